What follows belongs to an exercise in optimizing a design on an open flow for small area, a short achievable clock period and few clock cycles per item; a production flow would make more cautious choices.
RTL that was checked went through simulation tests only; none was proved equivalent to the original.
Runs are listed by start time; runs that overlapped did not see each other's results, and the first one shown may already differ from the original design.
Not every run is shown, and edits may drop behaviour that the tests do not exercise.
Only the layout flow was run in runs 3 to 7, 10 to 14, 19 and 20; the RTL was not checked for function there.
Power and IR drop assume default switching activity.

## flow/constraint.sdc

```tcl
create_clock -name core_clock -period 10.0 [get_ports {i_clk}]
set_input_delay 2.0000 -clock core_clock [delete_from_list [all_inputs] [get_ports {i_clk}]]
set_output_delay 2.0000 -clock core_clock [all_outputs]
set_load 0.01 [all_outputs]
```

## flow/run.sh

```bash
#!/bin/bash
# synth_recipe.tcl (not shown) runs the flow's synth.tcl, then flattens the netlist and writes it again
# the make line also repeats each setting of config.mk as NAME=value (left out here)
make -C /OpenROAD-flow-scripts/flow DESIGN_CONFIG=/design/flow/config.mk WORK_HOME=/design/flow/orfs CLKGATE_MAP_FILE= SYNTH_SCRIPT=/design/flow/synth_recipe.tcl finish
```

## flow/design.v

```verilog
module msw_ring (
    input  logic        i_clk,
    input  logic        i_wr_en,
    input  logic [7:0]  i_wr_addr,
    input  logic [15:0] i_wr_data,
    input  logic        i_rd_en,
    input  logic [7:0]  i_rd_addr,
    output logic [15:0] o_rd_data
);
    localparam int MAX_WINDOW = 256;
    logic [15:0] mem [0:MAX_WINDOW-1];
    logic [15:0] r_rd_data;
    always_ff @(posedge i_clk) begin
        if (i_wr_en) begin
            mem[i_wr_addr] <= i_wr_data;
        end
        if (i_rd_en) begin
            if (i_wr_en && (i_wr_addr == i_rd_addr)) begin
                r_rd_data <= i_wr_data;
            end else begin
                r_rd_data <= mem[i_rd_addr];
            end
        end
    end
    assign o_rd_data = r_rd_data;
endmodule
module max_sum_sliding_window (
    input  logic              i_clk,
    input  logic              i_rst_n,
    input  logic              i_cfg_we,
    input  logic [8:0]        i_cfg_data,
    input  logic              i_in_valid,
    output logic              o_in_ready,
    input  logic [15:0]       i_in_sample,
    input  logic              i_in_last,
    output logic              o_res_valid,
    input  logic              i_res_ready,
    output logic [15:0]       o_res_best_start,
    output logic [23:0]       o_res_best_sum,
    output logic [1:0]        o_res_status
);
    localparam int MAX_WINDOW  = 256;
    localparam int MAX_LEN     = 65536;
    localparam int SAMPLE_BITS = 16;
    localparam int CFG_W    = 9;
    localparam int START_W  = 16;
    localparam int SUM_W    = 24;
    localparam int STATUS_W = 2;
    localparam int ADDR_W = 8;    
    localparam int LEN_W  = 9;    
    localparam int CNT_W  = 17;   
    localparam int ACC_W  = SAMPLE_BITS + LEN_W + 1;
    localparam int START_MAX = (1 << START_W) - 1;
    typedef logic signed [SAMPLE_BITS-1:0] t_sample;
    typedef logic signed [ACC_W-1:0]       t_acc;
    typedef logic signed [SUM_W-1:0]       t_sum;
    typedef logic [START_W-1:0]            t_start;
    typedef logic [STATUS_W-1:0]           t_status;
    typedef logic [CFG_W-1:0]              t_cfg;
    typedef logic [LEN_W-1:0]              t_len;
    typedef logic [CNT_W-1:0]              t_cnt;
    typedef logic [ADDR_W-1:0]             t_addr;
    localparam t_status ST_OK    = 2'd0;
    localparam t_status ST_SHORT = 2'd1;
    localparam t_status ST_LONG  = 2'd2;
    function automatic t_len eff_len(input t_cfg w);
        if (w == '0) begin
            eff_len = LEN_W'(1);
        end else if (w > CFG_W'(MAX_WINDOW)) begin
            eff_len = LEN_W'(MAX_WINDOW);
        end else begin
            eff_len = LEN_W'(w);
        end
    endfunction
    function automatic t_sum sat_sum(input t_acc v);
        if (!v[ACC_W-1] && (v[ACC_W-2:SUM_W-1] != '0)) begin
            sat_sum = {1'b0, {(SUM_W-1){1'b1}}};
        end else if (v[ACC_W-1] && (v[ACC_W-2:SUM_W-1] != '1)) begin
            sat_sum = {1'b1, {(SUM_W-1){1'b0}}};
        end else begin
            sat_sum = v[SUM_W-1:0];
        end
    endfunction
    t_cfg    r_cfg_len;
    t_len    r_active_len;
    t_cnt    r_count;
    t_addr   r_wp;
    logic    r_s1_valid;
    t_sample r_s1_sample;
    logic    r_s1_last;
    logic    r_s1_live;
    logic    r_s1_first;
    logic    r_s1_sub;
    logic    r_s1_set;
    logic    r_s1_cmp;
    t_start  r_s1_start;
    t_status r_s1_status;
    t_addr   r_s1_wp;
    t_acc    r_sum;
    t_acc    r_best;
    t_start  r_best_idx;
    logic    r_out_valid;
    t_start  r_out_start;
    t_sum    r_out_sum;
    t_status r_out_status;
    logic    in_accept;
    logic    s1_go;
    logic    s0_first;
    t_len    s0_len;
    logic    s0_live;
    logic    s0_sub;
    t_cnt    s0_cnt_nx;
    t_cnt    s0_diff;
    t_status s0_status;
    t_start  s0_start;
    t_addr   s0_rd_addr;
    t_addr   s0_wp_nx;
    logic    s0_set;
    logic    s0_cmp;
    t_sample  old_sample;
    t_acc     n_sum;
    t_acc     n_best;
    t_start   n_best_idx;
    t_acc     s1_base;
    t_acc     s1_old;
    assign s1_go     = r_s1_valid && (!r_s1_last || !r_out_valid || i_res_ready);
    assign o_in_ready = !r_s1_valid || s1_go;
    assign in_accept = i_in_valid && o_in_ready;
    always_comb begin
        s0_first  = (r_count == '0);
        s0_len    = s0_first ? eff_len(r_cfg_len) : r_active_len;
        s0_live   = (r_count < CNT_W'(MAX_LEN));
        s0_sub    = s0_live && (r_count >= CNT_W'(s0_len));
        s0_cnt_nx = s0_live ? (r_count + CNT_W'(1)) : CNT_W'(MAX_LEN + 1);
        s0_set    = s0_live && (s0_cnt_nx == CNT_W'(s0_len));
        s0_cmp    = s0_live && (s0_cnt_nx > CNT_W'(s0_len));
        s0_diff   = s0_cnt_nx - CNT_W'(s0_len);
        s0_start  = (s0_diff > CNT_W'(START_MAX)) ? START_W'(START_MAX) : START_W'(s0_diff);
        if (s0_cnt_nx > CNT_W'(MAX_LEN)) begin
            s0_status = ST_LONG;
        end else if (s0_cnt_nx < CNT_W'(s0_len)) begin
            s0_status = ST_SHORT;
        end else begin
            s0_status = ST_OK;
        end
        if (LEN_W'(r_wp) >= s0_len) begin
            s0_rd_addr = ADDR_W'(LEN_W'(r_wp) - s0_len);
        end else begin
            s0_rd_addr = ADDR_W'(LEN_W'(r_wp) + LEN_W'(MAX_WINDOW) - s0_len);
        end
        if (LEN_W'(r_wp) + LEN_W'(1) >= LEN_W'(MAX_WINDOW)) begin
            s0_wp_nx = '0;
        end else begin
            s0_wp_nx = r_wp + ADDR_W'(1);
        end
    end
    always_ff @(posedge i_clk) begin
        if (!i_rst_n) begin
            r_cfg_len <= CFG_W'(1);
        end else if (i_cfg_we) begin
            r_cfg_len <= i_cfg_data;
        end
    end
    always_ff @(posedge i_clk) begin
        if (!i_rst_n) begin
            r_active_len <= LEN_W'(1);
            r_count      <= '0;
            r_wp         <= '0;
        end else if (in_accept) begin
            r_active_len <= s0_len;
            if (i_in_last) begin
                r_count <= '0;
                r_wp    <= '0;
            end else begin
                r_count <= s0_cnt_nx;
                if (s0_live) begin
                    r_wp <= s0_wp_nx;
                end
            end
        end
    end
    always_ff @(posedge i_clk) begin
        if (!i_rst_n) begin
            r_s1_valid <= 1'b0;
        end else if (in_accept) begin
            r_s1_valid <= 1'b1;
        end else if (s1_go) begin
            r_s1_valid <= 1'b0;
        end
    end
    always_ff @(posedge i_clk) begin
        if (in_accept) begin
            r_s1_sample <= i_in_sample;
            r_s1_last   <= i_in_last;
            r_s1_live   <= s0_live;
            r_s1_first  <= s0_first;
            r_s1_sub    <= s0_sub;
            r_s1_set    <= s0_set;
            r_s1_cmp    <= s0_cmp;
            r_s1_start  <= s0_start;
            r_s1_status <= s0_status;
            r_s1_wp     <= r_wp;
        end
    end
    msw_ring u_ring (
        .i_clk     (i_clk),
        .i_wr_en   (s1_go && r_s1_live),
        .i_wr_addr (r_s1_wp),
        .i_wr_data (r_s1_sample),
        .i_rd_en   (in_accept),
        .i_rd_addr (s0_rd_addr),
        .o_rd_data (old_sample)
    );
    always_comb begin
        s1_base = r_s1_first ? '0 : r_sum;
        s1_old  = r_s1_sub ? {{(ACC_W-SAMPLE_BITS){old_sample[SAMPLE_BITS-1]}}, old_sample} : '0;
        n_sum   = s1_base - s1_old + {{(ACC_W-SAMPLE_BITS){r_s1_sample[SAMPLE_BITS-1]}}, r_s1_sample};
        if (r_s1_set) begin
            n_best     = n_sum;
            n_best_idx = '0;
        end else if (r_s1_cmp && ($signed(n_sum) >= $signed(r_best))) begin
            n_best     = n_sum;
            n_best_idx = r_s1_start;
        end else begin
            n_best     = r_best;
            n_best_idx = r_best_idx;
        end
    end
    always_ff @(posedge i_clk) begin
        if (s1_go && r_s1_live) begin
            r_sum      <= n_sum;
            r_best     <= n_best;
            r_best_idx <= n_best_idx;
        end
    end
    always_ff @(posedge i_clk) begin
        if (!i_rst_n) begin
            r_out_valid <= 1'b0;
        end else if (s1_go && r_s1_last) begin
            r_out_valid <= 1'b1;
        end else if (i_res_ready) begin
            r_out_valid <= 1'b0;
        end
    end
    always_ff @(posedge i_clk) begin
        if (s1_go && r_s1_last) begin
            r_out_status <= r_s1_status;
            if (r_s1_status == ST_OK) begin
                r_out_start <= n_best_idx;
                r_out_sum   <= sat_sum(n_best);
            end else begin
                r_out_start <= '0;
                r_out_sum   <= '0;
            end
        end
    end
    assign o_res_valid      = r_out_valid;
    assign o_res_best_start = r_out_start;
    assign o_res_best_sum   = r_out_sum;
    assign o_res_status     = r_out_status;
endmodule
```

## flow/config.mk

```make
export PLATFORM = sky130hd
export DESIGN_NAME = max_sum_sliding_window
export DESIGN_NICKNAME = max_sum_sliding_window
export VERILOG_FILES = /design/flow/design.v
export SDC_FILE = /design/flow/constraint.sdc
export NUM_CORES = 4
export LEC_CHECK = 0
export CAP_MARGIN = 20
export CORE_MARGIN = 2
export CORE_UTILIZATION = 45
export PLACE_DENSITY = 0.6
export SLEW_MARGIN = 20
```

==> flow_summary.yaml, run 1 <==
setup_path:
  cpLargestDelayFamily: "simple AND/OR/NAND/NOR gates"
  worstPathMaxFanout: 59
  critical_path_arrival_ps: 8840
  crit_required_ps: 10670
  crit_path_top_delay_cell: "fa_4"
  path_buf_inv: 4
  max_stage_delay_ps: 1490
  cp_cell_sequence: "inv_2 -> nand3_1 -> nor3_2 -> mux2_2 -> ha_4 -> inv_1 -> fa_4 -> buf_12 -> buf_4 -> mux4_2 -> mux4_2 -> a22oi_1 -> a31oi_1 -> nor3_1 -> o31ai_1"
  worst-setup-path-type: "reg2reg"
  startpoint_type: "register"
  cp_common_cell: "mux4_2"
  end_kind: "register"
layout:
  final_cell_mix: "edfxtp_1, mux4_2, clkbuf_16"
  drive_above_1_share_pct: 29.11
  final_common_cell: "edfxtp_1"
  register_area_mm2: 0.1291
  n_fill_cell: 28990
  syn_to_final_growth_pct: 13.57
  instances_no_fill: 13400
  nNetsFinal: 8196
  multi_input_area_mm2: 0.03857
floorplanning:
  die_area_mm2: 0.3815
  io_pins: 75
  core_mm2: 0.3753
  start_util_pct: 45.16
  rows: 225
  dieHeight_um: 617.7
  die_w_um: 617.7
clock_network:
  hold_buffers: 0
  cts.path.max_buffers: 4
  htreeDepth: 5
  clk_latency_ps: 990
  cts_buffers: 440
  cts.sinks: 4315
  post_cts_resize_count: 0
  clk_pin_slew_worst_paths_ps: 60
  cts_setup_buffers: 0
  cts_root_buf: "clkbuf_16"
  cts_tree: "built"
hold_path:
  worstHoldPathType: "reg2reg"
place:
  hpwl_mm: 247.0
  io_buffer_count: 74
  routabilityCongestion: 0.8257
  dp.cells: 12600
  pre_cts_ws_ps: 1796
timing:
  rsz0062_at_grt: "false"
  hold_ws_ps: 488.4
  finalCritPeriodShare_pct: 81.70
  tightest_slew_ps: 1311
  hold_violations: 0
  max_freq_mhz: 122.4
  setup_ws_ps: 1830
  min_period_ps: 8170
  setup_tns_ps: 0
  setup_violations: 0
  slew_viol_final: 0
  slew-limit-headroom_pct: 12.58
  finClkSkew_ps: 79.37
drt:
  drt_wl_total_mm: 435.6
  dr_total_vias: 81630
  via_per_inst: 6.090
  drc: 0
  wl_per_cell_um: 32.50
  ant_nets: 0
  drt_iter0_drc: 10600
  dr.pass1.iters: 5
power_and_ir_drop:
  cellLeakagePower_nw: 59.92
  peakVddDrop_mv: 0.1701
  power_mw: 44.08
  p_per_area_mw_per_mm2: 229.0
global_route:
  grt_pass1_vias: 82240
  grt-ovfl-total: 0
  grt_max_degree: 202
  grt_util_all_layers_pct: 22.71
  antenna_found_initial: 21
  grt_pass1_wl_mm: 619.7
logic_synthesis:
  synth_area_mm2: 0.1695
  ys_ff_latch: 4315
  synthArstFlopShare_pct: 0
  ys_types: 73
  synth-edff-count: 4270
  syn_area_per_cell_um2: 22.38
  yosysWarnings: 2
  synthCells: 7573
  ys_dominant_reg_cell: "edfxtp_1"
  syn_nets: 7712
  ys_seq_area_share_pct: 76.19
run_status:
  status: "finished clean"
job:
  cap_violations: 0
==> state kept, by name (all words and copies together), names as in the netlist, 17 cells and up <==
signal,count
u_ring.mem,4096
r_count,17
r_sum,26
r_best,26
r_out_sum,24
==> worst reg2reg max path, stage by stage, from the launching register on <==
cell     delay [ps]
dfxtp_1         550
inv_2           250
nand3_1         120
nor3_2          830
mux2_2          410
ha_4            150
inv_1            40
fa_4           1490
buf_12          480
buf_4           640
mux4_2          440
mux4_2          560
a22oi_1         540
a31oi_1         260
nor3_1          860
o31ai_1         220
==> final cells by class <==
| class | count | share of cell area [%] |
|---|---|---|
| flip-flops and latches | 4315 | 67.09 |
| clock inverters | 245 | 1.232 |
| repair buffers | 460 | 2.178 |
| clock buffers | 546 | 5.988 |
| inverters | 115 | 0.2249 |
| multi-input cells | 2725 | 20.04 |
| diodes | 3 | 0.003900 |
| well taps | 4994 | 3.246 |
==> cells by family (layout without fill, tap and decap cells) <==
logic type,after synthesis,after routing,synth area share [%]
adders and majority gates,108,108,0.9170
and+or+nand+nor,863,863,2.374
xor gates and xnor gates,65,65,0.3492
AOI/OAI and AO/OA,348,348,1.421
buffers and inverters,533,1366,1.355
other,0,3,0
muxes,1341,1341,17.39
DFF,4315,4315,76.19
==> power by group <==
group,internal (mW),switching [mW],total (mW)
Combinational,3.19,4.63,7.82
Clock,9.14,6.88,16.0
Sequential,20.1,0.0947,20.2
Total,32.5,11.6,44.1
==> path summary, 6_finish.rpt <==
check | from | to | slack [ps] | cells past startpoint
setup / recovery | r_count[16] | u_ring.r_rd_data[11] | 1830 | 15
hold / removal | r_active_len[0] | r_active_len[0] | 490 | 2
setup reg to reg | r_count[16] | u_ring.r_rd_data[11] | 1830 | 15
hold reg to reg | r_active_len[0] | r_active_len[0] | 490 | 2
==> layer usage <==
layer | part of all wire (%) | vias up | track usage, %
met2 | 48 | 3622 | 36.34
met4 | 2.7 | 0 | 5.820
met5 | 0 | - | 0
met3 | 8.2 | 662 | 4.261
li1 | - | 32930 | -
met1 | 41 | 44410 | 32.38
==> per-stage QoR <==
stage               utilization (%)  instance area [um2]
CTS                           51.22               192200
global placement              47.49               178200
finish                        51.29               192500
global route                  51.29               192500
floorplan                         -               169500
detailed placement            47.52               178300
==> synthesized netlist by cell type, types with 3 or more instances <==
cell type,n,area [um2]
a211o_1,3,26.28
a211oi_1,8,60.06
a21boi_0,4,30.03
a21o_1,12,90.09
a21oi_1,48,240.2
a21oi_2,5,43.79
a22oi_1,78,585.6
a311oi_1,4,35.03
a31oi_1,70,437.9
and2_1,21,131.4
and3_1,5,31.28
and4_1,3,26.28
buf_1,12,45.04
buf_2,128,640.6
buf_4,24,180.2
buf_6,6,67.56
clkbuf_1,248,930.9
dfxtp_1,45,900.9
edfxtp_1,4270,128200
fa_1,27,540.5
ha_1,81,1013
inv_1,114,427.9
mux2_2,20,225.2
mux2i_1,40,400.4
mux4_2,1280,28830
nand2_1,132,495.5
nand2b_1,30,187.7
nand3_1,164,820.8
nand4_1,16,100.1
nor2_1,331,1242
nor2b_1,52,325.3
nor3_1,72,360.4
nor3b_1,3,22.52
nor4_1,9,56.30
o211a_1,9,90.09
o211ai_1,4,30.03
o21a_1,7,52.55
o21ai_0,36,180.2
o21ai_1,8,40.04
o21ai_2,16,140.1
o31ai_1,18,135.1
or3_1,11,68.82
xnor2_1,31,271.5
xor2_1,32,280.3
Testbench counts, summed over its fixed seeds: cycles 59,102, items 59,080.
==> run 2, diff against run 1 <==
==> flow/design.v (replaced) <==
module msw_ring (
    input  logic        i_clk,
    input  logic        i_push,
    input  logic [15:0] i_data,
    input  logic [7:0]  i_wm1,
    output logic [15:0] o_data
);
    logic [3*16-1:0]   r_s0;
    logic [12*16-1:0]  r_s1;
    logic [48*16-1:0]  r_s2;
    logic [192*16-1:0] r_s3;
    logic [15:0]       r_out;
    logic [15:0] in0, out0, out1, out2, out3;
    assign in0 = i_push ? i_data : r_out;
    always_comb begin
        case (i_wm1[1:0])
            2'd0:    out0 = in0;
            2'd1:    out0 = r_s0[0*16 +: 16];
            2'd2:    out0 = r_s0[1*16 +: 16];
            default: out0 = r_s0[2*16 +: 16];
        endcase
        case (i_wm1[3:2])
            2'd0:    out1 = out0;
            2'd1:    out1 = r_s1[3*16 +: 16];
            2'd2:    out1 = r_s1[7*16 +: 16];
            default: out1 = r_s1[11*16 +: 16];
        endcase
        case (i_wm1[5:4])
            2'd0:    out2 = out1;
            2'd1:    out2 = r_s2[15*16 +: 16];
            2'd2:    out2 = r_s2[31*16 +: 16];
            default: out2 = r_s2[47*16 +: 16];
        endcase
        case (i_wm1[7:6])
            2'd0:    out3 = out2;
            2'd1:    out3 = r_s3[63*16 +: 16];
            2'd2:    out3 = r_s3[127*16 +: 16];
            default: out3 = r_s3[191*16 +: 16];
        endcase
    end
    always_ff @(posedge i_clk) begin
        r_s0  <= {r_s0[0 +: 2*16], in0};
        r_s1  <= {r_s1[0 +: 11*16], out0};
        r_s2  <= {r_s2[0 +: 47*16], out1};
        r_s3  <= {r_s3[0 +: 191*16], out2};
        r_out <= out3;
    end
    assign o_data = r_out;
endmodule
module max_sum_sliding_window (
    input  logic              i_clk,
    input  logic              i_rst_n,
    input  logic              i_cfg_we,
    input  logic [8:0]        i_cfg_data,
    input  logic              i_in_valid,
    output logic              o_in_ready,
    input  logic [15:0]       i_in_sample,
    input  logic              i_in_last,
    output logic              o_res_valid,
    input  logic              i_res_ready,
    output logic [15:0]       o_res_best_start,
    output logic [23:0]       o_res_best_sum,
    output logic [1:0]        o_res_status
);
    localparam logic [1:0] ST_OK    = 2'd0;
    localparam logic [1:0] ST_SHORT = 2'd1;
    localparam logic [1:0] ST_LONG  = 2'd2;
    logic [8:0]  r_cfg;
    logic [7:0]  r_wm1;
    logic [7:0]  eff_wm1;
    logic        r_ready;
    logic        r_mid;        
    logic [7:0]  r_gc;         
    logic        acc;
    logic        take;
    logic        r_in_valid;
    logic [15:0] r_in_sample;
    logic        r_in_last;
    logic        r_in_first;
    logic [16:0] r_kc;         
    logic [16:0] r_t;          
    logic [15:0] old_sample;
    logic [16:0] kc_cur;
    logic [16:0] t_cur;
    logic        s1_sub;
    logic        s1_set;
    logic [1:0]  s1_status;
    logic        r2_valid;
    logic [16:0] r2_d;
    logic        r2_first;
    logic        r2_set;
    logic        r2_cmp;
    logic [15:0] r2_kidx;
    logic        r2_last;
    logic [1:0]  r2_status;
    logic        r3_valid;
    logic [23:0] r_sum;
    logic        r3_set;
    logic        r3_cmp;
    logic [15:0] r3_kidx;
    logic        r3_last;
    logic [1:0]  r3_status;
    logic [23:0] r_best;
    logic [15:0] r_bidx;
    logic        s3_upd;
    logic [23:0] n_best;
    logic [15:0] n_idx;
    logic        new_res;
    logic [41:0] new_val;
    logic        r_oval;
    logic [41:0] r_out;
    logic        r_sval;
    logic [41:0] r_skid;
    logic [2:0]  pend_reg;
    logic [2:0]  pend_next;
    always_comb begin
        if (r_cfg == 9'd0) begin
            eff_wm1 = 8'd0;
        end else if (r_cfg > 9'd256) begin
            eff_wm1 = 8'd255;
        end else begin
            eff_wm1 = 8'(r_cfg - 9'd1);
        end
    end
    always_ff @(posedge i_clk) begin
        if (!i_rst_n) begin
            r_cfg <= 9'd1;
        end else if (i_cfg_we) begin
            r_cfg <= i_cfg_data;
        end
    end
    always_ff @(posedge i_clk) begin
        if (!r_mid) begin
            r_wm1 <= eff_wm1;
        end
    end
    assign acc  = i_in_valid && r_ready;
    assign take = r_oval && i_res_ready;
    assign pend_reg = 3'(r_in_valid && r_in_last) + 3'(r2_valid && r2_last)
                    + 3'(r3_valid && r3_last) + 3'(r_oval) + 3'(r_sval);
    assign pend_next = pend_reg + 3'(acc && i_in_last) - 3'(take);
    always_ff @(posedge i_clk) begin
        if (!i_rst_n) begin
            r_ready <= 1'b1;
            r_mid   <= 1'b0;
        end else begin
            r_ready <= (acc || !r_mid || (r_gc == r_wm1)) && (pend_next <= 3'd1);
            if (acc) begin
                r_mid <= !i_in_last;
            end
        end
    end
    always_ff @(posedge i_clk) begin
        if (acc || (r_gc == r_wm1)) begin
            r_gc <= 8'd0;
        end else begin
            r_gc <= r_gc + 8'd1;
        end
    end
    always_ff @(posedge i_clk) begin
        if (!i_rst_n) begin
            r_in_valid <= 1'b0;
        end else begin
            r_in_valid <= acc;
        end
        r_in_sample <= i_in_sample;
        r_in_last   <= i_in_last;
        r_in_first  <= !r_mid;
    end
    msw_ring u_ring (
        .i_clk  (i_clk),
        .i_push (r_in_valid),
        .i_data (r_in_sample),
        .i_wm1  (r_wm1),
        .o_data (old_sample)
    );
    always_comb begin
        kc_cur = r_in_first ? (17'd0 - {9'd0, r_wm1}) : r_kc;
        t_cur  = r_in_first ? 17'd0 : r_t;
        s1_sub = !kc_cur[16] && (kc_cur != 17'd0);
        s1_set = (kc_cur == 17'd0);
        if (t_cur[16]) begin
            s1_status = ST_LONG;
        end else if (kc_cur[16]) begin
            s1_status = ST_SHORT;
        end else begin
            s1_status = ST_OK;
        end
    end
    always_ff @(posedge i_clk) begin
        if (r_in_valid) begin
            r_kc <= kc_cur + 17'd1;
            r_t  <= t_cur[16] ? t_cur : (t_cur + 17'd1);
        end
    end
    always_ff @(posedge i_clk) begin
        if (!i_rst_n) begin
            r2_valid <= 1'b0;
        end else begin
            r2_valid <= r_in_valid;
        end
        r2_d      <= {r_in_sample[15], r_in_sample}
                   - (s1_sub ? {old_sample[15], old_sample} : 17'd0);
        r2_first  <= r_in_first;
        r2_set    <= s1_set;
        r2_cmp    <= s1_sub;
        r2_kidx   <= kc_cur[15:0];
        r2_last   <= r_in_last;
        r2_status <= s1_status;
    end
    always_ff @(posedge i_clk) begin
        if (r2_valid) begin
            r_sum <= (r2_first ? 24'd0 : r_sum) + {{7{r2_d[16]}}, r2_d};
        end
    end
    always_ff @(posedge i_clk) begin
        if (!i_rst_n) begin
            r3_valid <= 1'b0;
        end else begin
            r3_valid <= r2_valid;
        end
        r3_set    <= r2_set;
        r3_cmp    <= r2_cmp;
        r3_kidx   <= r2_kidx;
        r3_last   <= r2_last;
        r3_status <= r2_status;
    end
    always_comb begin
        s3_upd = r3_set || (r3_cmp && ($signed(r_sum) >= $signed(r_best)));
        n_best = s3_upd ? r_sum : r_best;
        n_idx  = s3_upd ? r3_kidx : r_bidx;
        new_res = r3_valid && r3_last;
        if (r3_status == ST_OK) begin
            new_val = {n_idx, n_best, r3_status};
        end else begin
            new_val = {16'd0, 24'd0, r3_status};
        end
    end
    always_ff @(posedge i_clk) begin
        if (r3_valid && s3_upd) begin
            r_best <= r_sum;
            r_bidx <= r3_kidx;
        end
    end
    always_ff @(posedge i_clk) begin
        if (!i_rst_n) begin
            r_oval <= 1'b0;
            r_sval <= 1'b0;
        end else begin
            if (!r_oval || i_res_ready) begin
                r_oval <= r_sval || new_res;
                r_sval <= r_sval && new_res;
            end else begin
                r_sval <= r_sval || new_res;
            end
        end
    end
    always_ff @(posedge i_clk) begin
        if (!r_oval || i_res_ready) begin
            r_out <= r_sval ? r_skid : new_val;
        end
        if (new_res && (r_sval || (r_oval && !i_res_ready))) begin
            r_skid <= new_val;
        end
    end
    assign o_in_ready       = r_ready;
    assign o_res_valid      = r_oval;
    assign o_res_best_start = r_out[41:26];
    assign o_res_best_sum   = r_out[25:2];
    assign o_res_status     = r_out[1:0];
endmodule
==> flow_summary.yaml, run 2 <==
logic_synthesis:
  synth-edff-count: 190
  ys_seq_area_share_pct: 92.13
  ys_ff_latch: 4388
  synth.most_common_cell: "dfxtp_1"
  synth_commonest_cells: "dfxtp_1, edfxtp_1, nand2_1"
  synth.area.top_cells: "dfxtp_1, edfxtp_1, mux4_2"
  ys_types: 74
  synthCells: 5419
  synth.top_cell.area_share_pct: 86.28
  synthArstFlopShare_pct: 0
  yosysWarnings: 2
  synth_top_area_cell: "dfxtp_1"
  syn_area_per_cell_um2: 17.98
  synth_area_mm2: 0.09741
  ys_dominant_reg_cell: "dfxtp_1"
  syn_nets: 5531
setup_path:
  rr_startpoint: "r_wm1[0]"
  crit_required_ps: 10750
  startpoint_type: "register"
  end_kind: "register"
  worst-setup-path-type: "reg2reg"
  rrSetupSlack_ps: 4200
  rr_endpoint: "r2_d[14]"
  worstPathMaxFanout: 18
  critical_path_arrival_ps: 6550
  r2r_cells: 19
run_status:
  status: "finished clean"
global_route:
  grt_max_degree: 83
  grt_pass1_wl_mm: 199.5
  grt_util_all_layers_pct: 11.17
  antenna_found_initial: 3
  grt-ovfl-total: 0
  grt_pass1_vias: 36980
place:
  routabilityCongestion: 0.7689
  io_buffer_count: 74
  pre_cts_ws_ps: 4166
  dpl_cell_area_mm2: 0.1016
  hpwl_mm: 66.04
floorplanning:
  die_w_um: 469.3
  io_pins: 75
  rows: 170
  dieHeight_um: 469.3
  die_area_mm2: 0.2202
  start_util_pct: 45.34
  core_mm2: 0.2148
clock_network:
  cts_setup_buffers: 0
  clk_latency_ps: 940
  post_cts_resize_count: 0
  clk_pin_slew_worst_paths_ps: 60
  cts.sinks: 4388
  cts_buffers: 389
  htreeDepth: 5
  hold_buffers: 0
  cts.path.max_buffers: 4
  cts_tree: "built"
  cts_root_buf: "clkbuf_16"
drt:
  wl_per_cell_um: 13.70
  drc: 0
  ant_nets: 0
  drt_wl_total_mm: 123.0
  dr.pass1.iters: 5
  dr_total_vias: 36530
  via_per_inst: 4.071
  drt_iter0_drc: 1831
layout:
  largestRegisters: "u_ring.r_s3 (3072), u_ring.r_s2 (768), u_ring.r_s1 (192)"
  fin_area_mm2: 0.1146
  largest_reg_flops: 3072
  drive_above_1_share_pct: 11.82
  final_cell_mix: "dfxtp_1, clkbuf_16, edfxtp_1"
  final_common_cell: "dfxtp_1"
  top_register: "u_ring.r_s3"
  finalCoreUtilization_pct: 53.33
  nNetsFinal: 5954
  syn_to_final_growth_pct: 17.61
timing:
  tightest_slew_ps: 1062
  min_period_ps: 5799
  rsz0062_at_grt: "false"
  slew_viol_final: 0
  setup_tns_ps: 0
  setup_violations: 0
  setup_ws_ps: 4201
  hold_violations: 0
  finalCritPeriodShare_pct: 57.99
  slew-limit-headroom_pct: 29.22
  finClkSkew_ps: 67.92
  max_freq_mhz: 172.4
hold_path:
  whs_path_depth: 0
  worstHoldPathType: "reg2reg"
  hold_path_end: "u_ring.r_s3[1443]"
  min_from: "u_ring.r_s3[1427]"
power_and_ir_drop:
  cellLeakagePower_nw: 45.69
  peakVddDrop_mv: 0.1931
  p_per_area_mw_per_mm2: 313.3
job:
  cap_violations: 0
## run 2: cell types whose count changed after synthesis, sizes merged, moves of 78 or more
cell and change:
dfxtp +4153, edfxtp -4080, mux4 -1232, nor2 -235
clkbuf -212, buf -147, nand3 -145, a22oi -78
## run 2: power by group
group          internal [mW]  switching [mW]
combinational          0.346           0.409
clock                   8.78            5.97
sequential              19.8           0.620
total                   28.9            6.99
## run 2: metal layers
layer  track usage (%)  vias up  part of all wire (%)
li1                  -    18400                     -
met3             2.592      318                   3.9
met1             16.46    17260                    52
met4             4.840        0                   3.1
met2             15.67      554                    41
met5                 0        -                     0
## run 2: kinds of logic after synthesis
kind of cell / count (synthesis) / share of synthesized area (%)
AOI/OAI and AO/OA: 239 / 1.669
xor gates and xnor gates: 79 / 0.7103
adders and majority gates: 82 / 1.089
buffers and inverters: 138 / 0.5960
DFF: 4388 / 92.13
muxes: 123 / 1.949
and+or+nand+nor: 370 / 1.852
## run 2: metrics by stage
step	hold slack, ps	instances	total power, mW
after global placement	309.5	8289	21.49
after floorplan	309.6	5419	20.99
after global routing	267.8	8972	37.27
after detailed placement	312.1	8289	21.52
after CTS	260.2	8971	36.37
final	265.8	8975	35.89
## run 2: worst max-delay path by stage
stage	from	end	slack (ps)	cells after the start
6_report	r_wm1[0]	r2_d[14]	4200	19
5_1_grt	r_wm1[1]	r2_d[14]	3630	19
4_1_cts	r_wm1[0]	r2_d[14]	4140	19
3_5_place_dp	r_wm1[0]	r2_d[14]	4170	19
3_3_place_gp	r_wm1[0]	r2_d[14]	4040	19
2_1_floorplan	i_res_ready	r_skid[0]	4470	3
## run 2: layout make-up
type,count,area (um2)
inverters,79,296.5
clock inverters,117,1465
clock buffers,565,11530
multi-input cells,893,7092
diodes,4,10.01
fillers,16950,100300
well taps,2838,3551
repair buffers,91,868.3
flip-flops and latches,4388,89750
## run 2: worst max-delay path: stages, from the launching register on
cell and delay (ps):
edfxtp_1 500, inv_1 120, ha_1 870, or3b_1 500, o41ai_2 310, buf_4 260
a21boi_1 260, nor2b_1 180, buf_4 260, and2_1 160, ha_1 180, fa_1 220
nor2b_1 70, o31a_1 270, o211ai_1 260, a21oi_1 140, a2111oi_0 420, nor3_1 170
a2111oi_0 420, nor3_1 90
Testbench counts for the RTL of run 2, summed over its fixed seeds: cycles 59,126, items 59,080.
==> run 3, diff against run 2 <==
==> flow/design.v (replaced) <==
module msw_ring (
    input  logic        i_clk,
    input  logic        i_acc,
    input  logic [15:0] i_data,
    input  logic        i_w1,
    input  logic [7:0]  i_wm2,
    output logic [15:0] o_old
);
    logic [15:0]       r_x;
    logic [3*16-1:0]   r_s0;
    logic [12*16-1:0]  r_s1;
    logic [48*16-1:0]  r_s2;
    logic [192*16-1:0] r_s3;
    logic [15:0]       r_out;
    logic [15:0] out0, out1, out2, out3;
    always_comb begin
        case (i_wm2[1:0])
            2'd0:    out0 = r_x;
            2'd1:    out0 = r_s0[0*16 +: 16];
            2'd2:    out0 = r_s0[1*16 +: 16];
            default: out0 = r_s0[2*16 +: 16];
        endcase
        case (i_wm2[3:2])
            2'd0:    out1 = out0;
            2'd1:    out1 = r_s1[3*16 +: 16];
            2'd2:    out1 = r_s1[7*16 +: 16];
            default: out1 = r_s1[11*16 +: 16];
        endcase
        case (i_wm2[5:4])
            2'd0:    out2 = out1;
            2'd1:    out2 = r_s2[15*16 +: 16];
            2'd2:    out2 = r_s2[31*16 +: 16];
            default: out2 = r_s2[47*16 +: 16];
        endcase
        case (i_wm2[7:6])
            2'd0:    out3 = out2;
            2'd1:    out3 = r_s3[63*16 +: 16];
            2'd2:    out3 = r_s3[127*16 +: 16];
            default: out3 = r_s3[191*16 +: 16];
        endcase
    end
    always_ff @(posedge i_clk) begin
        if (i_acc) begin
            r_x <= i_data;
        end else if (!i_w1) begin
            r_x <= r_out;
        end
        r_s0  <= {r_s0[0 +: 2*16], r_x};
        r_s1  <= {r_s1[0 +: 11*16], out0};
        r_s2  <= {r_s2[0 +: 47*16], out1};
        r_s3  <= {r_s3[0 +: 191*16], out2};
        r_out <= out3;
    end
    assign o_old = i_w1 ? r_x : r_out;
endmodule
module max_sum_sliding_window (
    input  logic              i_clk,
    input  logic              i_rst_n,
    input  logic              i_cfg_we,
    input  logic [8:0]        i_cfg_data,
    input  logic              i_in_valid,
    output logic              o_in_ready,
    input  logic [15:0]       i_in_sample,
    input  logic              i_in_last,
    output logic              o_res_valid,
    input  logic              i_res_ready,
    output logic [15:0]       o_res_best_start,
    output logic [23:0]       o_res_best_sum,
    output logic [1:0]        o_res_status
);
    localparam logic [1:0] ST_OK    = 2'd0;
    localparam logic [1:0] ST_SHORT = 2'd1;
    localparam logic [1:0] ST_LONG  = 2'd2;
    logic [8:0]  r_cfg;
    logic [8:0]  cfg_nx;
    logic [7:0]  eff_wm2;
    logic [7:0]  r_ewm2;
    logic [7:0]  r_wm2;
    logic        w1;
    logic        r_ready;
    logic        r_mid;        
    logic [7:0]  r_gc;         
    logic        aligned;
    logic        acc;
    logic        take;
    logic [16:0] r_kc;         
    logic [16:0] r_t;          
    logic [23:0] r_sum;        
    logic [15:0] old_sample;
    logic        sub;
    logic [23:0] part;
    logic        r_s_valid;
    logic        r_s_last;
    logic [23:0] r_best;
    logic [15:0] r_bidx;
    logic        s_set;
    logic        s_upd;
    logic [1:0]  s_status;
    logic [23:0] n_best;
    logic [15:0] n_idx;
    logic        new_res;
    logic        r_oval;
    logic [41:0] r_out;
    assign cfg_nx = i_cfg_we ? i_cfg_data : r_cfg;
    always_comb begin
        if (cfg_nx <= 9'd1) begin
            eff_wm2 = 8'hFF;
        end else if (cfg_nx >= 9'd256) begin
            eff_wm2 = 8'd254;
        end else begin
            eff_wm2 = 8'(cfg_nx - 9'd2);
        end
    end
    always_ff @(posedge i_clk) begin
        if (!i_rst_n) begin
            r_cfg  <= 9'd1;
            r_ewm2 <= 8'hFF;
        end else begin
            r_cfg  <= cfg_nx;
            r_ewm2 <= eff_wm2;
        end
    end
    always_ff @(posedge i_clk) begin
        if (!r_mid) begin
            r_wm2 <= r_ewm2;
        end
    end
    assign w1 = (r_wm2 == 8'hFF);
    assign acc     = i_in_valid && r_ready;
    assign take    = r_oval && i_res_ready;
    assign aligned = (r_gc == r_wm2);
    always_ff @(posedge i_clk) begin
        if (!i_rst_n) begin
            r_ready <= 1'b1;
            r_mid   <= 1'b0;
        end else begin
            r_ready <= (acc || !r_mid || aligned)
                    && !(acc && i_in_last) && !(r_s_valid && r_s_last)
                    && !(r_oval && !i_res_ready);
            if (acc) begin
                r_mid <= !i_in_last;
            end
        end
    end
    always_ff @(posedge i_clk) begin
        if (acc || aligned) begin
            r_gc <= 8'hFF;
        end else begin
            r_gc <= r_gc + 8'd1;
        end
    end
    msw_ring u_ring (
        .i_clk  (i_clk),
        .i_acc  (acc),
        .i_data (i_in_sample),
        .i_w1   (w1),
        .i_wm2  (r_wm2),
        .o_old  (old_sample)
    );
    assign sub  = r_mid && !r_kc[16];
    assign part = (r_mid ? r_sum : 24'd0) - (sub ? {{8{old_sample[15]}}, old_sample} : 24'd0);
    always_ff @(posedge i_clk) begin
        if (acc) begin
            r_sum <= part + {{8{i_in_sample[15]}}, i_in_sample};
            if (!r_mid) begin
                r_kc <= (r_ewm2 == 8'hFF) ? 17'd0 : {9'h1FF, ~r_ewm2};
                r_t  <= 17'd0;
            end else begin
                r_kc <= r_kc + 17'd1;
                r_t  <= r_t[16] ? r_t : (r_t + 17'd1);
            end
        end
    end
    always_ff @(posedge i_clk) begin
        if (!i_rst_n) begin
            r_s_valid <= 1'b0;
        end else begin
            r_s_valid <= acc;
        end
        r_s_last <= i_in_last;
    end
    always_comb begin
        s_set  = (r_kc == 17'd0);
        s_upd  = !r_kc[16] && (s_set || ($signed(r_sum) >= $signed(r_best)));
        n_best = s_upd ? r_sum : r_best;
        n_idx  = s_upd ? r_kc[15:0] : r_bidx;
        if (r_t[16]) begin
            s_status = ST_LONG;
        end else if (r_kc[16]) begin
            s_status = ST_SHORT;
        end else begin
            s_status = ST_OK;
        end
        new_res = r_s_valid && r_s_last;
    end
    always_ff @(posedge i_clk) begin
        if (r_s_valid && s_upd) begin
            r_best <= r_sum;
            r_bidx <= r_kc[15:0];
        end
    end
    always_ff @(posedge i_clk) begin
        if (!i_rst_n) begin
            r_oval <= 1'b0;
        end else begin
            r_oval <= new_res || (r_oval && !i_res_ready);
        end
    end
    always_ff @(posedge i_clk) begin
        if (new_res) begin
            if (s_status == ST_OK) begin
                r_out <= {n_idx, n_best, s_status};
            end else begin
                r_out <= {16'd0, 24'd0, s_status};
            end
        end
    end
    assign o_in_ready       = r_ready;
    assign o_res_valid      = r_oval;
    assign o_res_best_start = r_out[41:26];
    assign o_res_best_sum   = r_out[25:2];
    assign o_res_status     = r_out[1:0];
endmodule
==> flow_summary.yaml, run 3 <==
run_status:
  status: "finished clean"
drt:
  ant_nets: 0
  drt_iter0_drc: 1544
  drt_wl_total_mm: 118.9
  via_per_inst: 4.009
  drc: 0
  dr_total_vias: 35000
  wl_per_cell_um: 13.62
  dr.pass1.iters: 5
power_and_ir_drop:
  p_comb_share_pct: 2.4
  p_per_area_mw_per_mm2: 309.7
  peakVddDrop_mv: 0.2102
  cellLeakagePower_nw: 44.92
  p_switching_mw: 6.819
  power_frac_seq_pct: 54.8
  p_clk_share_pct: 42.8
  p_sw_share_pct: 19.73
  p_int_mw: 27.74
logic_synthesis:
  synth_commonest_cells: "dfxtp_1, nand2_1, edfxtp_1"
  synth-edff-count: 148
  ys_types: 56
  synth.top_cell.area_share_pct: 88.05
  yosys.area_share.simple_pct: 1.625
  synth_area_mm2: 0.09417
  synth-xor-area-share_pct: 0.5952
  syn_area_per_cell_um2: 18.14
  synthCells: 5192
  synth_mux_area_share_pct: 2.276
  synth_comb_area_leader: "multiplexers"
  ys_seq_area_share_pct: 92.77
  synth_compound_area_share_pct: 0.8995
  syn_nets: 5300
  synth.most_common_cell: "dfxtp_1"
  synth_top_area_cell: "dfxtp_1"
  yosysWarnings: 2
  ys_dominant_reg_cell: "dfxtp_1"
  synthAdderAreaFrac_pct: 1.206
  ys_ff_latch: 4290
  synth.area.top_cells: "dfxtp_1, edfxtp_1, mux4_2"
  synthArstFlopShare_pct: 0
setup_path:
  critical_path_arrival_ps: 6170
  setup.worst_path.start: "r_wm2[1]"
  r2r_cells: 14
  worstPathMaxFanout: 18
  crit_required_ps: 10640
  rr_startpoint: "r_wm2[1]"
  end_kind: "register"
  startpoint_type: "register"
  worst-setup-path-type: "reg2reg"
clock_network:
  clk_pin_slew_worst_paths_ps: 60
  cts_tree: "built"
  clk_latency_ps: 940
  cts_buffers: 398
  cts.sinks: 4290
  hold_buffers: 0
  cts_setup_buffers: 0
  cts_root_buf: "clkbuf_16"
  post_cts_resize_count: 0
  cts.path.max_buffers: 4
  htreeDepth: 5
timing:
  finClkSkew_ps: 94.68
  setup_ws_ps: 4471
  setup_violations: 0
  hold_violations: 0
  max_freq_mhz: 180.8
  slew_viol_final: 0
  slew-limit-headroom_pct: 34.90
  tightest_slew_ps: 976.5
  setup_tns_ps: 0
  rsz0062_at_grt: "false"
  min_period_ps: 5529
  finalCritPeriodShare_pct: 55.29
layout:
  largest_reg_flops: 3072
  nNetsFinal: 5737
  n_fill_cell: 16220
  finalCoreUtilization_pct: 53.78
  multi_input_area_mm2: 0.006231
  drive_above_1_share_pct: 12.11
  final_common_cell: "dfxtp_1"
  largestRegisters: "u_ring.r_s3 (3072), u_ring.r_s2 (768), u_ring.r_s1 (192)"
  top_register: "u_ring.r_s3"
  final_cell_mix: "dfxtp_1, clkbuf_16, nand2_1"
  register_area_mm2: 0.08736
  syn_to_final_growth_pct: 18.48
  fin_area_mm2: 0.1116
place:
  hpwl_mm: 64.01
  routabilityCongestion: 0.7696
  pre_cts_ws_ps: 4075
  io_buffer_count: 74
  dpl_cell_area_mm2: 0.09829
job:
  cap_violations: 0
global_route:
  grt_pass1_vias: 35380
  grt_max_degree: 81
  grt-ovfl-total: 0
  grt_pass1_wl_mm: 191.6
  grt_util_all_layers_pct: 11.36
  antenna_found_initial: 18
floorplanning:
  die_w_um: 461.5
  start_util_pct: 45.39
  die_area_mm2: 0.2129
  io_pins: 75
  core_mm2: 0.2075
  dieHeight_um: 461.5
  rows: 167
hold_path:
  worstHoldPathType: "reg2reg"
  whs_path_depth: 0
  min_from: "u_ring.r_s3[3010]"
run 3: area by class of cell:
class | instances | area share, %
diodes | 10 | 0.02243
clock buffers | 571 | 10.50
clock inverters | 131 | 1.370
inverters | 97 | 0.3263
multi-input cells | 753 | 5.584
flip-flops and latches | 4290 | 78.30
well taps | 2788 | 3.126
repair buffers | 89 | 0.7715
run 3: layer usage:
metal / vias up / share of wire (%) / GRT usage [%]
met2: 613 / 39 / 15.28
met1: 16540 / 53 / 16.85
met5: - / 0.011 / 0
li1: 17500 / - / -
met4: 2 / 3.5 / 5.533
met3: 343 / 4.8 / 2.925
run 3: path summary, 6_finish.rpt:
check                                         end  slack (ps)
worst max-delay path                    r_sum[20]        4470
worst min-delay path            u_ring.r_s3[3026]         230
worst max register to register          r_sum[20]        4470
worst min register to register  u_ring.r_s3[3026]         230
run 3: cell families after synthesis:
group,after synthesis
buffers and inverters,149
and+or+nand+nor,339
AOI/OAI and AO/OA,139
DFF,4290
xor gates and xnor gates,64
adders and majority gates,77
muxes,134
run 3: worst max-delay path, stage by stage (launching register included):
cell	delay, ps
edfxtp_1	980
nand4_1	200
nor2_2	260
buf_4	340
mux2i_1	270
nor2_1	90
fa_1	530
inv_1	80
fa_1	480
a211oi_1	360
o31ai_1	160
o21ai_0	580
a311oi_1	360
o41ai_1	450
xnor2_1	100
run 3: power groups by stage:
stage | combinational (mW) | sequential (mW) | clock (mW)
after floorplan | 0.631 | 19.1 | 0
after global placement | 0.840 | 19.3 | 0
after detailed placement | 0.844 | 19.3 | 0
after CTS | 0.851 | 19.0 | 15.2
after global routing | 0.936 | 19.0 | 15.9
final | 0.841 | 18.9 | 14.8
run 3: metrics by stage:
step | cells | power [mW] | hold slack (ps)
2_1_floorplan | 5192 | 19.71 | 309.6
3_3_place_gp | 8016 | 20.11 | 309.6
3_5_place_dp | 8016 | 20.15 | 312.1
4_1_cts | 8718 | 35.03 | 222.0
5_1_grt | 8723 | 35.92 | 231.0
6_report | 8729 | 34.56 | 234.1
==> run 4, diff against run 3 <==
--- a/flow/config.mk
+++ b/flow/config.mk
@@ -8,5 +8,6 @@
 export CAP_MARGIN = 20
 export CORE_MARGIN = 2
 export CORE_UTILIZATION = 45
+export CTS_BUF_LIST = sky130_fd_sc_hd__clkbuf_8
 export PLACE_DENSITY = 0.6
 export SLEW_MARGIN = 20
==> flow_summary.yaml, run 4 <==
run_status:
  status: "finished clean"
global_route:
  grt_pass1_wl_mm: 196.3
  use_met2_pct: 15.18
  met3_usage_pct: 3.721
  grt_util_all_layers_pct: 11.62
  busiest_layer: "met1"
  grt_pass1_vias: 37590
  grt-ovfl-total: 0
  grt_max_degree: 81
  met1_usage_pct: 16.76
  antenna_found_initial: 20
clock_network:
  post_cts_resize_count: 0
  cts_tree: "built"
  hold_buffers: 0
  cts.sinks: 4290
  clk_latency_ps: 1020
  cts.path.max_buffers: 4
  htreeDepth: 6
  cts_buffers: 626
  cts_setup_buffers: 0
  clk_pin_slew_worst_paths_ps: 60
  cts_root_buf: "clkbuf_8"
layout:
  syn_to_final_growth_pct: 17.27
  final_cell_mix: "dfxtp_1, clkbuf_8, inv_1"
  nNetsFinal: 5965
  finalCoreUtilization_pct: 53.23
  drive_above_1_share_pct: 14.86
  final_common_cell: "dfxtp_1"
  largestRegisters: "u_ring.r_s3 (3072), u_ring.r_s2 (768), u_ring.r_s1 (192)"
  largest_reg_flops: 3072
  n_fill_cell: 16520
  top_register: "u_ring.r_s3"
timing:
  hold_violations: 0
  setup_violations: 0
  finalCritPeriodShare_pct: 55.02
  rsz0062_at_grt: "false"
  setup_ws_ps: 4498
  slew_viol_final: 0
  setup_tns_ps: 0
  slew-limit-headroom_pct: 33.55
  tightest_slew_ps: 996.7
  max_freq_mhz: 181.7
  min_period_ps: 5502
  finClkSkew_ps: 63.38
drt:
  ant_nets: 0
  wl_per_cell_um: 13.32
  drt_wl_total_mm: 121.1
  dr.pass1.iters: 5
  via_per_inst: 3.988
  dr_total_vias: 36250
  drt_iter0_drc: 1540
  drc: 0
setup_path:
  rr_endpoint: "r_sum[20]"
  worst-setup-path-type: "reg2reg"
  critical_path_arrival_ps: 6270
  worstPathMaxFanout: 18
  crit_required_ps: 10760
  end_kind: "register"
  rr_startpoint: "r_wm2[1]"
  r2r_cells: 14
  startpoint_type: "register"
  rrSetupSlack_ps: 4500
logic_synthesis:
  synth-edff-count: 148
  ys_types: 56
  synth.area.top_cells: "dfxtp_1, edfxtp_1, mux4_2"
  synthCells: 5192
  syn_nets: 5300
  synthAdderAreaFrac_pct: 1.206
  synth_mux_area_share_pct: 2.276
  synth-xor-area-share_pct: 0.5952
  synth.top_cell.area_share_pct: 88.05
  yosys.area_share.simple_pct: 1.625
  ys_ff_latch: 4290
  synth_area_mm2: 0.09417
  synth_top_area_cell: "dfxtp_1"
  syn_area_per_cell_um2: 18.14
  synth_compound_area_share_pct: 0.8995
  synth_commonest_cells: "dfxtp_1, nand2_1, edfxtp_1"
  ys_seq_area_share_pct: 92.77
  yosysWarnings: 2
  synthArstFlopShare_pct: 0
  synth.most_common_cell: "dfxtp_1"
  ys_dominant_reg_cell: "dfxtp_1"
  synth_comb_area_leader: "multiplexers"
hold_path:
  min_from: "u_ring.r_s3[1742]"
  worstHoldPathType: "reg2reg"
  hold_path_end: "u_ring.r_s3[1758]"
  whs_path_depth: 0
floorplanning:
  rows: 167
  io_pins: 75
  start_util_pct: 45.39
  dieHeight_um: 461.5
  die_area_mm2: 0.2129
  die_w_um: 461.5
  core_mm2: 0.2075
power_and_ir_drop:
  p_per_area_mw_per_mm2: 297.4
  peakVddDrop_mv: 0.1701
  cellLeakagePower_nw: 45.40
place:
  pre_cts_ws_ps: 4075
  io_buffer_count: 74
  routabilityCongestion: 0.7696
  hpwl_mm: 64.01
job:
  cap_violations: 0
[run 4: cell count changes in the layout (fill, tap and decap cells not counted), moves of 12 or more]
cell / before / now
bufinv_16: 28 / 10
clkbuf_1: 75 / 0
clkbuf_16: 410 / 0
clkbuf_8: 85 / 759
clkinv_2: 59 / 38
clkinv_4: 12 / 0
inv_1: 96 / 310
[run 4: kinds of logic (layout without fill, tap and decap cells)]
kind of cell    count (synthesis)  after routing
compound gates                139            139
xor+xnor                       64             64
fa+ha+maj                      77             77
buf+inv                       149           1249
flops                        4290           4290
mux                           134            134
other cells                     0             11
simple gates                  339            339
[run 4: final cells by class]
cell class	count	area (um2)	share of cell area [%]
sequential	4290	87360	79.11
clock buffer	759	10450	9.459
multi-input combinational	753	6231	5.642
tap	2788	3488	3.159
clock inverter	304	1655	1.499
timing repair buffer	89	860.8	0.7795
inverter	97	364.1	0.3297
antenna	11	27.53	0.02492
[run 4: stage by stage]
| step | cell area, um2 | power [mW] | hold slack [ps] | cells |
|---|---|---|---|---|
| floorplan | 94170 | 19.71 | 309.6 | 5192 |
| global placement | 98290 | 20.11 | 309.6 | 8016 |
| detailed placement | 98290 | 20.15 | 312.1 | 8016 |
| CTS | 110400 | 33.39 | 245.0 | 9079 |
| global route | 110400 | 34.37 | 269.2 | 9087 |
| finish | 110400 | 32.84 | 262.9 | 9091 |
[run 4: how the worst max path moves through the flow]
stage           endpoint  slack (ps)      startpoint  depth (start not counted)
2_1_floorplan  r_sum[20]        5110        r_wm2[4]                         17
3_3_place_gp   r_sum[20]        3990  i_in_sample[1]                         11
3_5_place_dp   r_sum[20]        4080  i_in_sample[1]                         11
4_1_cts        r_sum[20]        4350        r_wm2[3]                         14
5_1_grt        r_sum[20]        4070        r_wm2[1]                         14
6_report       r_sum[20]        4500        r_wm2[1]                         14
[run 4: critical path, cell delays in order (launching register included)]
cell and delay, ps:
edfxtp_1 1000, nand4_1 200, nor2_2 260, buf_4 350, mux2i_1 270, nor2_1 90
fa_1 530, inv_1 80, fa_1 480, a211oi_1 360, o31ai_1 150, o21ai_0 570
a311oi_1 370, o41ai_1 450, xnor2_1 100
[run 4: power by group]
group / internal, mW / switching [mW]
registers: 18.5 / 0.430
logic: 0.384 / 0.458
clock network: 7.11 / 5.96
[run 4: layer usage]
metal / routed length [um] / part of all wire [%]
met4: 4706 / 3.9
met5: 13 / 0.011
met2: 46890 / 39
met1: 62940 / 52
met3: 6523 / 5.4
==> run 5, diff against run 4 <==
--- a/flow/config.mk
+++ b/flow/config.mk
@@ -8,6 +8,7 @@
 export CAP_MARGIN = 20
 export CORE_MARGIN = 2
 export CORE_UTILIZATION = 45
-export CTS_BUF_LIST = sky130_fd_sc_hd__clkbuf_8
+export CTS_CLUSTER_DIAMETER = 80
+export CTS_CLUSTER_SIZE = 28
 export PLACE_DENSITY = 0.6
 export SLEW_MARGIN = 20
==> flow_summary.yaml, run 5 <==
clock_network:
  cts_buffers: 180
  clk_latency_ps: 850
  cts.path.max_buffers: 3
  post_cts_resize_count: 0
  cts_root_buf: "clkbuf_16"
  hold_buffers: 0
  htreeDepth: 4
  cts_tree: "built"
  cts_setup_buffers: 0
  cts.sinks: 4290
  clk_pin_slew_worst_paths_ps: 100
logic_synthesis:
  synth_commonest_cells: "dfxtp_1, nand2_1, edfxtp_1"
  synth_top_area_cell: "dfxtp_1"
  syn_area_per_cell_um2: 18.14
  synth.area.top_cells: "dfxtp_1, edfxtp_1, mux4_2"
  ys_seq_area_share_pct: 92.77
  synth-edff-count: 148
  synth.top_cell.area_share_pct: 88.05
  yosysWarnings: 2
  synthArstFlopShare_pct: 0
  synthCells: 5192
  synth_area_mm2: 0.09417
  ys_dominant_reg_cell: "dfxtp_1"
  syn_nets: 5300
  ys_types: 56
  ys_ff_latch: 4290
  synth.most_common_cell: "dfxtp_1"
timing:
  slew_viol_final: 0
  setup_tns_ps: 0
  finClkSkew_ps: 65.10
  hold_ws_ps: 289.7
  min_period_ps: 5574
  max_freq_mhz: 179.4
  finalCritPeriodShare_pct: 55.74
  setup_violations: 0
  hold_violations: 0
  tightest_slew_ps: 969.9
  rsz0062_at_grt: "false"
  setup_ws_ps: 4426
  slew-limit-headroom_pct: 35.34
layout:
  nNetsFinal: 5519
  largest_reg_flops: 3072
  instances_no_fill: 8248
  largestRegisters: "u_ring.r_s3 (3072), u_ring.r_s2 (768), u_ring.r_s1 (192)"
  syn_to_final_growth_pct: 9.937
  final_common_cell: "dfxtp_1"
  drive_above_1_share_pct: 5.614
  n_fill_cell: 16930
  final_cell_mix: "dfxtp_1, clkbuf_16, nand2_1"
  top_register: "u_ring.r_s3"
  fin_area_mm2: 0.1035
setup_path:
  worst-setup-path-type: "reg2reg"
  cp_cell_sequence: "nand4_1 -> nor2_2 -> buf_4 -> mux2i_1 -> nor2_1 -> fa_1 -> inv_1 -> fa_1 -> a211oi_1 -> o31ai_1 -> o21ai_0 -> a311oi_1 -> o41ai_1 -> xnor2_1"
  worstPathMaxFanout: 18
  max_stage_delay_ps: 980
  startpoint_type: "register"
  crit_path_top_delay_cell: "edfxtp_1"
  crit_required_ps: 10580
  cp_common_cell: "fa_1"
  critical_path_arrival_ps: 6150
  end_kind: "register"
global_route:
  grt-ovfl-total: 0
  grt_util_all_layers_pct: 10.72
  antenna_found_initial: 19
  grt_pass1_vias: 32470
  grt_pass1_wl_mm: 179.9
  grt_max_degree: 81
drt:
  wl_per_cell_um: 13.67
  dr.pass1.iters: 5
  drt_iter0_drc: 1742
  ant_nets: 0
  highest_layer: "met5"
  via_per_inst: 4.028
  dr_total_vias: 33220
  wl_met3_mm: 4.351
  drt-met1-wl_mm: 62.02
  drt_wl_total_mm: 112.7
  wl_met2_mm: 43.23
  drc: 0
job:
  cap_violations: 0
floorplanning:
  die_area_mm2: 0.2129
  start_util_pct: 45.39
  rows: 167
  dieHeight_um: 461.5
  io_pins: 75
  core_mm2: 0.2075
  die_w_um: 461.5
power_and_ir_drop:
  cellLeakagePower_nw: 40.91
  peakVddDrop_mv: 0.2076
  p_per_area_mw_per_mm2: 271.1
place:
  hpwl_mm: 64.01
  dpl_cell_area_mm2: 0.09829
  pre_cts_ws_ps: 4075
  io_buffer_count: 74
  routabilityCongestion: 0.7696
  dp.cells: 8016
hold_path:
  worstHoldPathType: "reg2reg"
run_status:
  status: "finished clean"
[run 5: cell counts after synthesis]
No cell type changed its count.
[run 5: critical path, delay by kind of cell (launching register included)]
kind / cells / cell delay (ps)
and+or+nand+nor: 3 / 550
muxes: 1 / 270
xor gates and xnor gates: 1 / 100
AOI/OAI and AO/OA: 5 / 1980
adders and majority gates: 2 / 1010
buffers and inverters: 2 / 430
DFF: 1 / 980
[run 5: kinds of logic (layout without fill, tap and decap cells)]
| kind of cell | Yosys count | count (layout) | synth area share (%) |
|---|---|---|---|
| fa+ha+maj | 77 | 77 | 1.206 |
| simple gates | 339 | 339 | 1.625 |
| compound gates | 139 | 139 | 0.8995 |
| flops | 4290 | 4290 | 92.77 |
| xor+xnor | 64 | 64 | 0.5952 |
| mux | 134 | 134 | 2.276 |
| other cells | 0 | 9 | 0 |
| buf+inv | 149 | 408 | 0.6271 |
[run 5: path summary, 6_finish.rpt]
path                         from         endpoint  slack (ps)  cells past startpoint
setup reg to reg         r_wm2[1]        r_sum[20]        4430                     14
hold / removal    u_ring.r_s2[32]  u_ring.r_s2[48]         290                      0
setup / recovery         r_wm2[1]        r_sum[20]        4430                     14
hold reg to reg   u_ring.r_s2[32]  u_ring.r_s2[48]         290                      0
[run 5: layer usage]
layer	vias up	global-route usage (%)
met5	-	0
met2	400	14.43
li1	16790	-
met1	15820	16.65
met4	2	3.950
met3	216	2.403
[run 5: cell type report]
| class | instances | area (um2) | share of cell area (%) |
|---|---|---|---|
| clock inverters | 34 | 643.1 | 0.6212 |
| diodes | 9 | 22.52 | 0.02175 |
| repair buffers | 89 | 860.8 | 0.8315 |
| well taps | 2788 | 3488 | 3.369 |
| inverters | 97 | 364.1 | 0.3517 |
| multi-input cells | 753 | 6231 | 6.019 |
| clock buffers | 188 | 4556 | 4.400 |
| flip-flops and latches | 4290 | 87360 | 84.39 |
[run 5: power breakdown]
part / internal [mW] / switching [mW] / total [mW]
registers: 18.5 / 0.428 / 18.9
logic: 0.384 / 0.457 / 0.841
clock network: 3.40 / 4.93 / 8.32
[run 5: through the flow]
step	utilization (%)	total power, mW
final	49.90	28.06
after global routing	49.89	29.25
after CTS	49.88	28.44
after detailed placement	47.37	20.15
after global placement	47.37	20.11
after floorplan	-	19.71
==> run 6, diff against run 5 <==
--- a/flow/design.v
+++ b/flow/design.v
@@ -75,8 +75,9 @@
     logic [8:0]  cfg_nx;
     logic [7:0]  eff_wm2;
     logic [7:0]  r_ewm2;
+    logic        r_ew1;        
     logic [7:0]  r_wm2;
-    logic        w1;
+    logic        r_w1;
     logic        r_ready;
     logic        r_mid;        
     logic [7:0]  r_gc;         
@@ -115,17 +116,19 @@
         if (!i_rst_n) begin
             r_cfg  <= 9'd1;
             r_ewm2 <= 8'hFF;
+            r_ew1  <= 1'b1;
         end else begin
             r_cfg  <= cfg_nx;
             r_ewm2 <= eff_wm2;
+            r_ew1  <= (cfg_nx <= 9'd1);
         end
     end
     always_ff @(posedge i_clk) begin
         if (!r_mid) begin
             r_wm2 <= r_ewm2;
-        end
-    end
-    assign w1 = (r_wm2 == 8'hFF);
+            r_w1  <= r_ew1;
+        end
+    end
     assign acc     = i_in_valid && r_ready;
     assign take    = r_oval && i_res_ready;
     assign aligned = (r_gc == r_wm2);
@@ -153,7 +156,7 @@
         .i_clk  (i_clk),
         .i_acc  (acc),
         .i_data (i_in_sample),
-        .i_w1   (w1),
+        .i_w1   (r_w1),
         .i_wm2  (r_wm2),
         .o_old  (old_sample)
     );
@@ -163,7 +166,7 @@
         if (acc) begin
             r_sum <= part + {{8{i_in_sample[15]}}, i_in_sample};
             if (!r_mid) begin
-                r_kc <= (r_ewm2 == 8'hFF) ? 17'd0 : {9'h1FF, ~r_ewm2};
+                r_kc <= r_ew1 ? 17'd0 : {9'h1FF, ~r_ewm2};
                 r_t  <= 17'd0;
             end else begin
                 r_kc <= r_kc + 17'd1;
==> flow/flow/run.sh (new file) <==
#!/bin/bash
# Own layout flow: the standard ORFS flow (standard.sh, standard synthesis unchanged)
# with two changes to how the layout is optimised (constraints and clock period unchanged):
#  - ports are buffered with buf_4 cells instead of the default delay-cell buffer,
#  - timing repair aims at a setup slack margin, so it also speeds up paths that
#    already meet the period.
# The make output goes to standard_flow.log; ORFS keeps each tool's log under orfs/logs.
set -euo pipefail
export BUFFER_PORTS_ARGS="-buffer_cell sky130_fd_sc_hd__buf_4"
export SETUP_SLACK_MARGIN=6.4
bash standard.sh > standard_flow.log 2>&1
==> flow/standard.sh (new file) <==
#!/bin/bash
# synth_recipe.tcl (not shown) runs the flow's synth.tcl, then flattens the netlist and writes it again
# the make line also repeats each setting of config.mk as NAME=value (left out here)
make -C /OpenROAD-flow-scripts/flow DESIGN_CONFIG=/design/flow/config.mk WORK_HOME=/design/flow/orfs CLKGATE_MAP_FILE= SYNTH_SCRIPT=/design/flow/synth_recipe.tcl "${@:-finish}"
removed: flow/run.sh
==> flow_summary.yaml, run 6 <==
place:
  dp.cells: 7946
  pre_cts_ws_ps: 5206
  hpwl_mm: 63.33
  routabilityCongestion: 0.7842
  dpl_cell_area_mm2: 0.09801
  io_buffer_count: 74
setup_path:
  startpoint_type: "input pin"
  worst-setup-path-type: "in2reg"
  worstPathMaxFanout: 4
  critical_path_arrival_ps: 4420
  end_kind: "register"
  crit_required_ps: 10590
layout:
  top_register: "u_ring.r_s3"
  largestRegisters: "u_ring.r_s3 (3072), u_ring.r_s2 (768), u_ring.r_s1 (192)"
  drive_above_1_share_pct: 8.454
  nNetsFinal: 5470
  n_fill_cell: 16890
  syn_to_final_growth_pct: 10.41
  finalCoreUtilization_pct: 50.00
  instances_no_fill: 8198
  final_cell_mix: "dfxtp_1, clkbuf_16, edfxtp_1"
  largest_reg_flops: 3072
  final_common_cell: "dfxtp_1"
  fin_area_mm2: 0.1036
drt:
  ant_nets: 0
  dr.pass1.iters: 5
  via_per_inst: 4.009
  drt_iter0_drc: 1895
  drt_wl_total_mm: 112.2
  dr_total_vias: 32870
  wl_per_cell_um: 13.68
  drc: 0
floorplanning:
  die_area_mm2: 0.2123
  die_w_um: 460.7
  start_util_pct: 45.29
  rows: 167
  core_mm2: 0.2073
  io_pins: 75
  dieHeight_um: 460.7
clock_network:
  htreeDepth: 4
  cts_root_buf: "clkbuf_16"
  cts.sinks: 4292
  hold_buffers: 0
  clk_latency_ps: 840
  cts_tree: "built"
  cts.path.max_buffers: 3
  clk_pin_slew_worst_paths_ps: 100
  cts_buffers: 176
power_and_ir_drop:
  power_mw: 28.26
  p_per_area_mw_per_mm2: 272.7
  peakVddDrop_mv: 0.1993
  cellLeakagePower_nw: 41.18
timing:
  slew-limit-headroom_pct: 36.39
  max_freq_mhz: 261.2
  setup_violations: 0
  slew_viol_final: 0
  rsz0062_at_grt: "true"
  finClkSkew_ps: 43.30
  setup_tns_ps: 0
  finalCritPeriodShare_pct: 38.29
  hold_ws_ps: 292.5
  hold_violations: 0
  setup_ws_ps: 6172
  min_period_ps: 3829
  tightest_slew_ps: 954.1
job:
  cap_violations: 0
global_route:
  grt_max_degree: 44
  grt_util_all_layers_pct: 10.57
  grt-ovfl-total: 0
  grt_pass1_wl_mm: 177.2
  antenna_found_initial: 20
  grt_pass1_vias: 31850
logic_synthesis:
  synthArstFlopShare_pct: 0
  synth_commonest_cells: "dfxtp_1, edfxtp_1, nor2_1"
  synth.top_cell.area_share_pct: 88.36
  yosysWarnings: 2
  ys_ff_latch: 4292
  syn_area_per_cell_um2: 18.34
  synth_top_area_cell: "dfxtp_1"
  synth_area_mm2: 0.09387
  synth.most_common_cell: "dfxtp_1"
  ys_seq_area_share_pct: 93.12
  ys_dominant_reg_cell: "dfxtp_1"
  synth.area.top_cells: "dfxtp_1, edfxtp_1, mux4_2"
  synthCells: 5117
  ys_types: 50
  syn_nets: 5225
  synth-edff-count: 149
hold_path:
  worstHoldPathType: "reg2reg"
run_status:
  status: "finished clean"
## run 6: logic make-up after synthesis
| family | after synthesis | synth area share [%] |
|---|---|---|
| simple gates | 280 | 1.369 |
| compound gates | 128 | 0.8104 |
| xor+xnor | 68 | 0.6345 |
| mux | 132 | 2.261 |
| flops | 4292 | 93.12 |
| fa+ha+maj | 77 | 1.210 |
| buf+inv | 140 | 0.5931 |
## run 6: repair_timing
item	in CTS	in global routing
gates cloned	1	0
setup buffers	16	9
endpoints found under the setup margin	31	10
resized for setup	17	40
pin swaps	11	24
## run 6: final timing paths
check | endpoint | start | cells after the start | slack [ps]
max | r_sum[21] | i_in_sample[4] | 13 | 6170
min | u_ring.r_s2[322] | u_ring.r_s2[306] | 0 | 290
max reg2reg | r_sum[21] | r_mid | 13 | 6370
min reg2reg | u_ring.r_s2[322] | u_ring.r_s2[306] | 0 | 290
## run 6: worst max-delay path: stages
cell,delay (ps)
buf_8,90
inv_8,20
fa_1,480
inv_2,50
ha_4,250
a21o_1,190
a31o_4,220
o211ai_1,180
buf_4,160
a21oi_4,70
o311ai_4,300
mux2i_2,280
xor2_1,100
## run 6: final cells by class
type / instances / area, um2 / share of cell area [%]
tap: 2788 / 3488 / 3.366
clock inverter: 28 / 511.7 / 0.4938
multi-input combinational: 685 / 6349 / 6.125
inverter: 93 / 375.4 / 0.3622
timing repair buffer: 113 / 878.3 / 0.8475
sequential: 4292 / 87410 / 84.34
antenna: 4 / 10.01 / 0.009658
clock buffer: 194 / 4608 / 4.446
timing repair inverter: 1 / 7.507 / 0.007243
## run 6: power by group
| group | switching (mW) | total (mW) | internal (mW) |
|---|---|---|---|
| Clock | 4.82 | 8.25 | 3.43 |
| Combinational | 0.534 | 1.01 | 0.474 |
| Sequential | 0.437 | 19.0 | 18.6 |
| Total | 5.79 | 28.3 | 22.5 |
## run 6: per-layer routing
metal  GRT usage [%]  vias up  part of all wire (%)
met1           16.56    15630                    55
met4           3.304        2                   2.7
met3           2.329      235                   4.2
met2           14.38      426                    39
met5               0        -                0.0071
li1                -    16570                     -
==> run 7, diff against run 6 <==
--- a/flow/flow/run.sh
+++ b/flow/flow/run.sh
@@ -7,5 +7,5 @@
 # The make output goes to standard_flow.log; ORFS keeps each tool's log under orfs/logs.
 set -euo pipefail
 export BUFFER_PORTS_ARGS="-buffer_cell sky130_fd_sc_hd__buf_4"
-export SETUP_SLACK_MARGIN=6.4
+export SETUP_SLACK_MARGIN=0
 bash standard.sh > standard_flow.log 2>&1
==> flow_summary.yaml, run 7 <==
run_status:
  status: "finished clean"
layout:
  fin_area_mm2: 0.1030
  largest_reg_flops: 3072
  n_fill_cell: 17070
  final_common_cell: "dfxtp_1"
  multi_input_area_mm2: 0.005912
  register_area_mm2: 0.08741
  nNetsFinal: 5447
  finalCoreUtilization_pct: 49.70
  final_cell_mix: "dfxtp_1, clkbuf_16, edfxtp_1"
  largestRegisters: "u_ring.r_s3 (3072), u_ring.r_s2 (768), u_ring.r_s1 (192)"
  syn_to_final_growth_pct: 9.742
  drive_above_1_share_pct: 6.970
  top_register: "u_ring.r_s3"
drt:
  highest_layer: "met5"
  dr_total_vias: 32710
  via_per_inst: 4.001
  wl_met2_mm: 42.80
  dr.pass1.iters: 6
  ant_nets: 0
  drt_iter0_drc: 2043
  drt-met1-wl_mm: 60.86
  wl_met3_mm: 4.765
  wl_per_cell_um: 13.72
  drt_wl_total_mm: 112.1
  drc: 0
setup_path:
  worstPathMaxFanout: 16
  critical_path_arrival_ps: 5150
  rr_endpoint: "r_sum[22]"
  end_kind: "register"
  r2r_cells: 12
  startpoint_type: "register"
  rr_startpoint: "r_kc[16]"
  rrSetupSlack_ps: 5430
  crit_required_ps: 10590
  worst-setup-path-type: "reg2reg"
clock_network:
  cts_buffers: 179
  cts_root_buf: "clkbuf_16"
  hold_buffers: 0
  cts_tree: "built"
  clk_latency_ps: 840
  cts.path.max_buffers: 3
  cts.sinks: 4292
  cts_setup_buffers: 0
  clk_pin_slew_worst_paths_ps: 100
  htreeDepth: 4
  post_cts_resize_count: 0
logic_synthesis:
  ys_dominant_reg_cell: "dfxtp_1"
  ys_ff_latch: 4292
  synth.most_common_cell: "dfxtp_1"
  synth_area_mm2: 0.09387
  syn_area_per_cell_um2: 18.34
  syn_nets: 5225
  synthCells: 5117
  synth_commonest_cells: "dfxtp_1, edfxtp_1, nor2_1"
  synth.area.top_cells: "dfxtp_1, edfxtp_1, mux4_2"
  synth_top_area_cell: "dfxtp_1"
  synth.top_cell.area_share_pct: 88.36
  yosysWarnings: 2
  ys_types: 50
  ys_seq_area_share_pct: 93.12
  synth-edff-count: 149
  synthArstFlopShare_pct: 0
floorplanning:
  rows: 167
  core_mm2: 0.2073
  die_w_um: 460.7
  start_util_pct: 45.29
  io_pins: 75
  dieHeight_um: 460.7
  die_area_mm2: 0.2123
hold_path:
  min_from: "u_ring.r_s3[35]"
  whs_path_depth: 0
  worstHoldPathType: "reg2reg"
  hold_path_end: "u_ring.r_s3[51]"
timing:
  finalCritPeriodShare_pct: 45.66
  min_period_ps: 4566
  tightest_slew_ps: 1072
  hold_ws_ps: 292.9
  hold_violations: 0
  setup_ws_ps: 5434
  max_freq_mhz: 219.0
  rsz0062_at_grt: "false"
  finClkSkew_ps: 56.35
  slew-limit-headroom_pct: 28.51
  setup_tns_ps: 0
  slew_viol_final: 0
  setup_violations: 0
place:
  hpwl_mm: 63.01
  io_buffer_count: 74
  dpl_cell_area_mm2: 0.09782
  routabilityCongestion: 0.7663
  pre_cts_ws_ps: 4693
power_and_ir_drop:
  cellLeakagePower_nw: 41.04
  peakVddDrop_mv: 0.1899
  p_per_area_mw_per_mm2: 273.4
job:
  cap_violations: 0
global_route:
  grt_max_degree: 47
  grt-ovfl-total: 0
  grt_pass1_wl_mm: 177.6
  antenna_found_initial: 14
  grt_pass1_vias: 32090
  grt_util_all_layers_pct: 10.64
-- run 7: cells by family after synthesis --
kind of cell    after synthesis  share of synthesized area, %
flops                      4292                         93.12
compound gates              128                        0.8104
xor+xnor                     68                        0.6345
simple gates                280                         1.369
fa+ha+maj                    77                         1.210
mux                         132                         2.261
buf+inv                     140                        0.5931
-- run 7: metal layers --
layer / global-route usage [%] / up-vias
met5: 0 / -
li1: - / 16530
met1: 16.46 / 15490
met3: 2.280 / 242
met4: 4.015 / 2
met2: 14.45 / 447
-- run 7: per-stage QoR --
stage | total power, mW | std cells
after floorplan | 19.85 | 5117
after global placement | 20.25 | 7945
after detailed placement | 20.31 | 7945
after CTS | 28.53 | 8167
after global routing | 29.36 | 8170
final | 28.17 | 8174
-- run 7: how the worst max path moves through the flow --
stage | startpoint | endpoint | cells past startpoint
6_report | r_kc[16] | r_sum[22] | 12
5_1_grt | r_kc[16] | r_sum[22] | 12
4_1_cts | r_w1 | r_sum[22] | 12
3_5_place_dp | i_in_sample[1] | r_sum[22] | 12
3_3_place_gp | i_in_sample[1] | r_sum[22] | 12
2_1_floorplan | r_sum[19] | r_best[0] | 9
-- run 7: area by class of cell --
class,count,area share [%]
sequential,4292,84.86
multi-input combinational,685,5.739
clock buffer,190,4.430
tap,2788,3.386
timing repair buffer,88,0.6607
clock inverter,32,0.5757
inverter,93,0.3389
antenna,6,0.01457
-- run 7: where the power goes --
group          internal [mW]  total [mW]  switching, mW
sequential              18.6        19.0          0.417
clock                   3.39        8.26           4.88
combinational          0.397       0.914          0.517
total                   22.4        28.2           5.81
-- run 7: critical path, cell delays in order (launching register included) --
cell and delay (ps):
edfxtp_1 470, nand2b_1 700, nor2_1 160, fa_1 540
inv_1 70, fa_1 450, a21o_1 190, a221oi_1 430
a21boi_0 310, a41oi_1 490, o21ai_0 210, a21oi_1 200
xnor2_1 80
==> run 8, diff against run 7 <==
--- a/flow/design.v
+++ b/flow/design.v
@@ -4,6 +4,7 @@
     input  logic [15:0] i_data,
     input  logic        i_w1,
     input  logic [7:0]  i_wm2,
+    output logic [15:0] o_x,
     output logic [15:0] o_old
 );
     logic [15:0]       r_x;
@@ -51,6 +52,7 @@
         r_s3  <= {r_s3[0 +: 191*16], out2};
         r_out <= out3;
     end
+    assign o_x   = r_x;
     assign o_old = i_w1 ? r_x : r_out;
 endmodule
 module max_sum_sliding_window (
@@ -86,10 +88,10 @@
     logic        take;
     logic [16:0] r_kc;         
     logic [16:0] r_t;          
-    logic [23:0] r_sum;        
+    logic [24:0] r_part;       
+    logic [15:0] last_sample;  
     logic [15:0] old_sample;
     logic        sub;
-    logic [23:0] part;
     logic        r_s_valid;
     logic        r_s_last;
     logic [23:0] r_best;
@@ -97,11 +99,13 @@
     logic        s_set;
     logic        s_upd;
     logic [1:0]  s_status;
+    logic [23:0] s_sum;
+    logic [25:0] s_diff;
     logic [23:0] n_best;
     logic [15:0] n_idx;
     logic        new_res;
     logic        r_oval;
-    logic [41:0] r_out;
+    logic [1:0]  r_status;
     assign cfg_nx = i_cfg_we ? i_cfg_data : r_cfg;
     always_comb begin
         if (cfg_nx <= 9'd1) begin
@@ -158,13 +162,14 @@
         .i_data (i_in_sample),
         .i_w1   (r_w1),
         .i_wm2  (r_wm2),
+        .o_x    (last_sample),
         .o_old  (old_sample)
     );
-    assign sub  = r_mid && !r_kc[16];
-    assign part = (r_mid ? r_sum : 24'd0) - (sub ? {{8{old_sample[15]}}, old_sample} : 24'd0);
+    assign sub = r_mid && !r_kc[16];
     always_ff @(posedge i_clk) begin
         if (acc) begin
-            r_sum <= part + {{8{i_in_sample[15]}}, i_in_sample};
+            r_part <= (r_mid ? (r_part + {{9{last_sample[15]}}, last_sample}) : 25'd0)
+                    - (sub ? {{9{old_sample[15]}}, old_sample} : 25'd0);
             if (!r_mid) begin
                 r_kc <= r_ew1 ? 17'd0 : {9'h1FF, ~r_ewm2};
                 r_t  <= 17'd0;
@@ -183,9 +188,12 @@
         r_s_last <= i_in_last;
     end
     always_comb begin
+        s_sum  = 24'(r_part + {{9{last_sample[15]}}, last_sample});
+        s_diff = {r_part[24], r_part} + {{10{last_sample[15]}}, last_sample}
+               - {{2{r_best[23]}}, r_best};
         s_set  = (r_kc == 17'd0);
-        s_upd  = !r_kc[16] && (s_set || ($signed(r_sum) >= $signed(r_best)));
-        n_best = s_upd ? r_sum : r_best;
+        s_upd  = !r_kc[16] && (s_set || !s_diff[25]);
+        n_best = s_upd ? s_sum : r_best;
         n_idx  = s_upd ? r_kc[15:0] : r_bidx;
         if (r_t[16]) begin
             s_status = ST_LONG;
@@ -197,8 +205,17 @@
         new_res = r_s_valid && r_s_last;
     end
     always_ff @(posedge i_clk) begin
-        if (r_s_valid && s_upd) begin
-            r_best <= r_sum;
+        if (new_res) begin
+            r_status <= s_status;
+            if (s_status == ST_OK) begin
+                r_best <= n_best;
+                r_bidx <= n_idx;
+            end else begin
+                r_best <= 24'd0;
+                r_bidx <= 16'd0;
+            end
+        end else if (r_s_valid && s_upd) begin
+            r_best <= s_sum;
             r_bidx <= r_kc[15:0];
         end
     end
@@ -207,20 +224,11 @@
             r_oval <= 1'b0;
         end else begin
             r_oval <= new_res || (r_oval && !i_res_ready);
-        end
-    end
-    always_ff @(posedge i_clk) begin
-        if (new_res) begin
-            if (s_status == ST_OK) begin
-                r_out <= {n_idx, n_best, s_status};
-            end else begin
-                r_out <= {16'd0, 24'd0, s_status};
-            end
         end
     end
     assign o_in_ready       = r_ready;
     assign o_res_valid      = r_oval;
-    assign o_res_best_start = r_out[41:26];
-    assign o_res_best_sum   = r_out[25:2];
-    assign o_res_status     = r_out[1:0];
+    assign o_res_best_start = r_bidx;
+    assign o_res_best_sum   = r_best;
+    assign o_res_status     = r_status;
 endmodule
--- a/flow/flow/run.sh
+++ b/flow/flow/run.sh
@@ -7,5 +7,5 @@
 # The make output goes to standard_flow.log; ORFS keeps each tool's log under orfs/logs.
 set -euo pipefail
 export BUFFER_PORTS_ARGS="-buffer_cell sky130_fd_sc_hd__buf_4"
-export SETUP_SLACK_MARGIN=0
+export SETUP_SLACK_MARGIN=6.4
 bash standard.sh > standard_flow.log 2>&1
==> flow_summary.yaml, run 8 <==
power_and_ir_drop:
  cellLeakagePower_nw: 41.57
  power_mw: 29.68
  p_per_area_mw_per_mm2: 285.1
  peakVddDrop_mv: 0.1907
floorplanning:
  core_mm2: 0.2071
  rows: 167
  dieHeight_um: 460.6
  start_util_pct: 45.30
  io_pins: 75
  die_area_mm2: 0.2121
  die_w_um: 460.6
logic_synthesis:
  ys_seq_area_share_pct: 91.94
  synthCells: 5224
  synth.top_cell.area_share_pct: 88.42
  ys_dominant_reg_cell: "dfxtp_1"
  synthArstFlopShare_pct: 0
  synth_top_area_cell: "dfxtp_1"
  ys_types: 60
  syn_nets: 5360
  synth_commonest_cells: "dfxtp_1, edfxtp_1, inv_1"
  synth.most_common_cell: "dfxtp_1"
  syn_area_per_cell_um2: 17.96
  synth-edff-count: 110
  synth.area.top_cells: "dfxtp_1, edfxtp_1, mux4_2"
  ys_ff_latch: 4253
  yosysWarnings: 2
  synth_area_mm2: 0.09380
layout:
  register_area_mm2: 0.08625
  largestRegisters: "u_ring.r_s3 (3072), u_ring.r_s2 (768), u_ring.r_s1 (192)"
  largest_reg_flops: 3072
  drive_above_1_share_pct: 9.604
  top_register: "u_ring.r_s3"
  final_cell_mix: "dfxtp_1, clkbuf_16, buf_4"
  instances_no_fill: 8343
  multi_input_area_mm2: 0.007503
  n_fill_cell: 16990
  final_common_cell: "dfxtp_1"
  nNetsFinal: 5646
  syn_to_final_growth_pct: 10.98
  finalCoreUtilization_pct: 50.27
setup_path:
  worst-setup-path-type: "reg2reg"
  end_kind: "register"
  worstPathMaxFanout: 4
  startpoint_type: "register"
  crit_required_ps: 10570
  critical_path_arrival_ps: 4940
timing:
  setup_tns_ps: 0
  setup_violations: 0
  min_period_ps: 4365
  max_freq_mhz: 229.1
  tightest_slew_ps: 935.6
  hold_violations: 0
  rsz0062_at_grt: "true"
  finClkSkew_ps: 62.01
  slew-limit-headroom_pct: 37.63
  slew_viol_final: 0
  finalCritPeriodShare_pct: 43.65
  setup_ws_ps: 5635
drt:
  wl_per_cell_um: 14.54
  via_per_inst: 4.057
  drt_iter0_drc: 1574
  dr_total_vias: 33850
  drc: 0
  ant_nets: 0
  drt_wl_total_mm: 121.3
  dr.pass1.iters: 5
run_status:
  status: "finished clean"
global_route:
  grt_pass1_vias: 33570
  grt_util_all_layers_pct: 11.48
  grt_max_degree: 53
  antenna_found_initial: 6
  grt_pass1_wl_mm: 190.1
  grt-ovfl-total: 0
job:
  cap_violations: 0
place:
  pre_cts_ws_ps: 5333
  routabilityCongestion: 0.8207
  io_buffer_count: 74
  dp.cells: 8058
  hpwl_mm: 69.83
clock_network:
  hold_buffers: 0
  cts.sinks: 4253
  cts_root_buf: "clkbuf_16"
  clk_latency_ps: 850
  htreeDepth: 4
  cts_tree: "built"
  cts.path.max_buffers: 3
  clk_pin_slew_worst_paths_ps: 100
  cts_buffers: 177
hold_path:
  worstHoldPathType: "reg2reg"
==> run 8: metal layers <==
layer	global-route usage (%)	vias up	wire, um
met1	16.79	16240	62730
met4	4.307	0	3755
li1	-	17050	-
met2	16.83	345	50650
met5	0	-	0
met3	2.289	220	4213
==> run 8: through the flow <==
stage,hold WS [ps],cell area (um2)
after floorplan,309.6,93960
after global placement,309.6,97920
after detailed placement,312.1,97920
after CTS,292.8,103600
after global routing,292.0,104100
final,302.2,104100
==> run 8: final cells by class <==
class / instances / share of cell area [%]
Clock inverter: 31 / 0.5781
Timing Repair Buffer: 152 / 1.216
Antenna cell: 5 / 0.01202
Multi-Input combinational cell: 815 / 7.208
Clock buffer: 188 / 4.375
Sequential cell: 4253 / 82.86
Inverter: 111 / 0.4038
Tap cell: 2788 / 3.351
==> run 8: cells by family (layout without fill, tap and decap cells) <==
kind of cell,Yosys count,in the layout,share of synthesized area [%]
other cells,0,5,0
mux,98,98,1.910
xor+xnor,79,79,0.7376
flops,4253,4253,91.94
simple gates,342,342,1.837
buf+inv,156,482,0.6549
compound gates,191,191,1.310
fa+ha+maj,105,105,1.609
==> run 8: what timing repair did <==
action	4_1_cts	5_1_grt
gates cloned	0	4
pin swaps	34	50
setup buffers	34	23
resized for setup	58	50
setup endpoints to repair	71	61
endpoints found under the hold margin	0	0
==> run 8: path summary, 6_finish.rpt <==
path | startpoint | end | slack (ps) | cells past startpoint
min | u_ring.r_s3[1997] | u_ring.r_s3[2013] | 300 | 0
min reg2reg | u_ring.r_s3[1997] | u_ring.r_s3[2013] | 300 | 0
max | r_part[5] | r_part[23] | 5630 | 19
max reg2reg | r_part[5] | r_part[23] | 5630 | 19
==> run 8: report_power, final <==
group	leakage [nW]	total (mW)	internal [mW]	switching [mW]
combinational	4.25	2.52	1.17	1.36
sequential	34.8	18.9	18.5	0.443
clock	2.49	8.25	3.37	4.88
==> run 8: worst max-delay path, stage by stage (launching register included) <==
cell and delay (ps):
edfxtp_1 400, ha_1 360, o21ai_0 450, a21oi_2 90, o21ai_2 220, a21boi_2 90, o21ai_2 180, nor3b_4 240
nor3_2 70, ha_1 310, buf_4 150, buf_6 110, a211o_1 250, o211ai_1 140, a21oi_2 130, o21ai_4 200
a31oi_4 140, a41oi_2 280, mux2i_1 210, nand2_1 60
Testbench counts for the RTL of run 8, summed over its fixed seeds: cycles 59,560, items 59,080.
==> run 9, diff against run 8 <==
--- a/flow/flow/run.sh
+++ b/flow/flow/run.sh
@@ -7,5 +7,5 @@
 # The make output goes to standard_flow.log; ORFS keeps each tool's log under orfs/logs.
 set -euo pipefail
 export BUFFER_PORTS_ARGS="-buffer_cell sky130_fd_sc_hd__buf_4"
-export SETUP_SLACK_MARGIN=6.4
+export SETUP_SLACK_MARGIN=6.8
 bash standard.sh > standard_flow.log 2>&1
--- a/flow/config.mk
+++ b/flow/config.mk
@@ -8,7 +8,7 @@
 export CAP_MARGIN = 20
 export CORE_MARGIN = 2
 export CORE_UTILIZATION = 45
-export CTS_CLUSTER_DIAMETER = 80
-export CTS_CLUSTER_SIZE = 28
+export CTS_CLUSTER_DIAMETER = 90
+export CTS_CLUSTER_SIZE = 32
 export PLACE_DENSITY = 0.6
 export SLEW_MARGIN = 20
==> flow_summary.yaml, run 9 <==
run_status:
  status: "finished clean"
logic_synthesis:
  syn_area_per_cell_um2: 17.96
  syn_nets: 5360
  synth_commonest_cells: "dfxtp_1, edfxtp_1, inv_1"
  synth.area.top_cells: "dfxtp_1, edfxtp_1, mux4_2"
  yosysWarnings: 2
  synth_area_mm2: 0.09380
  synth.most_common_cell: "dfxtp_1"
  synth_top_area_cell: "dfxtp_1"
  ys_types: 60
  ys_seq_area_share_pct: 91.94
  ys_dominant_reg_cell: "dfxtp_1"
  synthArstFlopShare_pct: 0
  ys_ff_latch: 4253
  synth-edff-count: 110
  synth.top_cell.area_share_pct: 88.42
  synthCells: 5224
timing:
  hold_ws_ps: 306.3
  tightest_slew_ps: 901.6
  slew-limit-headroom_pct: 39.90
  rsz0062_at_grt: "true"
  setup_violations: 0
  setup_ws_ps: 5728
  finClkSkew_ps: 68.94
  setup_tns_ps: 0
  min_period_ps: 4272
  slew_viol_final: 0
  finalCritPeriodShare_pct: 42.72
  max_freq_mhz: 234.1
  hold_violations: 0
floorplanning:
  die_area_mm2: 0.2121
  rows: 167
  dieHeight_um: 460.6
  die_w_um: 460.6
  core_mm2: 0.2071
  io_pins: 75
  start_util_pct: 45.30
global_route:
  antenna_found_initial: 2
  met3_usage_pct: 2.240
  grt_pass1_vias: 33420
  busiest_layer: "met1"
  grt_util_all_layers_pct: 11.52
  grt_max_degree: 54
  met1_usage_pct: 17.33
  grt-ovfl-total: 0
  use_met2_pct: 16.63
  grt_pass1_wl_mm: 190.7
setup_path:
  rr_endpoint: "r_part[20]"
  end_kind: "register"
  rr_startpoint: "r_part[0]"
  worstPathMaxFanout: 3
  critical_path_arrival_ps: 4830
  rrSetupSlack_ps: 5730
  path_buf_inv: 2
  cpLargestDelayFamily: "compound AO/OA/AOI/OAI gates"
  setup.worst_path.start: "r_part[0]"
  crit_required_ps: 10560
  cp_cell_sequence: "ha_4 -> inv_2 -> fa_2 -> nor2b_4 -> o31ai_4 -> a21oi_2 -> o21ai_2 -> a21boi_1 -> o21ai_1 -> a21boi_1 -> nor3_2 -> ha_1 -> a31o_2 -> a21oi_2 -> or3b_4 -> o221ai_4 -> o21ai_4 -> a221oi_4 -> buf_4 -> xnor2_1"
  r2r_cells: 20
  worst-setup-path-type: "reg2reg"
  max_stage_delay_ps: 410
  crit_path_top_delay_cell: "or3b_4"
  startpoint_type: "register"
clock_network:
  clk_pin_slew_worst_paths_ps: 120
  htreeDepth: 4
  clk_latency_ps: 850
  cts.sinks: 4253
  cts_buffers: 159
  cts_tree: "built"
  cts.path.max_buffers: 3
  cts_root_buf: "clkbuf_16"
hold_path:
  whs_path_depth: 0
  worstHoldPathType: "reg2reg"
  min_from: "u_ring.r_s3[415]"
  hold_path_end: "u_ring.r_s3[431]"
layout:
  final_cell_mix: "dfxtp_1, clkbuf_16, edfxtp_1"
  final_common_cell: "dfxtp_1"
  syn_to_final_growth_pct: 10.96
  drive_above_1_share_pct: 9.966
  fin_area_mm2: 0.1041
  instances_no_fill: 8342
  top_register: "u_ring.r_s3"
  largestRegisters: "u_ring.r_s3 (3072), u_ring.r_s2 (768), u_ring.r_s1 (192)"
  nNetsFinal: 5648
  finalCoreUtilization_pct: 50.26
  largest_reg_flops: 3072
  n_fill_cell: 16830
place:
  dpl_cell_area_mm2: 0.09801
  dp.cells: 8058
  pre_cts_ws_ps: 5242
  routabilityCongestion: 0.7803
  hpwl_mm: 69.99
  io_buffer_count: 74
drt:
  dr_total_vias: 33630
  wl_per_cell_um: 14.47
  drt_wl_total_mm: 120.7
  drc: 0
  ant_nets: 0
  drt_iter0_drc: 1779
  dr.pass1.iters: 5
  via_per_inst: 4.031
power_and_ir_drop:
  p_switching_mw: 6.602
  cellLeakagePower_nw: 41.52
  p_int_mw: 22.77
  p_per_area_mw_per_mm2: 282.2
  p_sw_share_pct: 22.48
  power_frac_seq_pct: 64.4
  p_comb_share_pct: 8.9
  p_clk_share_pct: 26.7
  peakVddDrop_mv: 0.2043
  power_mw: 29.37
job:
  cap_violations: 0
run 9: cell counts after synthesis:
No cell type changed its count.
run 9: logic make-up after synthesis:
group | synth area share (%)
simple gates | 1.837
xor+xnor | 0.7376
compound gates | 1.310
mux | 1.910
fa+ha+maj | 1.609
buf+inv | 0.6549
flops | 91.94
run 9: worst max-delay path by stage:
stage          slack (ps)  depth (start not counted)          to
6_report             5730                         20  r_part[20]
5_1_grt              5420                         20  r_part[22]
3_5_place_dp         5240                         11   r_bidx[8]
2_1_floorplan        5930                         20  r_part[24]
3_3_place_gp         5320                         20  r_part[24]
4_1_cts              5700                         20  r_part[22]
run 9: what timing repair did:
action / CTS / global route
setup endpoints to repair: 116 / 106
gates resized for setup: 136 / 33
gates cloned: 3 / 1
hold buffers: 0 / 0
setup buffers: 56 / 21
pin swaps: 44 / 31
run 9: cell type report:
type	instances	area (um2)	area share, %
antenna	5	12.51	0.01202
clock buffer	165	4023	3.865
clock inverter	33	623.1	0.5987
inverter	111	420.4	0.4039
multi-input combinational	815	7624	7.325
sequential	4253	86260	82.88
tap	2788	3488	3.352
timing repair buffer	172	1625	1.562
run 9: per-layer routing:
metal	vias to the layer above	routed length [um]
met5	-	13
met4	2	3167
met3	207	3953
met2	333	49400
met1	16030	64190
li1	17050	-
run 9: power groups by stage:
stage                     Clock [mW]  Sequential (mW)  Combinational [mW]
final                           7.85             18.9                2.61
after detailed placement           0             19.3                2.07
after floorplan                    0             19.1                1.44
after CTS                       8.14             18.9                2.49
after global routing            8.74             19.1                2.89
after global placement             0             19.3                2.09
run 9: worst reg2reg max path: cells and delay by family (launching register included):
family	cells	cell delay, ps
buffers and inverters	2	220
adders and majority gates	3	830
and+or+nand+nor	3	640
DFF	1	400
xor gates and xnor gates	1	60
AOI/OAI and AO/OA	11	1840
==> run 10, diff against run 9 <==
--- a/flow/design.v
+++ b/flow/design.v
@@ -73,8 +73,6 @@
     localparam logic [1:0] ST_OK    = 2'd0;
     localparam logic [1:0] ST_SHORT = 2'd1;
     localparam logic [1:0] ST_LONG  = 2'd2;
-    logic [8:0]  r_cfg;
-    logic [8:0]  cfg_nx;
     logic [7:0]  eff_wm2;
     logic [7:0]  r_ewm2;
     logic        r_ew1;        
@@ -86,8 +84,8 @@
     logic        aligned;
     logic        acc;
     logic        take;
-    logic [16:0] r_kc;         
-    logic [16:0] r_t;          
+    logic [17:0] r_kc;         
+    logic [17:0] kc_end;       
     logic [24:0] r_part;       
     logic [15:0] last_sample;  
     logic [15:0] old_sample;
@@ -106,25 +104,22 @@
     logic        new_res;
     logic        r_oval;
     logic [1:0]  r_status;
-    assign cfg_nx = i_cfg_we ? i_cfg_data : r_cfg;
     always_comb begin
-        if (cfg_nx <= 9'd1) begin
+        if (i_cfg_data <= 9'd1) begin
             eff_wm2 = 8'hFF;
-        end else if (cfg_nx >= 9'd256) begin
+        end else if (i_cfg_data >= 9'd256) begin
             eff_wm2 = 8'd254;
         end else begin
-            eff_wm2 = 8'(cfg_nx - 9'd2);
-        end
-    end
-    always_ff @(posedge i_clk) begin
-        if (!i_rst_n) begin
-            r_cfg  <= 9'd1;
+            eff_wm2 = 8'(i_cfg_data - 9'd2);
+        end
+    end
+    always_ff @(posedge i_clk) begin
+        if (!i_rst_n) begin
             r_ewm2 <= 8'hFF;
             r_ew1  <= 1'b1;
-        end else begin
-            r_cfg  <= cfg_nx;
+        end else if (i_cfg_we) begin
             r_ewm2 <= eff_wm2;
-            r_ew1  <= (cfg_nx <= 9'd1);
+            r_ew1  <= (i_cfg_data <= 9'd1);
         end
     end
     always_ff @(posedge i_clk) begin
@@ -165,17 +160,15 @@
         .o_x    (last_sample),
         .o_old  (old_sample)
     );
-    assign sub = r_mid && !r_kc[16];
+    assign sub = r_mid && !r_kc[17];
     always_ff @(posedge i_clk) begin
         if (acc) begin
             r_part <= (r_mid ? (r_part + {{9{last_sample[15]}}, last_sample}) : 25'd0)
                     - (sub ? {{9{old_sample[15]}}, old_sample} : 25'd0);
             if (!r_mid) begin
-                r_kc <= r_ew1 ? 17'd0 : {9'h1FF, ~r_ewm2};
-                r_t  <= 17'd0;
-            end else begin
-                r_kc <= r_kc + 17'd1;
-                r_t  <= r_t[16] ? r_t : (r_t + 17'd1);
+                r_kc <= r_ew1 ? 18'd0 : {10'h3FF, ~r_ewm2};
+            end else if (r_kc[17:16] != 2'b01) begin
+                r_kc <= r_kc + 18'd1;
             end
         end
     end
@@ -191,13 +184,14 @@
         s_sum  = 24'(r_part + {{9{last_sample[15]}}, last_sample});
         s_diff = {r_part[24], r_part} + {{10{last_sample[15]}}, last_sample}
                - {{2{r_best[23]}}, r_best};
-        s_set  = (r_kc == 17'd0);
-        s_upd  = !r_kc[16] && (s_set || !s_diff[25]);
+        s_set  = (r_kc == 18'd0);
+        s_upd  = !r_kc[17] && (s_set || !s_diff[25]);
+        kc_end = r_kc + {10'd0, r_wm2} + 18'h30001;
         n_best = s_upd ? s_sum : r_best;
         n_idx  = s_upd ? r_kc[15:0] : r_bidx;
-        if (r_t[16]) begin
+        if (r_w1 ? (r_kc[17:16] == 2'b01) : !kc_end[17]) begin
             s_status = ST_LONG;
-        end else if (r_kc[16]) begin
+        end else if (r_kc[17]) begin
             s_status = ST_SHORT;
         end else begin
             s_status = ST_OK;
--- a/flow/config.mk
+++ b/flow/config.mk
@@ -5,6 +5,7 @@
 export SDC_FILE = /design/flow/constraint.sdc
 export NUM_CORES = 4
 export LEC_CHECK = 0
+export ABC_CLOCK_PERIOD_IN_PS = 3000
 export CAP_MARGIN = 20
 export CORE_MARGIN = 2
 export CORE_UTILIZATION = 45
==> flow_summary.yaml, run 10 <==
clock_network:
  cts_root_buf: "clkbuf_16"
  cts.sinks: 4228
  hold_buffers: 0
  cts_tree: "built"
  htreeDepth: 4
  cts.path.max_buffers: 3
  clk_pin_slew_worst_paths_ps: 120
  cts_buffers: 154
  clk_latency_ps: 840
power_and_ir_drop:
  power_mw: 28.80
  p_per_area_mw_per_mm2: 280.5
  peakVddDrop_mv: 0.1631
  p_int_mw: 22.30
  p_comb_share_pct: 9.7
  p_switching_mw: 6.496
  cellLeakagePower_nw: 41.03
  power_frac_seq_pct: 63.9
  p_sw_share_pct: 22.56
  p_clk_share_pct: 26.3
setup_path:
  startpoint_type: "register"
  end_kind: "register"
  critical_path_arrival_ps: 4950
  rr_startpoint: "r_part[3]"
  worst-setup-path-type: "reg2reg"
  r2r_cells: 18
  rrSetupSlack_ps: 5600
  setup.worst_path.start: "r_part[3]"
  crit_required_ps: 10560
  rr_endpoint: "r_part[20]"
  worstPathMaxFanout: 7
logic_synthesis:
  synthCells: 5164
  synth.top_cell.area_share_pct: 89.01
  synth.area.top_cells: "dfxtp_1, edfxtp_1, mux4_2"
  yosysWarnings: 2
  ys_seq_area_share_pct: 92.05
  synth_top_area_cell: "dfxtp_1"
  syn_nets: 5306
  synth_commonest_cells: "dfxtp_1, inv_1, edfxtp_1"
  synth-edff-count: 94
  ys_ff_latch: 4228
  synth_area_mm2: 0.09297
  ys_types: 63
  syn_area_per_cell_um2: 18.00
  synthArstFlopShare_pct: 0
  ys_dominant_reg_cell: "dfxtp_1"
  synth.most_common_cell: "dfxtp_1"
layout:
  finalCoreUtilization_pct: 50.08
  syn_to_final_growth_pct: 10.41
  nNetsFinal: 5574
  final_common_cell: "dfxtp_1"
  drive_above_1_share_pct: 9.114
  largestRegisters: "u_ring.r_s3 (3072), u_ring.r_s2 (768), u_ring.r_s1 (192)"
  largest_reg_flops: 3072
  top_register: "u_ring.r_s3"
  final_cell_mix: "dfxtp_1, clkbuf_16, inv_1"
  instances_no_fill: 8153
drt:
  drt_wl_total_mm: 118.9
  dr.pass1.iters: 4
  wl_per_cell_um: 14.58
  drt_iter0_drc: 1793
  via_per_inst: 4.079
  ant_nets: 0
  dr_total_vias: 33260
  drc: 0
place:
  io_buffer_count: 74
  hpwl_mm: 66.86
  routabilityCongestion: 0.7483
  dp.cells: 7899
global_route:
  met3_usage_pct: 2.216
  grt_util_all_layers_pct: 11.42
  antenna_found_initial: 5
  grt_max_degree: 47
  grt_pass1_wl_mm: 189.1
  busiest_layer: "met1"
  use_met2_pct: 16.51
  grt-ovfl-total: 0
  met1_usage_pct: 17.26
  grt_pass1_vias: 33100
timing:
  slew_viol_final: 0
  slew-limit-headroom_pct: 36.65
  max_freq_mhz: 227.5
  tightest_slew_ps: 940.3
  min_period_ps: 4395
  hold_ws_ps: 285.3
  rsz0062_at_grt: "true"
  finClkSkew_ps: 67.22
  hold_violations: 0
  setup_violations: 0
  finalCritPeriodShare_pct: 43.95
  setup_tns_ps: 0
hold_path:
  min_from: "u_ring.r_s1[144]"
  hold_path_end: "u_ring.r_s1[160]"
  whs_path_depth: 0
  worstHoldPathType: "reg2reg"
floorplanning:
  dieHeight_um: 458.5
  start_util_pct: 45.35
  io_pins: 75
  die_w_um: 458.5
  die_area_mm2: 0.2103
  rows: 166
  core_mm2: 0.2050
job:
  cap_violations: 0
run_status:
  status: "finished clean"
-- run 10: per-layer routing --
layer	part of all wire, %	vias to the layer above	routed length [um]
li1	-	16830	-
met1	53	15930	63520
met2	41	322	48720
met3	3.3	182	3865
met4	2.3	2	2771
met5	0.011	-	13
-- run 10: area by class of cell --
type | instances | area, um2
well taps | 2688 | 3363
inverters | 116 | 456.7
diodes | 1 | 2.502
repair buffers | 150 | 1513
flip-flops and latches | 4228 | 85600
multi-input cells | 782 | 7368
clock buffers | 167 | 3966
fillers | 16760 | 102300
clock inverters | 21 | 387.9
-- run 10: worst max-delay path: stages (launching register included) --
cell and delay, ps:
edfxtp_1 460, ha_4 320, nand3_1 110, o2111ai_4 290
nand3_2 140, a21boi_2 210, o21ai_2 90, a21oi_1 190
xor2_1 210, and2_4 190, ha_4 220, a21o_1 190
a21o_1 180, a2111o_1 450, a211oi_4 360, nor3b_2 100
o21a_1 200, nor2_1 120, xnor2_1 80
-- run 10: cells by family after synthesis --
group                    synth area share (%)
AO/OA/AOI/OAI                           1.447
XOR/XNOR                               0.6594
adder cells (fa/ha/maj)                 1.704
buffers and inverters                  0.6554
flip-flops                              92.05
multiplexers                            1.797
AND/OR/NAND/NOR                         1.688
-- run 10: power groups by stage --
stage / combinational, mW / clock [mW] / sequential (mW)
floorplan: 1.57 / 0 / 18.7
global placement: 2.28 / 0 / 18.8
detailed placement: 2.27 / 0 / 18.8
CTS: 2.70 / 7.89 / 18.4
global route: 3.10 / 8.47 / 18.5
finish: 2.80 / 7.58 / 18.4
-- run 10: through the flow --
| stage | setup WS [ps] | instance area [um2] |
|---|---|---|
| after floorplan | 5926 | 93170 |
| after global placement | 5342 | 96990 |
| after detailed placement | 5333 | 96990 |
| after CTS | 5578 | 102300 |
| after global routing | 5388 | 102700 |
| final | 5605 | 102700 |
-- run 10: worst max-delay path by stage --
stage	end	depth (start not counted)	slack (ps)
4_1_cts	r_part[20]	19	5580
6_report	r_part[20]	18	5600
3_5_place_dp	r_part[24]	18	5330
2_1_floorplan	r_part[23]	20	5930
3_3_place_gp	r_part[24]	18	5340
5_1_grt	r_part[24]	18	5390
-- run 10: timing repair --
| action | in CTS | in global routing |
|---|---|---|
| hold endpoints to repair | 0 | 0 |
| endpoints found under the setup margin | 120 | 124 |
| gates cloned | 7 | 1 |
| gates resized for setup | 114 | 42 |
| pin swaps | 26 | 44 |
| setup buffers | 40 | 17 |
==> run 11, diff against run 10 <==
--- a/flow/design.v
+++ b/flow/design.v
@@ -90,6 +90,8 @@
     logic [15:0] last_sample;  
     logic [15:0] old_sample;
     logic        sub;
+    logic [24:0] p_a, p_b, p_c, p_s, p_cy, p_nxt;
+    logic [25:0] d_a, d_b, d_c, d_s, d_cy;
     logic        r_s_valid;
     logic        r_s_last;
     logic [23:0] r_best;
@@ -161,10 +163,17 @@
         .o_old  (old_sample)
     );
     assign sub = r_mid && !r_kc[17];
+    always_comb begin
+        p_a   = r_mid ? r_part : 25'd0;
+        p_b   = r_mid ? {{9{last_sample[15]}}, last_sample} : 25'd0;
+        p_c   = sub ? ~{{9{old_sample[15]}}, old_sample} : 25'h1FFFFFF;
+        p_s   = p_a ^ p_b ^ p_c;
+        p_cy  = {(p_a[23:0] & p_b[23:0]) | (p_a[23:0] & p_c[23:0]) | (p_b[23:0] & p_c[23:0]), 1'b1};
+        p_nxt = p_s + p_cy;
+    end
     always_ff @(posedge i_clk) begin
         if (acc) begin
-            r_part <= (r_mid ? (r_part + {{9{last_sample[15]}}, last_sample}) : 25'd0)
-                    - (sub ? {{9{old_sample[15]}}, old_sample} : 25'd0);
+            r_part <= p_nxt;
             if (!r_mid) begin
                 r_kc <= r_ew1 ? 18'd0 : {10'h3FF, ~r_ewm2};
             end else if (r_kc[17:16] != 2'b01) begin
@@ -182,8 +191,12 @@
     end
     always_comb begin
         s_sum  = 24'(r_part + {{9{last_sample[15]}}, last_sample});
-        s_diff = {r_part[24], r_part} + {{10{last_sample[15]}}, last_sample}
-               - {{2{r_best[23]}}, r_best};
+        d_a    = {r_part[24], r_part};
+        d_b    = {{10{last_sample[15]}}, last_sample};
+        d_c    = ~{{2{r_best[23]}}, r_best};
+        d_s    = d_a ^ d_b ^ d_c;
+        d_cy   = {(d_a[24:0] & d_b[24:0]) | (d_a[24:0] & d_c[24:0]) | (d_b[24:0] & d_c[24:0]), 1'b1};
+        s_diff = d_s + d_cy;
         s_set  = (r_kc == 18'd0);
         s_upd  = !r_kc[17] && (s_set || !s_diff[25]);
         kc_end = r_kc + {10'd0, r_wm2} + 18'h30001;
--- a/flow/config.mk
+++ b/flow/config.mk
@@ -5,7 +5,6 @@
 export SDC_FILE = /design/flow/constraint.sdc
 export NUM_CORES = 4
 export LEC_CHECK = 0
-export ABC_CLOCK_PERIOD_IN_PS = 3000
 export CAP_MARGIN = 20
 export CORE_MARGIN = 2
 export CORE_UTILIZATION = 45
==> flow_summary.yaml, run 11 <==
floorplanning:
  die_area_mm2: 0.2107
  rows: 167
  die_w_um: 459.1
  core_mm2: 0.2064
  io_pins: 75
  dieHeight_um: 459.1
  start_util_pct: 45.14
clock_network:
  cts.sinks: 4228
  hold_buffers: 0
  cts.path.max_buffers: 3
  htreeDepth: 4
  cts_root_buf: "clkbuf_16"
  clk_latency_ps: 860
  clk_pin_slew_worst_paths_ps: 120
  cts_buffers: 155
  cts_tree: "built"
drt:
  drc: 0
  wl_per_cell_um: 14.28
  via_per_inst: 4.078
  dr_total_vias: 33410
  drt_wl_total_mm: 117.0
  ant_nets: 0
  drt_iter0_drc: 1793
  dr.pass1.iters: 5
global_route:
  grt-ovfl-total: 0
  antenna_found_initial: 4
  grt_pass1_wl_mm: 185.1
  grt_pass1_vias: 32920
  grt_util_all_layers_pct: 11.12
  grt_max_degree: 39
logic_synthesis:
  synth_top_area_cell: "dfxtp_1"
  syn_area_per_cell_um2: 18.00
  synth.top_cell.area_share_pct: 88.81
  synth_commonest_cells: "dfxtp_1, inv_1, edfxtp_1"
  ys_types: 57
  synth.most_common_cell: "dfxtp_1"
  yosysWarnings: 2
  ys_seq_area_share_pct: 91.84
  synth_area_mm2: 0.09318
  syn_nets: 5342
  synthCells: 5178
  synthArstFlopShare_pct: 0
  ys_dominant_reg_cell: "dfxtp_1"
  synth-edff-count: 94
  ys_ff_latch: 4228
  synth.area.top_cells: "dfxtp_1, edfxtp_1, mux4_2"
setup_path:
  worstPathMaxFanout: 5
  startpoint_type: "register"
  rrSetupSlack_ps: 6280
  crit_required_ps: 10580
  end_kind: "register"
  worst-setup-path-type: "reg2reg"
  critical_path_arrival_ps: 4300
  crit_path_top_delay_cell: "fa_1"
  cp_cell_sequence: "buf_6 -> buf_12 -> buf_16 -> mux2i_4 -> nor2_2 -> fa_1 -> inv_2 -> ha_4 -> and3_4 -> nand3_4 -> a211oi_4 -> nor4bb_4 -> buf_4 -> buf_4 -> buf_6 -> nor3b_2 -> o21a_1 -> nor2_1 -> xnor2_1"
  max_stage_delay_ps: 500
hold_path:
  worstHoldPathType: "reg2reg"
place:
  pre_cts_ws_ps: 5305
  io_buffer_count: 74
  hpwl_mm: 64.81
  routabilityCongestion: 0.7785
timing:
  tightest_slew_ps: 1097
  rsz0062_at_grt: "true"
  slew-limit-headroom_pct: 26.12
  setup_ws_ps: 6278
  min_period_ps: 3722
  hold_violations: 0
  finalCritPeriodShare_pct: 37.22
  max_freq_mhz: 268.6
  setup_violations: 0
  setup_tns_ps: 0
  slew_viol_final: 0
  finClkSkew_ps: 56.31
power_and_ir_drop:
  power_mw: 28.46
  p_sw_share_pct: 22.37
  p_clk_share_pct: 27.0
  p_per_area_mw_per_mm2: 276.1
  p_switching_mw: 6.368
  p_comb_share_pct: 8.2
  power_frac_seq_pct: 64.8
  peakVddDrop_mv: 0.1847
  p_int_mw: 22.09
  cellLeakagePower_nw: 41.20
layout:
  finalCoreUtilization_pct: 49.93
  syn_to_final_growth_pct: 10.61
  final_common_cell: "dfxtp_1"
  largestRegisters: "u_ring.r_s3 (3072), u_ring.r_s2 (768), u_ring.r_s1 (192)"
  final_cell_mix: "dfxtp_1, clkbuf_16, inv_1"
  top_register: "u_ring.r_s3"
  drive_above_1_share_pct: 9.098
  largest_reg_flops: 3072
  nNetsFinal: 5619
job:
  cap_violations: 0
run_status:
  status: "finished clean"
## run 11: cell count changes after synthesis, sizes merged, moves of 5 or more
cell and delta:
nand2 +22, a21oi +16, o21ai +8, nand3 -9, nor2 +20, xor2 +5, o21a -8, mux2 -7
or3 -10, fa +25, o211ai -6, and2 -22
## run 11: logic make-up after synthesis
group	synth area share, %
adders and majority gates	2.197
and+or+nand+nor	1.594
xor gates and xnor gates	0.6862
muxes	1.751
buffers and inverters	0.6539
DFF	91.84
AOI/OAI and AO/OA	1.274
## run 11: area by class of cell
class / count / area, um2
Fill cell: 16900 / 103400
Sequential cell: 4228 / 85600
Multi-Input combinational cell: 795 / 7518
Clock buffer: 161 / 3911
Tap cell: 2704 / 3383
Timing Repair Buffer: 158 / 1618
Clock inverter: 26 / 575.6
Inverter: 115 / 445.4
Timing Repair inverter: 2 / 10.01
Antenna cell: 3 / 7.507
## run 11: through the flow
| stage | hold WS (ps) | instances | cell area [um2] |
|---|---|---|---|
| floorplan | 309.6 | 5178 | 93440 |
| global placement | 309.5 | 7929 | 97240 |
| detailed placement | 312.1 | 7929 | 97240 |
| CTS | 290.3 | 8169 | 102600 |
| global route | 296.4 | 8190 | 103100 |
| finish | 299.8 | 8192 | 103100 |
## run 11: routing by layer
metal / track usage [%] / wire length [um] / vias to the layer above
met4: 3.649 / 2986 / 0
li1: - / - / 16820
met5: 0 / 0 / -
met3: 2.220 / 4043 / 186
met1: 16.93 / 63060 / 16040
met2: 15.80 / 46900 / 356
## run 11: path summary, 6_finish.rpt
path	start	cells after the start	to
max	r_w1	19	r_part[13]
min	u_ring.r_s3[2634]	0	u_ring.r_s3[2650]
max reg2reg	r_w1	19	r_part[13]
min reg2reg	u_ring.r_s3[2634]	0	u_ring.r_s3[2650]
## run 11: power by group through the flow
stage	registers [mW]	logic, mW	clock network [mW]
2_1_floorplan	18.7	1.39	0
3_3_place_gp	18.8	1.91	0
3_5_place_dp	18.9	1.93	0
4_1_cts	18.5	2.18	7.97
5_1_grt	18.6	2.58	8.55
6_report	18.4	2.33	7.68
## run 11: worst max-delay path: cells and delay by family (launching register included)
| kind | cells | cell delay (ps) |
|---|---|---|
| AND/OR/NAND/NOR | 6 | 670 |
| XOR/XNOR | 1 | 120 |
| adder cells (fa/ha/maj) | 2 | 790 |
| AO/OA/AOI/OAI | 2 | 370 |
| buffers and inverters | 7 | 880 |
| multiplexers | 1 | 210 |
| flip-flops | 1 | 430 |
## run 11: repair_timing
item                                    in CTS  in global routing
resized for setup                           96                 53
gates cloned                                 5                  6
setup buffers                               48                 14
pin swaps                                   10                 22
endpoints found under the setup margin     159                109
==> run 12, diff against run 11 <==
--- a/flow/config.mk
+++ b/flow/config.mk
@@ -7,8 +7,8 @@
 export LEC_CHECK = 0
 export CAP_MARGIN = 20
 export CORE_MARGIN = 2
-export CORE_UTILIZATION = 45
-export CTS_CLUSTER_DIAMETER = 90
-export CTS_CLUSTER_SIZE = 32
-export PLACE_DENSITY = 0.6
+export CORE_UTILIZATION = 60
+export CTS_CLUSTER_DIAMETER = 80
+export CTS_CLUSTER_SIZE = 28
+export PLACE_DENSITY = 0.7
 export SLEW_MARGIN = 20
==> flow_summary.yaml, run 12 <==
clock_network:
  clk_pin_slew_worst_paths_ps: 100
  cts.path.max_buffers: 3
  clk_latency_ps: 830
  cts.sinks: 4228
  cts_root_buf: "clkbuf_16"
  cts_tree: "built"
  hold_buffers: 0
  cts_buffers: 172
  htreeDepth: 4
logic_synthesis:
  synth_top_area_cell: "dfxtp_1"
  synth_area_mm2: 0.09318
  synthCells: 5178
  ys_seq_area_share_pct: 91.84
  syn_area_per_cell_um2: 18.00
  ys_types: 57
  ys_ff_latch: 4228
  ys_dominant_reg_cell: "dfxtp_1"
  synth.most_common_cell: "dfxtp_1"
  synth-edff-count: 94
  synth.top_cell.area_share_pct: 88.81
  yosysWarnings: 2
  syn_nets: 5342
  synth_commonest_cells: "dfxtp_1, inv_1, edfxtp_1"
  synthArstFlopShare_pct: 0
  synth.area.top_cells: "dfxtp_1, edfxtp_1, mux4_2"
timing:
  min_period_ps: 3746
  slew_viol_final: 0
  finClkSkew_ps: 38.84
  setup_violations: 0
  rsz0062_at_grt: "true"
  finalCritPeriodShare_pct: 37.46
  setup_tns_ps: 0
  tightest_slew_ps: 729.3
  hold_violations: 0
  slew-limit-headroom_pct: 51.20
  max_freq_mhz: 266.9
  hold_ws_ps: 300.5
setup_path:
  cpLargestDelayFamily: "adder cells"
  worstPathMaxFanout: 5
  startpoint_type: "register"
  path_buf_inv: 4
  crit_required_ps: 10560
  end_kind: "register"
  crit_path_top_delay_cell: "fa_1"
  critical_path_arrival_ps: 4300
  max_stage_delay_ps: 480
  worst-setup-path-type: "reg2reg"
  cp_cell_sequence: "buf_12 -> buf_12 -> buf_4 -> mux2i_2 -> nor2_1 -> fa_1 -> fa_2 -> nand2b_4 -> a21oi_4 -> o211ai_1 -> buf_4 -> a21oi_4 -> o31ai_4 -> o21ai_4 -> and4_1 -> nor3_1"
layout:
  final_common_cell: "dfxtp_1"
  drive_above_1_share_pct: 9.200
  largest_reg_flops: 3072
  top_register: "u_ring.r_s3"
  n_fill_cell: 10370
  register_area_mm2: 0.08560
  finalCoreUtilization_pct: 66.36
  fin_area_mm2: 0.1023
  nNetsFinal: 5636
  syn_to_final_growth_pct: 9.827
  largestRegisters: "u_ring.r_s3 (3072), u_ring.r_s2 (768), u_ring.r_s1 (192)"
  final_cell_mix: "dfxtp_1, clkbuf_16, inv_1"
  multi_input_area_mm2: 0.007443
drt:
  dr.pass1.iters: 5
  dr_total_vias: 33520
  drt_iter0_drc: 1983
  drc: 0
  via_per_inst: 4.443
  wl_per_cell_um: 15.67
  ant_nets: 0
  drt_wl_total_mm: 118.2
global_route:
  grt_max_degree: 36
  grt_pass1_wl_mm: 185.7
  antenna_found_initial: 4
  grt-ovfl-total: 0
  grt_util_all_layers_pct: 15.08
  grt_pass1_vias: 33340
place:
  dpl_cell_area_mm2: 0.09641
  hpwl_mm: 66.36
  routabilityCongestion: 0.8431
  io_buffer_count: 74
floorplanning:
  die_area_mm2: 0.1585
  die_w_um: 398.1
  core_mm2: 0.1542
  start_util_pct: 60.42
  rows: 144
  io_pins: 75
  dieHeight_um: 398.1
job:
  cap_violations: 0
hold_path:
  worstHoldPathType: "reg2reg"
power_and_ir_drop:
  p_per_area_mw_per_mm2: 279.8
  cellLeakagePower_nw: 41.29
  power_mw: 28.63
  peakVddDrop_mv: 0.2053
run_status:
  status: "finished clean"
[run 12: cell count changes in the layout (fill, tap and decap cells not counted), sizes merged]
cell and delta:
diode -1, inv +5, clkinvlp +1, clkinv -8, clkbuf +14, buf +2, bufinv +1
[run 12: path summary, 6_finish.rpt]
check,depth (start not counted),to,slack (ps),start
max,16,r_part[24],6250,r_w1
min,0,u_ring.r_s3[303],300,u_ring.r_s3[287]
max reg2reg,16,r_part[24],6250,r_w1
min reg2reg,0,u_ring.r_s3[303],300,u_ring.r_s3[287]
[run 12: kinds of logic after synthesis]
| family | share of synthesized area [%] |
|---|---|
| flip-flops | 91.84 |
| AND/OR/NAND/NOR | 1.594 |
| AO/OA/AOI/OAI | 1.274 |
| buffers and inverters | 0.6539 |
| adder cells (fa/ha/maj) | 2.197 |
| multiplexers | 1.751 |
| XOR/XNOR | 0.6862 |
[run 12: per-stage QoR]
| step | worst slack (ps) | std cells |
|---|---|---|
| 6_report | 6254 | 7546 |
| 5_1_grt | 6120 | 7544 |
| 4_1_cts | 6314 | 7523 |
| 3_5_place_dp | 5652 | 7269 |
| 3_3_place_gp | 5703 | 7269 |
| 2_1_floorplan | 6485 | 5178 |
[run 12: layer usage]
layer / vias to the layer above / part of all wire [%] / routed length, um / global-route usage (%)
li1: 16850 / - / - / -
met1: 15990 / 54 / 64140 / 24.26
met2: 482 / 39 / 46120 / 20.50
met3: 198 / 4.4 / 5189 / 2.819
met4: 0 / 2.4 / 2787 / 4.845
met5: - / 0 / 0 / 0
[run 12: cell type report]
cell class	count	area share, %
multi-input cells	795	7.273
well taps	2044	2.499
clock inverters	25	0.4083
repair inverters	2	0.01223
inverters	115	0.4389
diodes	2	0.004890
clock buffers	177	4.234
repair buffers	158	1.490
flip-flops and latches	4228	83.64
[run 12: timing repair]
action	CTS	global route
cloned	5	2
endpoints found under the setup margin	132	125
setup buffers	47	19
gates resized for setup	67	64
pin swaps	8	23
[run 12: power by group]
group / internal (mW) / switching (mW) / total, mW
clock network: 3.21 / 4.71 / 7.92
logic: 1.07 / 1.18 / 2.25
registers: 18.0 / 0.416 / 18.5
==> run 13, diff against run 12 <==
--- a/flow/design.v
+++ b/flow/design.v
@@ -2,7 +2,6 @@
     input  logic        i_clk,
     input  logic        i_acc,
     input  logic [15:0] i_data,
-    input  logic        i_w1,
     input  logic [7:0]  i_wm2,
     output logic [15:0] o_x,
     output logic [15:0] o_old
@@ -43,7 +42,7 @@
     always_ff @(posedge i_clk) begin
         if (i_acc) begin
             r_x <= i_data;
-        end else if (!i_w1) begin
+        end else begin
             r_x <= r_out;
         end
         r_s0  <= {r_s0[0 +: 2*16], r_x};
@@ -53,7 +52,7 @@
         r_out <= out3;
     end
     assign o_x   = r_x;
-    assign o_old = i_w1 ? r_x : r_out;
+    assign o_old = r_out;
 endmodule
 module max_sum_sliding_window (
     input  logic              i_clk,
@@ -105,10 +104,11 @@
     logic [15:0] n_idx;
     logic        new_res;
     logic        r_oval;
+    logic [23:0] r_osum;
     logic [1:0]  r_status;
     always_comb begin
         if (i_cfg_data <= 9'd1) begin
-            eff_wm2 = 8'hFF;
+            eff_wm2 = 8'd0;
         end else if (i_cfg_data >= 9'd256) begin
             eff_wm2 = 8'd254;
         end else begin
@@ -117,7 +117,7 @@
     end
     always_ff @(posedge i_clk) begin
         if (!i_rst_n) begin
-            r_ewm2 <= 8'hFF;
+            r_ewm2 <= 8'd0;
             r_ew1  <= 1'b1;
         end else if (i_cfg_we) begin
             r_ewm2 <= eff_wm2;
@@ -157,16 +157,15 @@
         .i_clk  (i_clk),
         .i_acc  (acc),
         .i_data (i_in_sample),
-        .i_w1   (r_w1),
         .i_wm2  (r_wm2),
         .o_x    (last_sample),
         .o_old  (old_sample)
     );
     assign sub = r_mid && !r_kc[17];
     always_comb begin
-        p_a   = r_mid ? r_part : 25'd0;
-        p_b   = r_mid ? {{9{last_sample[15]}}, last_sample} : 25'd0;
-        p_c   = sub ? ~{{9{old_sample[15]}}, old_sample} : 25'h1FFFFFF;
+        p_a   = (r_mid && !r_w1) ? r_part : 25'd0;
+        p_b   = (r_mid && !r_w1) ? {{9{last_sample[15]}}, last_sample} : 25'd0;
+        p_c   = (sub && !r_w1) ? ~{{9{old_sample[15]}}, old_sample} : 25'h1FFFFFF;
         p_s   = p_a ^ p_b ^ p_c;
         p_cy  = {(p_a[23:0] & p_b[23:0]) | (p_a[23:0] & p_c[23:0]) | (p_b[23:0] & p_c[23:0]), 1'b1};
         p_nxt = p_s + p_cy;
@@ -212,17 +211,21 @@
         new_res = r_s_valid && r_s_last;
     end
     always_ff @(posedge i_clk) begin
+        if (r_s_valid && s_upd) begin
+            r_best <= s_sum;
+        end
+    end
+    always_ff @(posedge i_clk) begin
         if (new_res) begin
             r_status <= s_status;
             if (s_status == ST_OK) begin
-                r_best <= n_best;
+                r_osum <= n_best;
                 r_bidx <= n_idx;
             end else begin
-                r_best <= 24'd0;
+                r_osum <= 24'd0;
                 r_bidx <= 16'd0;
             end
         end else if (r_s_valid && s_upd) begin
-            r_best <= s_sum;
             r_bidx <= r_kc[15:0];
         end
     end
@@ -236,6 +239,6 @@
     assign o_in_ready       = r_ready;
     assign o_res_valid      = r_oval;
     assign o_res_best_start = r_bidx;
-    assign o_res_best_sum   = r_best;
+    assign o_res_best_sum   = r_osum;
     assign o_res_status     = r_status;
 endmodule
--- a/flow/flow/run.sh
+++ b/flow/flow/run.sh
@@ -7,5 +7,5 @@
 # The make output goes to standard_flow.log; ORFS keeps each tool's log under orfs/logs.
 set -euo pipefail
 export BUFFER_PORTS_ARGS="-buffer_cell sky130_fd_sc_hd__buf_4"
-export SETUP_SLACK_MARGIN=6.8
+export SETUP_SLACK_MARGIN=7.0
 bash standard.sh > standard_flow.log 2>&1
--- a/flow/config.mk
+++ b/flow/config.mk
@@ -7,8 +7,8 @@
 export LEC_CHECK = 0
 export CAP_MARGIN = 20
 export CORE_MARGIN = 2
-export CORE_UTILIZATION = 60
-export CTS_CLUSTER_DIAMETER = 80
-export CTS_CLUSTER_SIZE = 28
-export PLACE_DENSITY = 0.7
+export CORE_UTILIZATION = 45
+export CTS_CLUSTER_DIAMETER = 85
+export CTS_CLUSTER_SIZE = 30
+export PLACE_DENSITY = 0.6
 export SLEW_MARGIN = 20
==> flow_summary.yaml, run 13 <==
logic_synthesis:
  synth.top_cell.area_share_pct: 87.92
  ys_types: 63
  syn_nets: 5377
  synthCells: 5213
  synth.area.top_cells: "dfxtp_1, edfxtp_1, mux4_2"
  yosysWarnings: 2
  synth_top_area_cell: "dfxtp_1"
  synth_commonest_cells: "dfxtp_1, edfxtp_1, inv_1"
  ys_seq_area_share_pct: 91.68
  syn_area_per_cell_um2: 18.06
  synthArstFlopShare_pct: 0
  ys_ff_latch: 4252
  synth.most_common_cell: "dfxtp_1"
  synth_area_mm2: 0.09413
  ys_dominant_reg_cell: "dfxtp_1"
  synth-edff-count: 118
power_and_ir_drop:
  peakVddDrop_mv: 0.2649
  p_per_area_mw_per_mm2: 287.4
  cellLeakagePower_nw: 41.78
  power_mw: 30.14
clock_network:
  cts_buffers: 168
  cts_root_buf: "clkbuf_16"
  htreeDepth: 4
  clk_latency_ps: 840
  hold_buffers: 0
  cts.sinks: 4252
  cts.path.max_buffers: 3
  clk_pin_slew_worst_paths_ps: 100
  cts_tree: "built"
place:
  pre_cts_ws_ps: 5010
  routabilityCongestion: 0.7724
  io_buffer_count: 74
  hpwl_mm: 64.68
setup_path:
  rr_startpoint: "r_w1"
  rrSetupSlack_ps: 6170
  crit_required_ps: 10580
  critical_path_arrival_ps: 4410
  startpoint_type: "register"
  rr_endpoint: "r_part[20]"
  r2r_cells: 16
  worstPathMaxFanout: 5
  worst-setup-path-type: "reg2reg"
  end_kind: "register"
hold_path:
  whs_path_depth: 0
  worstHoldPathType: "reg2reg"
  hold_path_end: "u_ring.r_s3[521]"
  min_from: "u_ring.r_s3[505]"
timing:
  setup_tns_ps: 0
  setup_violations: 0
  slew_viol_final: 0
  finalCritPeriodShare_pct: 38.31
  rsz0062_at_grt: "true"
  finClkSkew_ps: 40.18
  max_freq_mhz: 261.0
  slew-limit-headroom_pct: 44.55
  hold_violations: 0
  tightest_slew_ps: 831.7
  min_period_ps: 3831
  setup_ws_ps: 6169
layout:
  nNetsFinal: 5685
  final_common_cell: "dfxtp_1"
  final_cell_mix: "dfxtp_1, clkbuf_16, edfxtp_1"
  largestRegisters: "u_ring.r_s3 (3072), u_ring.r_s2 (768), u_ring.r_s1 (192)"
  drive_above_1_share_pct: 11.18
  syn_to_final_growth_pct: 11.41
  top_register: "u_ring.r_s3"
  largest_reg_flops: 3072
floorplanning:
  start_util_pct: 45.37
  die_w_um: 461.4
  rows: 167
  dieHeight_um: 461.4
  die_area_mm2: 0.2129
  io_pins: 75
  core_mm2: 0.2075
job:
  cap_violations: 0
drt:
  dr_total_vias: 34010
  ant_nets: 0
  dr.pass1.iters: 5
  drc: 0
  wl_per_cell_um: 14.05
  drt_wl_total_mm: 117.3
  drt_iter0_drc: 1783
  via_per_inst: 4.076
global_route:
  grt_max_degree: 47
  grt_pass1_vias: 34030
  grt_util_all_layers_pct: 11.18
  grt_pass1_wl_mm: 188.7
  grt-ovfl-total: 0
  antenna_found_initial: 9
run_status:
  status: "finished clean"
run 13: cell count changes after synthesis, sizes merged, moves of 15 or more:
cell / previous run / this run
a21oi: 80 / 63
edfxtp: 94 / 118
mux2: 0 / 17
mux2i: 19 / 3
nor2: 91 / 66
nor2b: 7 / 22
run 13: cells by family (layout without fill, tap and decap cells):
kind of cell	after synthesis	count (layout)	synth area share, %
flops	4252	4252	91.68
simple gates	299	307	1.538
compound gates	212	213	1.465
buf+inv	155	488	0.6473
fa+ha+maj	133	133	2.175
mux	84	84	1.767
xor+xnor	78	78	0.7257
other cells	0	2	0
run 13: cell type report:
cell class	instances	area [um2]
repair buffers	176	1729
multi-input cells	815	8065
fillers	16780	102600
clock inverters	27	534.3
clock buffers	177	4302
inverters	108	419.2
diodes	2	5.005
well taps	2788	3488
flip-flops and latches	4252	86330
run 13: layer usage:
metal | track usage (%) | part of all wire [%] | up-vias | wire, um
met1 | 17.36 | 55 | 16360 | 64430
met2 | 15.35 | 39 | 394 | 45420
met4 | 3.929 | 2.7 | 0 | 3216
li1 | - | - | 17050 | -
met3 | 2.212 | 3.6 | 209 | 4196
met5 | 0 | 0 | - | 0
run 13: power breakdown:
part | switching, mW | leakage, nW | internal [mW]
registers | 0.589 | 34.8 | 19.0
logic | 1.33 | 4.60 | 1.23
clock network | 4.80 | 2.34 | 3.20
total | 6.72 | 41.8 | 23.4
run 13: worst max-delay path by stage:
| stage | end | from | slack (ps) | depth (start not counted) |
|---|---|---|---|---|
| global route | r_part[20] | r_w1 | 6020 | 17 |
| floorplan | r_part[24] | r_w1 | 6390 | 16 |
| finish | r_part[20] | r_w1 | 6170 | 16 |
| global placement | r_part[24] | r_mid | 5040 | 15 |
| detailed placement | r_part[24] | r_mid | 5010 | 15 |
| CTS | r_part[24] | r_w1 | 6280 | 16 |
run 13: what timing repair did:
item                                    4_1_cts  5_1_grt
endpoints found under the setup margin      167      149
gates resized for setup                     167       85
setup buffers                                61       25
gates cloned                                 12        0
pin swaps                                    53       43
run 13: worst max-delay path: stages, from the launching register on:
cell	delay, ps
edfxtp_1	410
buf_6	160
nor3_4	180
buf_6	150
and2_1	150
fa_1	490
fa_2	410
nor2b_4	150
o2111ai_2	140
a21oi_2	210
o2111ai_2	170
buf_4	190
a211oi_2	250
and2_4	190
a31o_4	140
a21oi_2	50
xnor2_1	130
run 13: metrics by stage:
step	area (um2)	instances	util [%]	hold slack [ps]
global placement	98270	8040	47.36	309.7
detailed placement	98270	8040	47.36	312.1
CTS	104300	8317	50.28	298.4
finish	104900	8345	50.54	300.4
floorplan	94450	5213	-	309.6
global route	104900	8344	50.54	292.3
==> run 14, diff against run 13 <==
--- a/flow/flow/run.sh
+++ b/flow/flow/run.sh
@@ -7,5 +7,5 @@
 # The make output goes to standard_flow.log; ORFS keeps each tool's log under orfs/logs.
 set -euo pipefail
 export BUFFER_PORTS_ARGS="-buffer_cell sky130_fd_sc_hd__buf_4"
-export SETUP_SLACK_MARGIN=7.0
+export SETUP_SLACK_MARGIN=6.8
 bash standard.sh > standard_flow.log 2>&1
==> flow_summary.yaml, run 14 <==
power_and_ir_drop:
  peakVddDrop_mv: 0.2024
  cellLeakagePower_nw: 41.66
  p_per_area_mw_per_mm2: 287.8
  power_mw: 30.08
timing:
  finClkSkew_ps: 23.81
  finalCritPeriodShare_pct: 37.60
  tightest_slew_ps: 892.2
  setup_ws_ps: 6240
  slew-limit-headroom_pct: 40.35
  setup_violations: 0
  hold_violations: 0
  max_freq_mhz: 266.0
  slew_viol_final: 0
  rsz0062_at_grt: "true"
  min_period_ps: 3760
  setup_tns_ps: 0
logic_synthesis:
  synth-edff-count: 118
  synthArstFlopShare_pct: 0
  ys_dominant_reg_cell: "dfxtp_1"
  syn_area_per_cell_um2: 18.06
  synth.most_common_cell: "dfxtp_1"
  synth_area_mm2: 0.09413
  yosysWarnings: 2
  ys_types: 63
  synthCells: 5213
  synth_commonest_cells: "dfxtp_1, edfxtp_1, inv_1"
  synth.top_cell.area_share_pct: 87.92
  synth_top_area_cell: "dfxtp_1"
  synth.area.top_cells: "dfxtp_1, edfxtp_1, mux4_2"
  syn_nets: 5377
  ys_seq_area_share_pct: 91.68
  ys_ff_latch: 4252
setup_path:
  cp_common_cell: "a21oi_2"
  worstPathMaxFanout: 6
  rr_endpoint: "r_part[20]"
  worst-setup-path-type: "reg2reg"
  rrSetupSlack_ps: 6240
  r2r_cells: 18
  crit_path_top_delay_cell: "fa_1"
  crit_required_ps: 10580
  startpoint_type: "register"
  end_kind: "register"
  cp_cell_sequence: "inv_4 -> buf_12 -> nor3_4 -> buf_4 -> buf_6 -> nand2_4 -> fa_1 -> ha_4 -> a21o_1 -> a21oi_2 -> a21oi_2 -> o2111ai_2 -> buf_4 -> a211oi_2 -> and2_4 -> a31o_4 -> a21oi_2 -> xnor2_1"
  rr_startpoint: "r_mid"
  critical_path_arrival_ps: 4340
  max_stage_delay_ps: 580
drt:
  ant_nets: 0
  drt_iter0_drc: 2019
  via_per_inst: 4.037
  dr.pass1.iters: 7
  wl_per_cell_um: 14.13
  dr_total_vias: 33620
  drc: 0
  drt_wl_total_mm: 117.7
global_route:
  busiest_layer: "met1"
  met3_usage_pct: 2.245
  met1_usage_pct: 17.53
  grt_max_degree: 47
  grt-ovfl-total: 0
  grt_pass1_wl_mm: 186.1
  use_met2_pct: 15.06
  grt_util_all_layers_pct: 11.14
  grt_pass1_vias: 32970
  antenna_found_initial: 12
floorplanning:
  rows: 167
  start_util_pct: 45.37
  core_mm2: 0.2075
  die_area_mm2: 0.2129
  io_pins: 75
  dieHeight_um: 461.4
  die_w_um: 461.4
hold_path:
  min_from: "u_ring.r_s3[2555]"
  whs_path_depth: 0
  hold_path_end: "u_ring.r_s3[2571]"
  worstHoldPathType: "reg2reg"
layout:
  largest_reg_flops: 3072
  multi_input_area_mm2: 0.007969
  instances_no_fill: 8327
  nNetsFinal: 5666
  final_cell_mix: "dfxtp_1, clkbuf_16, edfxtp_1"
  syn_to_final_growth_pct: 11.01
  drive_above_1_share_pct: 10.44
  largestRegisters: "u_ring.r_s3 (3072), u_ring.r_s2 (768), u_ring.r_s1 (192)"
  final_common_cell: "dfxtp_1"
  register_area_mm2: 0.08632
  n_fill_cell: 16750
  top_register: "u_ring.r_s3"
clock_network:
  clk_pin_slew_worst_paths_ps: 100
  cts.sinks: 4252
  htreeDepth: 4
  cts.path.max_buffers: 3
  cts_buffers: 166
  cts_tree: "built"
  clk_latency_ps: 840
  cts_root_buf: "clkbuf_16"
place:
  pre_cts_ws_ps: 5068
  hpwl_mm: 65.46
  routabilityCongestion: 0.7527
  io_buffer_count: 74
  dp.cells: 8042
job:
  cap_violations: 0
run_status:
  status: "finished clean"
-- run 14: cell counts after synthesis --
No cell type changed its count.
-- run 14: worst max-delay path by stage --
stage | from | to | cells past startpoint
after floorplan | r_w1 | r_part[24] | 16
after global placement | r_mid | r_part[24] | 16
after detailed placement | r_mid | r_part[24] | 16
after CTS | r_w1 | r_part[24] | 15
after global routing | r_mid | r_part[24] | 17
final | r_mid | r_part[20] | 18
-- run 14: layout make-up --
cell class / count / area share, %
Sequential cell: 4252 / 82.61
Multi-Input combinational cell: 814 / 7.626
Clock buffer: 172 / 4.057
Tap cell: 2788 / 3.338
Timing Repair Buffer: 160 / 1.508
Clock inverter: 28 / 0.4442
Inverter: 108 / 0.4011
Antenna cell: 5 / 0.01197
-- run 14: cells by family after synthesis --
family | count (synthesis) | share of synthesized area [%]
muxes | 84 | 1.767
DFF | 4252 | 91.68
adders and majority gates | 133 | 2.175
AOI/OAI and AO/OA | 212 | 1.465
xor gates and xnor gates | 78 | 0.7257
and+or+nand+nor | 299 | 1.538
buffers and inverters | 155 | 0.6473
-- run 14: layer usage --
metal / routed length (um) / up-vias
met5: 0 / -
met4: 3175 / 0
met3: 4702 / 200
met2: 45160 / 448
met1: 64640 / 15960
li1: - / 17010
-- run 14: metrics by stage --
stage	area, um2	hold WS (ps)	util [%]
after floorplan	94320	309.6	-
after global placement	98210	309.5	47.33
after detailed placement	98210	312.1	47.33
after CTS	103900	317.8	50.06
after global routing	104500	317.8	50.36
final	104500	316.7	50.36
-- run 14: worst max-delay path: cells and delay by family (launching register included) --
| kind | cells | cell delay [ps] |
|---|---|---|
| compound gates | 7 | 1130 |
| xor+xnor | 1 | 70 |
| fa+ha+maj | 2 | 820 |
| buf+inv | 5 | 620 |
| flops | 1 | 380 |
| simple gates | 3 | 500 |
-- run 14: repair_timing --
action / CTS / global route
setup buffers: 48 / 21
gates cloned: 10 / 1
setup endpoints to repair: 149 / 125
pin swaps: 39 / 39
endpoints found under the hold margin: 0 / 0
hold buffers: 0 / 0
gates resized for setup: 125 / 106
-- run 14: where the power goes --
part           internal (mW)  switching, mW
clock network           3.16           4.77
registers               19.0          0.595
logic                   1.23           1.34
==> run 15, diff against run 14 <==
--- a/flow/design.v
+++ b/flow/design.v
@@ -84,11 +84,15 @@
     logic        acc;
     logic        take;
     logic [17:0] r_kc;         
-    logic [17:0] kc_end;       
     logic [24:0] r_part;       
     logic [15:0] last_sample;  
     logic [15:0] old_sample;
     logic        sub;
+    logic        r_mab;        
+    logic        r_mc;         
+    logic        mid_nx;
+    logic        w1_nx;
+    logic        kcneg_nx;
     logic [24:0] p_a, p_b, p_c, p_s, p_cy, p_nxt;
     logic [25:0] d_a, d_b, d_c, d_s, d_cy;
     logic        r_s_valid;
@@ -162,10 +166,22 @@
         .o_old  (old_sample)
     );
     assign sub = r_mid && !r_kc[17];
-    always_comb begin
-        p_a   = (r_mid && !r_w1) ? r_part : 25'd0;
-        p_b   = (r_mid && !r_w1) ? {{9{last_sample[15]}}, last_sample} : 25'd0;
-        p_c   = (sub && !r_w1) ? ~{{9{old_sample[15]}}, old_sample} : 25'h1FFFFFF;
+    assign mid_nx   = acc ? !i_in_last : r_mid;
+    assign w1_nx    = r_mid ? r_w1 : r_ew1;
+    assign kcneg_nx = acc ? (r_mid ? (r_kc[17] && (r_kc != 18'h3FFFF)) : !r_ew1) : r_kc[17];
+    always_ff @(posedge i_clk) begin
+        if (!i_rst_n) begin
+            r_mab <= 1'b0;
+            r_mc  <= 1'b0;
+        end else begin
+            r_mab <= mid_nx && !w1_nx;
+            r_mc  <= mid_nx && !w1_nx && !kcneg_nx;
+        end
+    end
+    always_comb begin
+        p_a   = r_mab ? r_part : 25'd0;
+        p_b   = r_mab ? {{9{last_sample[15]}}, last_sample} : 25'd0;
+        p_c   = r_mc ? ~{{9{old_sample[15]}}, old_sample} : 25'h1FFFFFF;
         p_s   = p_a ^ p_b ^ p_c;
         p_cy  = {(p_a[23:0] & p_b[23:0]) | (p_a[23:0] & p_c[23:0]) | (p_b[23:0] & p_c[23:0]), 1'b1};
         p_nxt = p_s + p_cy;
@@ -198,10 +214,10 @@
         s_diff = d_s + d_cy;
         s_set  = (r_kc == 18'd0);
         s_upd  = !r_kc[17] && (s_set || !s_diff[25]);
-        kc_end = r_kc + {10'd0, r_wm2} + 18'h30001;
         n_best = s_upd ? s_sum : r_best;
         n_idx  = s_upd ? r_kc[15:0] : r_bidx;
-        if (r_w1 ? (r_kc[17:16] == 2'b01) : !kc_end[17]) begin
+        if ((r_kc[17:16] == 2'b01)
+            || (!r_w1 && (r_kc[17:8] == 10'h0FF) && (r_kc[7:0] >= ~r_wm2))) begin
             s_status = ST_LONG;
         end else if (r_kc[17]) begin
             s_status = ST_SHORT;
--- a/flow/config.mk
+++ b/flow/config.mk
@@ -8,7 +8,7 @@
 export CAP_MARGIN = 20
 export CORE_MARGIN = 2
 export CORE_UTILIZATION = 45
-export CTS_CLUSTER_DIAMETER = 85
-export CTS_CLUSTER_SIZE = 30
+export CTS_CLUSTER_DIAMETER = 90
+export CTS_CLUSTER_SIZE = 32
 export PLACE_DENSITY = 0.6
 export SLEW_MARGIN = 20
==> flow_summary.yaml, run 15 <==
drt:
  dr.pass1.iters: 7
  via_per_inst: 4.055
  ant_nets: 0
  drc: 0
  drt_iter0_drc: 1790
  wl_per_cell_um: 14.56
  drt_wl_total_mm: 122.1
  dr_total_vias: 33990
floorplanning:
  io_pins: 75
  core_mm2: 0.2089
  rows: 168
  die_w_um: 461.8
  die_area_mm2: 0.2133
  start_util_pct: 45.14
  dieHeight_um: 461.8
power_and_ir_drop:
  p_int_mw: 22.90
  peakVddDrop_mv: 0.1557
  cellLeakagePower_nw: 41.78
  p_sw_share_pct: 21.79
  power_frac_seq_pct: 66.4
  p_comb_share_pct: 7.4
  p_per_area_mw_per_mm2: 280.5
  p_switching_mw: 6.383
  p_clk_share_pct: 26.3
setup_path:
  worst-setup-path-type: "reg2reg"
  critical_path_arrival_ps: 4190
  startpoint_type: "register"
  rrSetupSlack_ps: 6390
  crit_required_ps: 10580
  end_kind: "register"
  worstPathMaxFanout: 6
logic_synthesis:
  yosysWarnings: 2
  synthCells: 5264
  ys_seq_area_share_pct: 91.54
  synthArstFlopShare_pct: 0
  synth-edff-count: 117
  ys_dominant_reg_cell: "dfxtp_1"
  synth_commonest_cells: "dfxtp_1, nand2_1, inv_1"
  synth_area_mm2: 0.09431
  synth.top_cell.area_share_pct: 87.81
  synth.most_common_cell: "dfxtp_1"
  syn_area_per_cell_um2: 17.92
  synth.area.top_cells: "dfxtp_1, edfxtp_1, mux4_2"
  ys_types: 60
  ys_ff_latch: 4254
  synth_top_area_cell: "dfxtp_1"
  syn_nets: 5429
layout:
  nNetsFinal: 5709
  drive_above_1_share_pct: 9.078
  largestRegisters: "u_ring.r_s3 (3072), u_ring.r_s2 (768), u_ring.r_s1 (192)"
  final_cell_mix: "dfxtp_1, clkbuf_16, nand2_1"
  finalCoreUtilization_pct: 49.98
  largest_reg_flops: 3072
  syn_to_final_growth_pct: 10.72
  final_common_cell: "dfxtp_1"
  top_register: "u_ring.r_s3"
  fin_area_mm2: 0.1044
clock_network:
  cts.path.max_buffers: 3
  cts_buffers: 157
  cts_root_buf: "clkbuf_16"
  cts_tree: "built"
  clk_latency_ps: 840
  cts.sinks: 4254
  clk_pin_slew_worst_paths_ps: 110
  htreeDepth: 4
timing:
  min_period_ps: 3609
  slew_viol_final: 0
  tightest_slew_ps: 1066
  rsz0062_at_grt: "true"
  finClkSkew_ps: 60.79
  setup_violations: 0
  finalCritPeriodShare_pct: 36.09
  setup_tns_ps: 0
  hold_violations: 0
  max_freq_mhz: 277.1
  slew-limit-headroom_pct: 28.87
place:
  routabilityCongestion: 0.8002
  hpwl_mm: 68.14
  dpl_cell_area_mm2: 0.09837
  io_buffer_count: 74
global_route:
  busiest_layer: "met1"
  use_met2_pct: 16.73
  grt-ovfl-total: 0
  grt_util_all_layers_pct: 11.59
  grt_pass1_wl_mm: 193.3
  grt_max_degree: 47
  grt_pass1_vias: 33770
  met3_usage_pct: 2.259
  met1_usage_pct: 17.57
  antenna_found_initial: 4
run_status:
  status: "finished clean"
job:
  cap_violations: 0
hold_path:
  worstHoldPathType: "reg2reg"
==> run 15: what timing repair did <==
item                                   in CTS  in global routing
pin swaps                                  27                 26
endpoints found under the hold margin       0                  0
gates resized for setup                   125                 50
setup buffers                              50                 13
cloned                                     12                  0
hold buffers                                0                  0
setup endpoints to repair                 150                142
==> run 15: final timing paths <==
path              cells past startpoint               from                end
setup reg to reg                     14          r_part[1]         r_osum[10]
hold / removal                        0  u_ring.r_s3[1408]  u_ring.r_s3[1424]
setup / recovery                     14          r_part[1]         r_osum[10]
hold reg to reg                       0  u_ring.r_s3[1408]  u_ring.r_s3[1424]
==> run 15: per-layer routing <==
metal / vias to the layer above / routed length, um
li1: 17090 / -
met1: 16360 / 65270
met2: 356 / 49850
met3: 182 / 4143
met4: 0 / 2840
met5: - / 0
==> run 15: layout make-up <==
type | instances | area (um2)
Fill cell | 17180 | 104500
Timing Repair Buffer | 161 | 1790
Clock inverter | 25 | 422.9
Multi-Input combinational cell | 842 | 7820
Antenna cell | 4 | 10.01
Inverter | 128 | 484.2
Tap cell | 2805 | 3510
Clock buffer | 164 | 4029
Sequential cell | 4254 | 86350
==> run 15: through the flow <==
| step | std cells | power [mW] | hold slack [ps] | setup slack, ps |
|---|---|---|---|---|
| after floorplan | 5264 | 20.73 | 309.6 | 6570 |
| after global placement | 8114 | 21.46 | 309.6 | 5889 |
| after detailed placement | 8114 | 21.47 | 312.1 | 5830 |
| after CTS | 8365 | 29.54 | 302.4 | 6304 |
| after global routing | 8380 | 30.55 | 300.7 | 6278 |
| final | 8383 | 29.29 | 300.2 | 6391 |
==> run 15: logic make-up (layout without fill, tap and decap cells) <==
kind of cell | after synthesis | in the layout | share of synthesized area, %
AOI/OAI and AO/OA | 194 | 194 | 1.319
xor gates and xnor gates | 79 | 79 | 0.7336
adders and majority gates | 134 | 134 | 2.184
buffers and inverters | 170 | 478 | 0.7137
DFF | 4254 | 4254 | 91.54
muxes | 83 | 83 | 1.730
other | 0 | 4 | 0
and+or+nand+nor | 350 | 352 | 1.782
==> run 15: critical path, cell delays in order, from the launching register on <==
cell and delay [ps]:
edfxtp_1 390, inv_2 60, fa_1 550, inv_1 50
ha_1 260, a211o_1 250, o211ai_1 170, a21oi_2 150
o211a_1 250, or4_4 490, and3_4 230, buf_12 140
buf_16 140, mux2i_2 170, nor2_1 50
==> run 15: power groups by stage <==
stage	combinational [mW]	clock (mW)	sequential, mW
3_3_place_gp	1.65	0	19.8
5_1_grt	2.35	8.57	19.6
2_1_floorplan	1.17	0	19.6
6_report	2.16	7.69	19.4
4_1_cts	2.07	7.99	19.5
3_5_place_dp	1.64	0	19.8
Testbench counts for the RTL of run 15, summed over its fixed seeds: cycles 59,560, items 59,080.
==> run 16, diff against run 15 <==
--- a/flow/config.mk
+++ b/flow/config.mk
@@ -8,7 +8,7 @@
 export CAP_MARGIN = 20
 export CORE_MARGIN = 2
 export CORE_UTILIZATION = 45
-export CTS_CLUSTER_DIAMETER = 90
-export CTS_CLUSTER_SIZE = 32
+export CTS_CLUSTER_DIAMETER = 80
+export CTS_CLUSTER_SIZE = 28
 export PLACE_DENSITY = 0.6
 export SLEW_MARGIN = 20
==> flow_summary.yaml, run 16 <==
clock_network:
  cts_tree: "built"
  cts_root_buf: "clkbuf_16"
  htreeDepth: 4
  cts.path.max_buffers: 3
  hold_buffers: 0
  cts_buffers: 179
  clk_latency_ps: 840
  clk_pin_slew_worst_paths_ps: 100
  cts.sinks: 4254
timing:
  max_freq_mhz: 279.3
  slew-limit-headroom_pct: 29.74
  hold_violations: 0
  slew_viol_final: 0
  rsz0062_at_grt: "true"
  finClkSkew_ps: 31.52
  min_period_ps: 3580
  setup_tns_ps: 0
  setup_violations: 0
  finalCritPeriodShare_pct: 35.80
  tightest_slew_ps: 1053
logic_synthesis:
  synth_top_area_cell: "dfxtp_1"
  yosys.area_share.simple_pct: 1.782
  ys_dominant_reg_cell: "dfxtp_1"
  synth_compound_area_share_pct: 1.319
  syn_area_per_cell_um2: 17.92
  synth-xor-area-share_pct: 0.7336
  synth-edff-count: 117
  ys_types: 60
  synthArstFlopShare_pct: 0
  synthAdderAreaFrac_pct: 2.184
  synth_comb_area_leader: "adder cells"
  synth.most_common_cell: "dfxtp_1"
  synth_mux_area_share_pct: 1.730
  synth.area.top_cells: "dfxtp_1, edfxtp_1, mux4_2"
  synth.top_cell.area_share_pct: 87.81
  synthCells: 5264
  synth_commonest_cells: "dfxtp_1, nand2_1, inv_1"
  ys_seq_area_share_pct: 91.54
  ys_ff_latch: 4254
  yosysWarnings: 2
  syn_nets: 5429
  synth_area_mm2: 0.09431
setup_path:
  crit_path_top_delay_cell: "fa_1"
  worstPathMaxFanout: 5
  cp_cell_sequence: "inv_2 -> fa_1 -> inv_1 -> ha_1 -> a211o_1 -> o211ai_1 -> a21oi_2 -> o211a_1 -> or4_4 -> and3_4 -> buf_4 -> buf_12 -> mux2i_2 -> nor2_1"
  end_kind: "register"
  startpoint_type: "register"
  max_stage_delay_ps: 550
  crit_required_ps: 10570
  worst-setup-path-type: "reg2reg"
  critical_path_arrival_ps: 4150
drt:
  ant_nets: 0
  drt_wl_total_mm: 122.8
  drt_iter0_drc: 1878
  dr_total_vias: 34170
  wl_per_cell_um: 14.60
  dr.pass1.iters: 5
  drc: 0
  via_per_inst: 4.062
run_status:
  status: "finished clean"
layout:
  drive_above_1_share_pct: 9.930
  final_common_cell: "dfxtp_1"
  top_register: "u_ring.r_s3"
  final_cell_mix: "dfxtp_1, clkbuf_16, edfxtp_1"
  syn_to_final_growth_pct: 11.36
  n_fill_cell: 17130
  finalCoreUtilization_pct: 50.27
  largest_reg_flops: 3072
  largestRegisters: "u_ring.r_s3 (3072), u_ring.r_s2 (768), u_ring.r_s1 (192)"
  instances_no_fill: 8411
  nNetsFinal: 5731
power_and_ir_drop:
  peakVddDrop_mv: 0.1934
  p_switching_mw: 6.481
  p_per_area_mw_per_mm2: 283.4
  p_sw_share_pct: 21.77
  power_frac_seq_pct: 65.3
  p_comb_share_pct: 7.3
  cellLeakagePower_nw: 42.06
  p_int_mw: 23.29
  p_clk_share_pct: 27.4
floorplanning:
  dieHeight_um: 461.8
  start_util_pct: 45.14
  core_mm2: 0.2089
  die_area_mm2: 0.2133
  die_w_um: 461.8
  io_pins: 75
  rows: 168
place:
  io_buffer_count: 74
  dp.cells: 8114
  hpwl_mm: 68.14
  routabilityCongestion: 0.8002
job:
  cap_violations: 0
global_route:
  grt-ovfl-total: 0
  grt_pass1_vias: 33730
  antenna_found_initial: 4
  grt_util_all_layers_pct: 11.64
  grt_max_degree: 47
  grt_pass1_wl_mm: 193.7
hold_path:
  worstHoldPathType: "reg2reg"
==> run 16: cell counts after synthesis <==
No cell type changed its count.
==> run 16: final cells by class <==
type / instances / area, um2 / area share (%)
Clock buffer: 186 / 4578 / 4.359
Sequential cell: 4254 / 86350 / 82.22
Multi-Input combinational cell: 843 / 7909 / 7.530
Timing Repair Buffer: 160 / 1737 / 1.654
Inverter: 128 / 486.7 / 0.4634
Antenna cell: 7 / 17.52 / 0.01668
Tap cell: 2805 / 3510 / 3.342
Clock inverter: 28 / 434.2 / 0.4134
==> run 16: kinds of logic (layout without fill, tap and decap cells) <==
logic type,count (synthesis),count (layout)
flops,4254,4254
simple gates,350,353
compound gates,194,194
buf+inv,170,502
fa+ha+maj,134,134
mux,83,83
xor+xnor,79,79
other cells,0,7
==> run 16: what timing repair did <==
action,4_1_cts,5_1_grt
cloned,13,0
pin swaps,34,26
endpoints found under the hold margin,0,0
setup buffers,46,17
setup endpoints to repair,150,151
resized for setup,143,58
==> run 16: worst paths after layout <==
| check | from | to | slack (ps) | cells after the start |
|---|---|---|---|---|
| max | r_part[1] | r_osum[11] | 6420 | 14 |
| min | u_ring.r_s1[35] | u_ring.r_s1[51] | 310 | 0 |
| max reg2reg | r_part[1] | r_osum[11] | 6420 | 14 |
| min reg2reg | u_ring.r_s1[35] | u_ring.r_s1[51] | 310 | 0 |
==> run 16: through the flow <==
stage                     setup WS, ps  hold WS, ps  power (mW)  cell area (um2)
after global routing              6299        310.7       31.06           105000
after detailed placement          5830        312.1       21.47            98370
final                             6420        308.7       29.77           105000
after global placement            5889        309.6       21.46            98370
after floorplan                   6570        309.6       20.73            94450
after CTS                         6320        305.6       30.02           104700
==> run 16: metal layers <==
metal / GRT usage (%) / wire length, um
met5: 0 / 0
met3: 2.353 / 4819
met1: 17.64 / 64820
met4: 4.022 / 3523
met2: 16.53 / 49610
==> run 16: critical path: cells and delay by family, from the launching register on <==
kind	cells	cell delay [ps]
DFF	1	380
AOI/OAI and AO/OA	4	820
adders and majority gates	2	810
buffers and inverters	4	400
muxes	1	160
and+or+nand+nor	3	740
==> run 16: power by group through the flow <==
stage / registers (mW) / logic [mW] / clock network, mW
global route: 19.6 / 2.37 / 9.06
CTS: 19.5 / 2.08 / 8.47
floorplan: 19.6 / 1.17 / 0
global placement: 19.8 / 1.65 / 0
detailed placement: 19.8 / 1.64 / 0
finish: 19.4 / 2.18 / 8.15
==> run 17, diff against run 16 <==
--- a/flow/config.mk
+++ b/flow/config.mk
@@ -5,6 +5,7 @@
 export SDC_FILE = /design/flow/constraint.sdc
 export NUM_CORES = 4
 export LEC_CHECK = 0
+export ABC_CLOCK_PERIOD_IN_PS = 2500
 export CAP_MARGIN = 20
 export CORE_MARGIN = 2
 export CORE_UTILIZATION = 45
==> flow_summary.yaml, run 17 <==
setup_path:
  worst-setup-path-type: "reg2reg"
  crit_path_top_delay_cell: "fa_1"
  rr_startpoint: "r_part[1]"
  r2r_cells: 14
  setup.worst_path.end: "r_osum[11]"
  startpoint_type: "register"
  end_kind: "register"
  cp_cell_sequence: "inv_2 -> fa_1 -> inv_1 -> ha_1 -> a211o_1 -> o211ai_1 -> a21oi_2 -> o211a_1 -> or4_4 -> and3_4 -> buf_4 -> buf_12 -> mux2i_2 -> nor2_1"
  max_stage_delay_ps: 550
  crit_required_ps: 10570
  setup.worst_path.start: "r_part[1]"
  rrSetupSlack_ps: 6420
  rr_endpoint: "r_osum[11]"
  critical_path_arrival_ps: 4150
  worstPathMaxFanout: 5
global_route:
  grt_util_all_layers_pct: 11.64
  grt_pass1_wl_mm: 193.7
  grt_pass1_vias: 33730
  grt-ovfl-total: 0
  antenna_found_initial: 4
  grt_max_degree: 47
drt:
  drc: 0
  wl_per_cell_um: 14.60
  dr.pass1.iters: 5
  dr_total_vias: 34170
  ant_nets: 0
  drt_wl_total_mm: 122.8
  via_per_inst: 4.062
  drt_iter0_drc: 1878
logic_synthesis:
  syn_area_per_cell_um2: 17.92
  yosysWarnings: 2
  synthArstFlopShare_pct: 0
  synth_top_area_cell: "dfxtp_1"
  synthCells: 5264
  ys_ff_latch: 4254
  synth.area.top_cells: "dfxtp_1, edfxtp_1, mux4_2"
  ys_dominant_reg_cell: "dfxtp_1"
  synth-edff-count: 117
  synth.most_common_cell: "dfxtp_1"
  synth_commonest_cells: "dfxtp_1, nand2_1, inv_1"
  syn_nets: 5429
  synth.top_cell.area_share_pct: 87.81
  ys_types: 60
  synth_area_mm2: 0.09431
  ys_seq_area_share_pct: 91.54
timing:
  rsz0062_at_grt: "true"
  hold_violations: 0
  setup_tns_ps: 0
  max_freq_mhz: 279.3
  finalCritPeriodShare_pct: 35.80
  min_period_ps: 3580
  hold_ws_ps: 308.7
  slew-limit-headroom_pct: 29.74
  finClkSkew_ps: 31.52
  setup_ws_ps: 6420
  slew_viol_final: 0
  tightest_slew_ps: 1053
  setup_violations: 0
floorplanning:
  start_util_pct: 45.14
  dieHeight_um: 461.8
  rows: 168
  die_area_mm2: 0.2133
  io_pins: 75
  core_mm2: 0.2089
  die_w_um: 461.8
clock_network:
  clk_pin_slew_worst_paths_ps: 100
  htreeDepth: 4
  cts.sinks: 4254
  cts_tree: "built"
  hold_buffers: 0
  cts_buffers: 179
  cts.path.max_buffers: 3
  cts_root_buf: "clkbuf_16"
  clk_latency_ps: 840
place:
  routabilityCongestion: 0.8002
  hpwl_mm: 68.14
  io_buffer_count: 74
  pre_cts_ws_ps: 5830
layout:
  largestRegisters: "u_ring.r_s3 (3072), u_ring.r_s2 (768), u_ring.r_s1 (192)"
  syn_to_final_growth_pct: 11.36
  top_register: "u_ring.r_s3"
  finalCoreUtilization_pct: 50.27
  final_cell_mix: "dfxtp_1, clkbuf_16, edfxtp_1"
  nNetsFinal: 5731
  final_common_cell: "dfxtp_1"
  n_fill_cell: 17130
  drive_above_1_share_pct: 9.930
  largest_reg_flops: 3072
power_and_ir_drop:
  p_comb_share_pct: 7.3
  p_per_area_mw_per_mm2: 283.4
  p_clk_share_pct: 27.4
  cellLeakagePower_nw: 42.06
  peakVddDrop_mv: 0.1934
  p_sw_share_pct: 21.77
  p_switching_mw: 6.481
  p_int_mw: 23.29
  power_frac_seq_pct: 65.3
hold_path:
  worstHoldPathType: "reg2reg"
job:
  cap_violations: 0
run_status:
  status: "finished clean"
run 17: cell counts in the layout (fill, tap and decap cells not counted):
No cell type changed its count.
run 17: worst min-delay path by stage:
stage	start	to	slack, ps	depth (start not counted)
floorplan	u_ring.r_s1[84]	u_ring.r_s1[100]	310	0
global placement	u_ring.r_s2[610]	u_ring.r_s2[626]	310	0
detailed placement	u_ring.r_s1[141]	u_ring.r_s1[157]	310	0
CTS	u_ring.r_s1[35]	u_ring.r_s1[51]	310	0
global route	u_ring.r_s3[1504]	u_ring.r_s3[1520]	310	0
finish	u_ring.r_s1[35]	u_ring.r_s1[51]	310	0
run 17: stage by stage:
step / cell area [um2] / std cells / power, mW
floorplan: 94450 / 5264 / 20.73
global placement: 98370 / 8114 / 21.46
detailed placement: 98370 / 8114 / 21.47
CTS: 104700 / 8387 / 30.02
global route: 105000 / 8409 / 31.06
finish: 105000 / 8411 / 29.77
run 17: cell type report:
cell class	instances	area (um2)	area share, %
inverters	128	486.7	0.4634
flip-flops and latches	4254	86350	82.22
multi-input cells	843	7909	7.530
repair buffers	160	1737	1.654
well taps	2805	3510	3.342
clock buffers	186	4578	4.359
clock inverters	28	434.2	0.4134
diodes	7	17.52	0.01668
run 17: cell families (layout without fill, tap and decap cells):
family	count (synthesis)	after routing	synth area share (%)
XOR/XNOR	79	79	0.7336
AO/OA/AOI/OAI	194	194	1.319
multiplexers	83	83	1.730
buffers and inverters	170	502	0.7137
other	0	7	0
flip-flops	4254	4254	91.54
AND/OR/NAND/NOR	350	353	1.782
adder cells (fa/ha/maj)	134	134	2.184
run 17: power groups by stage:
| stage | clock network, mW | logic (mW) | registers [mW] |
|---|---|---|---|
| floorplan | 0 | 1.17 | 19.6 |
| global placement | 0 | 1.65 | 19.8 |
| detailed placement | 0 | 1.64 | 19.8 |
| CTS | 8.47 | 2.08 | 19.5 |
| global route | 9.06 | 2.37 | 19.6 |
| finish | 8.15 | 2.18 | 19.4 |
run 17: routing by layer:
layer | GRT usage, % | part of all wire, %
met1 | 17.64 | 53
met3 | 2.353 | 3.9
met4 | 4.022 | 2.9
met2 | 16.53 | 40
met5 | 0 | 0
run 17: what timing repair did:
item | in CTS | in global routing
endpoints found under the setup margin | 150 | 151
setup buffers | 46 | 17
gates resized for setup | 143 | 58
pin swaps | 34 | 26
cloned | 13 | 0
run 17: critical path: cells and delay by family (launching register included):
kind,cells,cell delay [ps]
AO/OA/AOI/OAI,4,820
adder cells (fa/ha/maj),2,810
buffers and inverters,4,400
flip-flops,1,380
multiplexers,1,160
AND/OR/NAND/NOR,3,740
==> run 18, diff against run 17 <==
==> flow/config.mk (replaced) <==
export PLATFORM = sky130hd
export DESIGN_NAME = max_sum_sliding_window
export DESIGN_NICKNAME = max_sum_sliding_window
export VERILOG_FILES = /design/flow/design.v
export SDC_FILE = /design/flow/constraint.sdc
export NUM_CORES = 4
export LEC_CHECK = 0
export CAP_MARGIN = 20
export CORE_MARGIN = 2
export CORE_UTILIZATION = 65
export CTS_CLUSTER_DIAMETER = 80
export CTS_CLUSTER_SIZE = 28
export PLACE_DENSITY = 0.75
export SLEW_MARGIN = 20
==> flow_summary.yaml, run 18 <==
timing:
  finalCritPeriodShare_pct: 35.78
  setup_tns_ps: 0
  setup_violations: 0
  setup_ws_ps: 6422
  tightest_slew_ps: 1020
  min_period_ps: 3578
  slew_viol_final: 0
  hold_ws_ps: 300.6
  slew-limit-headroom_pct: 31.90
  hold_violations: 0
  finClkSkew_ps: 48.23
  rsz0062_at_grt: "true"
  max_freq_mhz: 279.5
drt:
  via_per_inst: 4.627
  drt_iter0_drc: 1872
  wl_per_cell_um: 18.23
  ant_nets: 0
  dr.pass1.iters: 5
  drt_wl_total_mm: 136.3
  drc: 0
  dr_total_vias: 34620
setup_path:
  max_stage_delay_ps: 510
  worst-setup-path-type: "reg2reg"
  worstPathMaxFanout: 8
  crit_path_top_delay_cell: "or4_4"
  crit_required_ps: 10550
  critical_path_arrival_ps: 4130
  startpoint_type: "register"
  cp_cell_sequence: "buf_6 -> inv_4 -> fa_1 -> inv_1 -> ha_1 -> a211o_1 -> o211ai_1 -> a21oi_2 -> o211a_1 -> or4_4 -> and3_4 -> and2_4 -> or2_4"
  end_kind: "register"
layout:
  top_register: "u_ring.r_s3"
  multi_input_area_mm2: 0.007745
  antenna_cells: 0
  syn_to_final_growth_pct: 9.550
  largest_reg_flops: 3072
  drive_above_1_share_pct: 9.053
  largestRegisters: "u_ring.r_s3 (3072), u_ring.r_s2 (768), u_ring.r_s1 (192)"
  register_area_mm2: 0.08637
  finalCoreUtilization_pct: 71.84
  n_fill_cell: 8301
  final_common_cell: "dfxtp_1"
  final_cell_mix: "dfxtp_1, clkbuf_16, nand2_1"
  nNetsFinal: 5714
global_route:
  grt_pass1_vias: 36180
  grt-ovfl-total: 0
  grt_max_degree: 47
  grt_util_all_layers_pct: 18.73
  grt_pass1_wl_mm: 210.9
  antenna_found_initial: 13
clock_network:
  htreeDepth: 4
  cts_buffers: 174
  cts.sinks: 4254
  cts_tree: "built"
  cts.path.max_buffers: 3
  hold_buffers: 0
  cts_root_buf: "clkbuf_16"
  clk_latency_ps: 830
  clk_pin_slew_worst_paths_ps: 100
logic_synthesis:
  synth_area_mm2: 0.09431
  yosysWarnings: 2
  synth-edff-count: 117
  syn_area_per_cell_um2: 17.92
  synth_top_area_cell: "dfxtp_1"
  synthArstFlopShare_pct: 0
  synth.area.top_cells: "dfxtp_1, edfxtp_1, mux4_2"
  synth.most_common_cell: "dfxtp_1"
  ys_seq_area_share_pct: 91.54
  synth.top_cell.area_share_pct: 87.81
  synth_commonest_cells: "dfxtp_1, nand2_1, inv_1"
  ys_types: 60
  syn_nets: 5429
  ys_dominant_reg_cell: "dfxtp_1"
  synthCells: 5264
  ys_ff_latch: 4254
place:
  io_buffer_count: 74
  hpwl_mm: 70.02
  routabilityCongestion: 0.8147
  pre_cts_ws_ps: 5956
floorplanning:
  die_w_um: 384.9
  start_util_pct: 65.57
  die_area_mm2: 0.1482
  io_pins: 75
  core_mm2: 0.1438
  dieHeight_um: 384.9
  rows: 139
job:
  cap_violations: 0
run_status:
  status: "finished clean"
power_and_ir_drop:
  cellLeakagePower_nw: 41.82
  p_per_area_mw_per_mm2: 287.2
  peakVddDrop_mv: 0.2099
  power_mw: 29.68
hold_path:
  worstHoldPathType: "reg2reg"
run 18: area by class of cell:
cell class,count,area share [%]
Clock buffer,180,4.257
Clock inverter,25,0.4444
Inverter,128,0.4747
Multi-Input combinational cell,842,7.496
Sequential cell,4254,83.59
Tap cell,1903,2.305
Timing Repair Buffer,149,1.433
run 18: worst max-delay path, delay by kind of cell (launching register included):
| family | cells | cell delay [ps] |
|---|---|---|
| flip-flops | 1 | 380 |
| AND/OR/NAND/NOR | 4 | 1200 |
| adder cells (fa/ha/maj) | 2 | 780 |
| buffers and inverters | 3 | 190 |
| AO/OA/AOI/OAI | 4 | 740 |
run 18: layer usage:
layer | global-route usage [%] | up-vias | part of all wire (%) | wire length [um]
met5 | 0 | - | 0.0081 | 11
met4 | 5.650 | 2 | 2.5 | 3431
met3 | 2.704 | 209 | 3.3 | 4523
met2 | 28.59 | 518 | 44 | 60570
met1 | 28.13 | 16770 | 50 | 67810
li1 | - | 17120 | - | -
run 18: logic make-up after synthesis:
kind of cell / Yosys count / synth area share (%)
compound gates: 194 / 1.319
mux: 83 / 1.730
buf+inv: 170 / 0.7137
xor+xnor: 79 / 0.7336
fa+ha+maj: 134 / 2.184
flops: 4254 / 91.54
simple gates: 350 / 1.782
run 18: what timing repair did:
action | CTS | global route
resized for setup | 112 | 50
cloned | 5 | 0
endpoints found under the setup margin | 147 | 142
setup buffers | 43 | 16
pin swaps | 32 | 39
run 18: per-stage QoR:
stage | instances | cell area, um2
floorplan | 5264 | 94450
global placement | 7212 | 97240
detailed placement | 7212 | 97240
CTS | 7465 | 103000
global route | 7481 | 103300
finish | 7481 | 103300
run 18: final timing paths:
| path | start | end | slack [ps] | depth (start not counted) |
|---|---|---|---|---|
| worst max-delay path | r_part[1] | r_bidx[7] | 6420 | 13 |
| worst min-delay path | u_ring.r_s2[270] | u_ring.r_s2[286] | 300 | 0 |
| worst max register to register | r_part[1] | r_bidx[7] | 6420 | 13 |
| worst min register to register | u_ring.r_s2[270] | u_ring.r_s2[286] | 300 | 0 |
run 18: where the power goes:
part	total (mW)	internal [mW]	switching, mW
clock	8.12	3.27	4.85
combinational	2.02	0.947	1.07
sequential	19.5	18.9	0.664
total	29.7	23.1	6.59
==> run 19, diff against run 18 <==
--- a/flow/design.v
+++ b/flow/design.v
@@ -96,10 +96,12 @@
     logic [24:0] p_a, p_b, p_c, p_s, p_cy, p_nxt;
     logic [25:0] d_a, d_b, d_c, d_s, d_cy;
     logic        r_s_valid;
+    logic        r_s_set;      
+    logic        r_s_cmp;      
+    logic [24:0] r_sp;         
     logic        r_s_last;
     logic [23:0] r_best;
     logic [15:0] r_bidx;
-    logic        s_set;
     logic        s_upd;
     logic [1:0]  s_status;
     logic [23:0] s_sum;
@@ -199,21 +201,25 @@
     always_ff @(posedge i_clk) begin
         if (!i_rst_n) begin
             r_s_valid <= 1'b0;
+            r_s_set   <= 1'b0;
+            r_s_cmp   <= 1'b0;
         end else begin
             r_s_valid <= acc;
-        end
+            r_s_set   <= acc && (r_mid ? (r_kc == 18'h3FFFF) : r_ew1);
+            r_s_cmp   <= acc && r_mid && !r_kc[17];
+        end
+        r_sp <= p_nxt;
         r_s_last <= i_in_last;
     end
     always_comb begin
-        s_sum  = 24'(r_part + {{9{last_sample[15]}}, last_sample});
-        d_a    = {r_part[24], r_part};
+        s_sum  = 24'(r_sp + {{9{last_sample[15]}}, last_sample});
+        d_a    = {r_sp[24], r_sp};
         d_b    = {{10{last_sample[15]}}, last_sample};
         d_c    = ~{{2{r_best[23]}}, r_best};
         d_s    = d_a ^ d_b ^ d_c;
         d_cy   = {(d_a[24:0] & d_b[24:0]) | (d_a[24:0] & d_c[24:0]) | (d_b[24:0] & d_c[24:0]), 1'b1};
         s_diff = d_s + d_cy;
-        s_set  = (r_kc == 18'd0);
-        s_upd  = !r_kc[17] && (s_set || !s_diff[25]);
+        s_upd  = r_s_set || (r_s_cmp && !s_diff[25]);
         n_best = s_upd ? s_sum : r_best;
         n_idx  = s_upd ? r_kc[15:0] : r_bidx;
         if ((r_kc[17:16] == 2'b01)
@@ -227,7 +233,7 @@
         new_res = r_s_valid && r_s_last;
     end
     always_ff @(posedge i_clk) begin
-        if (r_s_valid && s_upd) begin
+        if (s_upd) begin
             r_best <= s_sum;
         end
     end
@@ -241,7 +247,7 @@
                 r_osum <= 24'd0;
                 r_bidx <= 16'd0;
             end
-        end else if (r_s_valid && s_upd) begin
+        end else if (s_upd) begin
             r_bidx <= r_kc[15:0];
         end
     end
==> flow_summary.yaml, run 19 <==
drt:
  drt_wl_total_mm: 134.6
  drt_iter0_drc: 1695
  dr.pass1.iters: 7
  wl_per_cell_um: 17.74
  drc: 0
  via_per_inst: 4.623
  dr_total_vias: 35100
  ant_nets: 0
timing:
  setup_ws_ps: 6383
  setup_tns_ps: 0
  setup_violations: 0
  hold_violations: 0
  rsz0062_at_grt: "true"
  finClkSkew_ps: 71.89
  tightest_slew_ps: 1048
  finalCritPeriodShare_pct: 36.17
  max_freq_mhz: 276.5
  slew-limit-headroom_pct: 30.12
  min_period_ps: 3617
  slew_viol_final: 0
layout:
  final_cell_mix: "dfxtp_1, clkbuf_16, nand2_1"
  syn_to_final_growth_pct: 10.50
  largestRegisters: "u_ring.r_s3 (3072), u_ring.r_s2 (768), u_ring.r_s1 (192)"
  antenna_cells: 0
  largest_reg_flops: 3072
  drive_above_1_share_pct: 10.77
  final_common_cell: "dfxtp_1"
  top_register: "u_ring.r_s3"
  nNetsFinal: 5807
logic_synthesis:
  syn_nets: 5501
  synth_commonest_cells: "dfxtp_1, nand2_1, inv_1"
  synth.most_common_cell: "dfxtp_1"
  syn_area_per_cell_um2: 17.75
  synth-xor-area-share_pct: 0.6193
  synth_compound_area_share_pct: 1.451
  synthArstFlopShare_pct: 0
  synth_mux_area_share_pct: 1.919
  ys_types: 63
  synthAdderAreaFrac_pct: 2.160
  synth_comb_area_leader: "adder cells"
  synth.area.top_cells: "dfxtp_1, edfxtp_1, mux4_2"
  synthCells: 5337
  ys_dominant_reg_cell: "dfxtp_1"
  synth_area_mm2: 0.09476
  synth_top_area_cell: "dfxtp_1"
  synth.top_cell.area_share_pct: 88.82
  yosys.area_share.simple_pct: 1.841
  ys_seq_area_share_pct: 91.26
  ys_ff_latch: 4281
  synth-edff-count: 77
  yosysWarnings: 2
clock_network:
  htreeDepth: 4
  cts_tree: "built"
  cts.sinks: 4281
  clk_pin_slew_worst_paths_ps: 100
  cts_buffers: 177
  cts_root_buf: "clkbuf_16"
  cts.path.max_buffers: 3
  hold_buffers: 0
  clk_latency_ps: 860
floorplanning:
  start_util_pct: 65.25
  dieHeight_um: 385.8
  die_w_um: 385.8
  core_mm2: 0.1452
  die_area_mm2: 0.1488
  io_pins: 75
  rows: 140
place:
  hpwl_mm: 69.10
  pre_cts_ws_ps: 5330
  io_buffer_count: 74
  routabilityCongestion: 0.8598
global_route:
  antenna_found_initial: 5
  met1_usage_pct: 26.63
  grt-ovfl-total: 0
  grt_pass1_wl_mm: 210.1
  grt_pass1_vias: 36710
  grt_util_all_layers_pct: 18.38
  grt_max_degree: 46
  met3_usage_pct: 3.297
  busiest_layer: "met2"
  use_met2_pct: 28.65
setup_path:
  worstPathMaxFanout: 7
  crit_required_ps: 10550
  startpoint_type: "register"
  worst-setup-path-type: "reg2reg"
  critical_path_arrival_ps: 4170
  end_kind: "register"
power_and_ir_drop:
  peakVddDrop_mv: 0.2069
  cellLeakagePower_nw: 42.54
  p_per_area_mw_per_mm2: 291.2
hold_path:
  worstHoldPathType: "reg2reg"
run_status:
  status: "finished clean"
job:
  cap_violations: 0
==> run 19: cell count changes after synthesis, moves of 12 or more <==
| cell | delta |
|---|---|
| mux2_2 | +13 |
| edfxtp_1 | -40 |
| dfxtp_1 | +67 |
| xnor2_1 | -12 |
| nand2_1 | +22 |
| nor4b_1 | +12 |
| o21ai_0 | +16 |
| a21o_1 | -16 |
==> run 19: power by group <==
part / internal (mW) / switching [mW] / total (mW) / leakage [nW]
registers: 19.0 / 0.674 / 19.7 / 35.0
clock network: 3.32 / 4.98 / 8.30 / 2.44
logic: 1.22 / 1.29 / 2.51 / 5.07
==> run 19: kinds of logic after synthesis <==
family	after synthesis
AO/OA/AOI/OAI	212
flip-flops	4281
AND/OR/NAND/NOR	363
buffers and inverters	181
XOR/XNOR	67
adder cells (fa/ha/maj)	133
multiplexers	100
==> run 19: repair_timing <==
action | 4_1_cts | 5_1_grt
setup buffers | 48 | 33
cloned | 6 | 1
endpoints found under the setup margin | 146 | 142
pin swaps | 49 | 50
resized for setup | 192 | 73
==> run 19: path summary, 6_finish.rpt <==
| path | from | to | slack (ps) | depth (start not counted) |
|---|---|---|---|---|
| worst max-delay path | r_best[6] | r_osum[0] | 6380 | 13 |
| worst min-delay path | u_ring.r_s3[2422] | u_ring.r_s3[2438] | 290 | 0 |
| worst max register to register | r_best[6] | r_osum[0] | 6380 | 13 |
| worst min register to register | u_ring.r_s3[2422] | u_ring.r_s3[2438] | 290 | 0 |
==> run 19: critical path, cell delays in order (launching register included) <==
cell       delay [ps]
dfxtp_2           340
inv_2              40
fa_1              550
ha_4              240
a2111oi_4         350
o21ai_1           130
a211oi_2          270
o211ai_1          180
a21o_1            220
a31oi_4           300
buf_6             170
buf_16            120
mux2_4            300
nor2b_1           120
==> run 19: final cells by class <==
cell class,count,area [um2]
Tap cell,1917,2399
Fill cell,8525,40510
Timing Repair Buffer,176,1846
Clock inverter,29,583.1
Sequential cell,4281,86530
Inverter,132,503.0
Clock buffer,181,4454
Multi-Input combinational cell,875,8397
==> run 19: through the flow <==
stage               total power [mW]  hold WS (ps)  instances  util (%)  cell area [um2]
detailed placement             21.87         312.1       7293     67.28            97700
floorplan                      21.05         309.6       5337         -            94870
global route                   31.69         305.0       7591     72.10           104700
CTS                            30.55         283.4       7557     71.70           104100
global placement               21.82         309.8       7293     67.28            97700
finish                         30.49         292.3       7591     72.10           104700
==> run 19: routing by layer <==
layer  up-vias  part of all wire [%]
met5         -                 0.020
met4         4                   2.3
met3       223                   3.5
met2       543                    45
met1     16930                    49
li1      17390                     -
==> run 20, diff against run 19 <==
--- a/flow/design.v
+++ b/flow/design.v
@@ -181,12 +181,12 @@
         end
     end
     always_comb begin
-        p_a   = r_mab ? r_part : 25'd0;
-        p_b   = r_mab ? {{9{last_sample[15]}}, last_sample} : 25'd0;
+        p_a   = r_part;
+        p_b   = {{9{last_sample[15]}}, last_sample};
         p_c   = r_mc ? ~{{9{old_sample[15]}}, old_sample} : 25'h1FFFFFF;
         p_s   = p_a ^ p_b ^ p_c;
         p_cy  = {(p_a[23:0] & p_b[23:0]) | (p_a[23:0] & p_c[23:0]) | (p_b[23:0] & p_c[23:0]), 1'b1};
-        p_nxt = p_s + p_cy;
+        p_nxt = r_mab ? (p_s + p_cy) : 25'd0;
     end
     always_ff @(posedge i_clk) begin
         if (acc) begin
==> flow_summary.yaml, run 20 <==
timing:
  slew-limit-headroom_pct: 28.48
  tightest_slew_ps: 1071
  finalCritPeriodShare_pct: 35.73
  setup_tns_ps: 0
  min_period_ps: 3573
  hold_violations: 0
  max_freq_mhz: 279.9
  slew_viol_final: 0
  rsz0062_at_grt: "true"
  finClkSkew_ps: 57.51
  setup_violations: 0
global_route:
  grt_pass1_wl_mm: 221.7
  grt_max_degree: 46
  antenna_found_initial: 6
  grt_util_all_layers_pct: 19.51
  grt_pass1_vias: 37750
  grt-ovfl-total: 0
logic_synthesis:
  synthCells: 5330
  synth_commonest_cells: "dfxtp_1, inv_1, nand2_1"
  ys_seq_area_share_pct: 91.32
  syn_area_per_cell_um2: 17.76
  synth.most_common_cell: "dfxtp_1"
  ys_types: 67
  yosys.area_share.simple_pct: 1.757
  synth-edff-count: 77
  synth-xor-area-share_pct: 0.5920
  yosysWarnings: 2
  syn_nets: 5494
  synth_comb_area_leader: "adder cells"
  synth_area_mm2: 0.09469
  synthAdderAreaFrac_pct: 2.162
  ys_ff_latch: 4281
  synth_compound_area_share_pct: 1.491
  synth.top_cell.area_share_pct: 88.88
  synth.area.top_cells: "dfxtp_1, edfxtp_1, mux4_2"
  synth_mux_area_share_pct: 1.825
  synthArstFlopShare_pct: 0
  synth_top_area_cell: "dfxtp_1"
  ys_dominant_reg_cell: "dfxtp_1"
hold_path:
  worstHoldPathType: "reg2reg"
  min_from: "u_ring.r_s3[1337]"
  hold_path_end: "u_ring.r_s3[1353]"
  whs_path_depth: 0
layout:
  finalCoreUtilization_pct: 72.05
  drive_above_1_share_pct: 10.48
  largestRegisters: "u_ring.r_s3 (3072), u_ring.r_s2 (768), u_ring.r_s1 (192)"
  syn_to_final_growth_pct: 10.50
  final_common_cell: "dfxtp_1"
  largest_reg_flops: 3072
  nNetsFinal: 5799
  final_cell_mix: "dfxtp_1, clkbuf_16, inv_1"
  n_fill_cell: 8164
  top_register: "u_ring.r_s3"
  fin_area_mm2: 0.1046
power_and_ir_drop:
  peakVddDrop_mv: 0.2263
  cellLeakagePower_nw: 42.46
  p_per_area_mw_per_mm2: 284.8
clock_network:
  cts.path.max_buffers: 3
  htreeDepth: 4
  cts_buffers: 177
  hold_buffers: 0
  cts_root_buf: "clkbuf_16"
  cts_tree: "built"
  clk_latency_ps: 830
  cts.sinks: 4281
  clk_pin_slew_worst_paths_ps: 110
setup_path:
  rr_startpoint: "u_ring.r_x[15]"
  rrSetupSlack_ps: 6430
  crit_required_ps: 10590
  critical_path_arrival_ps: 4170
  cp_cell_sequence: "clkinvlp_4 -> buf_6 -> fa_1 -> inv_1 -> ha_4 -> nand4_1 -> a2111o_1 -> o2111a_1 -> nor4_4 -> buf_6 -> buf_6 -> buf_6 -> mux2_4 -> and2_1"
  r2r_cells: 14
  end_kind: "register"
  worstPathMaxFanout: 4
  cpLargestDelayFamily: "buffers and inverters"
  path_buf_inv: 6
  cp_common_cell: "buf_6"
  rr_endpoint: "r_osum[12]"
  crit_path_top_delay_cell: "fa_1"
  path_depth: 14
  worst-setup-path-type: "reg2reg"
  startpoint_type: "register"
  max_stage_delay_ps: 480
floorplanning:
  die_w_um: 385.7
  core_mm2: 0.1452
  rows: 140
  dieHeight_um: 385.7
  io_pins: 75
  die_area_mm2: 0.1487
  start_util_pct: 65.21
drt:
  dr_total_vias: 35240
  wl_per_cell_um: 18.65
  drt_wl_total_mm: 141.4
  drc: 0
  drt_iter0_drc: 1737
  dr.pass1.iters: 6
  via_per_inst: 4.647
  ant_nets: 0
place:
  hpwl_mm: 69.26
  io_buffer_count: 74
  routabilityCongestion: 0.8301
  dpl_cell_area_mm2: 0.09761
job:
  cap_violations: 0
run_status:
  status: "finished clean"
[run 20: cell types whose count changed after synthesis, sizes merged, moves of 7 or more]
cell	change
nor2b	-8
nand2	-42
and3	+10
and2	+13
o21a	+7
inv	+31
mux2	-8
nand2b	+11
nor4b	-11
[run 20: how the worst max path moves through the flow]
| stage | end | slack (ps) | startpoint |
|---|---|---|---|
| finish | r_osum[12] | 6430 | u_ring.r_x[15] |
| global route | r_osum[0] | 6350 | u_ring.r_x[15] |
| CTS | r_osum[0] | 6420 | u_ring.r_x[15] |
| detailed placement | r_osum[0] | 5700 | u_ring.r_x[15] |
| global placement | r_osum[3] | 5680 | u_ring.r_x[15] |
| floorplan | r_osum[12] | 6300 | u_ring.r_x[15] |
[run 20: where the power goes]
group	switching [mW]	total, mW	internal [mW]
Combinational	0.953	1.84	0.892
Sequential	0.696	19.6	18.9
Clock	5.00	8.33	3.33
[run 20: repair_timing]
| action | in CTS | in global routing |
|---|---|---|
| pin swaps | 36 | 33 |
| setup buffers | 55 | 19 |
| cloned | 6 | 1 |
| endpoints found under the setup margin | 139 | 138 |
| resized for setup | 220 | 91 |
| endpoints found under the hold margin | 0 | 0 |
[run 20: per-layer routing]
metal | GRT usage, % | vias to the layer above | share of wire, %
met5 | 0 | - | 0.0092
met4 | 5.837 | 2 | 2.6
met3 | 3.100 | 224 | 3.0
met2 | 31.45 | 452 | 47
met1 | 27.56 | 17230 | 47
li1 | - | 17340 | -
[run 20: layout make-up]
cell class	count	area, um2	area share, %
Sequential cell	4281	86520	82.69
Multi-Input combinational cell	844	8294	7.927
Clock buffer	183	4483	4.285
Tap cell	1917	2399	2.292
Timing Repair Buffer	168	1754	1.677
Inverter	163	615.6	0.5884
Clock inverter	27	560.5	0.5357
Antenna cell	2	5.005	0.004783
[run 20: stage by stage]
stage	worst slack (ps)	hold WS [ps]	power [mW]	instances
finish	6427	305.2	29.80	7585
CTS	6420	305.8	29.83	7563
global route	6351	298.4	30.85	7583
global placement	5683	309.7	21.16	7292
floorplan	6302	309.6	20.56	5330
detailed placement	5701	312.1	21.23	7292
[run 20: cell families after synthesis]
group	after synthesis
flops	4281
simple gates	336
compound gates	219
buf+inv	205
fa+ha+maj	133
mux	92
xor+xnor	64
==> run 21, diff against run 20 <==
==> flow/design.v: back to that of run 15 <==
==> flow/flow/run.sh (replaced) <==
#!/bin/bash
# Own layout flow: the standard ORFS flow (standard.sh, standard synthesis unchanged)
# with three changes to how the layout is optimised (constraints and clock period unchanged):
#  - ports are buffered with buf_4 cells instead of the default delay-cell buffer,
#  - timing repair aims at a setup slack margin, so it also speeds up paths that
#    already meet the period,
#  - clock tree synthesis inserts no dummy loads (sink clustering as in config.mk).
# The make output goes to standard_flow.log; ORFS keeps each tool's log under orfs/logs.
set -euo pipefail
export BUFFER_PORTS_ARGS="-buffer_cell sky130_fd_sc_hd__buf_4"
export SETUP_SLACK_MARGIN=6.8
export CTS_ARGS="-sink_clustering_enable -repair_clock_nets -sink_clustering_size 28 -sink_clustering_max_diameter 80 -dont_use_dummy_load"
bash standard.sh > standard_flow.log 2>&1
==> flow_summary.yaml, run 21 <==
run_status:
  status: "finished clean"
setup_path:
  worstPathMaxFanout: 6
  max_stage_delay_ps: 540
  r2r_cells: 14
  cpLargestDelayFamily: "simple AND/OR/NAND/NOR gates"
  crit_path_top_delay_cell: "fa_1"
  rr_startpoint: "r_mab"
  startpoint_type: "register"
  rrSetupSlack_ps: 6440
  cp_cell_sequence: "buf_4 -> nand2_1 -> fa_1 -> inv_1 -> ha_4 -> and2_4 -> and4_1 -> a31oi_2 -> nand2_2 -> o21ai_4 -> o31ai_4 -> or4_4 -> a31oi_4 -> xnor2_1"
  crit_required_ps: 10520
  critical_path_arrival_ps: 4080
  rr_endpoint: "r_part[21]"
  worst-setup-path-type: "reg2reg"
  end_kind: "register"
  path_buf_inv: 2
clock_network:
  htreeDepth: 4
  clk_pin_slew_worst_paths_ps: 100
  clk_latency_ps: 820
  cts_root_buf: "clkbuf_16"
  cts.sinks: 4254
  cts_tree: "built"
  cts_buffers: 174
  cts.path.max_buffers: 3
layout:
  final_common_cell: "dfxtp_1"
  syn_to_final_growth_pct: 8.755
  nNetsFinal: 5702
  largestRegisters: "u_ring.r_s3 (3072), u_ring.r_s2 (768), u_ring.r_s1 (192)"
  n_fill_cell: 8386
  top_register: "u_ring.r_s3"
  largest_reg_flops: 3072
  fin_area_mm2: 0.1026
  final_cell_mix: "dfxtp_1, clkbuf_16, nand2_1"
  drive_above_1_share_pct: 8.275
logic_synthesis:
  synth_top_area_cell: "dfxtp_1"
  synth_area_mm2: 0.09431
  syn_area_per_cell_um2: 17.92
  synth.top_cell.area_share_pct: 87.81
  yosysWarnings: 2
  synthCells: 5264
  synth.area.top_cells: "dfxtp_1, edfxtp_1, mux4_2"
  synth_commonest_cells: "dfxtp_1, nand2_1, inv_1"
  ys_dominant_reg_cell: "dfxtp_1"
  synthArstFlopShare_pct: 0
  synth-edff-count: 117
  ys_ff_latch: 4254
  synth.most_common_cell: "dfxtp_1"
  ys_seq_area_share_pct: 91.54
  syn_nets: 5429
  ys_types: 60
timing:
  slew_viol_final: 0
  setup_tns_ps: 0
  rsz0062_at_grt: "true"
  finalCritPeriodShare_pct: 35.58
  min_period_ps: 3558
  tightest_slew_ps: 833.1
  max_freq_mhz: 281.0
  hold_violations: 0
  setup_violations: 0
  finClkSkew_ps: 97.10
  slew-limit-headroom_pct: 44.35
job:
  cap_violations: 0
floorplanning:
  core_mm2: 0.1438
  start_util_pct: 65.57
  die_area_mm2: 0.1482
  dieHeight_um: 384.9
  rows: 139
  io_pins: 75
  die_w_um: 384.9
drt:
  drt_wl_total_mm: 134.8
  dr_total_vias: 34340
  drt_iter0_drc: 1865
  ant_nets: 0
  wl_per_cell_um: 18.12
  drc: 0
  dr.pass1.iters: 6
  via_per_inst: 4.615
power_and_ir_drop:
  power_frac_seq_pct: 66.9
  p_switching_mw: 6.333
  p_comb_share_pct: 6.5
  p_int_mw: 22.89
  p_per_area_mw_per_mm2: 284.9
  p_sw_share_pct: 21.67
  cellLeakagePower_nw: 41.50
  peakVddDrop_mv: 0.2097
  p_clk_share_pct: 26.6
global_route:
  grt_pass1_vias: 35720
  grt_util_all_layers_pct: 18.55
  grt-ovfl-total: 0
  grt_pass1_wl_mm: 208.6
  antenna_found_initial: 8
  grt_max_degree: 47
place:
  hpwl_mm: 70.02
  dpl_cell_area_mm2: 0.09724
  routabilityCongestion: 0.8147
  io_buffer_count: 74
hold_path:
  whs_path_depth: 0
  worstHoldPathType: "reg2reg"
  min_from: "u_ring.r_s3[1529]"
  hold_path_end: "u_ring.r_s3[1545]"
## run 21: worst register-to-register path, stage by stage (launching register included)
cell	delay [ps]
dfxtp_4	400
buf_4	170
nand2_1	80
fa_1	540
inv_1	70
ha_4	240
and2_4	160
and4_1	200
a31oi_2	220
nand2_2	110
o21ai_4	260
o31ai_4	90
or4_4	540
a31oi_4	210
xnor2_1	80
## run 21: logic make-up after synthesis
group	count (synthesis)	share of synthesized area [%]
fa+ha+maj	134	2.184
compound gates	194	1.319
flops	4254	91.54
simple gates	350	1.782
mux	83	1.730
buf+inv	170	0.7137
xor+xnor	79	0.7336
## run 21: cell type report
class | count | area [um2] | area share [%]
Inverter | 128 | 493.0 | 0.4806
Antenna cell | 3 | 7.507 | 0.007319
Tap cell | 1903 | 2381 | 2.321
Timing Repair Buffer | 136 | 1295 | 1.263
Multi-Input combinational cell | 843 | 7676 | 7.484
Sequential cell | 4254 | 86360 | 84.20
Clock buffer | 174 | 4354 | 4.245
## run 21: worst max-delay path by stage
stage                     startpoint             endpoint  slack (ps)  depth (start not counted)
after floorplan           r_part[12]            r_bidx[0]        6570                         11
after global placement    i_in_valid              r_ready        6000                          7
after CTS                  r_bidx[4]  o_res_best_start[4]        6450                          1
after global routing           r_mab           r_part[21]        6320                         14
after detailed placement  i_in_valid              r_ready        5960                          7
final                          r_mab           r_part[21]        6440                         14
## run 21: per-layer routing
| metal | vias up | GRT usage (%) | share of wire, % |
|---|---|---|---|
| li1 | 17060 | - | - |
| met1 | 16570 | 27.94 | 50 |
| met2 | 505 | 27.98 | 44 |
| met3 | 206 | 2.880 | 3.5 |
| met4 | 0 | 5.780 | 2.6 |
| met5 | - | 0 | 0 |
## run 21: power by group through the flow
stage / combinational (mW) / clock (mW) / sequential, mW
after floorplan: 1.17 / 0 / 19.6
after global placement: 1.60 / 0 / 19.8
after detailed placement: 1.61 / 0 / 19.8
after CTS: 1.80 / 7.95 / 19.6
after global routing: 2.09 / 8.46 / 19.7
final: 1.91 / 7.77 / 19.5
## run 21: through the flow
step,utilization [%],power [mW],hold slack [ps],setup WS [ps],std cells
finish,71.31,29.22,235.4,6442,7441
global route,71.31,30.26,233.7,6317,7438
global placement,67.61,21.40,309.6,5999,7212
floorplan,-,20.73,309.6,6570,5264
detailed placement,67.61,21.46,312.1,5956,7212
CTS,71.07,29.34,238.1,6447,7420
## run 21: timing repair
| action | 4_1_cts | 5_1_grt |
|---|---|---|
| endpoints found under the setup margin | 146 | 145 |
| cloned | 2 | 1 |
| gates resized for setup | 88 | 56 |
| hold buffers | 0 | 0 |
| pin swaps | 27 | 20 |
| setup buffers | 32 | 17 |
Testbench counts for the RTL of run 21, summed over its fixed seeds: cycles 59,560, items 59,080.
==> run 22, diff against run 21 <==
--- a/flow/design.v
+++ b/flow/design.v
@@ -97,9 +97,18 @@
     logic [25:0] d_a, d_b, d_c, d_s, d_cy;
     logic        r_s_valid;
     logic        r_s_last;
+    logic        r_s_set;      
+    logic        r_s_cmp;      
+    logic        set_new;
+    logic        s_move;       
+    logic        s_stall;      
+    logic [17:0] kc_after;
+    logic        mid_after;
+    logic        last_after;
+    logic        oval_after;
+    logic        nxt_safe;
     logic [23:0] r_best;
     logic [15:0] r_bidx;
-    logic        s_set;
     logic        s_upd;
     logic [1:0]  s_status;
     logic [23:0] s_sum;
@@ -137,14 +146,33 @@
     assign acc     = i_in_valid && r_ready;
     assign take    = r_oval && i_res_ready;
     assign aligned = (r_gc == r_wm2);
+    always_comb begin
+        if (!acc) begin
+            kc_after = r_kc;
+        end else if (!r_mid) begin
+            kc_after = r_ew1 ? 18'd0 : {10'h3FF, ~r_ewm2};
+        end else if (r_kc[17:16] != 2'b01) begin
+            kc_after = r_kc + 18'd1;
+        end else begin
+            kc_after = r_kc;
+        end
+        mid_after  = acc ? !i_in_last : r_mid;
+        last_after = (acc && i_in_last) || s_stall;
+        oval_after = s_move || (r_oval && !i_res_ready);
+        if (mid_after) begin
+            nxt_safe = kc_after[17] && (kc_after != 18'h3FFFF);
+        end else begin
+            nxt_safe = !(i_cfg_we ? (i_cfg_data <= 9'd1) : r_ew1);
+        end
+    end
     always_ff @(posedge i_clk) begin
         if (!i_rst_n) begin
             r_ready <= 1'b1;
             r_mid   <= 1'b0;
         end else begin
             r_ready <= (acc || !r_mid || aligned)
-                    && !(acc && i_in_last) && !(r_s_valid && r_s_last)
-                    && !(r_oval && !i_res_ready);
+                    && !(last_after && oval_after)
+                    && (!(last_after || oval_after) || nxt_safe);
             if (acc) begin
                 r_mid <= !i_in_last;
             end
@@ -196,13 +224,24 @@
             end
         end
     end
+    assign set_new = r_mid ? (r_kc == 18'h3FFFF) : r_ew1;
     always_ff @(posedge i_clk) begin
         if (!i_rst_n) begin
             r_s_valid <= 1'b0;
-        end else begin
-            r_s_valid <= acc;
-        end
-        r_s_last <= i_in_last;
+            r_s_set   <= 1'b0;
+            r_s_cmp   <= 1'b0;
+        end else if (acc) begin
+            r_s_valid <= 1'b1;
+            r_s_set   <= set_new;
+            r_s_cmp   <= r_mid && !r_kc[17];
+        end else if (!s_stall) begin
+            r_s_valid <= 1'b0;
+            r_s_set   <= 1'b0;
+            r_s_cmp   <= 1'b0;
+        end
+        if (acc) begin
+            r_s_last <= i_in_last;
+        end
     end
     always_comb begin
         s_sum  = 24'(r_part + {{9{last_sample[15]}}, last_sample});
@@ -212,8 +251,7 @@
         d_s    = d_a ^ d_b ^ d_c;
         d_cy   = {(d_a[24:0] & d_b[24:0]) | (d_a[24:0] & d_c[24:0]) | (d_b[24:0] & d_c[24:0]), 1'b1};
         s_diff = d_s + d_cy;
-        s_set  = (r_kc == 18'd0);
-        s_upd  = !r_kc[17] && (s_set || !s_diff[25]);
+        s_upd  = r_s_set || (r_s_cmp && !s_diff[25]);
         n_best = s_upd ? s_sum : r_best;
         n_idx  = s_upd ? r_kc[15:0] : r_bidx;
         if ((r_kc[17:16] == 2'b01)
@@ -224,10 +262,12 @@
         end else begin
             s_status = ST_OK;
         end
-        new_res = r_s_valid && r_s_last;
-    end
-    always_ff @(posedge i_clk) begin
-        if (r_s_valid && s_upd) begin
+        s_move  = r_s_valid && r_s_last && (!r_oval || i_res_ready);
+        s_stall = r_s_valid && r_s_last && r_oval && !i_res_ready;
+        new_res = s_move;
+    end
+    always_ff @(posedge i_clk) begin
+        if (s_upd) begin
             r_best <= s_sum;
         end
     end
@@ -241,7 +281,7 @@
                 r_osum <= 24'd0;
                 r_bidx <= 16'd0;
             end
-        end else if (r_s_valid && s_upd) begin
+        end else if (s_upd) begin
             r_bidx <= r_kc[15:0];
         end
     end
==> flow/flow/run.sh (replaced) <==
#!/bin/bash
# Own layout flow: the standard ORFS flow (standard.sh, standard synthesis unchanged)
# with two changes to how the layout is optimised (constraints and clock period unchanged):
#  - ports are buffered with buf_4 cells instead of the default delay-cell buffer,
#  - timing repair aims at a setup slack margin, so it also speeds up paths that
#    already meet the period.
# The make output goes to standard_flow.log; ORFS keeps each tool's log under orfs/logs.
set -euo pipefail
export BUFFER_PORTS_ARGS="-buffer_cell sky130_fd_sc_hd__buf_4"
export SETUP_SLACK_MARGIN=6.8
bash standard.sh > standard_flow.log 2>&1
==> flow_summary.yaml, run 22 <==
run_status:
  status: "finished clean"
timing:
  setup_violations: 0
  hold_violations: 0
  tightest_slew_ps: 854.5
  rsz0062_at_grt: "true"
  max_freq_mhz: 276.5
  finalCritPeriodShare_pct: 36.17
  min_period_ps: 3617
  slew_viol_final: 0
  finClkSkew_ps: 29.07
  slew-limit-headroom_pct: 42.96
  setup_tns_ps: 0
clock_network:
  clk_latency_ps: 820
  cts.path.max_buffers: 3
  htreeDepth: 4
  hold_buffers: 0
  cts_tree: "built"
  cts.sinks: 4256
  cts_root_buf: "clkbuf_16"
  cts_buffers: 173
  clk_pin_slew_worst_paths_ps: 110
floorplanning:
  rows: 139
  die_w_um: 384.9
  start_util_pct: 65.56
  io_pins: 75
  core_mm2: 0.1438
  dieHeight_um: 384.9
  die_area_mm2: 0.1481
drt:
  wl_met3_mm: 5.455
  drt-met1-wl_mm: 66.66
  dr_total_vias: 35280
  ant_nets: 0
  drc: 0
  dr.pass1.iters: 5
  via_per_inst: 4.659
  drt_wl_total_mm: 138.1
  drt_iter0_drc: 2221
  wl_met2_mm: 62.98
  wl_per_cell_um: 18.24
  highest_layer: "met4"
setup_path:
  r2r_cells: 14
  rr_startpoint: "r_part[1]"
  critical_path_arrival_ps: 4180
  setup.worst_path.start: "r_part[1]"
  worst-setup-path-type: "reg2reg"
  rrSetupSlack_ps: 6380
  rr_endpoint: "r_osum[0]"
  end_kind: "register"
  startpoint_type: "register"
  worstPathMaxFanout: 6
  crit_required_ps: 10570
logic_synthesis:
  synthCells: 5345
  synth.top_cell.area_share_pct: 89.08
  syn_area_per_cell_um2: 17.64
  ys_ff_latch: 4256
  synth_top_area_cell: "dfxtp_1"
  synth_commonest_cells: "dfxtp_1, nand2_1, inv_1"
  synthArstFlopShare_pct: 0
  synth_area_mm2: 0.09430
  synth.area.top_cells: "dfxtp_1, edfxtp_1, mux4_2"
  yosysWarnings: 2
  synth-edff-count: 60
  ys_seq_area_share_pct: 90.99
  synth.most_common_cell: "dfxtp_1"
  syn_nets: 5509
  ys_types: 70
  ys_dominant_reg_cell: "dfxtp_1"
layout:
  syn_to_final_growth_pct: 10.11
  largest_reg_flops: 3072
  largestRegisters: "u_ring.r_s3 (3072), u_ring.r_s2 (768), u_ring.r_s1 (192)"
  n_fill_cell: 8258
  drive_above_1_share_pct: 10.49
  fin_area_mm2: 0.1038
  final_cell_mix: "dfxtp_1, clkbuf_16, nand2_1"
  antenna_cells: 0
  final_common_cell: "dfxtp_1"
  instances_no_fill: 7573
  nNetsFinal: 5806
  top_register: "u_ring.r_s3"
hold_path:
  worstHoldPathType: "reg2reg"
  whs_path_depth: 0
  min_from: "u_ring.r_s2[73]"
  hold_path_end: "u_ring.r_s2[89]"
power_and_ir_drop:
  p_switching_mw: 6.756
  p_comb_share_pct: 7.8
  p_sw_share_pct: 22.44
  peakVddDrop_mv: 0.1846
  cellLeakagePower_nw: 42.26
  p_int_mw: 23.36
  power_frac_seq_pct: 65.3
  p_per_area_mw_per_mm2: 290.0
  p_clk_share_pct: 26.9
global_route:
  grt_util_all_layers_pct: 18.74
  antenna_found_initial: 7
  grt_max_degree: 37
  grt_pass1_vias: 36370
  grt_pass1_wl_mm: 211.1
  grt-ovfl-total: 0
place:
  io_buffer_count: 74
  dp.cells: 7286
  hpwl_mm: 71.03
  dpl_cell_area_mm2: 0.09728
  routabilityCongestion: 0.8606
job:
  cap_violations: 0
[run 22: changes by cell type in the layout (fill, tap and decap cells not counted), moves of 14 or more]
| cell | delta |
|---|---|
| dfxtp_1 | +44 |
| edfxtp_1 | -57 |
| mux2_4 | +15 |
| dfxtp_2 | +15 |
| a21o_1 | -14 |
| inv_1 | -15 |
| buf_4 | +17 |
[run 22: power by group through the flow]
| stage | registers [mW] | logic (mW) | clock network, mW |
|---|---|---|---|
| floorplan | 19.7 | 1.39 | 0 |
| global placement | 19.9 | 1.86 | 0 |
| detailed placement | 20.0 | 1.90 | 0 |
| CTS | 19.7 | 2.13 | 8.30 |
| global route | 19.8 | 2.59 | 8.86 |
| finish | 19.7 | 2.35 | 8.10 |
[run 22: final cells by class]
cell class	count	area, um2	share of cell area [%]
Clock buffer	184	4466	4.301
Clock inverter	19	332.8	0.3205
Inverter	124	503.0	0.4844
Multi-Input combinational cell	917	8504	8.191
Sequential cell	4256	85850	82.69
Tap cell	1903	2381	2.293
Timing Repair Buffer	170	1790	1.724
[run 22: worst max-delay path by stage]
stage,endpoint,depth (start not counted)
3_5_place_dp,r_ready,10
2_1_floorplan,r_ready,10
4_1_cts,r_osum[0],14
6_report,r_osum[0],14
3_3_place_gp,r_ready,10
5_1_grt,r_osum[11],14
[run 22: per-layer routing]
layer,vias to the layer above,GRT usage [%]
met5,-,0
met4,0,5.642
met3,173,3.248
met2,628,29.09
met1,17060,27.29
li1,17430,-
[run 22: timing repair]
| item | 4_1_cts | 5_1_grt |
|---|---|---|
| endpoints found under the setup margin | 140 | 124 |
| pin swaps | 24 | 33 |
| gates cloned | 7 | 5 |
| setup buffers | 42 | 30 |
| resized for setup | 141 | 98 |
[run 22: per-stage QoR]
step / setup WS, ps / utilization (%) / hold WS [ps] / power (mW)
finish: 6383 / 72.19 / 306.5 / 30.11
global route: 6273 / 72.19 / 315.9 / 31.27
CTS: 6371 / 71.70 / 313.7 / 30.12
detailed placement: 5087 / 67.64 / 312.1 / 21.85
global placement: 5087 / 67.64 / 309.7 / 21.73
floorplan: 6222 / - / 309.6 / 21.05
[run 22: cell families (layout without fill, tap and decap cells)]
logic type / after synthesis / count (layout) / synth area share, %
adders and majority gates: 133 / 133 / 2.171
AOI/OAI and AO/OA: 223 / 223 / 1.523
DFF: 4256 / 4256 / 90.99
buffers and inverters: 173 / 497 / 0.7298
muxes: 112 / 112 / 2.065
and+or+nand+nor: 388 / 389 / 1.962
xor gates and xnor gates: 60 / 60 / 0.5573
[run 22: worst max-delay path: stages, from the launching register on]
cell and delay [ps]:
edfxtp_1 380, inv_2 60, fa_1 520, inv_1 40, ha_1 260, a211oi_1 70
o21ai_1 140, o211ai_1 130, a2111o_1 520, a41o_1 290, nor4_4 160, buf_6 190
buf_12 150, mux2_4 310, and2_4 130
Testbench counts for the RTL of run 22, summed over its fixed seeds: cycles 59,146, items 59,080.
==> run 23, diff against run 22 <==
==> flow/flow/run.sh (replaced) <==
#!/bin/bash
# Own layout flow: the standard ORFS flow (standard.sh, standard synthesis unchanged)
# with three changes to how the layout is optimised (constraints and clock period unchanged):
#  - ports are buffered with buf_4 cells instead of the default delay-cell buffer,
#  - timing repair aims at a setup slack margin, so it also speeds up paths that
#    already meet the period,
#  - clock tree synthesis inserts no dummy loads (sink clustering as in config.mk).
# The make output goes to standard_flow.log; ORFS keeps each tool's log under orfs/logs.
set -euo pipefail
export BUFFER_PORTS_ARGS="-buffer_cell sky130_fd_sc_hd__buf_4"
export SETUP_SLACK_MARGIN=6.8
export CTS_ARGS="-sink_clustering_enable -repair_clock_nets -sink_clustering_size 28 -sink_clustering_max_diameter 80 -dont_use_dummy_load"
bash standard.sh > standard_flow.log 2>&1
==> flow_summary.yaml, run 23 <==
global_route:
  grt-ovfl-total: 0
  antenna_found_initial: 2
  grt_util_all_layers_pct: 18.66
  grt_pass1_vias: 36460
  grt_max_degree: 37
  grt_pass1_wl_mm: 211.4
drt:
  dr_total_vias: 35240
  drt_wl_total_mm: 136.5
  wl_per_cell_um: 18.10
  drc: 0
  via_per_inst: 4.671
  dr.pass1.iters: 5
  ant_nets: 0
  drt_iter0_drc: 2002
clock_network:
  cts.sinks: 4256
  cts_root_buf: "clkbuf_16"
  htreeDepth: 4
  clk_latency_ps: 830
  hold_buffers: 0
  clk_pin_slew_worst_paths_ps: 100
  cts_tree: "built"
  cts_buffers: 173
  cts.path.max_buffers: 3
timing:
  slew_viol_final: 0
  rsz0062_at_grt: "true"
  tightest_slew_ps: 863.6
  finalCritPeriodShare_pct: 35.24
  finClkSkew_ps: 65.97
  hold_violations: 0
  setup_tns_ps: 0
  setup_violations: 0
  slew-limit-headroom_pct: 42.35
  hold_ws_ps: 282.2
  max_freq_mhz: 283.8
  min_period_ps: 3524
logic_synthesis:
  synth_commonest_cells: "dfxtp_1, nand2_1, inv_1"
  synth-edff-count: 60
  yosysWarnings: 2
  syn_nets: 5509
  ys_seq_area_share_pct: 90.99
  ys_types: 70
  ys_dominant_reg_cell: "dfxtp_1"
  ys_ff_latch: 4256
  synthCells: 5345
  synth.area.top_cells: "dfxtp_1, edfxtp_1, mux4_2"
  synth_area_mm2: 0.09430
  synth_top_area_cell: "dfxtp_1"
  synthArstFlopShare_pct: 0
  synth.most_common_cell: "dfxtp_1"
  synth.top_cell.area_share_pct: 89.08
  syn_area_per_cell_um2: 17.64
job:
  cap_violations: 0
layout:
  syn_to_final_growth_pct: 9.693
  final_cell_mix: "dfxtp_1, clkbuf_16, nand2_1"
  drive_above_1_share_pct: 10.05
  n_fill_cell: 8319
  nNetsFinal: 5806
  largest_reg_flops: 3072
  largestRegisters: "u_ring.r_s3 (3072), u_ring.r_s2 (768), u_ring.r_s1 (192)"
  instances_no_fill: 7544
  top_register: "u_ring.r_s3"
  final_common_cell: "dfxtp_1"
floorplanning:
  dieHeight_um: 384.9
  io_pins: 75
  core_mm2: 0.1438
  die_area_mm2: 0.1481
  die_w_um: 384.9
  rows: 139
  start_util_pct: 65.56
power_and_ir_drop:
  peakVddDrop_mv: 0.1954
  p_sw_share_pct: 22.11
  power_frac_seq_pct: 66.0
  p_per_area_mw_per_mm2: 287.8
  p_clk_share_pct: 26.1
  cellLeakagePower_nw: 42.05
  p_int_mw: 23.19
  p_switching_mw: 6.581
  p_comb_share_pct: 7.9
hold_path:
  worstHoldPathType: "reg2reg"
setup_path:
  crit_required_ps: 10540
  path_buf_inv: 4
  crit_path_top_delay_cell: "fa_1"
  cp_cell_sequence: "inv_4 -> fa_1 -> inv_1 -> ha_1 -> a211oi_2 -> o21ai_1 -> o211ai_1 -> a2111o_1 -> a41o_1 -> nor4_4 -> buf_6 -> buf_12 -> mux2_4 -> and2_4"
  worstPathMaxFanout: 6
  cpLargestDelayFamily: "compound AO/OA/AOI/OAI gates"
  critical_path_arrival_ps: 4060
  max_stage_delay_ps: 520
  rrSetupSlack_ps: 6480
  end_kind: "register"
  worst-setup-path-type: "reg2reg"
  startpoint_type: "register"
run_status:
  status: "finished clean"
place:
  routabilityCongestion: 0.8606
  dp.cells: 7286
  io_buffer_count: 74
  hpwl_mm: 71.03
## run 23: changes by cell type in the layout (fill, tap and decap cells not counted), moves of 4 or more
| cell | before | now |
|---|---|---|
| buf_12 | 7 | 3 |
| and2_4 | 10 | 3 |
| inv_6 | 6 | 1 |
| buf_6 | 55 | 61 |
| and2_1 | 29 | 36 |
| clkinv_8 | 4 | 0 |
| buf_4 | 96 | 90 |
| clkbuf_1 | 6 | 0 |
| ha_1 | 69 | 64 |
## run 23: worst paths after layout
path | from | to | depth (start not counted)
max | u_ring.r_x[1] | r_osum[5] | 14
min | u_ring.r_s1[130] | u_ring.r_s1[146] | 0
max reg2reg | u_ring.r_x[1] | r_osum[5] | 14
min reg2reg | u_ring.r_s1[130] | u_ring.r_s1[146] | 0
## run 23: kinds of logic after synthesis
family | share of synthesized area (%)
fa+ha+maj | 2.171
compound gates | 1.523
xor+xnor | 0.5573
simple gates | 1.962
flops | 90.99
mux | 2.065
buf+inv | 0.7298
## run 23: repair_timing
action,CTS,global route
pin swaps,38,32
gates resized for setup,159,87
cloned,9,5
setup buffers,43,27
endpoints found under the hold margin,0,0
endpoints found under the setup margin,144,121
## run 23: power by group through the flow
stage	Combinational [mW]	Sequential, mW	Clock [mW]
2_1_floorplan	1.39	19.7	0
3_3_place_gp	1.86	19.9	0
3_5_place_dp	1.90	20.0	0
4_1_cts	2.15	19.7	7.94
5_1_grt	2.60	19.8	8.50
6_report	2.36	19.7	7.76
## run 23: routing by layer
| metal | vias up | GRT usage (%) | share of wire [%] |
|---|---|---|---|
| met5 | - | 0 | 0 |
| met4 | 0 | 5.266 | 2.3 |
| met3 | 201 | 3.108 | 4.0 |
| met2 | 575 | 28.84 | 45 |
| met1 | 17050 | 27.50 | 49 |
| li1 | 17410 | - | - |
## run 23: cell type report
type | count | area (um2) | share of cell area (%)
multi-input combinational | 917 | 8536 | 8.252
tap | 1903 | 2381 | 2.302
antenna | 1 | 2.502 | 0.002419
inverter | 124 | 501.7 | 0.4851
timing repair buffer | 170 | 1833 | 1.772
sequential | 4256 | 85850 | 83.00
clock buffer | 173 | 4329 | 4.185
## run 23: through the flow
step	worst slack, ps	area, um2	util (%)	power [mW]
2_1_floorplan	6222	94580	-	21.05
3_3_place_gp	5087	97280	67.64	21.73
3_5_place_dp	5087	97280	67.64	21.85
4_1_cts	6358	102800	71.45	29.78
5_1_grt	6344	103400	71.91	30.92
6_report	6476	103400	71.92	29.77
==> run 24, diff against run 23 <==
--- a/flow/config.mk
+++ b/flow/config.mk
@@ -5,6 +5,7 @@
 export SDC_FILE = /design/flow/constraint.sdc
 export NUM_CORES = 4
 export LEC_CHECK = 0
+export ABC_AREA = 1
 export CAP_MARGIN = 20
 export CORE_MARGIN = 2
 export CORE_UTILIZATION = 65
==> flow_summary.yaml, run 24 <==
run_status:
  status: "finished clean"
floorplanning:
  core_mm2: 0.1456
  die_w_um: 386.6
  io_pins: 75
  rows: 140
  dieHeight_um: 386.6
  start_util_pct: 65.37
  die_area_mm2: 0.1495
layout:
  top_register: "u_ring.r_s3"
  final_common_cell: "dfxtp_1"
  syn_to_final_growth_pct: 9.615
  nNetsFinal: 6411
  largestRegisters: "u_ring.r_s3 (3072), u_ring.r_s2 (768), u_ring.r_s1 (192)"
  largest_reg_flops: 3072
  drive_above_1_share_pct: 9.816
  final_cell_mix: "dfxtp_1, nand2_1, inv_1"
power_and_ir_drop:
  power_mw: 30.54
  p_per_area_mw_per_mm2: 292.8
  p_sw_share_pct: 23.04
  peakVddDrop_mv: 0.2810
  cellLeakagePower_nw: 43.50
  power_frac_seq_pct: 66.3
  p_switching_mw: 7.038
  p_clk_share_pct: 25.4
  p_int_mw: 23.50
  p_comb_share_pct: 8.3
timing:
  tightest_slew_ps: 1131
  hold_ws_ps: 272.6
  slew-limit-headroom_pct: 24.22
  setup_tns_ps: 0
  max_freq_mhz: 284.6
  finClkSkew_ps: 100.9
  rsz0062_at_grt: "true"
  hold_violations: 0
  setup_ws_ps: 6486
  min_period_ps: 3514
  finalCritPeriodShare_pct: 35.14
  slew_viol_final: 0
  setup_violations: 0
setup_path:
  rr_startpoint: "u_ring.r_x[15]"
  r2r_cells: 20
  crit_path_top_delay_cell: "edfxtp_1"
  worstPathMaxFanout: 1
  worst-setup-path-type: "reg2out"
  path_buf_inv: 1
  crit_required_ps: 8000
  startpoint_type: "register"
  max_stage_delay_ps: 550
  cp_cell_sequence: "buf_6"
  end_kind: "primary output"
  critical_path_arrival_ps: 1510
  rr_endpoint: "r_osum[16]"
  rrSetupSlack_ps: 6620
  cpLargestDelayFamily: "flip-flops"
hold_path:
  whs_path_depth: 0
  worstHoldPathType: "reg2reg"
  min_from: "u_ring.r_s3[2070]"
  hold_path_end: "u_ring.r_s3[2086]"
clock_network:
  clk_latency_ps: 810
  cts.path.max_buffers: 3
  clk_pin_slew_worst_paths_ps: 100
  cts_tree: "built"
  htreeDepth: 4
  cts_buffers: 174
  cts.sinks: 4256
  cts_root_buf: "clkbuf_16"
logic_synthesis:
  synthArstFlopShare_pct: 0
  ys_seq_area_share_pct: 90.17
  synth.most_common_cell: "dfxtp_1"
  ys_ff_latch: 4256
  syn_area_per_cell_um2: 16.00
  synth-edff-count: 60
  syn_nets: 6112
  synthCells: 5948
  synth_commonest_cells: "dfxtp_1, nand2_1, inv_1"
  yosysWarnings: 2
  synth_area_mm2: 0.09515
  synth_top_area_cell: "dfxtp_1"
  ys_types: 52
  synth.top_cell.area_share_pct: 88.28
  synth.area.top_cells: "dfxtp_1, nand2_1, edfxtp_1"
  ys_dominant_reg_cell: "dfxtp_1"
place:
  io_buffer_count: 74
  routabilityCongestion: 0.8508
  pre_cts_ws_ps: 5502
  hpwl_mm: 87.06
drt:
  wl_per_cell_um: 18.22
  dr.pass1.iters: 5
  drt_iter0_drc: 2060
  drc: 0
  ant_nets: 0
  dr_total_vias: 38030
  via_per_inst: 4.659
  drt_wl_total_mm: 148.7
global_route:
  antenna_found_initial: 14
  grt-ovfl-total: 0
  grt_max_degree: 51
  grt_pass1_wl_mm: 224.0
  grt_pass1_vias: 38410
  grt_util_all_layers_pct: 19.68
job:
  cap_violations: 0
run 24: cell type report:
type / count / area (um2)
multi-input combinational: 1337 / 8655
antenna: 1 / 2.502
inverter: 299 / 1135
clock buffer: 174 / 4354
timing repair buffer: 179 / 1894
tap: 1917 / 2399
sequential: 4256 / 85860
fill: 8854 / 41260
run 24: worst max-delay path by stage:
stage,startpoint,end,slack (ps),depth (start not counted)
after global routing,r_status[0],o_res_status[0],6450,1
after CTS,r_status[0],o_res_status[0],6440,1
final,r_status[0],o_res_status[0],6490,1
after detailed placement,i_in_valid,r_ready,5500,15
after global placement,i_in_valid,r_ready,5500,15
after floorplan,r_mab,r_part[20],6800,15
run 24: what timing repair did:
| action | 4_1_cts | 5_1_grt |
|---|---|---|
| endpoints found under the setup margin | 129 | 120 |
| setup buffers | 30 | 49 |
| pin swaps | 15 | 38 |
| hold buffers | 0 | 0 |
| cloned | 6 | 7 |
| gates resized for setup | 142 | 166 |
run 24: power groups by stage:
stage                     clock, mW  sequential (mW)  combinational, mW
final                          7.75             20.2               2.55
after detailed placement          0             20.6               2.00
after floorplan                   0             20.1               1.38
after global placement            0             20.5               1.98
after global routing           8.46             20.5               2.80
after CTS                      7.92             20.3               2.20
run 24: stage by stage:
| stage | instance area (um2) | util, % | instances |
|---|---|---|---|
| CTS | 103200 | 70.88 | 8106 |
| global route | 104300 | 71.65 | 8162 |
| finish | 104300 | 71.65 | 8163 |
| floorplan | 95200 | - | 5948 |
| global placement | 97980 | 67.31 | 7896 |
| detailed placement | 97980 | 67.31 | 7896 |
run 24: per-layer routing:
layer,part of all wire (%),wire (um),GRT usage [%],vias up
met4,2.5,3671,5.305,8
met5,0.033,49,0,-
met1,49,72450,29.07,18200
met2,44,66100,30.50,661
met3,4.3,6426,3.217,256
li1,-,-,-,18900
run 24: logic make-up (layout without fill, tap and decap cells):
logic type / after synthesis / after routing / synth area share, %
flops: 4256 / 4256 / 90.17
compound gates: 334 / 334 / 2.108
xor+xnor: 53 / 53 / 0.4878
other cells: 0 / 1 / 0
fa+ha+maj: 133 / 133 / 2.151
simple gates: 815 / 817 / 3.614
buf+inv: 357 / 652 / 1.465
==> run 25, diff against run 24 <==
--- a/flow/flow/run.sh
+++ b/flow/flow/run.sh
@@ -8,6 +8,6 @@
 # The make output goes to standard_flow.log; ORFS keeps each tool's log under orfs/logs.
 set -euo pipefail
 export BUFFER_PORTS_ARGS="-buffer_cell sky130_fd_sc_hd__buf_4"
-export SETUP_SLACK_MARGIN=6.8
+export SETUP_SLACK_MARGIN=6.6
 export CTS_ARGS="-sink_clustering_enable -repair_clock_nets -sink_clustering_size 28 -sink_clustering_max_diameter 80 -dont_use_dummy_load"
 bash standard.sh > standard_flow.log 2>&1
==> flow_summary.yaml, run 25 <==
setup_path:
  critical_path_arrival_ps: 1460
  worst-setup-path-type: "reg2out"
  rr_endpoint: "r_part[20]"
  cpLargestDelayFamily: "flip-flops"
  cp_cell_sequence: "buf_6"
  startpoint_type: "register"
  r2r_cells: 14
  worstPathMaxFanout: 1
  rrSetupSlack_ps: 6670
  max_stage_delay_ps: 520
  crit_required_ps: 8000
  end_kind: "primary output"
  crit_path_top_delay_cell: "edfxtp_1"
  path_buf_inv: 1
  rr_startpoint: "r_mab"
global_route:
  grt-ovfl-total: 0
  grt_util_all_layers_pct: 19.32
  met3_usage_pct: 3.838
  grt_max_degree: 43
  grt_pass1_vias: 37890
  met1_usage_pct: 29.58
  busiest_layer: "met1"
  antenna_found_initial: 14
  grt_pass1_wl_mm: 219.9
  use_met2_pct: 28.16
logic_synthesis:
  synth_commonest_cells: "dfxtp_1, nand2_1, inv_1"
  synth.area.top_cells: "dfxtp_1, nand2_1, edfxtp_1"
  synth.most_common_cell: "dfxtp_1"
  synthArstFlopShare_pct: 0
  ys_seq_area_share_pct: 90.17
  synthCells: 5948
  synth_area_mm2: 0.09515
  yosysWarnings: 2
  ys_dominant_reg_cell: "dfxtp_1"
  synth_top_area_cell: "dfxtp_1"
  syn_nets: 6112
  ys_ff_latch: 4256
  synth-edff-count: 60
  ys_types: 52
  syn_area_per_cell_um2: 16.00
  synth.top_cell.area_share_pct: 88.28
floorplanning:
  die_w_um: 386.6
  io_pins: 75
  start_util_pct: 65.37
  core_mm2: 0.1456
  rows: 140
  die_area_mm2: 0.1495
  dieHeight_um: 386.6
timing:
  tightest_slew_ps: 1018
  slew_viol_final: 0
  max_freq_mhz: 289.2
  hold_violations: 0
  finalCritPeriodShare_pct: 34.57
  setup_violations: 0
  finClkSkew_ps: 81.46
  slew-limit-headroom_pct: 32.05
  setup_ws_ps: 6543
  setup_tns_ps: 0
  rsz0062_at_grt: "true"
  min_period_ps: 3457
  hold_ws_ps: 261.3
clock_network:
  cts_root_buf: "clkbuf_16"
  cts.path.max_buffers: 3
  htreeDepth: 4
  cts_buffers: 176
  clk_latency_ps: 810
  cts.sinks: 4256
  clk_pin_slew_worst_paths_ps: 100
  cts_tree: "built"
layout:
  drive_above_1_share_pct: 6.721
  top_register: "u_ring.r_s3"
  n_fill_cell: 9114
  largestRegisters: "u_ring.r_s3 (3072), u_ring.r_s2 (768), u_ring.r_s1 (192)"
  final_common_cell: "dfxtp_1"
  largest_reg_flops: 3072
  finalCoreUtilization_pct: 70.69
  final_cell_mix: "dfxtp_1, nand2_1, inv_1"
  nNetsFinal: 6341
  fin_area_mm2: 0.1029
  instances_no_fill: 8098
  syn_to_final_growth_pct: 8.149
job:
  cap_violations: 0
run_status:
  status: "finished clean"
power_and_ir_drop:
  p_per_area_mw_per_mm2: 292.8
  cellLeakagePower_nw: 42.82
  power_mw: 30.13
  peakVddDrop_mv: 0.2168
place:
  dpl_cell_area_mm2: 0.09797
  io_buffer_count: 74
  dp.cells: 7896
  pre_cts_ws_ps: 5296
  hpwl_mm: 86.80
  routabilityCongestion: 0.8887
drt:
  wl_per_cell_um: 17.78
  ant_nets: 0
  dr_total_vias: 37830
  dr.pass1.iters: 7
  drc: 0
  drt_wl_total_mm: 144.0
  drt_iter0_drc: 2195
  via_per_inst: 4.671
hold_path:
  whs_path_depth: 0
  worstHoldPathType: "reg2reg"
  hold_path_end: "u_ring.r_s3[1086]"
  min_from: "u_ring.r_s3[1070]"
==> run 25: where the power goes <==
| group | internal, mW | total [mW] | switching [mW] |
|---|---|---|---|
| Combinational | 0.803 | 2.21 | 1.41 |
| Clock | 3.16 | 7.76 | 4.60 |
| Sequential | 19.3 | 20.2 | 0.817 |
| Total | 23.3 | 30.1 | 6.83 |
==> run 25: metal layers <==
| metal | up-vias | part of all wire [%] |
|---|---|---|
| li1 | 18800 | - |
| met1 | 18020 | 50 |
| met2 | 779 | 42 |
| met3 | 224 | 5.2 |
| met4 | 4 | 2.4 |
| met5 | - | 0.016 |
==> run 25: worst max-delay path by stage <==
stage	end	slack (ps)	cells past startpoint	start
after floorplan	r_part[18]	6630	14	r_mab
after global placement	r_osum[19]	5410	16	u_ring.r_x[15]
after detailed placement	r_osum[19]	5300	15	u_ring.r_x[15]
after CTS	o_res_status[0]	6480	1	r_status[0]
after global routing	o_res_status[0]	6470	1	r_status[0]
final	o_res_status[0]	6540	1	r_status[0]
==> run 25: what timing repair did <==
| item | CTS | global route |
|---|---|---|
| setup buffers | 5 | 10 |
| cloned | 2 | 1 |
| pin swaps | 3 | 8 |
| gates resized for setup | 44 | 37 |
| hold buffers | 0 | 0 |
| endpoints found under the hold margin | 0 | 0 |
| setup endpoints to repair | 102 | 84 |
==> run 25: worst reg2reg max path, cell delays in order (launching register included) <==
cell and delay, ps:
dfxtp_2 380, buf_12 190, nand2_1 160, fa_2 560, fa_2 430, inv_1 70
nand3_1 90, a21oi_1 190, nor2_2 100, o21ai_2 220, a21boi_1 180, o21ai_2 190
nand2_1 70, nand2_1 80, xor2_1 240
==> run 25: cells by family (layout without fill, tap and decap cells) <==
logic type               after synthesis  in the layout  synth area share, %
AO/OA/AOI/OAI                        334            334                2.108
flip-flops                          4256           4256                90.17
other                                  0              6                    0
AND/OR/NAND/NOR                      815            816                3.614
XOR/XNOR                              53             53               0.4878
buffers and inverters                357            583                1.465
adder cells (fa/ha/maj)              133            133                2.151
==> run 25: final cells by class <==
| cell class | count | area (um2) | share of cell area, % |
|---|---|---|---|
| flip-flops and latches | 4256 | 85820 | 83.39 |
| diodes | 6 | 15.01 | 0.01459 |
| inverters | 299 | 1132 | 1.100 |
| repair buffers | 108 | 1010 | 0.9812 |
| multi-input cells | 1336 | 8128 | 7.898 |
| clock buffers | 176 | 4404 | 4.280 |
| well taps | 1917 | 2399 | 2.331 |

## re-timing with driven ports
No port has a modelled driver above. Below, the same layouts with a new extraction and two added sets of constraints. Step 1: set_driving_cell puts a clkbuf_16 on i_clk and a buf_2 on each other input, an assumption about the parent block. Step 2, shift: input delay + t, output delay - t, t = (earliest + latest rising clock arrival at the registers) / 2. This alone moves slack from input paths to output paths. Slacks: no drivers / after step 1 / after step 2; pairs: no drivers / after step 1.
run	t, ns	setup slack, ns	hold WS [ns]	worst setup path at the end
run 1	1.065	1.830 / 1.830 / 1.830	0.488 / 0.488 / 0.488	register to register
run 2	0.978	4.201 / 4.201 / 4.201	0.266 / 0.266 / 0.266	register to register
run 3	0.972	4.471 / 4.471 / 3.918	0.234 / 0.234 / 0.234	input to register
run 4	1.048	4.498 / 4.498 / 3.967	0.263 / 0.263 / 0.263	input to register
run 5	0.894	4.426 / 4.426 / 3.871	0.290 / 0.290 / 0.290	input to register
run 6	0.882	6.171 / 6.095 / 5.213	0.293 / 0.293 / 0.293	input to register
run 7	0.886	5.434 / 5.434 / 4.556	0.293 / 0.293 / 0.293	input to register
run 8	0.905	5.635 / 5.635 / 5.635	0.302 / 0.302 / 0.302	register to register
run 9	0.901	5.728 / 5.728 / 5.728	0.306 / 0.306 / 0.306	register to register
run 10	0.887	5.605 / 5.605 / 5.605	0.285 / 0.285 / 0.285	register to register
run 11	0.921	6.278 / 6.278 / 6.017	0.300 / 0.300 / 0.300	input to register
run 12	0.889	6.254 / 6.254 / 6.254	0.301 / 0.301 / 0.301	register to register
run 13	0.893	6.169 / 6.169 / 6.169	0.300 / 0.300 / 0.300	register to register
run 14	0.898	6.240 / 6.240 / 6.114	0.317 / 0.317 / 0.317	input to register
run 15	0.888	6.391 / 6.352 / 6.297	0.300 / 0.300 / 0.300	input to register
run 16	0.903	6.420 / 6.366 / 6.318	0.309 / 0.309 / 0.309	input to register
run 17	0.903	6.420 / 6.366 / 6.318	0.309 / 0.309 / 0.309	input to register
run 18	0.880	6.422 / 6.422 / 6.142	0.301 / 0.301 / 0.301	input to register
run 19	0.907	6.383 / 6.383 / 6.196	0.292 / 0.292 / 0.292	input to register
run 20	0.887	6.427 / 6.427 / 6.230	0.305 / 0.305 / 0.305	input to register
run 21	0.840	6.442 / 6.442 / 6.402	0.235 / 0.235 / 0.235	input to register
run 22	0.881	6.383 / 6.383 / 5.961	0.306 / 0.306 / 0.306	input to register
run 23	0.877	6.476 / 6.431 / 5.995	0.282 / 0.282 / 0.282	input to register
run 24	0.843	6.486 / 6.409 / 6.082	0.273 / 0.273 / 0.273	input to register
run 25	0.850	6.543 / 6.469 / 5.893	0.261 / 0.261 / 0.261	input to register
After both steps every run listed still meets setup and hold. For run 6, which loses most, drivers alone change the setup slack by -0.076 ns; drivers and shift together by -0.958 ns.
